Source: an optimization exercise on an open RTL-to-GDS flow (aim: small area, a short achievable clock period and few clock cycles per item). Production flows keep margins and buffers that such runs may drop.
RTL that was checked went through simulation tests only; none was proved equivalent to the original.
Order is by start time. A run may have started before the one above it ended, and the first run may already hold edits.
Not every run is shown, and edits may drop behaviour that the tests do not exercise.
Function not checked in run 2: the RTL went through the layout flow alone.
Power figures rest on the tool's default switching activity, not on a simulated workload.

$ cat flow/design.v
`default_nettype none
package prrs_pkg;
    localparam int PID_W                 = 8;
    localparam int PID_RANGE             = 1 << PID_W;
    localparam int TABLE_ENTRIES_DEFAULT = 256;
    localparam int GRP_W  = 16;
    localparam int GRP_N  = PID_RANGE / GRP_W;
    localparam int GRP_IW = $clog2(GRP_W);
    typedef enum logic [1:0] {
        OP_CREATE    = 2'd0,
        OP_TERMINATE = 2'd1,
        OP_SCHEDULE  = 2'd2
    } opcode_t;
    typedef enum logic [2:0] {
        PS_NEW        = 3'd0,
        PS_READY      = 3'd1,
        PS_RUNNING    = 3'd2,
        PS_WAITING    = 3'd3,
        PS_TERMINATED = 3'd4
    } pstate_t;
    typedef enum logic [1:0] {
        RS_DONE     = 2'd0,
        RS_NOCHANGE = 2'd1,
        RS_NONE     = 2'd2
    } status_t;
    typedef struct packed {
        logic [1:0]       opcode;
        logic [PID_W-1:0] pid;
    } req_t;
    typedef struct packed {
        logic [1:0]       status;
        logic [PID_W-1:0] pid_out;
        logic [2:0]       state_out;
    } rsp_t;
    function automatic logic [GRP_IW-1:0] lowest_set(input logic [GRP_W-1:0] v);
        logic [GRP_IW-1:0] r;
        r = '0;
        for (int i = GRP_W - 1; i >= 0; i--)
        begin
            if (v[i])
            begin
                r = GRP_IW'(i);
            end
        end
        lowest_set = r;
    endfunction
endpackage
`default_nettype wire
`default_nettype none
module prrs_pick (
    input  logic [prrs_pkg::PID_RANGE-1:0] rdy,
    input  logic [prrs_pkg::PID_W-1:0]     rr,
    input  logic                           running,
    output logic                           found,
    output logic [prrs_pkg::PID_W-1:0]     idx
);
    localparam int GW  = prrs_pkg::GRP_W;
    localparam int GN  = prrs_pkg::GRP_N;
    localparam int GIW = prrs_pkg::GRP_IW;
    logic [GN-1:0]  grp_any;
    logic [GIW-1:0] grp_enc [GN];
    logic [GIW-1:0] rh;
    logic [GIW-1:0] rl;
    logic [GW-1:0]  part;
    logic [GW-1:0]  part_hi;
    logic           part_hi_any;
    logic           part_lo_any;
    logic [GN-1:0]  above;
    logic           above_any;
    logic           below_any;
    logic [GIW-1:0] g_above;
    logic [GIW-1:0] g_all;
    logic           self_ok;
    assign rh = rr[prrs_pkg::PID_W-1:GIW];
    assign rl = rr[GIW-1:0];
    always_comb
    begin
        for (int g = 0; g < GN; g++)
        begin
            grp_any[g] = |rdy[g*GW +: GW];
            grp_enc[g] = prrs_pkg::lowest_set(rdy[g*GW +: GW]);
        end
        part = rdy[rh*GW +: GW];
        for (int j = 0; j < GW; j++)
        begin
            part_hi[j] = part[j] & (GIW'(j) > rl);
        end
        part_lo_any = 1'b0;
        for (int j = 0; j < GW; j++)
        begin
            part_lo_any = part_lo_any | (part[j] & (GIW'(j) < rl));
        end
        part_hi_any = |part_hi;
        for (int g = 0; g < GN; g++)
        begin
            above[g] = grp_any[g] & (GIW'(g) > rh);
        end
        below_any = 1'b0;
        for (int g = 0; g < GN; g++)
        begin
            below_any = below_any | (grp_any[g] & (GIW'(g) < rh));
        end
        above_any = |above;
        g_above   = prrs_pkg::lowest_set(above);
        g_all     = prrs_pkg::lowest_set(grp_any);
        self_ok   = part[rl] & !running;
        found = part_hi_any | above_any | part_lo_any | below_any | self_ok;
        if (part_hi_any)
            idx = {rh, prrs_pkg::lowest_set(part_hi)};
        else if (above_any)
            idx = {g_above, grp_enc[g_above]};
        else if (part_lo_any | below_any)
            idx = {g_all, grp_enc[g_all]};
        else
            idx = rr;
    end
endmodule
`default_nettype wire
`default_nettype none
module process_table_round_robin_scheduler #(
    parameter int TABLE_ENTRIES = prrs_pkg::TABLE_ENTRIES_DEFAULT
) (
    input  logic           clk,
    input  logic           rst_n,
    input  logic           req_valid,
    output logic           req_stall,
    input  prrs_pkg::req_t req,
    output logic           rsp_valid,
    input  logic           rsp_stall,
    output prrs_pkg::rsp_t rsp
);
    localparam int USED = (TABLE_ENTRIES < prrs_pkg::PID_RANGE) ? TABLE_ENTRIES : prrs_pkg::PID_RANGE;
    localparam int PW   = prrs_pkg::PID_W;
    logic                 in_valid_reg;
    prrs_pkg::req_t       in_reg;
    logic [USED-1:0]      rdy_reg;
    logic [USED-1:0]      term_reg;
    logic [PW-1:0]        rr_reg;
    logic                 running_reg;
    logic                 rsp_valid_reg;
    prrs_pkg::rsp_t       rsp_reg;
    prrs_pkg::rsp_t       sk0_reg;
    prrs_pkg::rsp_t       sk1_reg;
    logic [1:0]           cnt_reg;
    logic                 stall_reg;
    logic                 accept;
    logic                 in_range;
    logic                 is_create;
    logic                 is_term;
    logic                 is_sched;
    logic                 wr;
    logic                 term_old;
    logic [prrs_pkg::PID_RANGE-1:0] rdy_pad;
    logic                 found;
    logic [PW-1:0]        pick;
    prrs_pkg::rsp_t       ex_rsp;
    logic                 take;
    logic                 head_free;
    logic                 rsp_valid_next;
    logic [1:0]           cnt_next;
    function automatic prrs_pkg::rsp_t make_rsp(input prrs_pkg::status_t s, input logic [PW-1:0] p,
                                                input prrs_pkg::pstate_t st);
        make_rsp = {s, p, st};
    endfunction
    assign req_stall = stall_reg;
    assign accept    = req_valid && !stall_reg;
    assign in_range  = (32'(in_reg.pid) < TABLE_ENTRIES);
    assign is_create = in_valid_reg && (in_reg.opcode == prrs_pkg::OP_CREATE) && in_range;
    assign is_term   = in_valid_reg && (in_reg.opcode == prrs_pkg::OP_TERMINATE) && in_range;
    assign is_sched  = in_valid_reg && (in_reg.opcode == prrs_pkg::OP_SCHEDULE);
    assign wr        = is_create || is_term;
    assign term_old  = in_range ? term_reg[in_reg.pid[$clog2(USED)-1:0]] : 1'b0;
    assign rdy_pad   = prrs_pkg::PID_RANGE'(rdy_reg);
    prrs_pick u_pick (
        .rdy     (rdy_pad),
        .rr      (rr_reg),
        .running (running_reg),
        .found   (found),
        .idx     (pick)
    );
    always_comb
    begin
        case (in_reg.opcode)
            prrs_pkg::OP_CREATE:
                ex_rsp = in_range ? make_rsp(prrs_pkg::RS_DONE, in_reg.pid, prrs_pkg::PS_READY)
                                  : make_rsp(prrs_pkg::RS_NOCHANGE, in_reg.pid, prrs_pkg::PS_NEW);
            prrs_pkg::OP_TERMINATE:
                ex_rsp = !in_range ? make_rsp(prrs_pkg::RS_NOCHANGE, in_reg.pid, prrs_pkg::PS_NEW)
                       : term_old  ? make_rsp(prrs_pkg::RS_NOCHANGE, in_reg.pid, prrs_pkg::PS_TERMINATED)
                                   : make_rsp(prrs_pkg::RS_DONE, in_reg.pid, prrs_pkg::PS_TERMINATED);
            prrs_pkg::OP_SCHEDULE:
                ex_rsp = found ? make_rsp(prrs_pkg::RS_DONE, pick, prrs_pkg::PS_RUNNING)
                               : make_rsp(prrs_pkg::RS_NONE, '0, prrs_pkg::PS_NEW);
            default:
                ex_rsp = make_rsp(prrs_pkg::RS_NOCHANGE, '0, prrs_pkg::PS_NEW);
        endcase
    end
    always_ff @(posedge clk or negedge rst_n)
    begin
        if (!rst_n)
        begin
            rdy_reg     <= '0;
            term_reg    <= '0;
            rr_reg      <= '0;
            running_reg <= 1'b0;
        end
        else
        begin
            for (int i = 0; i < USED; i++)
            begin
                if (wr && (in_reg.pid == PW'(i)))
                begin
                    rdy_reg[i]  <= is_create;
                    term_reg[i] <= is_term;
                end
            end
            if (is_sched && found)
            begin
                rr_reg      <= pick;
                running_reg <= 1'b1;
            end
            else if (wr && (in_reg.pid == rr_reg))
            begin
                running_reg <= 1'b0;
            end
        end
    end
    always_ff @(posedge clk or negedge rst_n)
    begin
        if (!rst_n)
            in_valid_reg <= 1'b0;
        else
            in_valid_reg <= accept;
    end
    always_ff @(posedge clk)
    begin
        if (accept)
            in_reg <= req;
    end
    assign take      = rsp_valid_reg && !rsp_stall;
    assign head_free = !rsp_valid_reg || !rsp_stall;
    always_comb
    begin
        rsp_valid_next = rsp_valid_reg;
        cnt_next       = cnt_reg;
        if (head_free)
        begin
            if (cnt_reg != 2'd0)
            begin
                rsp_valid_next = 1'b1;
                cnt_next       = cnt_reg - 2'd1 + {1'b0, in_valid_reg};
            end
            else
            begin
                rsp_valid_next = in_valid_reg;
            end
        end
        else
        begin
            cnt_next = cnt_reg + {1'b0, in_valid_reg};
        end
    end
    always_ff @(posedge clk or negedge rst_n)
    begin
        if (!rst_n)
        begin
            rsp_valid_reg <= 1'b0;
            cnt_reg       <= 2'd0;
            stall_reg     <= 1'b0;
        end
        else
        begin
            rsp_valid_reg <= rsp_valid_next;
            cnt_reg       <= cnt_next;
            stall_reg     <= ({1'b0, rsp_valid_next} + cnt_next + {1'b0, accept}) >= 2'd3;
        end
    end
    always_ff @(posedge clk)
    begin
        if (head_free)
        begin
            if (cnt_reg != 2'd0)
            begin
                rsp_reg <= sk0_reg;
                if (cnt_reg == 2'd2)
                begin
                    sk0_reg <= sk1_reg;
                    sk1_reg <= ex_rsp;
                end
                else
                begin
                    sk0_reg <= ex_rsp;
                end
            end
            else
            begin
                rsp_reg <= ex_rsp;
            end
        end
        else if (in_valid_reg)
        begin
            if (cnt_reg == 2'd0)
                sk0_reg <= ex_rsp;
            else
                sk1_reg <= ex_rsp;
        end
    end
    assign rsp_valid = rsp_valid_reg;
    assign rsp       = rsp_reg;
endmodule
`default_nettype wire
$ cat flow/run.sh
#!/bin/bash
# synth_recipe.tcl (not shown) runs the flow's synth.tcl, then flattens the netlist and writes it again
# the make line also repeats each setting of config.mk as NAME=value (left out here)
make -C /OpenROAD-flow-scripts/flow DESIGN_CONFIG=/design/flow/config.mk WORK_HOME=/design/flow/orfs CLKGATE_MAP_FILE= SYNTH_SCRIPT=/design/flow/synth_recipe.tcl finish
$ cat flow/config.mk
export PLATFORM = sky130hd
export DESIGN_NAME = process_table_round_robin_scheduler
export DESIGN_NICKNAME = process_table_round_robin_scheduler
export VERILOG_FILES = /design/flow/design.v
export SDC_FILE = /design/flow/constraint.sdc
export NUM_CORES = 4
export LEC_CHECK = 0
export CAP_MARGIN = 20
export CORE_MARGIN = 2
export CORE_UTILIZATION = 40
export SLEW_MARGIN = 20
$ cat flow/constraint.sdc
create_clock -name core_clock -period 10.0 [get_ports {clk}]
set_input_delay 2.0000 -clock core_clock [delete_from_list [all_inputs] [get_ports {clk}]]
set_output_delay 2.0000 -clock core_clock [all_outputs]
set_load 0.01 [all_outputs]
==> metrics.md, run 1 <==
| Metric | Value |
|---|---|
| Clock latency (worst-skew pair) | `0.61 ns` |
| Slew @ Worst Pin | `1.17 ns` |
| Most numerous cell on the critical path | `nor4_2` |
| Cts bufs inserted | `between 60 and 70` |
| Post-cts sizing count | `0` |
| Data required time of the critical path | `between 10 and 15 ns` |
| Power Density | `between 200 and 300 mW/mm²` |
| CP peak stage delay | `0.89 ns` |
| Layout cell share with drive strength beyond 1 | `between 10 and 15%` |
| Register area share after synthesis | `between 40 and 50%` |
| Die area | `0.0849 mm²` |
| Final GP Congestion | `1.11` |
| Cts hold-fix bufs | `0` |
| Area Overhead vs Synth | `10.8%` |
| Clk slew on worst S/H paths | `~0.06 ns` |
| Initial DRT Pass Iterations | `9` |
| Slowest stage cell, crit path | `nor4_1` |
| RSZ-0062 raised after global routing | `false` |
| # rows | `between 100 and 150` |
| Initial Util | `between 40 and 50%` |
| Crit path buffers/inverters | `1` |
| Fin Clk Skew | `around 0.024 ns` |
| CP endpoint kind | `flop` |
| DP Worst Slack | `4.70 ns` |
| Vias in the first global route | `between 20000 and 30000` |
| Vert. Die Dim | `291 µm` |
| Residual DRC | `0` |
| Status | `no timing/DRC/antenna violations` |
| Post-Syn Area | `0.0330 mm²` |
| Final Worst Setup Slack | `roughly 4.4 ns` |
| Core Footprint | `approximately 0.082 mm²` |
| Unique masters post-synth | `between 100 and 150` |
| #FFs+latches synth | `about 580` |
| WP data arrival | `~6 ns` |
| LEAKAGE | `15.9 nW` |
| Mapped Cells | `3478` |
| CP Cell Sequence | `nor4_1 -> nand4_1 -> nor4_2 -> o311ai_0 -> a32oi_1 -> o21ai_0 -> a2111oi_0 -> buf_4 -> nor4_2 -> nor4b_4 -> o32ai_2 -> mux2_2` |
| Final Cycle Share | `a little under three fifths` |
| Count of final setup violators | `0` |
| Maximum buffer depth of the clock tree | `3` |
| Final Slew Violations | `0` |
| Post-route ant nets | `0` |
| Number of synthesized flops with an enable pin | `between 40 and 50` |
| Worst setup SP type | `flop` |
| Final nets | `approximately 3400` |
| VDD IR-drop max | `between 0.15 and 0.2 mV` |
| Syn_nets | `roughly 3500` |
| Ys Warns | `3` |
| Routed length on met2 | `between 50000 and 60000 µm` |
| Total I/O pin count | `29` |
| Dpl hpwl | `95800 µm` |
| Ys flop type | `dfrtp_1` |
| MaxCap Viol Count | `0` |
| Vias per inst | `6.68` |
| H-tree depth | `3` |
| First-pass GRT wire length | `~200000 µm` |
| Buffer count from post-CTS setup fixing | `0` |
| Metal1 wirelength | `between 50000 and 60000 µm` |
| Largest net degree at the start of global routing | `about 170` |
| Slew margin rel. | `22.1%` |
| PortBufs | `28` |
| WL/cell | `around 30 µm` |
| Top layer in use | `met4` |
| Gr ovfl total | `0` |
| Multi-input gate area | `roughly 0.017 mm²` |
| Fillers | `between 7000 and 8000` |
| GRT Util Overall | `roughly 32%` |
| Total Power | `around 10 mW` |
| Met3 WL post-DR | `15700 µm` |
| HP Class | `flop to flop` |
| Vias | `roughly 30000` |
| Async SR Flop Fraction | `between 90% and 100%` |
| Type of the worst setup path | `flop to flop` |
| Num Clock Sinks | `between 500 and 600` |
| Crit-path max FO | `8` |
| Syn avg cell area | `9.49 µm²` |
| CTS Root Cell | `clkbuf_16` |
| Die width | `291 µm` |
| Post-route minimum period | `roughly 5.6 ns` |
| Endpoints failing hold | `0` |
| Worst path top cell family by delay | `simple AND/OR/NAND/NOR gates` |
| Register area | `0.0146 mm²` |
| Initial antenna violation count | `1` |
| DRT iter0 DRCs | `between 4000 and 5000` |
| Max Freq | `roughly 0.18 GHz` |
| TritonCTS clock tree | `done` |
| Total Neg Setup Slack | `0 ns` |
| Final wirelength | `about 140000 µm` |
==> stage by stage <==
step                      std cells  hold slack [ns]  utilization, %  instance area [µm²]
after floorplan                3478            0.441               -                33000
after global placement         4399            0.464            42.0                34400
after detailed placement       4403            0.462            42.0                34400
after CTS                      4516            0.480            44.7                36600
after global routing           4516            0.497            44.7                36600
final                          4517            0.479            44.7                36600
==> area by class of cell <==
type	instances	share of cell area, %
multi-input cells	2573	47.1
flip-flops and latches	575	40.0
clock buffers	97	5.39
well taps	1070	3.66
repair buffers	107	2.52
inverters	78	0.800
clock inverters	16	0.534
diodes	1	0.00684
==> cells by family after synthesis <==
family                   share of synthesized area [%]
AND/OR/NAND/NOR                                   18.4
AO/OA/AOI/OAI                                     18.9
flip-flops                                        44.3
buffers and inverters                             3.95
multiplexers                                      14.0
XOR/XNOR                                         0.239
adder cells (fa/ha/maj)                          0.136
==> cell usage in the layout, fill, tap and decap left out, types with 14 or more instances in the layout <==
master / Yosys / routed
nor4_2: 15 / 19
nor3_2: 2 / 16
o31ai_1: 36 / 36
a21oi_1: 207 / 207
nor2b_1: 19 / 18
a211oi_1: 32 / 31
nand3_1: 206 / 206
nand2_1: 564 / 562
mux2i_1: 47 / 47
buf_4: 6 / 73
clkdlybuf4s50_1: 0 / 27
mux2_2: 90 / 90
nor3_1: 60 / 46
clkbuf_16: 0 / 69
a22oi_1: 21 / 21
a21boi_0: 49 / 49
mux4_2: 138 / 138
a31oi_1: 135 / 135
clkbuf_1: 202 / 14
inv_1: 74 / 74
o21ai_0: 247 / 246
o211ai_1: 16 / 16
o21a_1: 70 / 70
nand2b_1: 29 / 29
o22ai_1: 15 / 15
or4_1: 15 / 15
o21bai_1: 19 / 19
nor2_1: 237 / 229
nand4_1: 34 / 34
dfrtp_1: 526 / 523
clkbuf_8: 0 / 14
nor4_1: 60 / 56
edfxtp_1: 49 / 49
==> worst paths after layout <==
| path | slack (ns) | cells past startpoint | from | to |
|---|---|---|---|---|
| max reg2reg | 4.39 | 12 | rdy_reg[69] | sk0_reg[6] |
| max | 4.39 | 12 | rdy_reg[69] | sk0_reg[6] |
| min reg2reg | 0.48 | 2 | term_reg[39] | term_reg[39] |
| min | 0.48 | 2 | term_reg[39] | term_reg[39] |
| max in group asynchronous | 6.43 | 3 | rst_n | rdy_reg[74] |
| min in group asynchronous | 1.34 | 1 | rst_n | term_reg[229] |
==> report_power, final <==
part           switching, mW  internal, mW  leakage, nW  total (mW)
Sequential             0.350          2.66         7.76        3.01
Clock                   1.01          1.47         1.07        2.48
Combinational           3.20          1.52         7.05        4.72
==> synthesized netlist by cell type (34+ instances only) <==
master	instances	area share (%)
nand2_1	564	6.4
dfrtp_1	526	40
o21ai_0	247	3.7
nor2_1	237	2.7
a21oi_1	207	3.1
nand3_1	206	3.1
clkbuf_1	202	2.3
mux4_2	138	9.4
a31oi_1	135	2.6
mux2_2	90	3.1
inv_1	74	0.84
o21a_1	70	1.6
nor3_1	60	0.91
nor4_1	60	1.1
a21boi_0	49	1.1
edfxtp_1	49	4.5
mux2i_1	47	1.4
o31ai_1	36	0.82
nand4_1	34	0.64
==> routing by layer <==
metal  track usage, %  up-vias
met4             15.5        0
met5                0        -
met2             46.7     1893
li1                 -    12800
met1             45.1    15100
met3             7.83      377
==> worst reg2reg max path, stage by stage (launching register included) <==
cell and delay, ns:
dfrtp_1 0.46, nor4_1 0.89, nand4_1 0.48, nor4_2 0.76, o311ai_0 0.36, a32oi_1 0.31, o21ai_0 0.10, a2111oi_0 0.80
buf_4 0.24, nor4_2 0.05, nor4b_4 0.43, o32ai_2 0.16, mux2_2 0.31
Testbench counts, summed over its fixed seeds: cycles 24,016, items 24,000.
==> inputs of run 2 (changes only) <==
--- a/flow/design.v
+++ b/flow/design.v
@@ -46,2 +46,30 @@
     endfunction
+    function automatic logic [GRP_W-1:0] first_set(input logic [GRP_W-1:0] v);
+        logic [GRP_W-1:0] r;
+        logic             seen;
+        seen = 1'b0;
+        for (int i = 0; i < GRP_W; i++)
+        begin
+            r[i] = v[i] & !seen;
+            seen = seen | v[i];
+        end
+        first_set = r;
+    endfunction
+    function automatic logic [GRP_IW-1:0] onehot_idx(input logic [GRP_W-1:0] v);
+        logic [GRP_IW-1:0] r;
+        r = '0;
+        for (int i = 0; i < GRP_W; i++)
+        begin
+            r = r | (v[i] ? GRP_IW'(i) : GRP_IW'(0));
+        end
+        onehot_idx = r;
+    endfunction
+    function automatic logic [GRP_W-1:0] decode(input logic [GRP_IW-1:0] a);
+        logic [GRP_W-1:0] r;
+        for (int i = 0; i < GRP_W; i++)
+        begin
+            r[i] = (a == GRP_IW'(i));
+        end
+        decode = r;
+    endfunction
 endpackage
@@ -63,2 +91,8 @@
     logic [GIW-1:0] rl;
+    logic [GN-1:0]  rh_oh;
+    logic [GW-1:0]  rl_oh;
+    logic [GN-1:0]  rh_gt;
+    logic [GN-1:0]  rh_lt;
+    logic [GW-1:0]  rl_gt;
+    logic [GW-1:0]  rl_lt;
     logic [GW-1:0]  part;
@@ -68,6 +102,10 @@
     logic [GN-1:0]  above;
+    logic [GN-1:0]  above_fs;
+    logic [GN-1:0]  all_fs;
     logic           above_any;
     logic           below_any;
-    logic [GIW-1:0] g_above;
-    logic [GIW-1:0] g_all;
+    logic           lo_any;
+    logic [GIW-1:0] enc_part;
+    logic [GIW-1:0] enc_above;
+    logic [GIW-1:0] enc_all;
     logic           self_ok;
@@ -77,38 +115,49 @@
     begin
+        rh_oh = prrs_pkg::decode(rh);
+        rl_oh = prrs_pkg::decode(rl);
         for (int g = 0; g < GN; g++)
         begin
-            grp_any[g] = |rdy[g*GW +: GW];
-            grp_enc[g] = prrs_pkg::lowest_set(rdy[g*GW +: GW]);
+            rh_gt[g] = (GIW'(g) > rh);
+            rh_lt[g] = (GIW'(g) < rh);
         end
-        part = rdy[rh*GW +: GW];
         for (int j = 0; j < GW; j++)
         begin
-            part_hi[j] = part[j] & (GIW'(j) > rl);
+            rl_gt[j] = (GIW'(j) > rl);
+            rl_lt[j] = (GIW'(j) < rl);
         end
-        part_lo_any = 1'b0;
-        for (int j = 0; j < GW; j++)
+        for (int g = 0; g < GN; g++)
         begin
-            part_lo_any = part_lo_any | (part[j] & (GIW'(j) < rl));
+            grp_any[g] = |rdy[g*GW +: GW];
+            grp_enc[g] = prrs_pkg::onehot_idx(prrs_pkg::first_set(rdy[g*GW +: GW]));
         end
-        part_hi_any = |part_hi;
+        part = '0;
         for (int g = 0; g < GN; g++)
         begin
-            above[g] = grp_any[g] & (GIW'(g) > rh);
+            part = part | (rdy[g*GW +: GW] & {GW{rh_oh[g]}});
         end
-        below_any = 1'b0;
+        part_hi     = part & rl_gt;
+        part_hi_any = |part_hi;
+        part_lo_any = |(part & rl_lt);
+        self_ok     = |(part & rl_oh) & !running;
+        enc_part    = prrs_pkg::onehot_idx(prrs_pkg::first_set(part_hi));
+        above     = grp_any & rh_gt;
+        above_any = |above;
+        below_any = |(grp_any & rh_lt);
+        lo_any    = part_lo_any | below_any;
+        above_fs  = prrs_pkg::first_set(above);
+        all_fs    = prrs_pkg::first_set(grp_any);
+        enc_above = '0;
+        enc_all   = '0;
         for (int g = 0; g < GN; g++)
         begin
-            below_any = below_any | (grp_any[g] & (GIW'(g) < rh));
+            enc_above = enc_above | (grp_enc[g] & {GIW{above_fs[g]}});
+            enc_all   = enc_all   | (grp_enc[g] & {GIW{all_fs[g]}});
         end
-        above_any = |above;
-        g_above   = prrs_pkg::lowest_set(above);
-        g_all     = prrs_pkg::lowest_set(grp_any);
-        self_ok   = part[rl] & !running;
-        found = part_hi_any | above_any | part_lo_any | below_any | self_ok;
+        found = part_hi_any | above_any | lo_any | self_ok;
         if (part_hi_any)
-            idx = {rh, prrs_pkg::lowest_set(part_hi)};
+            idx = {rh, enc_part};
         else if (above_any)
-            idx = {g_above, grp_enc[g_above]};
-        else if (part_lo_any | below_any)
-            idx = {g_all, grp_enc[g_all]};
+            idx = {prrs_pkg::onehot_idx(above_fs), enc_above};
+        else if (lo_any)
+            idx = {prrs_pkg::onehot_idx(all_fs), enc_all};
         else
@@ -133,2 +182,5 @@
     localparam int PW   = prrs_pkg::PID_W;
+    localparam int GW   = prrs_pkg::GRP_W;
+    localparam int GN   = prrs_pkg::GRP_N;
+    localparam int GIW  = prrs_pkg::GRP_IW;
     logic                 in_valid_reg;
@@ -141,5 +193,4 @@
     prrs_pkg::rsp_t       rsp_reg;
-    prrs_pkg::rsp_t       sk0_reg;
-    prrs_pkg::rsp_t       sk1_reg;
-    logic [1:0]           cnt_reg;
+    logic                 sk_valid_reg;
+    prrs_pkg::rsp_t       sk_reg;
     logic                 stall_reg;
@@ -147,6 +198,7 @@
     logic                 in_range;
-    logic                 is_create;
-    logic                 is_term;
+    logic                 exec;
     logic                 is_sched;
     logic                 wr;
+    logic [GN-1:0]        grp_oh;
+    logic [GW-1:0]        ent_oh;
     logic                 term_old;
@@ -156,6 +208,6 @@
     prrs_pkg::rsp_t       ex_rsp;
-    logic                 take;
     logic                 head_free;
+    logic                 in_valid_next;
     logic                 rsp_valid_next;
-    logic [1:0]           cnt_next;
+    logic                 sk_valid_next;
     function automatic prrs_pkg::rsp_t make_rsp(input prrs_pkg::status_t s, input logic [PW-1:0] p,
@@ -166,9 +218,26 @@
     assign accept    = req_valid && !stall_reg;
+    assign head_free = !rsp_valid_reg || !rsp_stall;
+    assign exec      = in_valid_reg && (head_free || !sk_valid_reg);
     assign in_range  = (32'(in_reg.pid) < TABLE_ENTRIES);
-    assign is_create = in_valid_reg && (in_reg.opcode == prrs_pkg::OP_CREATE) && in_range;
-    assign is_term   = in_valid_reg && (in_reg.opcode == prrs_pkg::OP_TERMINATE) && in_range;
-    assign is_sched  = in_valid_reg && (in_reg.opcode == prrs_pkg::OP_SCHEDULE);
-    assign wr        = is_create || is_term;
-    assign term_old  = in_range ? term_reg[in_reg.pid[$clog2(USED)-1:0]] : 1'b0;
+    assign is_sched  = exec && (in_reg.opcode == prrs_pkg::OP_SCHEDULE);
+    assign wr        = exec && !in_reg.opcode[1] && in_range;
+    assign grp_oh    = prrs_pkg::decode(in_reg.pid[PW-1:GIW]) & {GN{wr}};
+    assign ent_oh    = prrs_pkg::decode(in_reg.pid[GIW-1:0]);
     assign rdy_pad   = prrs_pkg::PID_RANGE'(rdy_reg);
+    always_comb
+    begin
+        logic [GN-1:0] grp_hit;
+        for (int g = 0; g < GN; g++)
+        begin
+            grp_hit[g] = 1'b0;
+            for (int j = 0; j < GW; j++)
+            begin
+                if (g * GW + j < USED)
+                begin
+                    grp_hit[g] = grp_hit[g] | (ent_oh[j] & term_reg[g * GW + j]);
+                end
+            end
+        end
+        term_old = |(grp_hit & prrs_pkg::decode(in_reg.pid[PW-1:GIW])) && in_range;
+    end
     prrs_pick u_pick (
@@ -210,6 +279,6 @@
             begin
-                if (wr && (in_reg.pid == PW'(i)))
+                if (grp_oh[i / GW] && ent_oh[i % GW])
                 begin
-                    rdy_reg[i]  <= is_create;
-                    term_reg[i] <= is_term;
+                    rdy_reg[i]  <= !in_reg.opcode[0];
+                    term_reg[i] <= in_reg.opcode[0];
                 end
@@ -227,9 +296,3 @@
     end
-    always_ff @(posedge clk or negedge rst_n)
-    begin
-        if (!rst_n)
-            in_valid_reg <= 1'b0;
-        else
-            in_valid_reg <= accept;
-    end
+    assign in_valid_next = accept || (in_valid_reg && !exec);
     always_ff @(posedge clk)
@@ -237,6 +300,6 @@
         if (accept)
+        begin
             in_reg <= req;
+        end
     end
-    assign take      = rsp_valid_reg && !rsp_stall;
-    assign head_free = !rsp_valid_reg || !rsp_stall;
     always_comb
@@ -244,18 +307,11 @@
         rsp_valid_next = rsp_valid_reg;
-        cnt_next       = cnt_reg;
+        sk_valid_next  = sk_valid_reg;
         if (head_free)
         begin
-            if (cnt_reg != 2'd0)
-            begin
-                rsp_valid_next = 1'b1;
-                cnt_next       = cnt_reg - 2'd1 + {1'b0, in_valid_reg};
-            end
-            else
-            begin
-                rsp_valid_next = in_valid_reg;
-            end
+            rsp_valid_next = sk_valid_reg || exec;
+            sk_valid_next  = sk_valid_reg && exec;
         end
-        else
+        else if (exec)
         begin
-            cnt_next = cnt_reg + {1'b0, in_valid_reg};
+            sk_valid_next = 1'b1;
         end
@@ -266,4 +322,5 @@
         begin
+            in_valid_reg  <= 1'b0;
             rsp_valid_reg <= 1'b0;
-            cnt_reg       <= 2'd0;
+            sk_valid_reg  <= 1'b0;
             stall_reg     <= 1'b0;
@@ -272,5 +329,6 @@
         begin
+            in_valid_reg  <= in_valid_next;
             rsp_valid_reg <= rsp_valid_next;
-            cnt_reg       <= cnt_next;
-            stall_reg     <= ({1'b0, rsp_valid_next} + cnt_next + {1'b0, accept}) >= 2'd3;
+            sk_valid_reg  <= sk_valid_next;
+            stall_reg     <= in_valid_next && sk_valid_next;
         end
@@ -281,26 +339,7 @@
         begin
-            if (cnt_reg != 2'd0)
-            begin
-                rsp_reg <= sk0_reg;
-                if (cnt_reg == 2'd2)
-                begin
-                    sk0_reg <= sk1_reg;
-                    sk1_reg <= ex_rsp;
-                end
-                else
-                begin
-                    sk0_reg <= ex_rsp;
-                end
-            end
-            else
-            begin
-                rsp_reg <= ex_rsp;
-            end
+            rsp_reg <= sk_valid_reg ? sk_reg : ex_rsp;
         end
-        else if (in_valid_reg)
+        if ((head_free && sk_valid_reg) || (!head_free && !sk_valid_reg))
         begin
-            if (cnt_reg == 2'd0)
-                sk0_reg <= ex_rsp;
-            else
-                sk1_reg <= ex_rsp;
+            sk_reg <= ex_rsp;
         end
--- a/flow/config.mk
+++ b/flow/config.mk
@@ -10,2 +10,3 @@
 export CORE_UTILIZATION = 40
+export SETUP_SLACK_MARGIN = 5
 export SLEW_MARGIN = 20
==> run 2 against run 1 <==
Still clean. Cell area down 2.4%. Critical path type unchanged. Sequential share of layout area down 0.17 points. Utilization up 0.50 points. Critical path depth down 1.
==> metrics.md, run 2 <==
| Metric | Value |
|---|---|
| Biggest area consumer among synthesized cells | `dfrtp_1` |
| MaxCap Viol Count | `0 (unchanged)` |
| Ys flop type | `dfrtp_1` |
| Mapped Cells | `3545 (+1.9%)` |
| Gr ovfl total | `0 (unchanged)` |
| Final Slew Violations | `0 (unchanged)` |
| # rows | `103 (-1.9%)` |
| Most frequent cell after synthesis | `dfrtp_1` |
| CP Cell Sequence | `buf_6 -> nand2b_1 -> a21oi_1 -> nor4_1 -> a21oi_1 -> nor2b_1 -> nand4_1 -> or2_0 -> or4b_1 -> o21ai_1 -> o31ai_1` |
| Most frequent cells in the layout | `521 x dfrtp_1, 485 x nand2_1, 389 x o21ai_0, 208 x nor2_1, 175 x nand3_1` |
| Cts hold-fix bufs | `0 (unchanged)` |
| Endpoints failing hold | `0 (unchanged)` |
| Type of the worst setup path | `flop to flop` |
| Post-route ant nets | `0 (unchanged)` |
| Total I/O pin count | `29 (unchanged)` |
| CTS Root Cell | `clkbuf_16` |
| Worst setup SP type | `flop` |
| Status | `no timing/DRC/antenna violations` |
| Die area | `0.0821 mm² (-3.2%)` |
| Residual DRC | `0 (unchanged)` |
| TritonCTS clock tree | `done` |
| WP data arrival | `5.34 ns (-0.62 ns)` |
| GRT Util Overall | `33.9% (+1.7 points)` |
| Clk slew on worst S/H paths | `0.06 ns (about the same)` |
| DRT iter0 DRCs | `4781 (+5.9%)` |
| Async SR Flop Fraction | `93.6% (+2.1 points)` |
| Data required time of the critical path | `10.32 ns (-0.03 ns)` |
| Post-route minimum period | `5.02 ns (-0.586 ns)` |
| Core Footprint | `0.0790 mm² (-3.5%)` |
| HP Class | `flop to flop` |
| Most numerous cell on the critical path | `a21oi_1` |
| Commonest cells in the netlist | `525 x dfrtp_1, 487 x nand2_1, 390 x o21ai_0` |
| Slew margin rel. | `12.5% (-9.6 points)` |
| Die width | `287 µm (-1.6%)` |
| Core Util, Final | `45.2% (+0.50 points)` |
| Final Worst Setup Slack | `4.98 ns (+0.586 ns)` |
| Unique masters post-synth | `103 (+0.98%)` |
| H-tree depth | `3 (unchanged)` |
| Yosys top cell area share | `41.1% (+1.3 points)` |
| #FFs+latches synth | `561 (-2.4%)` |
| Largest net degree at the start of global routing | `234 (+40%)` |
| Max Freq | `0.199 GHz (+12%)` |
| LEAKAGE | `15.2 nW (-4.3%)` |
| Post-Syn Area | `0.0319 mm² (-3.3%)` |
| Area Overhead vs Synth | `11.8%` |
| Vias per inst | `6.72 (+0.49%)` |
| Syn avg cell area | `9.01 µm² (-5.1%)` |
| Final Cycle Share | `50.2% (-5.9 points)` |
| Final GP Congestion | `1.09 (-1.4%)` |
| Initial Util | `40.4% (+0.081 points)` |
| Final wirelength | `141000 µm (+2.7%)` |
| First-pass GRT wire length | `205000 µm (+1.1%)` |
| DP Worst Slack | `3.56 ns (-1.14 ns)` |
| Initial DRT Pass Iterations | `6 (-3)` |
| Vert. Die Dim | `287 µm (-1.6%)` |
| Ys Warns | `3 (unchanged)` |
| Crit-path max FO | `42 (+34)` |
| Syn_nets | `3560 (+1.9%)` |
| Largest cells by area after synthesis | `dfrtp_1 41%, o21ai_0 6.1%, mux2_2 5.8%` |
| Fin Clk Skew | `0.0314 ns (+0.00752 ns)` |
| Initial antenna violation count | `8 (+7)` |
| Vias in the first global route | `28500 (-0.55%)` |
| Count of final setup violators | `0 (unchanged)` |
| Total Neg Setup Slack | `0 ns (unchanged)` |
| Clock latency (worst-skew pair) | `0.62 ns (about the same)` |
| Layout cell share with drive strength beyond 1 | `12.8% (-1.2 points)` |
| Final nets | `3466 (+1.4%)` |
| Number of synthesized flops with an enable pin | `36 (-27%)` |
| PortBufs | `28 (unchanged)` |
| Slowest stage cell, crit path | `nor4_1` |
| VDD IR-drop max | `0.123 mV (-38%)` |
| Cts bufs inserted | `66 (-1.5%)` |
| Dpl hpwl | `100000 µm (+4.8%)` |
| Maximum buffer depth of the clock tree | `3 (unchanged)` |
| Commonest non-fill, non-tap cell in the layout | `dfrtp_1` |
| Fillers | `7578 (-2.6%)` |
| Num Clock Sinks | `561 (-2.4%)` |
| Vias | `30600 (+1.4%)` |
| RSZ-0062 raised after global routing | `true` |
| CP peak stage delay | `0.99 ns (+0.10 ns)` |
| CP endpoint kind | `flop` |
| Power Density | `228 mW/mm² (-18%)` |
| WL/cell | `31.0 µm (+1.8%)` |
| Slew @ Worst Pin | `1.30 ns (+0.133 ns)` |
| Register area share after synthesis | `44.5% (+0.20 points)` |
## run 2: cell types whose count changed in the layout (fill, tap and decap cells not counted), sizes merged, moves of 25 or more
cell    previous run  this run
mux4             138         5
a31oi            135        40
nand2            566       487
a22oi             21        90
o21ai            252       392
mux2              93       167
nand3            206       178
o21a              70        21
o31ai             36       132
a221oi             4        38
a21oi            208       143
a21boi            50        10
nor2             239       214
a22o               7        34
## run 2: routing by layer
metal | vias to the layer above | global-route usage (%) | share of wire [%]
li1 | 13200 | - | -
met2 | 1811 | 48.1 | 41
met3 | 361 | 8.95 | 12
met1 | 15300 | 48.4 | 42
met5 | - | 0 | 0.018
met4 | 4 | 14.3 | 4.7
## run 2: timing repair
item                                    in CTS  in global routing
endpoints found under the setup margin     344                 30
setup buffers                                2                  2
resized for setup                           21                 20
## run 2: critical path, delay by kind of cell, from the launching register on
family                 cells  cell delay, ns
AOI/OAI and AO/OA          4            0.79
and+or+nand+nor            6            2.82
buffers and inverters      1            0.39
DFF                        1            0.66
## run 2: metrics by stage
stage / std cells / hold slack, ns / area [µm²] / total power [mW]
after detailed placement: 4428 / 0.481 / 33200 / 5.47
after global placement: 4428 / 0.482 / 33200 / 5.48
after global routing: 4554 / 0.511 / 35700 / 8.41
after floorplan: 3545 / 0.446 / 31900 / 4.38
after CTS: 4551 / 0.499 / 35500 / 8.00
final: 4556 / 0.500 / 35700 / 8.15
## run 2: final timing paths
kind | start | end | slack (ns) | cells after the start
hold reg to reg | term_reg[83] | term_reg[83] | 0.50 | 2
max in group asynchronous | rst_n | term_reg[204] | 6.87 | 3
hold / removal | term_reg[83] | term_reg[83] | 0.50 | 2
min in group asynchronous | rst_n | term_reg[115] | 1.45 | 1
setup reg to reg | rr_reg[5] | rsp_reg[3] | 4.98 | 11
setup / recovery | rr_reg[5] | rsp_reg[3] | 4.98 | 11
## run 2: area by class of cell
cell class / count / area, µm² / area share (%)
Antenna cell: 2 / 5.00 / 0.0140
Clock buffer: 103 / 2030 / 5.70
Clock inverter: 18 / 213 / 0.596
Inverter: 67 / 251 / 0.705
Multi-Input combinational cell: 2642 / 16600 / 46.5
Sequential cell: 561 / 14200 / 39.9
Tap cell: 1050 / 1310 / 3.68
Timing Repair Buffer: 113 / 1060 / 2.97
## run 2: where the power goes
group | total (mW) | switching [mW] | internal, mW | leakage (nW)
clock network | 2.48 | 0.998 | 1.49 | 1.11
logic | 2.81 | 1.97 | 0.846 | 6.58
registers | 2.86 | 0.332 | 2.53 | 7.50
total | 8.15 | 3.30 | 4.86 | 15.2
## run 2: cell families (layout without fill, tap and decap cells)
kind of cell | count (synthesis) | after routing | synth area share [%]
AOI/OAI and AO/OA | 1110 | 1110 | 22.9
xor gates and xnor gates | 8 | 8 | 0.219
adders and majority gates | 1 | 1 | 0.0392
buffers and inverters | 342 | 301 | 4.38
DFF | 561 | 561 | 44.5
muxes | 224 | 224 | 7.88
other | 0 | 2 | 0
and+or+nand+nor | 1299 | 1299 | 20.1
==> inputs of run 3 (changes only) <==
--- a/flow/design.v
+++ b/flow/design.v
@@ -78,5 +78,12 @@
 module prrs_pick (
+    input  logic                           clk,
+    input  logic                           rst_n,
     input  logic [prrs_pkg::PID_RANGE-1:0] rdy,
+    input  logic [prrs_pkg::GRP_N-1:0]     grp_any,
     input  logic [prrs_pkg::PID_W-1:0]     rr,
     input  logic                           running,
+    input  logic                           take,      
+    input  logic                           wr,        
+    input  logic [prrs_pkg::PID_W-1:0]     wr_pid,
+    input  logic                           wr_rdy,    
     output logic                           found,
@@ -87,3 +94,3 @@
     localparam int GIW = prrs_pkg::GRP_IW;
-    logic [GN-1:0]  grp_any;
+    logic [GW-1:0]  rrg_reg;
     logic [GIW-1:0] grp_enc [GN];
@@ -92,21 +99,16 @@
     logic [GN-1:0]  rh_oh;
-    logic [GW-1:0]  rl_oh;
     logic [GN-1:0]  rh_gt;
     logic [GN-1:0]  rh_lt;
+    logic [GW-1:0]  rl_oh;
     logic [GW-1:0]  rl_gt;
     logic [GW-1:0]  rl_lt;
-    logic [GW-1:0]  part;
-    logic [GW-1:0]  part_hi;
     logic           part_hi_any;
-    logic           part_lo_any;
-    logic [GN-1:0]  above;
-    logic [GN-1:0]  above_fs;
-    logic [GN-1:0]  all_fs;
-    logic           above_any;
-    logic           below_any;
     logic           lo_any;
-    logic [GIW-1:0] enc_part;
-    logic [GIW-1:0] enc_above;
-    logic [GIW-1:0] enc_all;
     logic           self_ok;
+    logic [GN-1:0]  above;
+    logic           above_any;
+    logic [GN-1:0]  tgt;
+    logic [GIW-1:0] enc_tgt;
+    logic [GW-1:0]  tbits;
+    logic           leave;
     assign rh = rr[prrs_pkg::PID_W-1:GIW];
@@ -129,35 +131,26 @@
         begin
-            grp_any[g] = |rdy[g*GW +: GW];
             grp_enc[g] = prrs_pkg::onehot_idx(prrs_pkg::first_set(rdy[g*GW +: GW]));
         end
-        part = '0;
-        for (int g = 0; g < GN; g++)
-        begin
-            part = part | (rdy[g*GW +: GW] & {GW{rh_oh[g]}});
-        end
-        part_hi     = part & rl_gt;
-        part_hi_any = |part_hi;
-        part_lo_any = |(part & rl_lt);
-        self_ok     = |(part & rl_oh) & !running;
-        enc_part    = prrs_pkg::onehot_idx(prrs_pkg::first_set(part_hi));
+        part_hi_any = |(rrg_reg & rl_gt);
+        self_ok     = |(rrg_reg & rl_oh) & !running;
         above     = grp_any & rh_gt;
         above_any = |above;
-        below_any = |(grp_any & rh_lt);
-        lo_any    = part_lo_any | below_any;
-        above_fs  = prrs_pkg::first_set(above);
-        all_fs    = prrs_pkg::first_set(grp_any);
-        enc_above = '0;
-        enc_all   = '0;
+        lo_any    = |(rrg_reg & rl_lt) | |(grp_any & rh_lt);
+        if (above_any)
+            tgt = prrs_pkg::first_set(above);
+        else
+            tgt = prrs_pkg::first_set(grp_any);
+        enc_tgt = '0;
+        tbits   = '0;
         for (int g = 0; g < GN; g++)
         begin
-            enc_above = enc_above | (grp_enc[g] & {GIW{above_fs[g]}});
-            enc_all   = enc_all   | (grp_enc[g] & {GIW{all_fs[g]}});
+            enc_tgt = enc_tgt | (grp_enc[g] & {GIW{tgt[g]}});
+            tbits   = tbits | (rdy[g*GW +: GW] & {GW{tgt[g]}});
         end
         found = part_hi_any | above_any | lo_any | self_ok;
+        leave = !part_hi_any && (above_any || lo_any);
         if (part_hi_any)
-            idx = {rh, enc_part};
-        else if (above_any)
-            idx = {prrs_pkg::onehot_idx(above_fs), enc_above};
-        else if (lo_any)
-            idx = {prrs_pkg::onehot_idx(all_fs), enc_all};
+            idx = {rh, prrs_pkg::onehot_idx(prrs_pkg::first_set(rrg_reg & rl_gt))};
+        else if (above_any || lo_any)
+            idx = {prrs_pkg::onehot_idx(tgt), enc_tgt};
         else
@@ -165,2 +158,17 @@
     end
+    always_ff @(posedge clk or negedge rst_n)
+    begin
+        if (!rst_n)
+        begin
+            rrg_reg <= '0;
+        end
+        else if (take && leave)
+        begin
+            rrg_reg <= tbits;
+        end
+        else if (wr && (wr_pid[prrs_pkg::PID_W-1:GIW] == rh))
+        begin
+            rrg_reg[wr_pid[GIW-1:0]] <= wr_rdy;
+        end
+    end
 endmodule
@@ -189,2 +197,6 @@
     logic [USED-1:0]      term_reg;
+    logic [USED-1:0]      rdy_d;
+    logic [USED-1:0]      term_d;
+    logic [prrs_pkg::PID_RANGE-1:0] rdy_d_pad;
+    logic [GN-1:0]        grp_any_reg;
     logic [PW-1:0]        rr_reg;
@@ -193,4 +205,5 @@
     prrs_pkg::rsp_t       rsp_reg;
-    logic                 sk_valid_reg;
-    prrs_pkg::rsp_t       sk_reg;
+    prrs_pkg::rsp_t       sk0_reg;
+    prrs_pkg::rsp_t       sk1_reg;
+    logic [1:0]           cnt_reg;
     logic                 stall_reg;
@@ -209,5 +222,4 @@
     logic                 head_free;
-    logic                 in_valid_next;
     logic                 rsp_valid_next;
-    logic                 sk_valid_next;
+    logic [1:0]           cnt_next;
     function automatic prrs_pkg::rsp_t make_rsp(input prrs_pkg::status_t s, input logic [PW-1:0] p,
@@ -218,4 +230,3 @@
     assign accept    = req_valid && !stall_reg;
-    assign head_free = !rsp_valid_reg || !rsp_stall;
-    assign exec      = in_valid_reg && (head_free || !sk_valid_reg);
+    assign exec      = in_valid_reg;
     assign in_range  = (32'(in_reg.pid) < TABLE_ENTRIES);
@@ -243,5 +254,12 @@
     prrs_pick u_pick (
+        .clk     (clk),
+        .rst_n   (rst_n),
         .rdy     (rdy_pad),
+        .grp_any (grp_any_reg),
         .rr      (rr_reg),
         .running (running_reg),
+        .take    (is_sched && found),
+        .wr      (wr),
+        .wr_pid  (in_reg.pid),
+        .wr_rdy  (!in_reg.opcode[0]),
         .found   (found),
@@ -266,2 +284,16 @@
     end
+    always_comb
+    begin
+        rdy_d  = rdy_reg;
+        term_d = term_reg;
+        for (int i = 0; i < USED; i++)
+        begin
+            if (grp_oh[i / GW] && ent_oh[i % GW])
+            begin
+                rdy_d[i]  = !in_reg.opcode[0];
+                term_d[i] = in_reg.opcode[0];
+            end
+        end
+    end
+    assign rdy_d_pad = prrs_pkg::PID_RANGE'(rdy_d);
     always_ff @(posedge clk or negedge rst_n)
@@ -272,2 +304,3 @@
             term_reg    <= '0;
+            grp_any_reg <= '0;
             rr_reg      <= '0;
@@ -277,9 +310,7 @@
         begin
-            for (int i = 0; i < USED; i++)
+            rdy_reg  <= rdy_d;
+            term_reg <= term_d;
+            for (int g = 0; g < GN; g++)
             begin
-                if (grp_oh[i / GW] && ent_oh[i % GW])
-                begin
-                    rdy_reg[i]  <= !in_reg.opcode[0];
-                    term_reg[i] <= in_reg.opcode[0];
-                end
+                grp_any_reg[g] <= |rdy_d_pad[g*GW +: GW];
             end
@@ -296,10 +327,14 @@
     end
-    assign in_valid_next = accept || (in_valid_reg && !exec);
+    always_ff @(posedge clk or negedge rst_n)
+    begin
+        if (!rst_n)
+            in_valid_reg <= 1'b0;
+        else
+            in_valid_reg <= accept;
+    end
     always_ff @(posedge clk)
     begin
-        if (accept)
-        begin
-            in_reg <= req;
-        end
+        in_reg <= req;
     end
+    assign head_free = !rsp_valid_reg || !rsp_stall;
     always_comb
@@ -307,11 +342,18 @@
         rsp_valid_next = rsp_valid_reg;
-        sk_valid_next  = sk_valid_reg;
+        cnt_next       = cnt_reg;
         if (head_free)
         begin
-            rsp_valid_next = sk_valid_reg || exec;
-            sk_valid_next  = sk_valid_reg && exec;
+            if (cnt_reg != 2'd0)
+            begin
+                rsp_valid_next = 1'b1;
+                cnt_next       = cnt_reg - 2'd1 + {1'b0, in_valid_reg};
+            end
+            else
+            begin
+                rsp_valid_next = in_valid_reg;
+            end
         end
-        else if (exec)
+        else
         begin
-            sk_valid_next = 1'b1;
+            cnt_next = cnt_reg + {1'b0, in_valid_reg};
         end
@@ -322,5 +364,4 @@
         begin
-            in_valid_reg  <= 1'b0;
             rsp_valid_reg <= 1'b0;
-            sk_valid_reg  <= 1'b0;
+            cnt_reg       <= 2'd0;
             stall_reg     <= 1'b0;
@@ -329,6 +370,5 @@
         begin
-            in_valid_reg  <= in_valid_next;
             rsp_valid_reg <= rsp_valid_next;
-            sk_valid_reg  <= sk_valid_next;
-            stall_reg     <= in_valid_next && sk_valid_next;
+            cnt_reg       <= cnt_next;
+            stall_reg     <= ({1'b0, rsp_valid_next} + cnt_next + {1'b0, accept}) >= 2'd3;
         end
@@ -339,7 +379,26 @@
         begin
-            rsp_reg <= sk_valid_reg ? sk_reg : ex_rsp;
+            if (cnt_reg != 2'd0)
+            begin
+                rsp_reg <= sk0_reg;
+                if (cnt_reg == 2'd2)
+                begin
+                    sk0_reg <= sk1_reg;
+                    sk1_reg <= ex_rsp;
+                end
+                else
+                begin
+                    sk0_reg <= ex_rsp;
+                end
+            end
+            else
+            begin
+                rsp_reg <= ex_rsp;
+            end
         end
-        if ((head_free && sk_valid_reg) || (!head_free && !sk_valid_reg))
+        else if (in_valid_reg)
         begin
-            sk_reg <= ex_rsp;
+            if (cnt_reg == 2'd0)
+                sk0_reg <= ex_rsp;
+            else
+                sk1_reg <= ex_rsp;
         end
==> flow/flow/run.sh (new file) <==
#!/bin/bash
set -euo pipefail
bash standard.sh SETUP_SLACK_MARGIN=6.2 finish > standard_flow.log 2>&1
==> flow/standard.sh (new file) <==
#!/bin/bash
# synth_recipe.tcl (not shown) runs the flow's synth.tcl, then flattens the netlist and writes it again
# the make line also repeats each setting of config.mk as NAME=value (left out here)
make -C /OpenROAD-flow-scripts/flow DESIGN_CONFIG=/design/flow/config.mk WORK_HOME=/design/flow/orfs CLKGATE_MAP_FILE= SYNTH_SCRIPT=/design/flow/synth_recipe.tcl "${@:-finish}"
--- a/flow/config.mk
+++ b/flow/config.mk
@@ -10,3 +10,5 @@
 export CORE_UTILIZATION = 40
-export SETUP_SLACK_MARGIN = 5
+export CTS_CLUSTER_DIAMETER = 60
+export CTS_CLUSTER_SIZE = 20
 export SLEW_MARGIN = 20
+export TNS_END_PERCENT = 20
removed: flow/run.sh
==> run 3 against run 2 <==
Count of clock-buffer cells in the layout is 46 lower. Synthesized cell count is 4.4% lower. Cell area is 0.44% higher. Clock power is 12% lower. Global-route usage is 3.2 points lower. Highest routed layer unchanged. Utilization is 0.53 points lower. Largest cell class unchanged. Die area is 1.1% higher. Sequential share of layout area is 3.0 points higher.
==> metrics.md, run 3 <==
| Metric | Value |
|---|---|
| Status | `no timing/DRC/antenna violations` |
| Reg2reg path depth | `13 (+2)` |
| Vias per inst | `6.60 (-1.8%)` |
| Max Freq | `0.258 GHz (+30%)` |
| Cts hold-fix bufs | `0 (unchanged)` |
| Biggest area consumer among synthesized cells | `dfrtp_1` |
| Crit-path max FO | `45 (+7.1%)` |
| Ys Warns | `3 (unchanged)` |
| Final GP Congestion | `1.04 (-5.1%)` |
| First-pass GRT wire length | `188000 µm (-7.8%)` |
| DRT iter0 DRCs | `4506 (-5.8%)` |
| Fillers | `7646 (+0.90%)` |
| Die width | `288 µm (+0.56%)` |
| Async SR Flop Fraction | `91.9% (-1.7 points)` |
| Hold WS | `0.500 ns (+0.000456 ns)` |
| Area Overhead vs Synth | `11.0%` |
| CP endpoint kind | `flop` |
| Post-route ant nets | `0 (unchanged)` |
| Yosys top cell area share | `43.2% (+2.1 points)` |
| Vias in the first global route | `26900 (-5.7%)` |
| Ys flop type | `dfrtp_1` |
| Total Neg Setup Slack | `0 ns (unchanged)` |
| Layout cell share with drive strength beyond 1 | `16.5% (+3.7 points)` |
| Residual DRC | `0 (unchanged)` |
| Ant. Diodes | `0 (-2)` |
| Data required time of the critical path | `10.39 ns (+0.07 ns)` |
| Switching power | `2.67 mW (-19%)` |
| Unique masters post-synth | `97 (-5.8%)` |
| Syn avg cell area | `9.53 µm² (+5.8%)` |
| Initial DRT Pass Iterations | `9 (+3)` |
| H-tree depth | `2 (-1)` |
| Power Density | `201 mW/mm² (-12%)` |
| # rows | `104 (+0.97%)` |
| Worst setup SP type | `flop` |
| VDD IR-drop max | `0.117 mV (-4.5%)` |
| Clock latency (worst-skew pair) | `0.65 ns (+0.03 ns)` |
| MaxCap Viol Count | `0 (unchanged)` |
| Register area share after synthesis | `47.5% (+3.0 points)` |
| RSZ-0062 raised after global routing | `true` |
| Most frequent cells in the layout | `548 x dfrtp_1, 467 x nand2_1, 293 x o21ai_0, 270 x mux2_2, 243 x nor2_1` |
| Fin Clk Skew | `0.0501 ns (+0.0187 ns)` |
| Type of the worst setup path | `flop to flop` |
| PortBufs | `28 (unchanged)` |
| CTS Root Cell | `clkbuf_16` |
| Final Slew Violations | `0 (unchanged)` |
| Initial antenna violation count | `2 (-6)` |
| Switching Share | `37.0% (-3.4 points)` |
| #FFs+latches synth | `607 (+8.2%)` |
| Internal reg-to-reg setup slack | `6.13 ns (+1.15 ns)` |
| FF-to-FF End | `sk0_reg[11]` |
| Initial Util | `40.2% (-0.19 points)` |
| Sequential power share | `42.5% (+7.4 points)` |
| Final Cycle Share | `38.7% (-12 points)` |
| Hold Path Cell Cnt | `1 (-1)` |
| TritonCTS clock tree | `done` |
| Slew margin rel. | `23.4% (+11 points)` |
| Pint | `4.55 mW (-6.3%)` |
| Total I/O pin count | `29 (unchanged)` |
| Clock share of power | `30.0% (-0.5 points)` |
| Vias | `29200 (-4.6%)` |
| WL/cell | `29.3 µm (-5.4%)` |
| Num Clock Sinks | `607 (+8.2%)` |
| Core Util, Final | `44.7% (-0.53 points)` |
| Cts bufs inserted | `49 (-26%)` |
| GRT Util Overall | `30.7% (-3.2 points)` |
| Post-route minimum period | `3.87 ns (-1.15 ns)` |
| Die area | `0.0830 mm² (+1.1%)` |
| Hold EP | `in_valid_reg` |
| WP data arrival | `4.26 ns (-1.08 ns)` |
| Mapped Cells | `3389 (-4.4%)` |
| Post-Syn Area | `0.0323 mm² (+1.1%)` |
| Slew @ Worst Pin | `1.13 ns (-0.168 ns)` |
| Commonest cells in the netlist | `558 x dfrtp_1, 471 x nand2_1, 294 x o21ai_0` |
| Count of final setup violators | `0 (unchanged)` |
| Maximum buffer depth of the clock tree | `3 (unchanged)` |
| R2r startpoint | `in_reg[0]` |
| Power share of the combinational group | `27.4% (-7.1 points)` |
| Vert. Die Dim | `288 µm (+0.56%)` |
| Final wirelength | `130000 µm (-8.1%)` |
| Dpl hpwl | `93100 µm (-7.2%)` |
| Register area | `0.0154 mm² (+8.1%)` |
| Worst Hold Launch | `stall_reg` |
| Multi-input gate area | `0.0160 mm² (-3.5%)` |
| Final nets | `3346 (-3.5%)` |
| Largest net degree at the start of global routing | `259 (+11%)` |
| Gr ovfl total | `0 (unchanged)` |
| Core Footprint | `0.0803 mm² (+1.6%)` |
| HP Class | `flop to flop` |
| Most frequent cell after synthesis | `dfrtp_1` |
| LEAKAGE | `14.9 nW (-1.9%)` |
| Largest cells by area after synthesis | `dfrtp_1 43%, mux2_2 9.4%, nand2_1 5.5%` |
| Syn_nets | `3411 (-4.2%)` |
| Commonest non-fill, non-tap cell in the layout | `dfrtp_1` |
| Endpoints failing hold | `0 (unchanged)` |
| Clk slew on worst S/H paths | `0.09 ns (+0.03 ns)` |
| Number of synthesized flops with an enable pin | `39 (+8.3%)` |
run 3: cell types whose count changed in the layout (fill, tap and decap cells not counted), moves of 19 or more:
cell       previous run  this run
nor2_1              208       243
o21ai_0             389       293
dfrtp_1             521       548
o31ai_1             132        97
mux2i_1              52        25
or4_1                36        11
a222oi_1              7        54
clkbuf_16            69        50
nor4_1               70       117
a21oi_1             143       105
mux2_2              165       270
nand3_1             175        77
run 3: power groups by stage:
stage	combinational, mW	sequential (mW)	clock [mW]
floorplan	1.23	2.90	0
global placement	1.69	3.12	0
detailed placement	1.70	3.12	0
CTS	1.78	3.07	2.19
global route	2.11	3.09	2.29
finish	1.98	3.07	2.17
run 3: repair_timing:
item                                    4_1_cts  5_1_grt
endpoints found under the setup margin       78      134
cloned                                        0        3
gates resized for setup                      57       34
setup buffers                                 4       26
pin swaps                                     5       11
run 3: metrics by stage:
step                instance area [µm²]  power (mW)  worst slack [ns]  instances
detailed placement                33500        4.82              5.22       4300
finish                            35900        7.22              6.13       4425
CTS                               35500        7.05              6.09       4396
floorplan                         32300        4.13              6.26       3389
global route                      35900        7.49              6.08       4425
global placement                  33500        4.81              4.93       4299
run 3: how the worst max path moves through the flow:
stage / from / slack, ns / endpoint / cells past startpoint
4_1_cts: in_valid_reg / 6.09 / grp_any_reg[1] / 9
2_1_floorplan: rsp_stall / 6.26 / sk1_reg[0] / 3
6_report: in_reg[0] / 6.13 / sk0_reg[11] / 13
3_5_place_dp: rr_reg[2] / 5.22 / u_pick.rrg_reg[8] / 11
5_1_grt: in_reg[0] / 6.08 / rsp_reg[11] / 13
3_3_place_gp: rr_reg[2] / 4.93 / rsp_reg[5] / 9
run 3: critical path, stage by stage (launching register included):
cell and delay, ns:
dfxtp_4 0.43, inv_1 0.13, ha_2 0.20, clkbuf_8 0.30
and2_1 0.34, buf_4 0.29, a32o_1 0.25, a221oi_1 0.28
nand4_1 0.19, a221oi_1 0.31, nand3_1 0.14, a311o_1 0.32
o21ai_4 0.28, o21ai_1 0.11
run 3: cell type report:
| class | instances | share of cell area [%] |
|---|---|---|
| Clock inverter | 35 | 1.27 |
| Inverter | 74 | 0.796 |
| Tap cell | 1060 | 3.70 |
| Clock buffer | 57 | 3.65 |
| Sequential cell | 607 | 42.9 |
| Timing Repair Buffer | 121 | 3.01 |
| Timing Repair inverter | 1 | 0.0140 |
| Multi-Input combinational cell | 2470 | 44.7 |
run 3: cell families (layout without fill, tap and decap cells):
family	count (synthesis)	in the layout	synth area share, %
and+or+nand+nor	1197	1198	17.3
buffers and inverters	314	288	3.88
xor gates and xnor gates	9	9	0.244
muxes	300	300	10.5
AOI/OAI and AO/OA	953	954	20.2
DFF	607	607	47.5
adders and majority gates	9	9	0.364
run 3: metal layers:
| layer | up-vias | share of wire, % | GRT usage (%) |
|---|---|---|---|
| met1 | 14500 | 41 | 43.4 |
| met2 | 1704 | 43 | 44.9 |
| met3 | 334 | 10 | 6.17 |
| met4 | 2 | 5.7 | 15.0 |
| met5 | - | 0.012 | 0 |
| li1 | 12600 | - | - |
Testbench counts for the RTL of run 3, summed over its fixed seeds: cycles 24,016, items 24,000.
==> inputs of run 4 (changes only) <==
==> flow/run.sh (new file) <==
#!/bin/bash
# synth_recipe.tcl (not shown) runs the flow's synth.tcl, then flattens the netlist and writes it again
# the make line also repeats each setting of config.mk as NAME=value (left out here)
make -C /OpenROAD-flow-scripts/flow DESIGN_CONFIG=/design/flow/config.mk WORK_HOME=/design/flow/orfs CLKGATE_MAP_FILE= SYNTH_SCRIPT=/design/flow/synth_recipe.tcl finish
--- a/flow/config.mk
+++ b/flow/config.mk
@@ -12,2 +12,3 @@
 export CTS_CLUSTER_SIZE = 20
+export SETUP_SLACK_MARGIN = 5
 export SLEW_MARGIN = 20
removed: flow/flow/run.sh
removed: flow/standard.sh
==> run 4 against run 3 <==
Utilization shrank 0.70 points. Sequential power about the same. First-iteration DRC count increased by 3.1%. Total power down 3.4%. Synthesized cell count is the same.
==> metrics.md, run 4 <==
| Metric | Value |
|---|---|
| Status | `no timing/DRC/antenna violations` |
| Largest cells by area after synthesis | `dfrtp_1 43%, mux2_2 9.4%, nand2_1 5.5%` |
| Type of the worst setup path | `flop to flop` |
| R2r startpoint | `in_reg[0]` |
| Syn_nets | `3411 (unchanged)` |
| Final Slew Violations | `0 (unchanged)` |
| Clock latency (worst-skew pair) | `0.66 ns (about the same)` |
| Total I/O pin count | `29 (unchanged)` |
| First-pass GRT wire length | `190000 µm (+0.57%)` |
| Final Cycle Share | `47.7% (+9.0 points)` |
| Slowest stage cell, crit path | `and3_1` |
| HP Class | `flop to flop` |
| Post-cts sizing count | `0 (-100%)` |
| Most frequent cells in the layout | `558 x dfrtp_1, 471 x nand2_1, 294 x o21ai_0, 270 x mux2_2, 250 x nor2_1` |
| Residual DRC | `0 (unchanged)` |
| Core Footprint | `0.0803 mm² (unchanged)` |
| Total Neg Setup Slack | `0 ns (unchanged)` |
| WL/cell | `29.4 µm (+0.23%)` |
| Reg2reg path depth | `12 (-1)` |
| Hold Path Cell Cnt | `1 (unchanged)` |
| Crit path buffers/inverters | `2 (-1)` |
| Cts hold-fix bufs | `0 (unchanged)` |
| Register area share after synthesis | `47.5% (unchanged)` |
| Yosys top cell area share | `43.2% (unchanged)` |
| Design area | `0.0353 mm² (-1.6%)` |
| Endpoints failing hold | `0 (unchanged)` |
| CP peak stage delay | `0.72 ns (+0.29 ns)` |
| #FFs+latches synth | `607 (unchanged)` |
| Most frequent cell after synthesis | `dfrtp_1` |
| Die area | `0.0830 mm² (unchanged)` |
| LEAKAGE | `14.7 nW (-1.3%)` |
| Maximum buffer depth of the clock tree | `3 (unchanged)` |
| MaxCap Viol Count | `0 (unchanged)` |
| Ys flop type | `dfrtp_1` |
| Slew margin rel. | `13.3% (-10 points)` |
| Post-Syn Area | `0.0323 mm² (unchanged)` |
| Vias | `28800 (-1.5%)` |
| Cts bufs inserted | `49 (unchanged)` |
| Final wirelength | `129000 µm (-0.43%)` |
| Initial Util | `40.2% (unchanged)` |
| Layout cell share with drive strength beyond 1 | `14.2% (-2.3 points)` |
| DP Cell Count | `4305 (+0.12%)` |
| TritonCTS clock tree | `done` |
| Mapped Cells | `3389 (unchanged)` |
| Biggest area consumer among synthesized cells | `dfrtp_1` |
| Area Overhead vs Synth | `9.27%` |
| Num Clock Sinks | `607 (unchanged)` |
| Placed Area | `0.0335 mm² (about the same)` |
| Vias per inst | `6.54 (-0.83%)` |
| CP Cell Sequence | `inv_1 -> ha_2 -> buf_4 -> and3_1 -> a22oi_1 -> nand2_1 -> a2111oi_0 -> a211oi_1 -> nor2_1 -> a211oi_1 -> o21ai_1 -> o21ai_1` |
| VDD IR-drop max | `0.151 mV (+28%)` |
| Vias in the first global route | `27000 (+0.35%)` |
| Vert. Die Dim | `288 µm (unchanged)` |
| RSZ-0062 raised after global routing | `false` |
| Worst path top cell family by delay | `compound AO/OA/AOI/OAI gates` |
| Commonest non-fill, non-tap cell in the layout | `dfrtp_1` |
| Max Freq | `0.210 GHz (-19%)` |
| H-tree depth | `2 (unchanged)` |
| CP endpoint kind | `flop` |
| Worst Hold Launch | `stall_reg` |
| Ys Warns | `3 (unchanged)` |
| CTS Root Cell | `clkbuf_16` |
| Final nets | `3318 (-0.84%)` |
| Post-route ant nets | `0 (unchanged)` |
| Buffer count from post-CTS setup fixing | `0 (-4)` |
| FF-to-FF End | `sk0_reg[11]` |
| Gr ovfl total | `0 (unchanged)` |
| Count of final setup violators | `0 (unchanged)` |
| GRT Util Overall | `30.9% (+0.23 points)` |
| Die width | `288 µm (unchanged)` |
| Fin Clk Skew | `0.0455 ns (-0.00456 ns)` |
| WP data arrival | `5.16 ns (+0.90 ns)` |
| Data required time of the critical path | `10.39 ns (about the same)` |
| Dpl hpwl | `94000 µm (+1.0%)` |
| Number of synthesized flops with an enable pin | `39 (unchanged)` |
| Total Power | `6.98 mW (-3.4%)` |
| Largest net degree at the start of global routing | `145 (-44%)` |
| Final Non-Filler Cells | `4396 (-0.66%)` |
| Commonest cells in the netlist | `558 x dfrtp_1, 471 x nand2_1, 294 x o21ai_0` |
| Syn avg cell area | `9.53 µm² (unchanged)` |
| Hold EP | `in_valid_reg` |
| Initial antenna violation count | `3 (+1)` |
| Slew @ Worst Pin | `1.28 ns (+0.150 ns)` |
| Internal reg-to-reg setup slack | `5.23 ns (-0.90 ns)` |
| Clk slew on worst S/H paths | `0.08 ns (about the same)` |
| Initial DRT Pass Iterations | `12 (+3)` |
| Power Density | `198 mW/mm² (-1.8%)` |
| # rows | `104 (unchanged)` |
| DRT iter0 DRCs | `4644 (+3.1%)` |
| Unique masters post-synth | `97 (unchanged)` |
| PortBufs | `28 (unchanged)` |
| Final GP Congestion | `1.05 (+1.4%)` |
| Async SR Flop Fraction | `91.9% (unchanged)` |
| Post-route minimum period | `4.77 ns (+0.899 ns)` |
| Crit-path max FO | `45 (unchanged)` |
| Worst setup SP type | `flop` |
run 4: cell count changes in the layout (fill, tap and decap cells not counted), moves of 5 or more:
cell     previous run  this run
buf_4              78        66
dfrtp_4             6         0
inv_8              10         2
nor2_1            243       250
inv_6               9         4
nor2_2             10         5
dfrtp_1           548       558
buf_6               5         0
run 4: layout make-up:
| class | instances | area, µm² |
|---|---|---|
| Antenna cell | 2 | 5.00 |
| Clock buffer | 56 | 1290 |
| Fill cell | 7675 | 45000 |
| Sequential cell | 607 | 15300 |
| Inverter | 74 | 278 |
| Tap cell | 1060 | 1330 |
| Clock inverter | 33 | 468 |
| Multi-Input combinational cell | 2468 | 15800 |
| Timing Repair Buffer | 96 | 821 |
run 4: layer usage:
metal	global-route usage, %	share of wire, %	routed length [µm]	vias to the layer above
li1	-	-	-	12500
met1	43.9	42	54900	14300
met2	44.9	42	54800	1642
met3	6.56	10	12900	299
met4	14.7	5.2	6780	4
met5	0	0.017	22	-
run 4: worst max-delay path by stage:
| stage | start | endpoint | slack (ns) | cells after the start |
|---|---|---|---|---|
| finish | in_reg[0] | sk0_reg[11] | 5.23 | 12 |
| CTS | in_reg[0] | sk0_reg[11] | 5.43 | 12 |
| global route | rr_reg[0] | rsp_reg[5] | 5.19 | 9 |
| detailed placement | rsp_stall | sk1_reg[4] | 5.34 | 4 |
| global placement | rsp_stall | sk1_reg[4] | 5.37 | 4 |
| floorplan | rsp_stall | sk1_reg[0] | 5.83 | 3 |
run 4: logic make-up after synthesis:
family	synth area share, %
buf+inv	3.88
mux	10.5
fa+ha+maj	0.364
simple gates	17.3
flops	47.5
xor+xnor	0.244
compound gates	20.2
run 4: stage by stage:
stage / hold slack, ns / worst slack (ns) / utilization (%)
6_report: 0.472 / 5.23 / 44.0
5_1_grt: 0.509 / 5.19 / 43.9
4_1_cts: 0.487 / 5.43 / 43.9
3_5_place_dp: 0.467 / 5.34 / 41.8
3_3_place_gp: 0.485 / 5.37 / 41.8
2_1_floorplan: 0.471 / 5.83 / -
run 4: where the power goes:
part | switching [mW] | total, mW | internal, mW | leakage [nW]
Combinational | 1.12 | 1.73 | 0.610 | 5.70
Clock | 1.07 | 2.17 | 1.09 | 0.850
Sequential | 0.370 | 3.08 | 2.71 | 8.16
Total | 2.57 | 6.98 | 4.42 | 14.7
==> inputs of run 5 (changes only) <==
==> flow/flow/run.sh (new file) <==
#!/bin/bash
set -euo pipefail
bash standard.sh SETUP_SLACK_MARGIN=6.5 finish > standard_flow.log 2>&1
==> flow/standard.sh (new file) <==
#!/bin/bash
# synth_recipe.tcl (not shown) runs the flow's synth.tcl, then flattens the netlist and writes it again
# the make line also repeats each setting of config.mk as NAME=value (left out here)
make -C /OpenROAD-flow-scripts/flow DESIGN_CONFIG=/design/flow/config.mk WORK_HOME=/design/flow/orfs CLKGATE_MAP_FILE= SYNTH_SCRIPT=/design/flow/synth_recipe.tcl "${@:-finish}"
--- a/flow/config.mk
+++ b/flow/config.mk
@@ -12,3 +12,2 @@
 export CTS_CLUSTER_SIZE = 20
-export SETUP_SLACK_MARGIN = 5
 export SLEW_MARGIN = 20
removed: flow/run.sh
==> run 5 against run 4 <==
Final cell count rose by 1.7%. Clock power increased by 3%. Register-to-register slack better by 1.1 ns. Largest power group unchanged. Synthesized cell count did not move. First-iteration DRC count is 3.8% higher. Clock skew is 0.024 ns higher. Count of clock-buffer cells in the layout stayed put.
==> metrics.md, run 5 <==
| Metric | Value |
|---|---|
| Status | `no timing/DRC/antenna violations` |
| Multi-input gate area | `0.0162 mm² (+3.0%)` |
| Most frequent cells in the layout | `547 x dfrtp_1, 463 x nand2_1, 293 x o21ai_0, 269 x mux2_2, 248 x nor2_1` |
| Die area | `0.0830 mm² (unchanged)` |
| Unique masters post-synth | `97 (unchanged)` |
| Slew @ Worst Pin | `1.18 ns (-0.106 ns)` |
| Layout cell share with drive strength beyond 1 | `18.1% (+3.9 points)` |
| Slew margin rel. | `21.5% (+8.2 points)` |
| Die width | `288 µm (unchanged)` |
| Largest cells by area after synthesis | `dfrtp_1 43%, mux2_2 9.4%, nand2_1 5.5%` |
| TritonCTS clock tree | `done` |
| Clock latency (worst-skew pair) | `0.66 ns (about the same)` |
| Syn avg cell area | `9.53 µm² (unchanged)` |
| R2r startpoint | `rr_reg[5]` |
| Cts hold-fix bufs | `0 (unchanged)` |
| Type of the worst setup path | `flop to flop` |
| LEAKAGE | `15.3 nW (+3.8%)` |
| Register area share after synthesis | `47.5% (unchanged)` |
| Data required time of the critical path | `10.42 ns (+0.03 ns)` |
| Final wirelength | `136000 µm (+5.1%)` |
| VDD IR-drop max | `0.143 mV (-5.3%)` |
| DP Cell Count | `4305 (unchanged)` |
| CP endpoint kind | `flop` |
| Register area | `0.0154 mm² (+0.22%)` |
| PortBufs | `28 (unchanged)` |
| Vert. Die Dim | `288 µm (unchanged)` |
| Final Non-Filler Cells | `4471 (+1.7%)` |
| Core Footprint | `0.0803 mm² (unchanged)` |
| Largest net degree at the start of global routing | `168 (+16%)` |
| Grt met2 use | `47.6% (+2.7 points)` |
| HP Class | `flop to flop` |
| Mapped Cells | `3389 (unchanged)` |
| Crit-path max FO | `22 (-51%)` |
| #FFs+latches synth | `607 (unchanged)` |
| Number of synthesized flops with an enable pin | `39 (unchanged)` |
| Largest family of logic cells by synthesized area | `compound AO/OA/AOI/OAI gates` |
| Dpl hpwl | `95100 µm (+1.1%)` |
| Post-Syn Area | `0.0323 mm² (unchanged)` |
| Most frequent cell after synthesis | `dfrtp_1` |
| Post-synthesis adder-cell area fraction | `0.364% (unchanged)` |
| Endpoints failing hold | `0 (unchanged)` |
| CTS Root Cell | `clkbuf_16` |
| Vias | `29400 (+2.4%)` |
| Post-synthesis simple-gate area fraction | `17.3% (unchanged)` |
| WL/cell | `30.4 µm (+3.3%)` |
| Compound-Gate Fraction of Synth Area | `20.2% (unchanged)` |
| Gr ovfl total | `0 (unchanged)` |
| # rows | `104 (unchanged)` |
| Final Slew Violations | `0 (unchanged)` |
| WP data arrival | `4.06 ns (-1.10 ns)` |
| RSZ-0062 raised after global routing | `true` |
| Design area | `0.0366 mm² (+3.7%)` |
| Fin Clk Skew | `0.0699 ns (+0.0244 ns)` |
| Fillers | `7605 (-0.91%)` |
| Yosys top cell area share | `43.2% (unchanged)` |
| Power Density | `204 mW/mm² (+3.4%)` |
| Area Overhead vs Synth | `13.3%` |
| Initial Util | `40.2% (unchanged)` |
| Post-route ant nets | `0 (unchanged)` |
| Total Neg Setup Slack | `0 ns (unchanged)` |
| Vias per inst | `6.58 (+0.64%)` |
| First-pass GRT wire length | `197000 µm (+3.8%)` |
| Mux cell area share after synthesis | `10.5% (unchanged)` |
| GRT met3 Usage | `7.05% (+0.49 points)` |
| Initial DRT Pass Iterations | `10 (-2)` |
| Busiest grt layer | `met2` |
| Initial antenna violation count | `3 (unchanged)` |
| DRT iter0 DRCs | `4821 (+3.8%)` |
| Final nets | `3389 (+2.1%)` |
| Count of final setup violators | `0 (unchanged)` |
| Launch point of the worst path | `rr_reg[5]` |
| Total Power | `7.48 mW (+7.2%)` |
| Final GP Congestion | `1.05 (-0.23%)` |
| Worst Hold Launch | `stall_reg` |
| Syn_nets | `3411 (unchanged)` |
| Post-route minimum period | `3.64 ns (-1.13 ns)` |
| Biggest area consumer among synthesized cells | `dfrtp_1` |
| Async SR Flop Fraction | `91.9% (unchanged)` |
| Total I/O pin count | `29 (unchanged)` |
| H-tree depth | `2 (unchanged)` |
| Num Clock Sinks | `607 (unchanged)` |
| Ys Warns | `3 (unchanged)` |
| Commonest non-fill, non-tap cell in the layout | `dfrtp_1` |
| Xor/xnor share of the synthesized area | `0.244% (unchanged)` |
| Maximum buffer depth of the clock tree | `3 (unchanged)` |
| Commonest cells in the netlist | `558 x dfrtp_1, 471 x nand2_1, 294 x o21ai_0` |
| Ys flop type | `dfrtp_1` |
| GRT Util Overall | `32.4% (+1.4 points)` |
| Clk slew on worst S/H paths | `0.08 ns (about the same)` |
| Vias in the first global route | `27600 (+2.2%)` |
| Final Cycle Share | `36.4% (-11 points)` |
| Worst setup SP type | `flop` |
| Placed Area | `0.0335 mm² (about the same)` |
| MaxCap Viol Count | `0 (unchanged)` |
| GR met1 Demand/Resource | `45.4% (+1.5 points)` |
| Residual DRC | `0 (unchanged)` |
| Cts bufs inserted | `51 (+4.1%)` |
| Max Freq | `0.275 GHz (+31%)` |
-- run 5: changes by cell type in the layout (fill, tap and decap cells not counted), moves of 5 or more --
cell     before  now
inv_6         4    9
nand2_2       1    7
buf_6         0   19
nand3_1      80   75
buf_4        66  106
dfrtp_2       0    7
nand2_1     471  463
dfrtp_1     558  547
-- run 5: through the flow --
step / setup WS, ns / utilization (%) / hold slack (ns)
global placement: 5.49 / 41.8 / 0.462
detailed placement: 5.41 / 41.8 / 0.461
floorplan: 6.52 / - / 0.471
CTS: 6.37 / 45.2 / 0.471
global route: 6.33 / 45.6 / 0.495
finish: 6.36 / 45.6 / 0.461
-- run 5: worst max-delay path: stages, from the launching register on --
cell      delay, ns
dfrtp_4        0.52
buf_4          0.18
o21a_1         0.19
o311a_4        0.37
buf_4          0.20
o21a_1         0.12
buf_6          0.18
a22oi_2        0.42
nand4_1        0.27
o211ai_1       0.43
o22ai_2        0.19
mux2_2         0.30
-- run 5: kinds of logic (layout without fill, tap and decap cells) --
| family | after synthesis | after routing |
|---|---|---|
| AOI/OAI and AO/OA | 953 | 954 |
| xor gates and xnor gates | 9 | 9 |
| adders and majority gates | 9 | 9 |
| buffers and inverters | 314 | 332 |
| DFF | 607 | 607 |
| muxes | 300 | 300 |
| other | 0 | 2 |
| and+or+nand+nor | 1197 | 1198 |
-- run 5: area by class of cell --
type / count / area share [%]
inverters: 74 / 0.773
clock inverters: 39 / 1.51
diodes: 2 / 0.0137
flip-flops and latches: 607 / 42.0
clock buffers: 56 / 3.54
repair buffers: 163 / 4.15
multi-input cells: 2470 / 44.4
well taps: 1060 / 3.62
-- run 5: worst paths after layout --
check,end,slack (ns),depth (start not counted)
setup reg to reg,sk0_reg[6],6.36,11
hold / removal,in_valid_reg,0.46,1
setup / recovery,sk0_reg[6],6.36,11
min in group asynchronous,rdy_reg[31],1.36,1
max in group asynchronous,grp_any_reg[1],7.19,2
hold reg to reg,in_valid_reg,0.46,1
-- run 5: metal layers --
layer / vias up / part of all wire, %
li1: 12700 / -
met1: 14500 / 41
met2: 1910 / 43
met3: 364 / 11
met4: 0 / 5.8
met5: - / 0
-- run 5: where the power goes --
part	switching [mW]	internal [mW]	total (mW)
sequential	0.317	2.72	3.04
combinational	1.37	0.836	2.20
clock	1.11	1.13	2.24
total	2.79	4.69	7.48
-- run 5: timing repair --
item,4_1_cts,5_1_grt
cloned,5,1
setup buffers,46,17
pin swaps,22,9
setup endpoints to repair,91,77
gates resized for setup,111,35
==> inputs of run 6 (changes only) <==
==> flow/flow/run.sh (replaced) <==
#!/bin/bash
set -euo pipefail
bash standard.sh SETUP_SLACK_MARGIN=6.8 "BUFFER_PORTS_ARGS=-buffer_cell sky130_fd_sc_hd__buf_4" finish > standard_flow.log 2>&1
==> run 6 against run 5 <==
Still clean. Sequential power is essentially flat. Routed wire length rose by 3.4%. Count of clock-buffer cells in the layout increased by 7. Flip-flop and latch count did not move. Combinational power increased by 3%. Critical endpoint is now u_pick.rrg_reg[10]. Largest power group unchanged.
==> metrics.md, run 6 <==
| Metric | Value |
|---|---|
| Status | `no timing/DRC/antenna violations` |
| H-tree depth | `2 (unchanged)` |
| Largest cells by area after synthesis | `dfrtp_1 43%, mux2_2 9.4%, nand2_1 5.5%` |
| Yosys top cell area share | `43.2% (unchanged)` |
| Residual DRC | `0 (unchanged)` |
| VDD IR-drop max | `0.149 mV (+4.2%)` |
| Num Clock Sinks | `607 (unchanged)` |
| Fillers | `7472 (-1.7%)` |
| Max Freq | `0.281 GHz (+2.4%)` |
| Data required time of the critical path | `10.50 ns (+0.08 ns)` |
| Slowest stage cell, crit path | `or4b_4` |
| HP Class | `flop to flop` |
| Syn avg cell area | `9.53 µm² (unchanged)` |
| Sequential power share | `40.1% (-0.5 points)` |
| Area Overhead vs Synth | `16.1%` |
| DRT iter0 DRCs | `4926 (+2.2%)` |
| R2r startpoint | `rr_reg[5]` |
| Unique masters post-synth | `97 (unchanged)` |
| CP endpoint kind | `flop` |
| Endpoints failing hold | `0 (unchanged)` |
| Initial Util | `40.2% (unchanged)` |
| Count of final setup violators | `0 (unchanged)` |
| Biggest area consumer among synthesized cells | `dfrtp_1` |
| Total Neg Setup Slack | `0 ns (unchanged)` |
| Final Worst Setup Slack | `6.44 ns (+0.0851 ns)` |
| Vert. Die Dim | `288 µm (unchanged)` |
| Post-Syn Area | `0.0323 mm² (unchanged)` |
| Post-route ant nets | `0 (unchanged)` |
| Crit path buffers/inverters | `1 (-2)` |
| Final wirelength | `141000 µm (+3.4%)` |
| Post-route minimum period | `3.56 ns (-0.0851 ns)` |
| Launch point of the worst path | `rr_reg[5]` |
| Most frequent cell after synthesis | `dfrtp_1` |
| Syn_nets | `3411 (unchanged)` |
| Design area | `0.0375 mm² (+2.5%)` |
| Register area share after synthesis | `47.5% (unchanged)` |
| RSZ-0062 raised after global routing | `true` |
| Crit-path max FO | `20 (-9.1%)` |
| First-pass GRT wire length | `202000 µm (+2.4%)` |
| Commonest non-fill, non-tap cell in the layout | `dfrtp_1` |
| Layout cell share with drive strength beyond 1 | `21.6% (+3.5 points)` |
| Multi-input gate area | `0.0165 mm² (+1.4%)` |
| Vias in the first global route | `28100 (+1.6%)` |
| CP Cell Sequence | `or4b_4 -> o21a_1 -> nand2b_1 -> o32ai_2 -> and3_1 -> buf_12 -> a22o_1 -> a221o_1 -> a221oi_1 -> and4_1 -> a31oi_1` |
| Die area | `0.0830 mm² (unchanged)` |
| Worst setup SP type | `flop` |
| Initial antenna violation count | `6 (+3)` |
| Final Slew Violations | `0 (unchanged)` |
| Mapped Cells | `3389 (unchanged)` |
| Ys flop type | `dfrtp_1` |
| CP peak stage delay | `0.57 ns (+0.05 ns)` |
| Die width | `288 µm (unchanged)` |
| Internal reg-to-reg setup slack | `6.44 ns (+0.09 ns)` |
| Vias | `30300 (+2.8%)` |
| Register area | `0.0154 mm² (+0.11%)` |
| Reg2reg path depth | `11 (unchanged)` |
| Ys Warns | `3 (unchanged)` |
| Total I/O pin count | `29 (unchanged)` |
| Clk slew on worst S/H paths | `0.07 ns (about the same)` |
| WP data arrival | `4.06 ns (about the same)` |
| # rows | `104 (unchanged)` |
| Gr ovfl total | `0 (unchanged)` |
| Pint | `4.79 mW (+2.1%)` |
| Most frequent cells in the layout | `542 x dfrtp_1, 465 x nand2_1, 289 x o21ai_0, 266 x mux2_2, 245 x nor2_1` |
| Commonest cells in the netlist | `558 x dfrtp_1, 471 x nand2_1, 294 x o21ai_0` |
| Hold WS | `0.471 ns (+0.00990 ns)` |
| Dpl hpwl | `96800 µm (+1.8%)` |
| Maximum buffer depth of the clock tree | `3 (unchanged)` |
| Slew margin rel. | `18.4% (-3.1 points)` |
| Initial DRT Pass Iterations | `14 (+4)` |
| Final GP Congestion | `1.05 (about the same)` |
| Final nets | `3432 (+1.3%)` |
| Number of synthesized flops with an enable pin | `39 (unchanged)` |
| LEAKAGE | `15.8 nW (+3.2%)` |
| Clock share of power | `30.1% (+0.2 points)` |
| DP Worst Slack | `5.30 ns (-0.110 ns)` |
| Async SR Flop Fraction | `91.9% (unchanged)` |
| Placed Area | `0.0335 mm² (about the same)` |
| Clock latency (worst-skew pair) | `0.65 ns (about the same)` |
| MaxCap Viol Count | `0 (unchanged)` |
| Total Power | `7.62 mW (+1.8%)` |
| Slew @ Worst Pin | `1.21 ns (+0.0312 ns)` |
| Core Footprint | `0.0803 mm² (unchanged)` |
| Vias per inst | `6.70 (+1.8%)` |
| Worst path top cell family by delay | `compound AO/OA/AOI/OAI gates` |
| Switching Share | `37.1% (-0.18 points)` |
| Largest net degree at the start of global routing | `170 (+1.2%)` |
| Power Density | `203 mW/mm² (-0.65%)` |
| Final Cycle Share | `35.6% (-0.85 points)` |
| #FFs+latches synth | `607 (unchanged)` |
| FF-to-FF End | `u_pick.rrg_reg[10]` |
| Switching power | `2.83 mW (+1.4%)` |
| GRT Util Overall | `33.3% (+0.91 points)` |
| Hold Path Cell Cnt | `1 (unchanged)` |
| Cts bufs inserted | `54 (+5.9%)` |
| TritonCTS clock tree | `done` |
| Fin Clk Skew | `0.0330 ns (-0.0369 ns)` |
| Type of the worst setup path | `flop to flop` |
| WL/cell | `31.1 µm (+2.4%)` |
| Worst Hold Launch | `stall_reg` |
| Power share of the combinational group | `29.8% (+0.3 points)` |
| Cts hold-fix bufs | `0 (unchanged)` |
| PortBufs | `28 (unchanged)` |
| CTS Root Cell | `clkbuf_16` |
| Hold EP | `in_valid_reg` |
[run 6: cell counts after synthesis]
No cell type changed its count.
[run 6: worst max-delay path by stage]
| stage | end | slack (ns) | cells after the start |
|---|---|---|---|
| 2_1_floorplan | stall_reg | 6.80 | 7 |
| 3_3_place_gp | rsp_reg[5] | 5.37 | 9 |
| 3_5_place_dp | rsp_reg[5] | 5.30 | 9 |
| 4_1_cts | rsp_reg[4] | 6.58 | 10 |
| 5_1_grt | rsp_reg[4] | 6.46 | 11 |
| 6_report | u_pick.rrg_reg[10] | 6.44 | 11 |
[run 6: stage by stage]
stage	util (%)	cells
floorplan	-	3389
global placement	41.7	4306
detailed placement	41.8	4307
CTS	46.3	4499
global route	46.7	4516
finish	46.7	4518
[run 6: cell families (layout without fill, tap and decap cells)]
kind of cell | after synthesis | after routing | share of synthesized area (%)
buffers and inverters | 314 | 378 | 3.88
AO/OA/AOI/OAI | 953 | 954 | 20.2
XOR/XNOR | 9 | 9 | 0.244
adder cells (fa/ha/maj) | 9 | 9 | 0.364
AND/OR/NAND/NOR | 1197 | 1199 | 17.3
flip-flops | 607 | 607 | 47.5
other | 0 | 2 | 0
multiplexers | 300 | 300 | 10.5
[run 6: layer usage]
metal | wire (µm) | vias to the layer above | track usage, %
li1 | - | 12800 | -
met1 | 55000 | 14800 | 44.9
met2 | 57400 | 2143 | 47.4
met3 | 17100 | 545 | 9.23
met4 | 11000 | 8 | 20.1
met5 | 109 | - | 0.795
[run 6: area by class of cell]
cell class | count | area share, %
clock inverters | 39 | 1.23
inverters | 74 | 0.794
repair buffers | 202 | 5.60
flip-flops and latches | 607 | 41.0
well taps | 1060 | 3.54
clock buffers | 63 | 3.89
multi-input cells | 2471 | 43.9
diodes | 2 | 0.0133
[run 6: power groups by stage]
stage	clock, mW	combinational [mW]	sequential, mW
4_1_cts	2.31	2.08	3.04
5_1_grt	2.40	2.38	3.07
2_1_floorplan	0	1.24	2.90
6_report	2.29	2.27	3.06
3_5_place_dp	0	1.69	3.12
3_3_place_gp	0	1.69	3.12
[run 6: repair_timing]
action | CTS | global route
resized for setup | 214 | 36
endpoints found under the setup margin | 139 | 73
cloned | 12 | 0
pin swaps | 45 | 20
setup buffers | 78 | 17
==> inputs of run 7 (changes only) <==
--- a/flow/config.mk
+++ b/flow/config.mk
@@ -7,2 +7,3 @@
 export LEC_CHECK = 0
+export ABC_AREA = 1
 export CAP_MARGIN = 20
==> run 7 against run 6 <==
Final cell count increased by 22%. Critical path type unchanged. First-iteration DRC count decreased by 17%. Routed wire length decreased by 7.1%. Still clean. Flip-flop and latch count unchanged. Count of clock-buffer cells in the layout decreased by 3. Synthesized cell count increased by 28%. Via count increased by 5.5%. Clock power increased by 5%.
==> metrics.md, run 7 <==
| Metric | Value |
|---|---|
| Clock latency (worst-skew pair) | `0.66 ns (about the same)` |
| Gr ovfl total | `0 (unchanged)` |
| Final GP Congestion | `1.06 (+1.3%)` |
| Num Clock Sinks | `607 (unchanged)` |
| Commonest cells in the netlist | `1256 x nand2_1, 558 x dfrtp_1, 527 x o21ai_0` |
| Vias in the first global route | `29300 (+4.4%)` |
| Total I/O pin count | `29 (unchanged)` |
| Ys flop type | `dfrtp_1` |
| Register area share after synthesis | `46.8% (-0.71 points)` |
| Most frequent cell after synthesis | `nand2_1` |
| Final Slew Violations | `0 (unchanged)` |
| Slew margin rel. | `33.6% (+15 points)` |
| Post-Syn Area | `0.0328 mm² (+1.5%)` |
| Max Freq | `0.299 GHz (+6.4%)` |
| Crit-path max FO | `17 (-15%)` |
| Biggest area consumer among synthesized cells | `dfrtp_1` |
| Data required time of the critical path | `10.42 ns (-0.08 ns)` |
| FF-to-FF End | `rsp_reg[5]` |
| Cts bufs inserted | `55 (+1.9%)` |
| Fillers | `7981 (+6.8%)` |
| Count of final setup violators | `0 (unchanged)` |
| # rows | `104 (unchanged)` |
| Fin Clk Skew | `0.0236 ns (-0.00940 ns)` |
| CTS Root Cell | `clkbuf_16` |
| Initial DRT Pass Iterations | `6 (-8)` |
| Die area | `0.0843 mm² (+1.5%)` |
| WL/cell | `23.7 µm (-24%)` |
| R2r startpoint | `rr_reg[6]` |
| DP Cell Count | `5310 (+23%)` |
| Die width | `290 µm (+0.75%)` |
| PortBufs | `28 (unchanged)` |
| Final wirelength | `131000 µm (-7.1%)` |
| Yosys top cell area share | `42.6% (-0.65 points)` |
| Type of the worst setup path | `flop to flop` |
| Mapped Cells | `4331 (+28%)` |
| Compound-Gate Fraction of Synth Area | `16.6% (-3.6 points)` |
| Ys Warns | `3 (unchanged)` |
| Most frequent cells in the layout | `1227 x nand2_1, 548 x dfrtp_1, 519 x o21ai_0, 415 x inv_1, 357 x nor2_1` |
| Dpl hpwl | `94600 µm (-2.3%)` |
| Final Cycle Share | `33.4% (-2.1 points)` |
| WP data arrival | `3.76 ns (-0.30 ns)` |
| DP Worst Slack | `5.41 ns (+0.113 ns)` |
| Cts hold-fix bufs | `0 (unchanged)` |
| Residual DRC | `0 (unchanged)` |
| Largest net degree at the start of global routing | `176 (+3.5%)` |
| Reg2reg path depth | `19 (+8)` |
| Mux cell area share after synthesis | `1.13% (-9.4 points)` |
| Status | `no timing/DRC/antenna violations` |
| MaxCap Viol Count | `0 (unchanged)` |
| Clk slew on worst S/H paths | `0.08 ns (about the same)` |
| Maximum buffer depth of the clock tree | `3 (unchanged)` |
| Largest cells by area after synthesis | `dfrtp_1 43%, nand2_1 14%, o21ai_0 8.0%` |
| Final nets | `4417 (+29%)` |
| Initial antenna violation count | `3 (-3)` |
| Final Worst Setup Slack | `6.66 ns (+0.213 ns)` |
| Core Footprint | `0.0808 mm² (+0.65%)` |
| Final Non-Filler Cells | `5503 (+22%)` |
| Syn avg cell area | `7.57 µm² (-21%)` |
| Total Neg Setup Slack | `0 ns (unchanged)` |
| DRT iter0 DRCs | `4093 (-17%)` |
| Vias per inst | `5.80 (-13%)` |
| Syn_nets | `4353 (+28%)` |
| Unique masters post-synth | `62 (-36%)` |
| Endpoints failing hold | `0 (unchanged)` |
| Number of synthesized flops with an enable pin | `39 (unchanged)` |
| Register area | `0.0154 mm² (-0.18%)` |
| LEAKAGE | `16.5 nW (+4.4%)` |
| Vert. Die Dim | `290 µm (+0.75%)` |
| Layout cell share with drive strength beyond 1 | `11.6% (-10 points)` |
| First-pass GRT wire length | `193000 µm (-4.2%)` |
| Post-synthesis adder-cell area fraction | `0.328% (-0.036 points)` |
| Slew @ Worst Pin | `0.992 ns (-0.217 ns)` |
| Placed Area | `0.0340 mm² (+1.4%)` |
| Multi-input gate area | `0.0158 mm² (-4.1%)` |
| Post-synthesis simple-gate area fraction | `27.5% (+10 points)` |
| Post-route minimum period | `3.34 ns (-0.213 ns)` |
| H-tree depth | `2 (unchanged)` |
| Launch point of the worst path | `rr_reg[6]` |
| GRT Util Overall | `30.4% (-2.9 points)` |
| Power Density | `210 mW/mm² (+3.5%)` |
| Commonest non-fill, non-tap cell in the layout | `nand2_1` |
| Async SR Flop Fraction | `91.9% (unchanged)` |
| Design area | `0.0377 mm² (+0.53%)` |
| CP endpoint kind | `flop` |
| Internal reg-to-reg setup slack | `6.66 ns (+0.21 ns)` |
| Xor/xnor share of the synthesized area | `0.214% (-0.030 points)` |
| HP Class | `flop to flop` |
| RSZ-0062 raised after global routing | `true` |
| TritonCTS clock tree | `done` |
| Largest family of logic cells by synthesized area | `simple AND/OR/NAND/NOR gates` |
| Post-route ant nets | `0 (unchanged)` |
| Core Util, Final | `46.7% (-0.056 points)` |
| Initial Util | `40.6% (+0.35 points)` |
| Worst setup SP type | `flop` |
| Crit path to | `rsp_reg[5]` |
| VDD IR-drop max | `0.157 mV (+5.8%)` |
| Area Overhead vs Synth | `15.0%` |
| #FFs+latches synth | `607 (unchanged)` |
| Vias | `31900 (+5.5%)` |
run 7: what timing repair did:
| item | in CTS | in global routing |
|---|---|---|
| setup buffers | 45 | 39 |
| setup endpoints to repair | 147 | 143 |
| cloned | 2 | 1 |
| resized for setup | 172 | 64 |
| pin swaps | 26 | 22 |
run 7: worst max-delay path, cell delays in order (launching register included):
cell and delay (ns):
dfrtp_2 0.50, nand2_4 0.13, inv_2 0.08, nand2_1 0.07
nand2_2 0.12, nand2_2 0.07, nor2_2 0.15, nand3_2 0.10
nor2_4 0.30, nand2_2 0.12, nand2_4 0.12, inv_6 0.09
o21ai_0 0.13, nand4_1 0.38, nor2_1 0.27, nand2_2 0.15
nand3_1 0.12, nand2_1 0.09, nand2_1 0.07, nand2_1 0.04
run 7: stage by stage:
| step | total power, mW | hold WS (ns) |
|---|---|---|
| 3_3_place_gp | 4.96 | 0.460 |
| 6_report | 7.93 | 0.467 |
| 3_5_place_dp | 4.97 | 0.464 |
| 2_1_floorplan | 4.26 | 0.453 |
| 4_1_cts | 7.61 | 0.478 |
| 5_1_grt | 8.26 | 0.507 |
run 7: area by class of cell:
cell class,instances,area share (%)
repair buffers,158,3.76
inverters,452,4.70
multi-input cells,3120,41.9
clock inverters,44,1.55
flip-flops and latches,607,40.7
repair inverters,1,0.0133
diodes,1,0.00664
well taps,1060,3.52
clock buffers,60,3.84
run 7: layer usage:
| layer | vias to the layer above | wire length [µm] | track usage (%) |
|---|---|---|---|
| li1 | 14700 | - | - |
| met1 | 15100 | 55600 | 43.6 |
| met2 | 1715 | 54900 | 44.6 |
| met3 | 333 | 12900 | 5.39 |
| met4 | 0 | 7250 | 13.8 |
| met5 | - | 0 | 0 |
run 7: worst min path at each step:
stage,depth (start not counted),from,endpoint
detailed placement,1,stall_reg,in_valid_reg
global placement,1,stall_reg,in_valid_reg
global route,2,term_reg[36],term_reg[36]
finish,1,stall_reg,in_valid_reg
CTS,1,stall_reg,in_valid_reg
floorplan,2,term_reg[110],term_reg[110]
run 7: cell families after synthesis:
| logic type | after synthesis |
|---|---|
| fa+ha+maj | 8 |
| compound gates | 940 |
| xor+xnor | 8 |
| simple gates | 2130 |
| mux | 33 |
| buf+inv | 605 |
| flops | 607 |
run 7: power by group:
| group | switching [mW] | total, mW | internal, mW |
|---|---|---|---|
| clock network | 1.17 | 2.40 | 1.23 |
| logic | 1.73 | 2.58 | 0.855 |
| registers | 0.229 | 2.94 | 2.71 |
==> inputs of run 8 (changes only) <==
--- a/flow/design.v
+++ b/flow/design.v
@@ -110,3 +110,6 @@
     logic [GN-1:0]  tgt;
-    logic [GIW-1:0] enc_tgt;
+    logic [GN-1:0]  above_fs;
+    logic [GN-1:0]  all_fs;
+    logic [GIW-1:0] enc_above;
+    logic [GIW-1:0] enc_all;
     logic [GW-1:0]  tbits;
@@ -142,8 +145,12 @@
             tgt = prrs_pkg::first_set(grp_any);
-        enc_tgt = '0;
-        tbits   = '0;
+        above_fs  = prrs_pkg::first_set(above);
+        all_fs    = prrs_pkg::first_set(grp_any);
+        enc_above = '0;
+        enc_all   = '0;
+        tbits     = '0;
         for (int g = 0; g < GN; g++)
         begin
-            enc_tgt = enc_tgt | (grp_enc[g] & {GIW{tgt[g]}});
-            tbits   = tbits | (rdy[g*GW +: GW] & {GW{tgt[g]}});
+            enc_above = enc_above | (grp_enc[g] & {GIW{above_fs[g]}});
+            enc_all   = enc_all | (grp_enc[g] & {GIW{all_fs[g]}});
+            tbits     = tbits | (rdy[g*GW +: GW] & {GW{tgt[g]}});
         end
@@ -153,4 +160,6 @@
             idx = {rh, prrs_pkg::onehot_idx(prrs_pkg::first_set(rrg_reg & rl_gt))};
-        else if (above_any || lo_any)
-            idx = {prrs_pkg::onehot_idx(tgt), enc_tgt};
+        else if (above_any)
+            idx = {prrs_pkg::onehot_idx(above_fs), enc_above};
+        else if (lo_any)
+            idx = {prrs_pkg::onehot_idx(all_fs), enc_all};
         else
@@ -224,2 +233,3 @@
     logic [1:0]           cnt_next;
+    logic [1:0]           out_cnt;
     function automatic prrs_pkg::rsp_t make_rsp(input prrs_pkg::status_t s, input logic [PW-1:0] p,
@@ -339,2 +349,3 @@
     assign head_free = !rsp_valid_reg || !rsp_stall;
+    assign out_cnt   = {1'b0, rsp_valid_reg} + cnt_reg + {1'b0, in_valid_reg};
     always_comb
@@ -372,3 +383,4 @@
             cnt_reg       <= cnt_next;
-            stall_reg     <= ({1'b0, rsp_valid_next} + cnt_next + {1'b0, accept}) >= 2'd3;
+            stall_reg     <= (rsp_stall || !rsp_valid_reg) &&
+                             (stall_reg || (req_valid && (out_cnt == 2'd2)));
         end
@@ -379,26 +391,11 @@
         begin
-            if (cnt_reg != 2'd0)
-            begin
-                rsp_reg <= sk0_reg;
-                if (cnt_reg == 2'd2)
-                begin
-                    sk0_reg <= sk1_reg;
-                    sk1_reg <= ex_rsp;
-                end
-                else
-                begin
-                    sk0_reg <= ex_rsp;
-                end
-            end
-            else
-            begin
-                rsp_reg <= ex_rsp;
-            end
+            rsp_reg <= (cnt_reg != 2'd0) ? sk0_reg : ex_rsp;
         end
-        else if (in_valid_reg)
+        if (head_free || (cnt_reg == 2'd0))
         begin
-            if (cnt_reg == 2'd0)
-                sk0_reg <= ex_rsp;
-            else
-                sk1_reg <= ex_rsp;
+            sk0_reg <= (cnt_reg == 2'd2) ? sk1_reg : ex_rsp;
+        end
+        if (head_free || (cnt_reg != 2'd2))
+        begin
+            sk1_reg <= ex_rsp;
         end
==> flow/flow/run.sh (replaced) <==
#!/bin/bash
set -euo pipefail
bash standard.sh SETUP_SLACK_MARGIN=6.5 "BUFFER_PORTS_ARGS=-buffer_cell sky130_fd_sc_hd__buf_4" finish > standard_flow.log 2>&1
--- a/flow/config.mk
+++ b/flow/config.mk
@@ -7,3 +7,2 @@
 export LEC_CHECK = 0
-export ABC_AREA = 1
 export CAP_MARGIN = 20
==> run 8 against run 7 <==
Critical endpoint is now grp_any_reg[7]. Routed wire length grew 26%. Largest power group unchanged. Cell area shrank 0.51%. Via count grew 1.3%. Non-clock buffer count grew 4. Critical path type unchanged. Final cell count shrank 14%.
==> metrics.md, run 8 <==
| Metric | Value |
|---|---|
| Worst Hold Launch | `rsp_valid_reg` |
| CTS Root Cell | `clkbuf_16` |
| WL/cell | `35.0 µm (+47%)` |
| Internal reg-to-reg setup slack | `6.22 ns (-0.44 ns)` |
| Maximum buffer depth of the clock tree | `3 (unchanged)` |
| Vert. Die Dim | `290 µm (-0.13%)` |
| Data required time of the critical path | `10.52 ns (+0.10 ns)` |
| VDD IR-drop max | `0.165 mV (+5.0%)` |
| Vias in the first global route | `30200 (+3.1%)` |
| Mapped Cells | `3597 (-17%)` |
| CP endpoint kind | `flop` |
| HP Class | `flop to flop` |
| Gr ovfl total | `0 (unchanged)` |
| CP peak stage delay | `0.66 ns (+0.16 ns)` |
| Total I/O pin count | `29 (unchanged)` |
| GRT Util Overall | `38.4% (+8.0 points)` |
| GRT met3 Usage | `11.4% (+6.0 points)` |
| WP data arrival | `4.30 ns (+0.54 ns)` |
| GR met1 Demand/Resource | `53.0% (+9.4 points)` |
| Largest cells by area after synthesis | `dfrtp_1 43%, nand2_1 8.0%, o21ai_0 6.6%` |
| H-tree depth | `2 (unchanged)` |
| Ys flop type | `dfrtp_1` |
| Cts hold-fix bufs | `0 (unchanged)` |
| Slew margin rel. | `18.2% (-15 points)` |
| Number of synthesized flops with an enable pin | `39 (unchanged)` |
| DRT iter0 DRCs | `5044 (+23%)` |
| Syn avg cell area | `9.09 µm² (+20%)` |
| Post-Syn Area | `0.0327 mm² (-0.26%)` |
| Post-route minimum period | `3.78 ns (+0.435 ns)` |
| TritonCTS clock tree | `done` |
| DP Cell Count | `4547 (-14%)` |
| Vias | `32300 (+1.3%)` |
| Most numerous cell on the critical path | `nor2_1` |
| Initial DRT Pass Iterations | `7 (+1)` |
| Endpoints failing hold | `0 (unchanged)` |
| Commonest non-fill, non-tap cell in the layout | `nand2_1` |
| Die area | `0.0841 mm² (-0.26%)` |
| Crit-path max FO | `14 (-3)` |
| Core Footprint | `0.0807 mm² (-0.16%)` |
| Ys Warns | `3 (unchanged)` |
| Dpl hpwl | `123000 µm (+31%)` |
| Grt met2 use | `54.6% (+10 points)` |
| MaxCap Viol Count | `0 (unchanged)` |
| Most frequent cells in the layout | `693 x nand2_1, 538 x dfrtp_1, 425 x o21ai_0, 249 x nor2_1, 176 x mux2_2` |
| Worst setup SP type | `flop` |
| Biggest area consumer among synthesized cells | `dfrtp_1` |
| Vias per inst | `6.85 (+18%)` |
| Syn_nets | `3619 (-17%)` |
| Final GP Congestion | `1.07 (+0.54%)` |
| Status | `no timing/DRC/antenna violations` |
| Final Cycle Share | `37.8% (+4.4 points)` |
| Busiest grt layer | `met2` |
| Area Overhead vs Synth | `14.7%` |
| Initial antenna violation count | `6 (+3)` |
| Count of final setup violators | `0 (unchanged)` |
| Slowest stage cell, crit path | `or2_2` |
| CP Cell Sequence | `buf_4 -> inv_1 -> nor2_1 -> nand3_2 -> or2_2 -> nor2_1 -> mux2_2 -> nor4_1 -> nand4_1` |
| Residual DRC | `0 (unchanged)` |
| Core Util, Final | `46.5% (-0.17 points)` |
| Largest net degree at the start of global routing | `168 (-4.5%)` |
| Cts bufs inserted | `55 (unchanged)` |
| R2r startpoint | `in_reg[6]` |
| FF-to-FF End | `grp_any_reg[7]` |
| Hold Path Cell Cnt | `1 (unchanged)` |
| Initial Util | `40.5% (about the same)` |
| Yosys top cell area share | `42.7% (+0.11 points)` |
| Total Neg Setup Slack | `0 ns (unchanged)` |
| Final wirelength | `165000 µm (+26%)` |
| Num Clock Sinks | `607 (unchanged)` |
| Unique masters post-synth | `96 (+55%)` |
| Most frequent cell after synthesis | `nand2_1` |
| First-pass GRT wire length | `233000 µm (+20%)` |
| Fillers | `7663 (-4.0%)` |
| Register area share after synthesis | `46.9% (+0.12 points)` |
| Power Density | `208 mW/mm² (-1.1%)` |
| Reg2reg path depth | `9 (-10)` |
| Fin Clk Skew | `0.0520 ns (+0.0284 ns)` |
| Die width | `290 µm (-0.13%)` |
| # rows | `104 (unchanged)` |
| PortBufs | `28 (unchanged)` |
| Max Freq | `0.265 GHz (-12%)` |
| Final nets | `3628 (-18%)` |
| Final Non-Filler Cells | `4719 (-14%)` |
| Commonest cells in the netlist | `694 x nand2_1, 558 x dfrtp_1, 430 x o21ai_0` |
| Final Slew Violations | `0 (unchanged)` |
| Layout cell share with drive strength beyond 1 | `16.4% (+4.8 points)` |
| Async SR Flop Fraction | `91.9% (unchanged)` |
| Hold EP | `stall_reg` |
| LEAKAGE | `15.3 nW (-7.2%)` |
| Clock latency (worst-skew pair) | `0.68 ns (+0.02 ns)` |
| RSZ-0062 raised after global routing | `true` |
| #FFs+latches synth | `607 (unchanged)` |
| Clk slew on worst S/H paths | `0.09 ns (about the same)` |
| Slew @ Worst Pin | `1.23 ns (+0.234 ns)` |
| Type of the worst setup path | `flop to flop` |
| Post-route ant nets | `0 (unchanged)` |
==> run 8: worst max path at each step <==
stage | slack, ns | start | cells past startpoint | end
6_report | 6.22 | in_reg[6] | 9 | grp_any_reg[7]
3_3_place_gp | 5.02 | in_reg[0] | 12 | rsp_reg[11]
5_1_grt | 6.28 | in_reg[6] | 9 | grp_any_reg[7]
3_5_place_dp | 5.35 | in_reg[0] | 12 | sk0_reg[11]
2_1_floorplan | 6.91 | grp_any_reg[12] | 10 | rsp_reg[3]
4_1_cts | 6.25 | rr_reg[4] | 10 | u_pick.rrg_reg[8]
==> run 8: final cells by class <==
cell class                      instances  area (µm²)  share of cell area [%]
Antenna cell                            8        20.0                  0.0534
Clock buffer                           65        1460                    3.89
Clock inverter                         37         513                    1.37
Inverter                               69         272                   0.724
Multi-Input combinational cell       2711       17000                    45.3
Sequential cell                       607       15400                    41.0
Tap cell                             1060        1330                    3.54
Timing Repair Buffer                  162        1540                    4.11
==> run 8: report_power, final <==
group / switching, mW / internal, mW
clock: 1.15 / 1.17
sequential: 0.424 / 2.71
combinational: 1.52 / 0.814
total: 3.10 / 4.70
==> run 8: per-stage QoR <==
stage               worst slack, ns  power [mW]  area [µm²]  hold slack [ns]
floorplan                      6.91        4.13       32700            0.444
global placement               5.02        5.06       34100            0.462
detailed placement             5.35        5.05       34100            0.470
CTS                            6.25        7.55       37000            0.487
global route                   6.28        8.02       37500            0.504
finish                         6.22        7.80       37500            0.486
==> run 8: timing repair <==
action	in CTS	in global routing
gates resized for setup	130	64
endpoints found under the setup margin	73	110
pin swaps	18	15
setup buffers	38	21
gates cloned	3	0
==> run 8: cells by family after synthesis <==
logic type / synth area share, %
simple gates: 20.6
xor+xnor: 0.268
compound gates: 21.4
buf+inv: 3.42
fa+ha+maj: 0.390
flops: 46.9
mux: 7.03
==> run 8: metal layers <==
metal  share of wire, %  routed length [µm]
met2                 41               67800
met5              0.014                  23
met4                6.2               10200
met1                 41               67200
met3                 12               19900
==> run 8: worst max-delay path, delay by kind of cell, from the launching register on <==
kind / cells / cell delay [ns]
muxes: 1 / 0.37
and+or+nand+nor: 6 / 2.17
DFF: 1 / 0.32
buffers and inverters: 2 / 0.77
Testbench counts for the RTL of run 8, summed over its fixed seeds: cycles 24,016, items 24,000.
==> inputs of run 9 (changes only) <==
==> flow/flow/run.sh (replaced) <==
#!/bin/bash
set -euo pipefail
bash standard.sh SETUP_SLACK_MARGIN=6.8 "BUFFER_PORTS_ARGS=-buffer_cell sky130_fd_sc_hd__buf_4" finish > standard_flow.log 2>&1
--- a/flow/config.mk
+++ b/flow/config.mk
@@ -7,2 +7,3 @@
 export LEC_CHECK = 0
+export ABC_AREA = 1
 export CAP_MARGIN = 20
==> run 9 against run 8 <==
Via count rose by 7.1%. Clock skew fell by 0.028 ns. Sequential power fell by 6%. Worst hold slack got worse by 0.031 ns. Maximum frequency rose by 9.8%. Utilization rose by 1.1 points. Global-route usage fell by 4.4 points. Die area rose by 3.6%. Synthesized cell count rose by 28%. Area after synthesis rose by 3.7%. Flip-flop and latch count did not move.
==> metrics.md, run 9 <==
| Metric | Value |
|---|---|
| Register area share after synthesis | `45.2% (-1.7 points)` |
| Maximum buffer depth of the clock tree | `3 (unchanged)` |
| #FFs+latches synth | `607 (unchanged)` |
| Final Worst Setup Slack | `6.56 ns (+0.337 ns)` |
| CP endpoint kind | `flop` |
| LEAKAGE | `17.8 nW (+17%)` |
| Most frequent cell after synthesis | `nand2_1` |
| MaxCap Viol Count | `0 (unchanged)` |
| Total Power | `7.99 mW (+2.4%)` |
| Design area | `0.0399 mm² (+6.3%)` |
| R2r startpoint | `in_reg[7]` |
| CP Cell Sequence | `inv_1 -> nor2_2 -> nand2_1 -> nor2_4 -> inv_1 -> nor2_1 -> inv_1 -> nand2_1 -> o21ai_0 -> nor4_1 -> nand4_1` |
| Data required time of the critical path | `10.35 ns (-0.17 ns)` |
| # rows | `106 (+1.9%)` |
| Post-Syn Area | `0.0339 mm² (+3.7%)` |
| Final Cycle Share | `34.4% (-3.4 points)` |
| Slew margin rel. | `19.1% (+0.86 points)` |
| Unique masters post-synth | `65 (-32%)` |
| Worst Hold Launch | `stall_reg` |
| Ys Warns | `3 (unchanged)` |
| Syn avg cell area | `7.38 µm² (-19%)` |
| WP data arrival | `3.79 ns (-0.51 ns)` |
| Switching Share | `40.8% (+1.1 points)` |
| Register area | `0.0154 mm² (-0.20%)` |
| CP peak stage delay | `0.56 ns (-0.10 ns)` |
| WL/cell | `25.8 µm (-26%)` |
| Worst setup SP type | `flop` |
| Crit path buffers/inverters | `3 (+1)` |
| Power Density | `200 mW/mm² (-3.6%)` |
| Launch point of the worst path | `in_reg[7]` |
| GRT Util Overall | `33.9% (-4.4 points)` |
| Pint | `4.73 mW (+0.63%)` |
| Most frequent cells in the layout | `1304 x nand2_1, 549 x dfrtp_1, 502 x inv_1, 455 x o21ai_0, 431 x nor2_1` |
| First-pass GRT wire length | `216000 µm (-7.3%)` |
| Initial Util | `40.4% (-0.088 points)` |
| Status | `no timing/DRC/antenna violations` |
| DRT iter0 DRCs | `4770 (-5.4%)` |
| Fin Clk Skew | `0.0237 ns (-0.0283 ns)` |
| Commonest non-fill, non-tap cell in the layout | `nand2_1` |
| Async SR Flop Fraction | `91.9% (unchanged)` |
| Layout cell share with drive strength beyond 1 | `14.1% (-2.3 points)` |
| Total Neg Setup Slack | `0 ns (unchanged)` |
| Max Freq | `0.290 GHz (+9.8%)` |
| Area Overhead vs Synth | `17.6%` |
| Clk slew on worst S/H paths | `0.08 ns (about the same)` |
| Final Slew Violations | `0 (unchanged)` |
| Power share of the combinational group | `32.8% (+2.8 points)` |
| Biggest area consumer among synthesized cells | `dfrtp_1` |
| Syn_nets | `4616 (+28%)` |
| TritonCTS clock tree | `done` |
| Most numerous cell on the critical path | `inv_1` |
| PortBufs | `28 (unchanged)` |
| Post-route ant nets | `0 (unchanged)` |
| DP Worst Slack | `5.49 ns (+0.136 ns)` |
| Largest cells by area after synthesis | `dfrtp_1 41%, nand2_1 15%, o21ai_0 6.9%` |
| Slew @ Worst Pin | `1.21 ns (-0.0129 ns)` |
| Yosys top cell area share | `41.2% (-1.5 points)` |
| VDD IR-drop max | `0.143 mV (-13%)` |
| Multi-input gate area | `0.0169 mm² (-0.32%)` |
| Num Clock Sinks | `607 (unchanged)` |
| Fillers | `8373 (+9.3%)` |
| Crit-path max FO | `12 (-2)` |
| Ys flop type | `dfrtp_1` |
| Final nets | `4729 (+30%)` |
| Placed Area | `0.0352 mm² (+3.4%)` |
| Initial antenna violation count | `10 (+4)` |
| Vias in the first global route | `31700 (+5.0%)` |
| Die area | `0.0871 mm² (+3.6%)` |
| Vias per inst | `5.88 (-14%)` |
| Number of synthesized flops with an enable pin | `39 (unchanged)` |
| Sequential power share | `36.9% (-3.3 points)` |
| H-tree depth | `2 (unchanged)` |
| Count of final setup violators | `0 (unchanged)` |
| Final GP Congestion | `1.12 (+4.6%)` |
| Cts hold-fix bufs | `0 (unchanged)` |
| Clock share of power | `30.3% (+0.5 points)` |
| Residual DRC | `0 (unchanged)` |
| CTS Root Cell | `clkbuf_16` |
| Vert. Die Dim | `295 µm (+1.8%)` |
| Die width | `295 µm (+1.8%)` |
| Gr ovfl total | `0 (unchanged)` |
| Vias | `34600 (+7.1%)` |
| Initial DRT Pass Iterations | `6 (-1)` |
| RSZ-0062 raised after global routing | `true` |
| Worst path top cell family by delay | `simple AND/OR/NAND/NOR gates` |
| Largest net degree at the start of global routing | `126 (-25%)` |
| Cts bufs inserted | `57 (+3.6%)` |
| Clock latency (worst-skew pair) | `0.66 ns (-0.02 ns)` |
| Slowest stage cell, crit path | `dfxtp_1` |
| Mapped Cells | `4594 (+28%)` |
| Total I/O pin count | `29 (unchanged)` |
| Type of the worst setup path | `flop to flop` |
| Final wirelength | `152000 µm (-8.0%)` |
| Dpl hpwl | `108000 µm (-12%)` |
| Switching power | `3.26 mW (+5.1%)` |
| Commonest cells in the netlist | `1331 x nand2_1, 558 x dfrtp_1, 524 x inv_1` |
| HP Class | `flop to flop` |
| Core Footprint | `0.0838 mm² (+3.9%)` |
| Endpoints failing hold | `0 (unchanged)` |
| Post-route minimum period | `3.44 ns (-0.337 ns)` |
## run 9: cell types whose count changed in the layout (fill, tap and decap cells not counted), sizes merged, moves of 55 or more
cell | previous run | this run
a221oi | 74 | 19
inv | 87 | 548
mux2 | 176 | 50
nand2 | 696 | 1351
nand3 | 62 | 248
nand4 | 44 | 114
nor2 | 255 | 527
nor4 | 139 | 79
## run 9: worst paths after layout
path                                        end  slack, ns  cells after the start
worst min register to register     in_valid_reg       0.46                      1
worst max register to register  grp_any_reg[10]       6.56                     11
worst max-delay path            grp_any_reg[10]       6.56                     11
worst min-delay path               in_valid_reg       0.46                      1
min in group asynchronous         term_reg[109]       1.37                      1
max in group asynchronous         term_reg[192]       7.10                      2
## run 9: kinds of logic (layout without fill, tap and decap cells)
| kind of cell | after synthesis | after routing | synth area share [%] |
|---|---|---|---|
| buffers and inverters | 686 | 842 | 8.04 |
| xor gates and xnor gates | 5 | 5 | 0.129 |
| adders and majority gates | 8 | 8 | 0.317 |
| DFF | 607 | 607 | 45.2 |
| other | 0 | 6 | 0 |
| and+or+nand+nor | 2386 | 2390 | 29.8 |
| muxes | 50 | 50 | 1.66 |
| AOI/OAI and AO/OA | 852 | 852 | 14.8 |
## run 9: power groups by stage
stage               Combinational [mW]  Clock (mW)  Sequential [mW]
finish                            2.62        2.42             2.95
global route                      2.76        2.53             2.96
CTS                               2.20        2.44             2.94
detailed placement                2.09           0             2.99
global placement                  2.09           0             2.99
floorplan                         1.38           0             2.88
## run 9: through the flow
| stage | hold slack [ns] | util [%] | std cells |
|---|---|---|---|
| after floorplan | 0.449 | - | 4594 |
| after global placement | 0.438 | 42.0 | 5651 |
| after detailed placement | 0.452 | 42.0 | 5651 |
| after CTS | 0.461 | 45.8 | 5800 |
| after global routing | 0.478 | 47.5 | 5890 |
| final | 0.455 | 47.6 | 5894 |
## run 9: per-layer routing
metal | GRT usage [%] | up-vias | wire, µm
met3 | 10.5 | 419 | 19100
met1 | 46.2 | 16600 | 61300
met4 | 16.8 | 12 | 8960
met5 | 0 | - | 177
met2 | 48.6 | 2106 | 62400
li1 | - | 15500 | -
## run 9: area by class of cell
cell class              count  share of cell area [%]
inverters                 543                    5.37
multi-input cells        3305                    42.5
repair buffers            191                    4.83
clock buffers              63                    3.76
repair inverters            2                  0.0377
flip-flops and latches    607                    38.5
clock inverters            43                    1.37
well taps                1134                    3.56
diodes                      6                  0.0377
## run 9: timing repair
item | 4_1_cts | 5_1_grt
pin swaps | 30 | 70
endpoints found under the setup margin | 116 | 162
endpoints found under the hold margin | 0 | 0
resized for setup | 179 | 182
setup buffers | 38 | 81
gates cloned | 5 | 7
==> inputs of run 10 (changes only) <==
==> flow/design.v: back to that of run 3 <==
--- a/flow/config.mk
+++ b/flow/config.mk
@@ -11,4 +11,4 @@
 export CORE_UTILIZATION = 40
-export CTS_CLUSTER_DIAMETER = 60
-export CTS_CLUSTER_SIZE = 20
+export CTS_CLUSTER_DIAMETER = 70
+export CTS_CLUSTER_SIZE = 24
 export SLEW_MARGIN = 20
==> run 10 against run 9 <==
Clock power is 19% lower. Combinational power fell by 5%. Clock skew increased by 0.010 ns. First-iteration DRC count decreased by 8.4%. Still clean. Flip-flop and latch count did not move.
==> metrics.md, run 10 <==
| Metric | Value |
|---|---|
| Core Footprint | `0.0808 mm² (-3.6%)` |
| Yosys top cell area share | `42.6% (+1.4 points)` |
| Mapped Cells | `4331 (-5.7%)` |
| Total I/O pin count | `29 (unchanged)` |
| Slew @ Worst Pin | `1.05 ns (-0.159 ns)` |
| Vias | `31800 (-8.2%)` |
| First-pass GRT wire length | `192000 µm (-11%)` |
| Vias in the first global route | `29100 (-8.2%)` |
| Clk slew on worst S/H paths | `0.09 ns (about the same)` |
| Syn_nets | `4353 (-5.7%)` |
| Type of the worst setup path | `flop to flop` |
| Register area | `0.0154 mm² (about the same)` |
| Worst path top cell family by delay | `simple AND/OR/NAND/NOR gates` |
| Hold WS | `0.468 ns (+0.0130 ns)` |
| #FFs+latches synth | `607 (unchanged)` |
| Power Density | `200 mW/mm² (-0.34%)` |
| Register area share after synthesis | `46.8% (+1.5 points)` |
| Endpoints failing hold | `0 (unchanged)` |
| GRT Util Overall | `30.2% (-3.7 points)` |
| DRT iter0 DRCs | `4369 (-8.4%)` |
| Total Power | `7.42 mW (-7.1%)` |
| DP Worst Slack | `5.41 ns (-0.0793 ns)` |
| Multi-input gate area | `0.0159 mm² (-6.3%)` |
| Status | `no timing/DRC/antenna violations` |
| Fillers | `7992 (-4.6%)` |
| Most frequent cells in the layout | `1226 x nand2_1, 547 x dfrtp_1, 517 x o21ai_0, 418 x inv_1, 355 x nor2_1` |
| Unique masters post-synth | `62 (-4.6%)` |
| CTS Root Cell | `clkbuf_16` |
| Total Neg Setup Slack | `0 ns (unchanged)` |
| Final Worst Setup Slack | `6.55 ns (-0.00475 ns)` |
| Fin Clk Skew | `0.0339 ns (+0.0102 ns)` |
| Final Cycle Share | `34.5% (+0.047 points)` |
| Cts bufs inserted | `42 (-26%)` |
| Commonest non-fill, non-tap cell in the layout | `nand2_1` |
| Async SR Flop Fraction | `91.9% (unchanged)` |
| LEAKAGE | `16.2 nW (-9.2%)` |
| Largest cells by area after synthesis | `dfrtp_1 43%, nand2_1 14%, o21ai_0 8.0%` |
| Die area | `0.0843 mm² (-3.2%)` |
| PortBufs | `28 (unchanged)` |
| Area Overhead vs Synth | `13.3%` |
| Max Freq | `0.290 GHz (-0.14%)` |
| H-tree depth | `2 (unchanged)` |
| Count of final setup violators | `0 (unchanged)` |
| CP endpoint kind | `flop` |
| Cts hold-fix bufs | `0 (unchanged)` |
| CP peak stage delay | `0.52 ns (-0.04 ns)` |
| Crit path buffers/inverters | `2 (-1)` |
| Final wirelength | `130000 µm (-15%)` |
| TritonCTS clock tree | `done` |
| Syn avg cell area | `7.57 µm² (+2.6%)` |
| Gr ovfl total | `0 (unchanged)` |
| WL/cell | `23.7 µm (-7.9%)` |
| Data required time of the critical path | `10.48 ns (+0.13 ns)` |
| Vert. Die Dim | `290 µm (-1.6%)` |
| Die width | `290 µm (-1.6%)` |
| RSZ-0062 raised after global routing | `true` |
| Clock latency (worst-skew pair) | `0.65 ns (about the same)` |
| MaxCap Viol Count | `0 (unchanged)` |
| Num Clock Sinks | `607 (unchanged)` |
| Residual DRC | `0 (unchanged)` |
| Post-Syn Area | `0.0328 mm² (-3.3%)` |
| Post-route ant nets | `0 (unchanged)` |
| Worst setup SP type | `flop` |
| Ys flop type | `dfrtp_1` |
| Biggest area consumer among synthesized cells | `dfrtp_1` |
| Ys Warns | `3 (unchanged)` |
| # rows | `104 (-1.9%)` |
| Commonest cells in the netlist | `1256 x nand2_1, 558 x dfrtp_1, 527 x o21ai_0` |
| Most frequent cell after synthesis | `nand2_1` |
| Largest net degree at the start of global routing | `176 (+40%)` |
| Initial Util | `40.6% (+0.13 points)` |
| Slew margin rel. | `29.7% (+11 points)` |
| Maximum buffer depth of the clock tree | `3 (unchanged)` |
| Vias per inst | `5.82 (-1.1%)` |
| Initial antenna violation count | `2 (-8)` |
| Final Slew Violations | `0 (unchanged)` |
| Initial DRT Pass Iterations | `7 (+1)` |
| Final nets | `4396 (-7.0%)` |
| Placed Area | `0.0340 mm² (-3.5%)` |
| Ant. Diodes | `0 (-6)` |
| Number of synthesized flops with an enable pin | `39 (unchanged)` |
| Crit-path max FO | `16 (+4)` |
| Design area | `0.0372 mm² (-6.8%)` |
| Layout cell share with drive strength beyond 1 | `11.1% (-3.0 points)` |
| CP Cell Sequence | `inv_1 -> nor2_2 -> inv_1 -> nor2_1 -> nand2_1 -> nor2_1 -> o21ai_0 -> nor4_1 -> nand4_1` |
| HP Class | `flop to flop` |
| VDD IR-drop max | `0.142 mV (-0.52%)` |
| Post-route minimum period | `3.45 ns (+0.00475 ns)` |
| Slowest stage cell, crit path | `dfxtp_1` |
| Dpl hpwl | `94600 µm (-13%)` |
| Final GP Congestion | `1.06 (-4.9%)` |
| WP data arrival | `3.93 ns (+0.14 ns)` |
run 10: changes by cell type in the layout (fill, tap and decap cells not counted), sizes merged, moves of 35 or more:
cell	previous run	this run
o21ai	489	547
inv	548	452
nand3	248	189
buf	182	147
nor2	527	393
nand2	1351	1272
run 10: layout make-up:
class                      count  area share [%]
clock buffer                  46            2.95
clock inverter                30            1.08
inverter                     452            4.73
multi-input combinational   3122            42.7
sequential                   607            41.4
tap                         1060            3.57
timing repair buffer         148            3.60
timing repair inverter         1          0.0135
run 10: timing repair:
action                                  in CTS  in global routing
resized for setup                          172                 69
cloned                                       3                  2
endpoints found under the setup margin     134                125
setup buffers                               43                 32
pin swaps                                   28                 33
run 10: final timing paths:
check | depth (start not counted) | startpoint | to | slack [ns]
min in group asynchronous | 1 | rst_n | term_reg[62] | 1.39
worst min-delay path | 1 | stall_reg | in_valid_reg | 0.47
worst max-delay path | 9 | in_reg[5] | grp_any_reg[10] | 6.55
worst max register to register | 9 | in_reg[5] | grp_any_reg[10] | 6.55
worst min register to register | 1 | stall_reg | in_valid_reg | 0.47
max in group asynchronous | 2 | rst_n | rdy_reg[206] | 7.08
run 10: cell families (layout without fill, tap and decap cells):
family	count (synthesis)	count (layout)	synth area share, %
and+or+nand+nor	2130	2133	27.5
AOI/OAI and AO/OA	940	940	16.6
buffers and inverters	605	677	7.48
adders and majority gates	8	8	0.328
muxes	33	33	1.13
DFF	607	607	46.8
xor gates and xnor gates	8	8	0.214
run 10: metal layers:
metal  vias up  GRT usage [%]  share of wire [%]
met4         0           14.3                5.4
met3       302           5.09                8.8
met2      1544           44.0                 42
li1      14700              -                  -
met5         -              0                  0
met1     15200           43.5                 44
run 10: worst reg2reg max path, cell delays in order (launching register included):
cell and delay [ns]:
dfxtp_1 0.52, inv_1 0.19, nor2_2 0.41, inv_1 0.23, nor2_1 0.33, nand2_1 0.43
nor2_1 0.45, o21ai_0 0.17, nor4_1 0.41, nand4_1 0.16
run 10: power breakdown:
part | switching, mW | internal [mW]
registers | 0.237 | 2.71
clock network | 1.06 | 0.913
logic | 1.70 | 0.803
total | 2.99 | 4.43
run 10: per-stage QoR:
step | utilization [%] | cells
global placement | 42.1 | 5309
detailed placement | 42.1 | 5310
floorplan | - | 4331
global route | 46.0 | 5466
finish | 46.0 | 5466
CTS | 45.2 | 5432
Testbench counts for the RTL of run 10, summed over its fixed seeds: cycles 24,016, items 24,000.
==> inputs of run 11 (changes only) <==
--- a/flow/config.mk
+++ b/flow/config.mk
@@ -10,5 +10,5 @@
 export CORE_MARGIN = 2
-export CORE_UTILIZATION = 40
-export CTS_CLUSTER_DIAMETER = 70
-export CTS_CLUSTER_SIZE = 24
+export CORE_UTILIZATION = 50
+export CTS_CLUSTER_DIAMETER = 60
+export CTS_CLUSTER_SIZE = 20
 export SLEW_MARGIN = 20
==> run 11 against run 10 <==
Total power increased by 5.5%. First-iteration DRC count increased by 3.4%. Synthesized cell count unchanged. Clock skew decreased by 0.011 ns. Area after synthesis unchanged. Global-route usage increased by 8.1 points. Critical endpoint is now grp_any_reg[3]. Highest routed layer is now met5.
==> metrics.md, run 11 <==
| Metric | Value |
|---|---|
| Slew margin rel. | `28.2% (-1.5 points)` |
| Core Footprint | `0.0647 mm² (-20%)` |
| Vias in the first global route | `29400 (+0.76%)` |
| Final Slew Violations | `0 (unchanged)` |
| Initial antenna violation count | `3 (+1)` |
| Post-route minimum period | `3.45 ns (+0.00210 ns)` |
| Most numerous cell on the critical path | `nand2_1` |
| WL/cell | `25.0 µm (+5.1%)` |
| Crit-path max FO | `15 (-1)` |
| DP Worst Slack | `5.32 ns (-0.0918 ns)` |
| Syn avg cell area | `7.57 µm² (unchanged)` |
| Die width | `260 µm (-10%)` |
| Hold EP | `in_valid_reg` |
| Fin Clk Skew | `0.0232 ns (-0.0107 ns)` |
| LEAKAGE | `16.4 nW (+1.3%)` |
| Launch point of the worst path | `in_reg[5]` |
| Number of synthesized flops with an enable pin | `39 (unchanged)` |
| Max Freq | `0.290 GHz (about the same)` |
| CTS Root Cell | `clkbuf_16` |
| Worst path top cell family by delay | `simple AND/OR/NAND/NOR gates` |
| Post-Syn Area | `0.0328 mm² (unchanged)` |
| Clock latency (worst-skew pair) | `0.64 ns (about the same)` |
| Fillers | `6144 (-23%)` |
| Vias per inst | `6.14 (+5.6%)` |
| Final Cycle Share | `34.5% (about the same)` |
| Maximum buffer depth of the clock tree | `3 (unchanged)` |
| #FFs+latches synth | `607 (unchanged)` |
| Data required time of the critical path | `10.42 ns (-0.06 ns)` |
| FF-to-FF End | `grp_any_reg[3]` |
| # rows | `93 (-11%)` |
| Status | `no timing/DRC/antenna violations` |
| Worst setup SP type | `flop` |
| Layout cell share with drive strength beyond 1 | `12.2% (+1.1 points)` |
| Vias | `32500 (+2.2%)` |
| Total I/O pin count | `29 (unchanged)` |
| Largest cells by area after synthesis | `dfrtp_1 43%, nand2_1 14%, o21ai_0 8.0%` |
| CP Cell Sequence | `nand2_1 -> inv_1 -> nand2_1 -> nor2_2 -> nand2_1 -> nand2_1 -> o21ai_0 -> nor4_1 -> nand4_1` |
| CP peak stage delay | `0.62 ns (+0.10 ns)` |
| Crit path depth | `9 (unchanged)` |
| Ys flop type | `dfrtp_1` |
| Cts bufs inserted | `50 (+19%)` |
| TritonCTS clock tree | `done` |
| Yosys top cell area share | `42.6% (unchanged)` |
| Die area | `0.0676 mm² (-20%)` |
| Slew @ Worst Pin | `1.08 ns (+0.0227 ns)` |
| Slowest stage cell, crit path | `nor2_2` |
| Most frequent cells in the layout | `1220 x nand2_1, 548 x dfrtp_1, 518 x o21ai_0, 413 x inv_1, 343 x nor2_1` |
| Biggest area consumer among synthesized cells | `dfrtp_1` |
| Commonest cells in the netlist | `1256 x nand2_1, 558 x dfrtp_1, 527 x o21ai_0` |
| Final Worst Setup Slack | `6.55 ns (-0.00210 ns)` |
| Post-route ant nets | `0 (unchanged)` |
| First-pass GRT wire length | `192000 µm (-0.12%)` |
| Final nets | `4416 (+0.45%)` |
| Commonest non-fill, non-tap cell in the layout | `nand2_1` |
| Register area share after synthesis | `46.8% (unchanged)` |
| Reg2reg path depth | `9 (unchanged)` |
| Async SR Flop Fraction | `91.9% (unchanged)` |
| WP data arrival | `3.87 ns (-0.06 ns)` |
| Residual DRC | `0 (unchanged)` |
| MaxCap Viol Count | `0 (unchanged)` |
| Final wirelength | `132000 µm (+1.7%)` |
| Syn_nets | `4353 (unchanged)` |
| VDD IR-drop max | `0.145 mV (+2.2%)` |
| Crit path buffers/inverters | `1 (-1)` |
| Total Neg Setup Slack | `0 ns (unchanged)` |
| Initial Util | `50.7% (+10 points)` |
| Endpoints failing hold | `0 (unchanged)` |
| Cts hold-fix bufs | `0 (unchanged)` |
| Dpl hpwl | `95400 µm (+0.85%)` |
| Internal reg-to-reg setup slack | `6.55 ns (about the same)` |
| Initial DRT Pass Iterations | `6 (-1)` |
| Most frequent cell after synthesis | `nand2_1` |
| Unique masters post-synth | `62 (unchanged)` |
| GRT Util Overall | `38.3% (+8.1 points)` |
| Clk slew on worst S/H paths | `0.08 ns (about the same)` |
| Largest net degree at the start of global routing | `178 (+1.1%)` |
| CP endpoint kind | `flop` |
| Num Clock Sinks | `607 (unchanged)` |
| DRT iter0 DRCs | `4516 (+3.4%)` |
| Register area | `0.0154 mm² (about the same)` |
| Mapped Cells | `4331 (unchanged)` |
| Count of final setup violators | `0 (unchanged)` |
| HP Class | `flop to flop` |
| Final GP Congestion | `1.05 (-1.1%)` |
| H-tree depth | `2 (unchanged)` |
| RSZ-0062 raised after global routing | `true` |
| Vert. Die Dim | `260 µm (-10%)` |
| Type of the worst setup path | `flop to flop` |
| PortBufs | `28 (unchanged)` |
| Hold Path Cell Cnt | `1 (unchanged)` |
| Worst Hold Launch | `stall_reg` |
| Ys Warns | `3 (unchanged)` |
| Gr ovfl total | `0 (unchanged)` |
| R2r startpoint | `in_reg[5]` |
| Multi-input gate area | `0.0160 mm² (+0.58%)` |
| Area Overhead vs Synth | `14.1%` |
| Power Density | `209 mW/mm² (+4.7%)` |
run 11: per-stage QoR:
step                power [mW]  area [µm²]  util, %  hold slack [ns]  cells
floorplan                 4.26       32800        -            0.453   4331
global placement          4.96       33700     52.1            0.451   5095
detailed placement        4.95       33700     52.1            0.453   5095
CTS                       7.39       36400     56.3            0.464   5228
global route              8.11       37400     57.8            0.477   5288
finish                    7.83       37400     57.8            0.464   5290
run 11: cell families after synthesis:
| kind of cell | count (synthesis) | share of synthesized area [%] |
|---|---|---|
| simple gates | 2130 | 27.5 |
| mux | 33 | 1.13 |
| buf+inv | 605 | 7.48 |
| compound gates | 940 | 16.6 |
| fa+ha+maj | 8 | 0.328 |
| xor+xnor | 8 | 0.214 |
| flops | 607 | 46.8 |
run 11: repair_timing:
action,4_1_cts,5_1_grt
setup endpoints to repair,70,67
setup buffers,40,57
pin swaps,15,55
resized for setup,137,141
cloned,2,3
run 11: cell type report:
cell class	instances	area share [%]
Multi-Input combinational cell	3123	42.6
Sequential cell	607	41.1
Inverter	452	4.84
Timing Repair Buffer	159	3.68
Clock buffer	54	3.52
Tap cell	855	2.86
Clock inverter	37	1.38
Timing Repair inverter	1	0.0134
Antenna cell	2	0.0134
run 11: worst max path at each step:
| stage | slack (ns) | endpoint |
|---|---|---|
| finish | 6.55 | grp_any_reg[3] |
| global route | 6.60 | sk0_reg[8] |
| CTS | 6.52 | grp_any_reg[1] |
| detailed placement | 5.32 | rsp_reg[11] |
| global placement | 5.41 | rsp_reg[11] |
| floorplan | 6.61 | sk0_reg[3] |
run 11: where the power goes:
group	leakage, nW	switching, mW	internal, mW
clock	0.896	1.10	1.17
sequential	8.16	0.225	2.71
combinational	7.31	1.79	0.838
run 11: metal layers:
metal,routed length [µm],vias to the layer above,global-route usage (%)
met5,9,-,0
met1,55900,15600,56.1
met2,54000,1852,53.8
met4,6680,2,16.6
met3,15500,318,8.95
li1,-,14700,-
==> inputs of run 12 (changes only) <==
--- a/flow/design.v
+++ b/flow/design.v
@@ -224,2 +224,3 @@
     logic [1:0]           cnt_next;
+    logic [1:0]           out_cnt;
     function automatic prrs_pkg::rsp_t make_rsp(input prrs_pkg::status_t s, input logic [PW-1:0] p,
@@ -339,2 +340,3 @@
     assign head_free = !rsp_valid_reg || !rsp_stall;
+    assign out_cnt   = {1'b0, rsp_valid_reg} + cnt_reg + {1'b0, in_valid_reg};
     always_comb
@@ -372,3 +374,4 @@
             cnt_reg       <= cnt_next;
-            stall_reg     <= ({1'b0, rsp_valid_next} + cnt_next + {1'b0, accept}) >= 2'd3;
+            stall_reg     <= (rsp_stall || !rsp_valid_reg) &&
+                             (stall_reg || (req_valid && (out_cnt == 2'd2)));
         end
@@ -379,26 +382,11 @@
         begin
-            if (cnt_reg != 2'd0)
-            begin
-                rsp_reg <= sk0_reg;
-                if (cnt_reg == 2'd2)
-                begin
-                    sk0_reg <= sk1_reg;
-                    sk1_reg <= ex_rsp;
-                end
-                else
-                begin
-                    sk0_reg <= ex_rsp;
-                end
-            end
-            else
-            begin
-                rsp_reg <= ex_rsp;
-            end
+            rsp_reg <= (cnt_reg != 2'd0) ? sk0_reg : ex_rsp;
         end
-        else if (in_valid_reg)
+        if (head_free || (cnt_reg == 2'd0))
         begin
-            if (cnt_reg == 2'd0)
-                sk0_reg <= ex_rsp;
-            else
-                sk1_reg <= ex_rsp;
+            sk0_reg <= (cnt_reg == 2'd2) ? sk1_reg : ex_rsp;
+        end
+        if (head_free || (cnt_reg != 2'd2))
+        begin
+            sk1_reg <= ex_rsp;
         end
--- a/flow/config.mk
+++ b/flow/config.mk
@@ -10,3 +10,3 @@
 export CORE_MARGIN = 2
-export CORE_UTILIZATION = 50
+export CORE_UTILIZATION = 40
 export CTS_CLUSTER_DIAMETER = 60
==> run 12 against run 11 <==
Setup slack improved by 0.091 ns. Final cell count rose by 7.1%. Die area rose by 26%. Still clean. Worst hold slack improved by 0.011 ns. Cell area increased by 5.1%. Utilization shrank 10 points. First-iteration DRC count down 11%. Register-to-register slack improved by 0.09 ns. Critical endpoint is now grp_any_reg[15]. Routed wire length up 10%. Largest cell class unchanged. Total power increased by 6.6%. Flip-flop and latch count did not move. Sequential share of layout area is 2.0 points lower.
==> metrics.md, run 12 <==
| Metric | Value |
|---|---|
| CTS Root Cell | `clkbuf_16` |
| Worst setup SP type | `flop` |
| Post-route ant nets | `0 (unchanged)` |
| Endpoints failing hold | `0 (unchanged)` |
| Layout cell share with drive strength beyond 1 | `14.3% (+2.1 points)` |
| Power share of the combinational group | `32.2% (-1.3 points)` |
| Area Overhead vs Synth | `18.4%` |
| GRT Util Overall | `33.2% (-5.1 points)` |
| Slowest stage cell, crit path | `dfxtp_1` |
| Slew margin rel. | `26.0% (-2.2 points)` |
| Type of the worst setup path | `flop to flop` |
| GRT met3 Usage | `6.93% (-2.0 points)` |
| First-pass GRT wire length | `207000 µm (+8.2%)` |
| Final Cycle Share | `33.6% (-0.91 points)` |
| Total I/O pin count | `29 (unchanged)` |
| Power Density | `212 mW/mm² (+1.4%)` |
| Most numerous cell on the critical path | `inv_1` |
| GR met1 Demand/Resource | `45.9% (-10 points)` |
| Max Freq | `0.298 GHz (+2.7%)` |
| WP data arrival | `3.87 ns (about the same)` |
| Worst Hold Launch | `stall_reg` |
| Sequential power share | `35.7% (-1.8 points)` |
| Async SR Flop Fraction | `91.9% (unchanged)` |
| # rows | `105 (+13%)` |
| Status | `no timing/DRC/antenna violations` |
| Dpl hpwl | `103000 µm (+7.6%)` |
| Grt met2 use | `50.2% (-3.6 points)` |
| Switching power | `3.31 mW (+6.3%)` |
| Data required time of the critical path | `10.51 ns (+0.09 ns)` |
| Largest cells by area after synthesis | `dfrtp_1 42%, nand2_1 12%, nor2_1 6.5%` |
| Vias | `33100 (+2.0%)` |
| Clock latency (worst-skew pair) | `0.65 ns (about the same)` |
| Vert. Die Dim | `292 µm (+12%)` |
| CP Cell Sequence | `inv_1 -> nand2_1 -> buf_4 -> clkinv_2 -> nand2_4 -> nor2_1 -> inv_1 -> o21ai_0 -> nor4_1 -> nand4_1` |
| DP Cell Count | `5402 (+6.0%)` |
| Final Worst Setup Slack | `6.64 ns (+0.0907 ns)` |
| Mapped Cells | `4400 (+1.6%)` |
| Gr ovfl total | `0 (unchanged)` |
| WL/cell | `25.7 µm (+3.0%)` |
| LEAKAGE | `17.4 nW (+6.5%)` |
| RSZ-0062 raised after global routing | `true` |
| CP endpoint kind | `flop` |
| Syn_nets | `4422 (+1.6%)` |
| Fillers | `8078 (+31%)` |
| Commonest cells in the netlist | `1076 x nand2_1, 575 x nor2_1, 558 x dfrtp_1` |
| Register area | `0.0154 mm² (about the same)` |
| Largest net degree at the start of global routing | `175 (-1.7%)` |
| Hold WS | `0.475 ns (+0.0110 ns)` |
| Final Slew Violations | `0 (unchanged)` |
| Register area share after synthesis | `46.2% (-0.60 points)` |
| Num Clock Sinks | `607 (unchanged)` |
| Count of final setup violators | `0 (unchanged)` |
| Switching Share | `39.7% (-0.099 points)` |
| Ys flop type | `dfrtp_1` |
| Residual DRC | `0 (unchanged)` |
| Placed Area | `0.0346 mm² (+2.6%)` |
| Most frequent cells in the layout | `1037 x nand2_1, 549 x dfrtp_1, 538 x inv_1, 531 x nor2_1, 359 x o21ai_0` |
| Initial Util | `40.5% (-10 points)` |
| Ys Warns | `3 (unchanged)` |
| H-tree depth | `3 (+1)` |
| Vias per inst | `5.85 (-4.7%)` |
| Final nets | `4561 (+3.3%)` |
| Most frequent cell after synthesis | `nand2_1` |
| Total Neg Setup Slack | `0 ns (unchanged)` |
| Unique masters post-synth | `64 (+3.2%)` |
| Clock share of power | `32.2% (+3.3 points)` |
| DP Worst Slack | `5.43 ns (+0.118 ns)` |
| Final Non-Filler Cells | `5663 (+7.1%)` |
| R2r startpoint | `in_reg[9]` |
| Biggest area consumer among synthesized cells | `dfrtp_1` |
| Final GP Congestion | `1.04 (-1.6%)` |
| Crit-path max FO | `17 (+2)` |
| Post-Syn Area | `0.0332 mm² (+1.3%)` |
| VDD IR-drop max | `0.123 mV (-15%)` |
| Cts bufs inserted | `66 (+32%)` |
| Slew @ Worst Pin | `1.11 ns (+0.0326 ns)` |
| Die area | `0.0854 mm² (+26%)` |
| CP peak stage delay | `0.53 ns (-0.09 ns)` |
| DRT iter0 DRCs | `4004 (-11%)` |
| Clk slew on worst S/H paths | `0.08 ns (about the same)` |
| Die width | `292 µm (+12%)` |
| MaxCap Viol Count | `0 (unchanged)` |
| HP Class | `flop to flop` |
| Vias in the first global route | `30600 (+4.3%)` |
| PortBufs | `28 (unchanged)` |
| Maximum buffer depth of the clock tree | `3 (unchanged)` |
| Multi-input gate area | `0.0159 mm² (-0.12%)` |
| Cts hold-fix bufs | `0 (unchanged)` |
| Post-route minimum period | `3.36 ns (-0.0907 ns)` |
| Fin Clk Skew | `0.0414 ns (+0.0182 ns)` |
| Number of synthesized flops with an enable pin | `39 (unchanged)` |
| Initial DRT Pass Iterations | `6 (unchanged)` |
| Syn avg cell area | `7.55 µm² (-0.28%)` |
| TritonCTS clock tree | `done` |
| Initial antenna violation count | `2 (-1)` |
| Core Footprint | `0.0821 mm² (+27%)` |
| Commonest non-fill, non-tap cell in the layout | `nand2_1` |
| Design area | `0.0393 mm² (+5.1%)` |
| Launch point of the worst path | `in_reg[9]` |
| Pint | `5.03 mW (+6.7%)` |
| Yosys top cell area share | `42.0% (-0.55 points)` |
| Final wirelength | `146000 µm (+10%)` |
| #FFs+latches synth | `607 (unchanged)` |
| Busiest grt layer | `met2` |
==> run 12: power groups by stage <==
stage	Clock, mW	Sequential [mW]	Combinational (mW)
final	2.68	2.97	2.69
after global placement	0	3.01	2.04
after CTS	2.70	2.96	2.29
after detailed placement	0	3.01	2.05
after global routing	2.80	2.99	2.87
after floorplan	0	2.90	1.39
==> run 12: path summary, 6_finish.rpt <==
check / endpoint / slack, ns / cells past startpoint
worst min-delay path: in_valid_reg / 0.48 / 1
worst min register to register: in_valid_reg / 0.48 / 1
worst max register to register: grp_any_reg[15] / 6.64 / 10
max in group asynchronous: grp_any_reg[1] / 7.00 / 2
min in group asynchronous: term_reg[62] / 1.42 / 1
worst max-delay path: grp_any_reg[15] / 6.64 / 10
==> run 12: per-layer routing <==
layer	part of all wire (%)	up-vias
met5	0.0076	-
li1	-	14900
met3	11	340
met2	43	1808
met4	5.3	2
met1	41	16100
==> run 12: stage by stage <==
stage               total power, mW  util, %
floorplan                      4.28        -
global placement               5.06     42.1
detailed placement             5.06     42.1
CTS                            7.95     46.3
global route                   8.66     47.9
finish                         8.34     47.9
==> run 12: what timing repair did <==
| item | CTS | global route |
|---|---|---|
| pin swaps | 19 | 50 |
| gates resized for setup | 145 | 173 |
| endpoints found under the setup margin | 118 | 71 |
| setup buffers | 64 | 69 |
| gates cloned | 2 | 4 |
==> run 12: layout make-up <==
class	instances	area share [%]
diodes	1	0.00636
clock buffers	74	4.49
clock inverters	47	1.53
inverters	579	5.77
multi-input cells	3075	40.5
flip-flops and latches	607	39.1
well taps	1070	3.41
repair buffers	210	5.19
==> run 12: logic make-up after synthesis <==
| group | count (synthesis) | synth area share, % |
|---|---|---|
| AOI/OAI and AO/OA | 805 | 14.5 |
| muxes | 83 | 2.81 |
| xor gates and xnor gates | 7 | 0.185 |
| buffers and inverters | 722 | 8.52 |
| DFF | 607 | 46.2 |
| and+or+nand+nor | 2168 | 27.5 |
| adders and majority gates | 8 | 0.324 |
==> run 12: worst max-delay path, delay by kind of cell (launching register included) <==
family          cells  cell delay (ns)
compound gates      1             0.15
simple gates        5             1.31
flops               1             0.53
buf+inv             4             1.21
Testbench counts for the RTL of run 12, summed over its fixed seeds: cycles 24,016, items 24,000.
==> inputs of run 13 (changes only) <==
--- a/flow/design.v
+++ b/flow/design.v
@@ -224,3 +224,2 @@
     logic [1:0]           cnt_next;
-    logic [1:0]           out_cnt;
     function automatic prrs_pkg::rsp_t make_rsp(input prrs_pkg::status_t s, input logic [PW-1:0] p,
@@ -340,3 +339,2 @@
     assign head_free = !rsp_valid_reg || !rsp_stall;
-    assign out_cnt   = {1'b0, rsp_valid_reg} + cnt_reg + {1'b0, in_valid_reg};
     always_comb
@@ -374,4 +372,3 @@
             cnt_reg       <= cnt_next;
-            stall_reg     <= (rsp_stall || !rsp_valid_reg) &&
-                             (stall_reg || (req_valid && (out_cnt == 2'd2)));
+            stall_reg     <= ({1'b0, rsp_valid_next} + cnt_next + {1'b0, accept}) >= 2'd3;
         end
@@ -382,11 +379,26 @@
         begin
-            rsp_reg <= (cnt_reg != 2'd0) ? sk0_reg : ex_rsp;
-        end
-        if (head_free || (cnt_reg == 2'd0))
-        begin
-            sk0_reg <= (cnt_reg == 2'd2) ? sk1_reg : ex_rsp;
+            if (cnt_reg != 2'd0)
+            begin
+                rsp_reg <= sk0_reg;
+                if (cnt_reg == 2'd2)
+                begin
+                    sk0_reg <= sk1_reg;
+                    sk1_reg <= ex_rsp;
+                end
+                else
+                begin
+                    sk0_reg <= ex_rsp;
+                end
+            end
+            else
+            begin
+                rsp_reg <= ex_rsp;
+            end
         end
-        if (head_free || (cnt_reg != 2'd2))
+        else if (in_valid_reg)
         begin
-            sk1_reg <= ex_rsp;
+            if (cnt_reg == 2'd0)
+                sk0_reg <= ex_rsp;
+            else
+                sk1_reg <= ex_rsp;
         end
--- a/flow/config.mk
+++ b/flow/config.mk
@@ -14,2 +14,2 @@
 export SLEW_MARGIN = 20
-export TNS_END_PERCENT = 20
+export TNS_END_PERCENT = 35
==> run 13 against run 12 <==
Register-to-register slack worse by 0.03 ns. Sequential power about the same. Sequential share of layout area up 0.65 points. Still clean on timing, DRC and antenna. Highest routed layer is now met4.
==> metrics.md, run 13 <==
| Metric | Value |
|---|---|
| R2r startpoint | `rr_reg[6]` |
| Status | `no timing/DRC/antenna violations` |
| # rows | `104 (-0.95%)` |
| Post-Syn Area | `0.0328 mm² (-1.3%)` |
| Syn avg cell area | `7.57 µm² (+0.28%)` |
| Register area share after synthesis | `46.8% (+0.60 points)` |
| Endpoints failing hold | `0 (unchanged)` |
| Type of the worst setup path | `flop to flop` |
| Fillers | `7856 (-2.7%)` |
| #FFs+latches synth | `607 (unchanged)` |
| Largest cells by area after synthesis | `dfrtp_1 43%, nand2_1 14%, o21ai_0 8.0%` |
| Power Density | `215 mW/mm² (+1.2%)` |
| Syn_nets | `4353 (-1.6%)` |
| Number of synthesized flops with an enable pin | `39 (unchanged)` |
| Post-synthesis simple-gate area fraction | `27.5% (about the same)` |
| Layout cell share with drive strength beyond 1 | `14.3% (+0.032 points)` |
| Initial antenna violation count | `1 (-1)` |
| Compound-Gate Fraction of Synth Area | `16.6% (+2.1 points)` |
| Crit-path max FO | `7 (-10)` |
| Pint | `5.00 mW (-0.58%)` |
| Mapped Cells | `4331 (-1.6%)` |
| Switching power | `3.30 mW (-0.18%)` |
| Hold Path Cell Cnt | `1 (unchanged)` |
| Post-route ant nets | `0 (unchanged)` |
| Data required time of the critical path | `10.56 ns (+0.05 ns)` |
| Hold EP | `in_valid_reg` |
| Async SR Flop Fraction | `91.9% (unchanged)` |
| Internal reg-to-reg setup slack | `6.61 ns (-0.03 ns)` |
| Num Clock Sinks | `607 (unchanged)` |
| H-tree depth | `2 (-1)` |
| Cts hold-fix bufs | `0 (unchanged)` |
| Reg2reg path depth | `19 (+9)` |
| Initial DRT Pass Iterations | `8 (+2)` |
| Final nets | `4480 (-1.8%)` |
| Final GP Congestion | `1.06 (+2.8%)` |
| CP endpoint kind | `flop` |
| Core Util, Final | `47.9% (about the same)` |
| Clock latency (worst-skew pair) | `0.67 ns (+0.02 ns)` |
| Die width | `290 µm (-0.64%)` |
| Xor/xnor share of the synthesized area | `0.214% (+0.029 points)` |
| Unique masters post-synth | `62 (-3.1%)` |
| LEAKAGE | `16.9 nW (-3.1%)` |
| Cts bufs inserted | `55 (-17%)` |
| Final Cycle Share | `33.9% (+0.32 points)` |
| PortBufs | `28 (unchanged)` |
| Yosys top cell area share | `42.6% (+0.55 points)` |
| Top layer in use | `met4` |
| Design area | `0.0387 mm² (-1.6%)` |
| Sequential power share | `35.5% (-0.2 points)` |
| Residual DRC | `0 (unchanged)` |
| Total Neg Setup Slack | `0 ns (unchanged)` |
| Fin Clk Skew | `0.0344 ns (-0.00707 ns)` |
| Total I/O pin count | `29 (unchanged)` |
| MaxCap Viol Count | `0 (unchanged)` |
| Vias in the first global route | `29300 (-4.2%)` |
| Clock share of power | `29.0% (-3.2 points)` |
| Initial Util | `40.6% (+0.12 points)` |
| Clk slew on worst S/H paths | `0.08 ns (about the same)` |
| Vias | `32400 (-2.2%)` |
| Post-synthesis adder-cell area fraction | `0.328% (+0.0042 points)` |
| HP Class | `flop to flop` |
| Largest net degree at the start of global routing | `176 (+0.57%)` |
| Power share of the combinational group | `35.5% (+3.3 points)` |
| Routed length on met2 | `55300 µm (-12%)` |
| TritonCTS clock tree | `done` |
| RSZ-0062 raised after global routing | `true` |
| Core Footprint | `0.0808 mm² (-1.6%)` |
| Met3 WL post-DR | `13800 µm (-11%)` |
| Slew @ Worst Pin | `0.959 ns (-0.150 ns)` |
| Maximum buffer depth of the clock tree | `3 (unchanged)` |
| Dpl hpwl | `94600 µm (-7.8%)` |
| CTS Root Cell | `clkbuf_16` |
| FF-to-FF End | `u_pick.rrg_reg[14]` |
| Final Slew Violations | `0 (unchanged)` |
| Max Freq | `0.295 GHz (-0.94%)` |
| Slew margin rel. | `36.1% (+10 points)` |
| DP Worst Slack | `5.41 ns (-0.0259 ns)` |
| Area Overhead vs Synth | `18.0%` |
| Metal1 wirelength | `55900 µm (-6.4%)` |
| Worst setup SP type | `flop` |
| DRT iter0 DRCs | `4359 (+8.9%)` |
| Ys Warns | `3 (unchanged)` |
| Largest family of logic cells by synthesized area | `simple AND/OR/NAND/NOR gates` |
| Ys flop type | `dfrtp_1` |
| Biggest area consumer among synthesized cells | `dfrtp_1` |
| Vert. Die Dim | `290 µm (-0.64%)` |
| First-pass GRT wire length | `193000 µm (-6.7%)` |
| Commonest non-fill, non-tap cell in the layout | `nand2_1` |
| Worst Hold Launch | `stall_reg` |
| Most frequent cells in the layout | `1203 x nand2_1, 547 x dfrtp_1, 516 x o21ai_0, 414 x inv_1, 346 x nor2_1` |
| Final Worst Setup Slack | `6.61 ns (-0.0318 ns)` |
| Final wirelength | `133000 µm (-8.8%)` |
| Post-route minimum period | `3.39 ns (+0.0318 ns)` |
| Die area | `0.0843 mm² (-1.3%)` |
| VDD IR-drop max | `0.159 mV (+29%)` |
| Most frequent cell after synthesis | `nand2_1` |
| WP data arrival | `3.95 ns (+0.08 ns)` |
| Vias per inst | `5.82 (-0.53%)` |
| Switching Share | `39.8% (+0.096 points)` |
| GRT Util Overall | `30.4% (-2.8 points)` |
| Placed Area | `0.0340 mm² (-1.5%)` |
| Gr ovfl total | `0 (unchanged)` |
| Mux cell area share after synthesis | `1.13% (-1.7 points)` |
| Commonest cells in the netlist | `1256 x nand2_1, 558 x dfrtp_1, 527 x o21ai_0` |
| Count of final setup violators | `0 (unchanged)` |
| WL/cell | `23.8 µm (-7.3%)` |
[run 13: cell types whose count changed after synthesis, sizes merged, moves of 14 or more]
cell and delta:
inv -127, nor3 -26, o21bai -35, mux2 -48, nand2 +184, a22o +14, clkbuf -26, buf +36
o21ai +160, nor2 -193
[run 13: worst max path at each step]
| stage | cells past startpoint | to | slack [ns] | start |
|---|---|---|---|---|
| 6_report | 19 | u_pick.rrg_reg[14] | 6.61 | rr_reg[6] |
| 5_1_grt | 20 | rsp_reg[11] | 6.51 | in_reg[0] |
| 4_1_cts | 10 | grp_any_reg[5] | 6.67 | in_reg[9] |
| 3_5_place_dp | 14 | sk0_reg[11] | 5.41 | in_reg[0] |
| 3_3_place_gp | 14 | sk0_reg[11] | 4.98 | in_reg[0] |
| 2_1_floorplan | 8 | sk0_reg[3] | 6.61 | rsp_stall |
[run 13: metal layers]
layer | up-vias | global-route usage (%)
met3 | 363 | 5.22
met2 | 1706 | 44.8
met5 | - | 0
met1 | 15500 | 43.8
li1 | 14900 | -
met4 | 0 | 13.5
[run 13: layout make-up]
class | count | area, µm² | area share, %
clock buffer | 60 | 1450 | 3.74
timing repair inverter | 1 | 5.00 | 0.0129
inverter | 452 | 1780 | 4.60
antenna | 1 | 2.50 | 0.00647
timing repair buffer | 217 | 1960 | 5.06
tap | 1060 | 1330 | 3.43
sequential | 607 | 15400 | 39.7
multi-input combinational | 3124 | 16200 | 41.9
clock inverter | 44 | 586 | 1.51
[run 13: through the flow]
| stage | power (mW) | instances | hold slack [ns] |
|---|---|---|---|
| 2_1_floorplan | 4.26 | 4331 | 0.453 |
| 5_1_grt | 8.63 | 5566 | 0.507 |
| 3_5_place_dp | 4.97 | 5310 | 0.464 |
| 4_1_cts | 7.62 | 5462 | 0.478 |
| 6_report | 8.31 | 5566 | 0.466 |
| 3_3_place_gp | 4.96 | 5309 | 0.460 |
[run 13: timing repair]
action | 4_1_cts | 5_1_grt
setup buffers | 45 | 97
resized for setup | 178 | 162
gates cloned | 3 | 5
endpoints found under the setup margin | 147 | 77
hold endpoints to repair | 0 | 0
pin swaps | 26 | 78
[run 13: worst max-delay path: stages, from the launching register on]
cell and delay, ns:
dfrtp_2 0.49, buf_12 0.16, nor2_4 0.15, buf_12 0.14
nand3_4 0.11, nand3_4 0.11, buf_4 0.12, nor3_4 0.05
nand2_4 0.11, buf_6 0.15, nand2_1 0.09, nand2_4 0.12
buf_4 0.15, o22ai_1 0.19, a21oi_2 0.27, o211ai_1 0.28
nor3_2 0.28, nand2_1 0.16, nand2_1 0.09, nand2_1 0.05
[run 13: kinds of logic (layout without fill, tap and decap cells)]
family,Yosys count,count (layout)
flip-flops,607,607
adder cells (fa/ha/maj),8,8
other,0,1
multiplexers,33,33
AO/OA/AOI/OAI,940,940
AND/OR/NAND/NOR,2130,2135
XOR/XNOR,8,8
buffers and inverters,605,774
[run 13: power by group through the flow]
| stage | logic (mW) | clock network (mW) | registers [mW] |
|---|---|---|---|
| floorplan | 1.39 | 0 | 2.87 |
| global placement | 1.96 | 0 | 2.99 |
| detailed placement | 1.97 | 0 | 2.99 |
| CTS | 2.25 | 2.44 | 2.93 |
| global route | 3.13 | 2.54 | 2.97 |
| finish | 2.95 | 2.41 | 2.95 |
Testbench counts for the RTL of run 13, summed over its fixed seeds: cycles 24,016, items 24,000.
==> inputs of run 14 (changes only) <==
==> flow/flow/run.sh (replaced) <==
#!/bin/bash
set -euo pipefail
bash standard.sh SETUP_SLACK_MARGIN=6.9 "BUFFER_PORTS_ARGS=-buffer_cell sky130_fd_sc_hd__buf_4" finish > standard_flow.log 2>&1
--- a/flow/config.mk
+++ b/flow/config.mk
@@ -14,2 +14,2 @@
 export SLEW_MARGIN = 20
-export TNS_END_PERCENT = 35
+export TNS_END_PERCENT = 20
==> run 14 against run 13 <==
Die area is the same. Count of clock-buffer cells in the layout grew 3. Via count grew 2.1%. Critical path type unchanged. Critical path depth shrank 2. Maximum frequency grew 2.1%. Setup slack gained 0.069 ns. Sequential power is essentially flat. Largest power group is now combinational logic.
==> metrics.md, run 14 <==
| Metric | Value |
|---|---|
| Status | `no timing/DRC/antenna violations` |
| Switching Share | `40.7% (+0.97 points)` |
| Reg2reg path depth | `17 (-2)` |
| Register area share after synthesis | `46.8% (unchanged)` |
| Vias in the first global route | `30100 (+2.6%)` |
| Clock latency (worst-skew pair) | `0.68 ns (about the same)` |
| Area Overhead vs Synth | `21.3%` |
| Mux cell area share after synthesis | `1.13% (unchanged)` |
| Cts bufs inserted | `58 (+5.5%)` |
| Largest family of logic cells by synthesized area | `simple AND/OR/NAND/NOR gates` |
| Total Neg Setup Slack | `0 ns (unchanged)` |
| Mapped Cells | `4331 (unchanged)` |
| Final Cycle Share | `33.2% (-0.69 points)` |
| H-tree depth | `2 (unchanged)` |
| Pint | `5.09 mW (+1.8%)` |
| Compound-Gate Fraction of Synth Area | `16.6% (unchanged)` |
| DRT iter0 DRCs | `4575 (+5.0%)` |
| Internal reg-to-reg setup slack | `6.68 ns (+0.07 ns)` |
| CTS Root Cell | `clkbuf_16` |
| # rows | `104 (unchanged)` |
| Most frequent cells in the layout | `1178 x nand2_1, 546 x dfrtp_1, 508 x o21ai_0, 410 x inv_1, 321 x nor2_1` |
| HP Class | `flop to flop` |
| Clk slew on worst S/H paths | `0.09 ns (about the same)` |
| Biggest area consumer among synthesized cells | `dfrtp_1` |
| Post-Syn Area | `0.0328 mm² (unchanged)` |
| PortBufs | `28 (unchanged)` |
| Num Clock Sinks | `607 (unchanged)` |
| Clock share of power | `29.1% (about the same)` |
| Final GP Congestion | `1.06 (-0.31%)` |
| Most frequent cell after synthesis | `nand2_1` |
| Power Density | `216 mW/mm² (+0.57%)` |
| Vias | `33100 (+2.1%)` |
| Residual DRC | `0 (unchanged)` |
| First-pass GRT wire length | `200000 µm (+3.3%)` |
| Max Freq | `0.301 GHz (+2.1%)` |
| Die area | `0.0843 mm² (unchanged)` |
| Initial Util | `40.6% (unchanged)` |
| Crit-path max FO | `9 (+2)` |
| Ys flop type | `dfrtp_1` |
| Slew margin rel. | `35.8% (-0.27 points)` |
| LEAKAGE | `17.2 nW (+2.0%)` |
| Worst Hold Launch | `stall_reg` |
| Ys Warns | `3 (unchanged)` |
| Type of the worst setup path | `flop to flop` |
| Fillers | `7766 (-1.1%)` |
| Gr ovfl total | `0 (unchanged)` |
| Yosys top cell area share | `42.6% (unchanged)` |
| Final Slew Violations | `0 (unchanged)` |
| Fin Clk Skew | `0.0397 ns (+0.00537 ns)` |
| #FFs+latches synth | `607 (unchanged)` |
| Final wirelength | `139000 µm (+5.1%)` |
| Number of synthesized flops with an enable pin | `39 (unchanged)` |
| VDD IR-drop max | `0.164 mV (+3.0%)` |
| TritonCTS clock tree | `done` |
| GRT Util Overall | `31.5% (+1.1 points)` |
| Ant. Diodes | `0 (-1)` |
| Layout cell share with drive strength beyond 1 | `17.0% (+2.7 points)` |
| Syn avg cell area | `7.57 µm² (unchanged)` |
| MaxCap Viol Count | `0 (unchanged)` |
| Post-synthesis adder-cell area fraction | `0.328% (unchanged)` |
| Worst setup SP type | `flop` |
| Dpl hpwl | `96400 µm (+2.0%)` |
| Xor/xnor share of the synthesized area | `0.214% (unchanged)` |
| Sequential power share | `34.4% (-1.1 points)` |
| WL/cell | `25.0 µm (+4.7%)` |
| Post-route ant nets | `0 (unchanged)` |
| Vert. Die Dim | `290 µm (unchanged)` |
| CP endpoint kind | `flop` |
| R2r startpoint | `rr_reg[6]` |
| Switching power | `3.50 mW (+5.9%)` |
| Unique masters post-synth | `62 (unchanged)` |
| WP data arrival | `3.88 ns (-0.07 ns)` |
| Post-route minimum period | `3.32 ns (-0.0689 ns)` |
| Die width | `290 µm (unchanged)` |
| Data required time of the critical path | `10.56 ns (about the same)` |
| Vias per inst | `5.92 (+1.7%)` |
| DP Cell Count | `5306 (-0.075%)` |
| Post-synthesis simple-gate area fraction | `27.5% (unchanged)` |
| Syn_nets | `4353 (unchanged)` |
| Commonest cells in the netlist | `1256 x nand2_1, 558 x dfrtp_1, 527 x o21ai_0` |
| Slew @ Worst Pin | `0.963 ns (+0.00401 ns)` |
| Hold Path Cell Cnt | `1 (unchanged)` |
| Core Footprint | `0.0808 mm² (unchanged)` |
| Total I/O pin count | `29 (unchanged)` |
| Largest cells by area after synthesis | `dfrtp_1 43%, nand2_1 14%, o21ai_0 8.0%` |
| Power share of the combinational group | `36.4% (+0.9 points)` |
| Endpoints failing hold | `0 (unchanged)` |
| Async SR Flop Fraction | `91.9% (unchanged)` |
| Final Non-Filler Cells | `5588 (+0.40%)` |
| Count of final setup violators | `0 (unchanged)` |
| Commonest non-fill, non-tap cell in the layout | `nand2_1` |
| RSZ-0062 raised after global routing | `true` |
| Hold EP | `in_valid_reg` |
| Maximum buffer depth of the clock tree | `3 (unchanged)` |
| FF-to-FF End | `u_pick.rrg_reg[10]` |
| Largest net degree at the start of global routing | `161 (-8.5%)` |
| Final nets | `4501 (+0.47%)` |
| Initial DRT Pass Iterations | `6 (-2)` |
| Initial antenna violation count | `5 (+4)` |
## run 14: worst max-delay path by stage
stage,from,end,cells after the start
6_report,rr_reg[6],u_pick.rrg_reg[10],17
5_1_grt,rr_reg[6],rsp_reg[5],20
4_1_cts,rsp_valid_reg,rsp_valid,1
3_5_place_dp,in_reg[0],rsp_reg[11],13
3_3_place_gp,in_reg[0],rsp_reg[11],13
2_1_floorplan,rsp_stall,sk0_reg[3],8
## run 14: what timing repair did
item | CTS | global route
resized for setup | 252 | 272
cloned | 4 | 8
hold buffers | 0 | 0
setup buffers | 74 | 87
pin swaps | 55 | 106
setup endpoints to repair | 196 | 251
## run 14: routing by layer
layer	up-vias	share of wire, %	GRT usage [%]	wire, µm
li1	14900	-	-	-
met1	15700	40	43.6	56300
met2	1995	42	46.0	58100
met3	444	11	6.55	15300
met4	6	7.0	17.6	9770
met5	-	0.042	0	58
## run 14: kinds of logic after synthesis
family          after synthesis
simple gates               2130
compound gates              940
flops                       607
buf+inv                     605
mux                          33
xor+xnor                      8
fa+ha+maj                     8
## run 14: final cells by class
cell class                      count  area [µm²]  area share, %
Clock inverter                     46         658           1.65
Timing Repair inverter              1        8.76         0.0220
Timing Repair Buffer              235        2240           5.64
Tap cell                         1060        1330           3.33
Sequential cell                   607       15400           38.7
Inverter                          452        1830           4.61
Clock buffer                       63        1480           3.72
Multi-Input combinational cell   3124       16800           42.4
## run 14: critical path: stages, from the launching register on
cell and delay (ns):
dfrtp_2 0.50, buf_12 0.16, nor2_4 0.27, nand3_4 0.16, nand3_4 0.14, nor3_4 0.07, nand2_4 0.11, buf_6 0.14
nand2_1 0.08, nand2_4 0.09, buf_12 0.14, o22ai_1 0.12, a21oi_1 0.47, nand3_1 0.24, nor2_1 0.18, nand3_1 0.16
nand3_1 0.10, nand2_1 0.05
## run 14: through the flow
step | hold slack [ns] | utilization (%) | area (µm²) | power [mW] | worst slack, ns
after floorplan | 0.453 | - | 32800 | 4.27 | 6.89
after global placement | 0.460 | 42.1 | 34000 | 4.99 | 5.40
after detailed placement | 0.461 | 42.1 | 34000 | 5.00 | 5.49
after CTS | 0.475 | 46.8 | 37800 | 7.95 | 6.70
after global routing | 0.507 | 49.2 | 39800 | 8.87 | 6.66
final | 0.463 | 49.2 | 39800 | 8.59 | 6.68
## run 14: power by group through the flow
stage          logic (mW)  clock network (mW)  registers, mW
3_3_place_gp         1.99                   0           3.00
6_report             3.13                2.50           2.96
5_1_grt              3.29                2.61           2.97
4_1_cts              2.49                2.52           2.94
2_1_floorplan        1.40                   0           2.87
3_5_place_dp         2.00                   0           3.00

[port drivers added, routing unchanged]
The results above use ideal ports. As a check the final layouts listed here were re-extracted and re-timed, cells and wires unchanged. Step 1 assumes that a clkbuf_16 drives the clock port and a buf_2 every other input. Step 2 times the ports against the registers' clock, not the clock port: input delays grow and output delays shrink by t, the midpoint of the rising clock arrivals with the driver on. Slacks: ideal / step 1 / step 2; pairs: ideal / step 1.
| run | t (ns) | setup WS [ns] | worst hold slack (ns) | cell pins on the clock port's net |
|---|---|---|---|---|
| run 1 | 0.671 | 4.395 / 4.395 / 4.395 | 0.479 / 0.479 / 0.479 | 1 |
| run 2 | 0.671 | 4.980 / 4.980 / 4.414 | 0.500 / 0.500 / 0.500 | 1 |
| run 3 | 0.689 | 6.131 / 6.131 / 5.723 | 0.500 / 0.500 / 0.500 | 1 |
| run 4 | 0.699 | 5.232 / 5.232 / 5.232 | 0.472 / 0.472 / 0.472 | 1 |
| run 5 | 0.691 | 6.357 / 6.356 / 5.860 | 0.461 / 0.461 / 0.461 | 1 |
| run 6 | 0.704 | 6.442 / 6.442 / 6.368 | 0.471 / 0.471 / 0.471 | 1 |
| run 7 | 0.717 | 6.655 / 6.655 / 6.317 | 0.467 / 0.467 / 0.467 | 1 |
| run 8 | 0.716 | 6.220 / 6.220 / 6.220 | 0.486 / 0.486 / 0.486 | 1 |
| run 9 | 0.718 | 6.556 / 6.556 / 6.381 | 0.455 / 0.455 / 0.455 | 1 |
| run 10 | 0.695 | 6.552 / 6.552 / 6.295 | 0.468 / 0.468 / 0.468 | 1 |
| run 11 | 0.693 | 6.550 / 6.550 / 6.328 | 0.464 / 0.464 / 0.464 | 1 |
| run 12 | 0.693 | 6.640 / 6.640 / 6.321 | 0.475 / 0.475 / 0.475 | 1 |
| run 13 | 0.722 | 6.609 / 6.609 / 6.324 | 0.466 / 0.466 / 0.466 | 1 |
| run 14 | 0.728 | 6.677 / 6.677 / 6.349 | 0.463 / 0.463 / 0.463 | 1 |
After both steps setup and hold are still met in every run listed. The setup slack of run 2, which loses most, moves by 0.000 ns with the drivers and by -0.566 ns with both steps. Setup slack includes reset recovery checks.
